Context: an optimization exercise on an open-source flow, tuned for small area. The choices shown serve that exercise and are no tape-out recipe.
RTL that was checked went through simulation tests only; none was proved equivalent to the original.
Order is by start time. A run may have started before the one above it ended, and the first run may already hold edits.
The series may have gaps, and a smaller design here may also do less where the tests do not look.
No functional check of the RTL was part of runs 2 and 3.
Power is estimated from default activity; no workload was simulated.

$ cat config.mk
export PLATFORM = sky130hd
export DESIGN_NAME = can_rx_msgbuf
export DESIGN_NICKNAME = can_rx_msgbuf
export VERILOG_FILES = /design/flow/design.v
export SDC_FILE = /design/flow/constraint.sdc
export NUM_CORES = 4
export LEC_CHECK = 0
export CAP_MARGIN = 20
export CORE_AREA = 10 10 490 490
export DIE_AREA = 0 0 500 500
export SLEW_MARGIN = 20
$ cat constraint.sdc
create_clock -name core_clock -period 10.0 [get_ports {clk}]
set_input_delay 2.0000 -clock core_clock [delete_from_list [all_inputs] [get_ports {clk}]]
set_output_delay 2.0000 -clock core_clock [all_outputs]
set_load 0.01 [all_outputs]
$ cat design.v
package can_rx_pkg;
  localparam int unsigned ID_W      = 29;
  localparam int unsigned KEY_W     = 31;   
  localparam int unsigned MAX_BYTES = 8;
  localparam int unsigned FMI_MAX_W = 6;
  localparam int unsigned ENTRY_W   = ID_W + 2 + 4 + FMI_MAX_W + 8 * MAX_BYTES;
  typedef enum logic [2:0] {
    ST_IDLE,
    ST_SCAN,
    ST_HOLD,
    ST_PEND,
    ST_COMMIT
  } state_t;
  typedef struct packed {
    logic [ID_W-1:0]           id;
    logic                      rtr;
    logic                      ext;
    logic [3:0]                pkt_size;
    logic [FMI_MAX_W-1:0]      fmi;
    logic [MAX_BYTES-1:0][7:0] data;   
  } entry_t;
endpackage
import can_rx_pkg::*;
module can_rx_filter_match
(
  input  logic             i_en,
  input  logic [KEY_W-1:0] i_key,
  input  logic [KEY_W-1:0] i_filter,
  input  logic [KEY_W-1:0] i_mask,
  output logic             o_match_c
);
  assign o_match_c = i_en && (((i_key ^ i_filter) & i_mask) == '0);
endmodule
import can_rx_pkg::*;
module can_rx_msgbuf
#(
  parameter  int unsigned NUM_FILTERS = 20,
  parameter  int unsigned DEPTH       = 8,
  localparam int unsigned FMI_W       = $clog2(NUM_FILTERS + 1),
  localparam int unsigned OCC_W       = $clog2(DEPTH) + 1
) (
  input  logic                         clk,
  input  logic                         RST,
  input  logic                         clear,
  input  logic                         new_ID,
  input  logic [28:0]                  ID,
  input  logic                         RTR,
  input  logic                         EXT,
  input  logic [7:0]                   data,
  input  logic [3:0]                   data_index,
  input  logic                         load_data,
  input  logic [3:0]                   pkt_size,
  input  logic                         pkt_done,
  input  logic                         pkt_abort,
  input  logic                         enable_overrun,
  input  logic [NUM_FILTERS-1:0]       mask_enable,
  input  logic [KEY_W*NUM_FILTERS-1:0] filter_flat,
  input  logic [KEY_W*NUM_FILTERS-1:0] mask_flat,
  input  logic                         read_fifo,
  output logic [OCC_W-1:0]             occupancy,
  output logic                         full,
  output logic                         empty,
  output logic                         overrun,
  output logic [31:0]                  data_L,
  output logic [31:0]                  data_H,
  output logic [28:0]                  ID_out,
  output logic [3:0]                   pkt_size_out,
  output logic                         RTR_out,
  output logic                         EXT_out,
  output logic [FMI_W-1:0]             fmi_out,
  output logic                         fifo_read
);
  localparam int unsigned AW = $clog2(DEPTH);
  can_rx_pkg::state_t                    r_state;
  logic [ID_W-1:0]           r_id;
  logic                      r_rtr;
  logic                      r_ext;
  logic [3:0]                r_size;
  logic [MAX_BYTES-1:0][7:0] r_data;
  logic                      r_accept;
  logic [FMI_W-1:0]          r_fmi;
  always_ff @(posedge clk) begin
    if (RST) begin
      r_id   <= '0;
      r_rtr  <= 1'b0;
      r_ext  <= 1'b0;
      r_size <= '0;
      r_data <= '0;
    end else begin
      if (new_ID) begin
        r_id   <= ID;
        r_rtr  <= RTR;
        r_ext  <= EXT;
        r_size <= pkt_size;
        r_data <= '0;
      end else if (pkt_done && (r_state == ST_SCAN || r_state == ST_HOLD)) begin
        r_size <= pkt_size;
      end
      if (load_data && !data_index[3]) begin
        r_data[data_index[2:0]] <= data;
      end
    end
  end
  logic [KEY_W-1:0] w_key;
  logic [KEY_W-1:0] w_filt [NUM_FILTERS];
  logic [KEY_W-1:0] w_mask [NUM_FILTERS];
  logic             w_hit;
  logic             w_last;
  logic [FMI_W-1:0] w_hit_idx;
  assign w_key = {r_ext, r_rtr, r_id};
  for (genvar i = 0; i < NUM_FILTERS; i++) begin : g_slice
    assign w_filt[i] = filter_flat[KEY_W*i +: KEY_W];
    assign w_mask[i] = mask_flat[KEY_W*i +: KEY_W];
  end
  localparam int unsigned IDX_W = (NUM_FILTERS > 1) ? $clog2(NUM_FILTERS) : 1;
  logic [IDX_W-1:0] r_idx;
  can_rx_filter_match u_match (
    .i_en      (mask_enable[r_idx]),
    .i_key     (w_key),
    .i_filter  (w_filt[r_idx]),
    .i_mask    (w_mask[r_idx]),
    .o_match_c (w_hit)
  );
  assign w_hit_idx = FMI_W'(r_idx);
  assign w_last    = (r_idx == IDX_W'(NUM_FILTERS - 1));
  always_ff @(posedge clk) begin
    if (RST || new_ID) begin
      r_idx <= '0;
    end else if ((r_state == ST_SCAN || r_state == ST_PEND) && !w_hit && !w_last) begin
      r_idx <= r_idx + IDX_W'(1);
    end
  end
  logic w_done_seen;
  assign w_done_seen = pkt_done || (r_state == ST_PEND);
  always_ff @(posedge clk) begin
    if (RST) begin
      r_state  <= ST_IDLE;
      r_accept <= 1'b0;
      r_fmi    <= '0;
    end else if (new_ID) begin
      r_state  <= ST_SCAN;
      r_accept <= 1'b0;
      r_fmi    <= '0;
    end else if (pkt_abort && r_state != ST_COMMIT) begin
      r_state  <= ST_IDLE;
      r_accept <= 1'b0;
    end else begin
      case (r_state)
        ST_SCAN, ST_PEND: begin
          if (w_hit || w_last) begin
            r_accept <= w_hit || (mask_enable == '0);
            r_fmi    <= w_hit ? w_hit_idx : FMI_W'(NUM_FILTERS);
            r_state  <= w_done_seen ? ST_COMMIT : ST_HOLD;
          end else begin
            r_state  <= w_done_seen ? ST_PEND : ST_SCAN;
          end
        end
        ST_HOLD: begin
          if (pkt_done) r_state <= ST_COMMIT;
        end
        ST_COMMIT: begin
          r_state <= ST_IDLE;
        end
        default: begin
          r_state <= ST_IDLE;
        end
      endcase
    end
  end
  logic [ENTRY_W-1:0]           r_mem [DEPTH];
  can_rx_pkg::entry_t           r_head;
  can_rx_pkg::entry_t           w_entry;
  can_rx_pkg::entry_t           w_head_nxt;
  logic [AW-1:0]    r_wr_ptr;
  logic [AW-1:0]    r_rd_ptr;
  logic [OCC_W-1:0] r_count;
  logic             r_full;
  logic             r_empty;
  logic             r_overrun;
  logic             r_fifo_read;
  logic             w_push;
  logic             w_pop;
  logic             w_is_full;
  logic             w_wen;
  logic             w_ovr_nxt;
  logic [AW-1:0]    w_wr_nxt;
  logic [AW-1:0]    w_rd_nxt;
  logic [OCC_W-1:0] w_cnt_nxt;
  always_comb begin
    w_entry          = '0;
    w_entry.id       = r_id;
    w_entry.rtr      = r_rtr;
    w_entry.ext      = r_ext;
    w_entry.pkt_size = r_size;
    w_entry.fmi      = FMI_MAX_W'(r_fmi);
    w_entry.data     = r_data;
  end
  assign w_push    = (r_state == ST_COMMIT) && r_accept && !new_ID && !clear;
  assign w_pop     = read_fifo && (r_count != '0) && !clear;
  assign w_is_full = (r_count == OCC_W'(DEPTH));
  always_comb begin
    w_wen     = 1'b0;
    w_ovr_nxt = r_overrun;
    w_wr_nxt  = r_wr_ptr;
    w_rd_nxt  = r_rd_ptr;
    w_cnt_nxt = r_count;
    if (w_push) begin
      if (!w_is_full || w_pop) begin
        w_wen    = 1'b1;
        w_wr_nxt = r_wr_ptr + AW'(1);
        if (!w_pop) w_cnt_nxt = r_count + OCC_W'(1);
      end else if (enable_overrun) begin
        w_wen     = 1'b1;
        w_wr_nxt  = r_wr_ptr + AW'(1);
        w_rd_nxt  = r_rd_ptr + AW'(1);
        w_ovr_nxt = 1'b1;
      end else begin
        w_ovr_nxt = 1'b1;
      end
    end
    if (w_pop) begin
      w_rd_nxt = r_rd_ptr + AW'(1);
      if (!w_wen) w_cnt_nxt = r_count - OCC_W'(1);
    end
    if (clear) begin
      w_wr_nxt  = '0;
      w_rd_nxt  = '0;
      w_cnt_nxt = '0;
      w_ovr_nxt = 1'b0;
    end
  end
  always_comb begin
    if (w_cnt_nxt == '0) begin
      w_head_nxt = '0;
    end else if (w_wen && (r_wr_ptr == w_rd_nxt)) begin
      w_head_nxt = w_entry;
    end else begin
      w_head_nxt = r_mem[w_rd_nxt];
    end
  end
  always_ff @(posedge clk) begin
    if (w_wen) r_mem[r_wr_ptr] <= w_entry;
  end
  always_ff @(posedge clk) begin
    if (RST) begin
      r_wr_ptr    <= '0;
      r_rd_ptr    <= '0;
      r_count     <= '0;
      r_full      <= 1'b0;
      r_empty     <= 1'b1;
      r_overrun   <= 1'b0;
      r_fifo_read <= 1'b0;
      r_head      <= '0;
    end else begin
      r_wr_ptr    <= w_wr_nxt;
      r_rd_ptr    <= w_rd_nxt;
      r_count     <= w_cnt_nxt;
      r_full      <= (w_cnt_nxt == OCC_W'(DEPTH));
      r_empty     <= (w_cnt_nxt == '0);
      r_overrun   <= w_ovr_nxt;
      r_fifo_read <= w_pop;
      r_head      <= w_head_nxt;
    end
  end
  assign occupancy    = r_count;
  assign full         = r_full;
  assign empty        = r_empty;
  assign overrun      = r_overrun;
  assign fifo_read    = r_fifo_read;
  assign data_L       = r_head.data[3:0];
  assign data_H       = r_head.data[7:4];
  assign ID_out       = r_head.id;
  assign pkt_size_out = r_head.pkt_size;
  assign RTR_out      = r_head.rtr;
  assign EXT_out      = r_head.ext;
  assign fmi_out      = FMI_W'(r_head.fmi);
endmodule
$ cat run.sh
#!/bin/bash
# synth_recipe.tcl (not shown) runs the flow's synth.tcl, then flattens the netlist and writes it again
# the make line also repeats each setting of config.mk as NAME=value (left out here)
make -C /OpenROAD-flow-scripts/flow DESIGN_CONFIG=/design/flow/config.mk WORK_HOME=/design/flow/orfs CLKGATE_MAP_FILE= SYNTH_SCRIPT=/design/flow/synth_recipe.tcl finish
==> qor.txt, run 1 <==
Hold/Removal Path Class -> flip-flop to flip-flop
Worst VDD drop -> 0.118 mV
Sw frac -> 22.5%
Die W -> 500 microns
Die H -> 500 microns
Mapped Cells -> 3,561
Fillers -> 23,100
Final wirelength -> 409 mm
DRT iter0 DRCs -> 5,976
Sequential-to-total area share from yosys stat -> 59.5%
Hold-fix buffers at CTS -> 0
Post-CTS sizing -> 0
First-pass GRT wire length -> 498 mm
Clock sink count -> 1,063
Fin cells -> 8,304
Tcrit/Tclk final -> 68.2%
Least-Margin Pin Slew -> 1330 ps
Via-to-Cell Ratio -> 5.27
Synth top cells by count -> edfxtp_1, mux2i_1, nor2_1, dfxtp_1, a22oi_1
Ys async rst share -> 0%
Gpl congestion -> 0.989
Count leader, synth -> edfxtp_1
CTS Buffer Depth -> 3
Setup violators final -> 0
WHS Endpoint -> r_state[1]
Wire length per cell -> 49.2 microns
CTS Buf Count -> 110
Critical path peak fanout -> 20
Worst skew pair latency -> 760 ps
Total congestion overflow -> 0
FF-to-FF path depth -> 17
Syn_nets -> 4,891
Reg2reg setup slack -> 3180 ps
Yosys cell types -> 81
Clock group share of total power -> 43.1%
# Post-CTS Setup Buffers -> 0
DP Wirelength -> 332 mm
DP Area -> 68,000 sq um
Status -> no timing/DRC/antenna violations
Reg2Reg Launch Point -> r_idx[4]
DIE AREA -> 250,000 sq um
DRC -> 0
Syn avg cell area -> 14.0 sq um
Hold Slack -> 508 ps
Largest net degree at the start of global routing -> 125
Synth top area cells -> edfxtp_1, mux2i_1, dfxtp_1, mux4_2, a22oi_1
Rows -> 176
Crit path kind -> flip-flop to flip-flop
Synth warnings -> 5
Logic pwr share -> 9.3%
CTS root buf -> clkbuf_16
Total global-route track usage -> 31.1%
Worst r2r dst -> r_state[1]
Synth-to-Final Area Change -> 45.5%
RSZ-0062 raised after global routing -> no
Final ANT Viol Nets -> 0
Layout Nets -> 6,291
Slew Limit Headroom -> 10.1%
Cells on Worst Hold Path -> 1
Reg clk slew, reported paths -> 60 ps
Share of cells above drive strength 1 -> 10.8%
Post-Place Cells -> 7,875
Final Util -> 31.5%
Sequential fraction of design power -> 47.6%
Top-area cell type share of the netlist area -> 50.2%
Internal power -> 7.77 mW
Worst setup SP type -> flip-flop
DRT Pass-1 Iters -> 6
Number of flops mapped to enable cells by yosys -> 832
Worst EP arrival -> 7440 ps
PD cells -> 139 nW/um^2
Most used DFF post-synth -> edfxtp_1
Crit. End Element -> flip-flop
Fmax achieved -> 147 MHz
Core area -> 230,000 sq um
Post-Syn Area -> 49,700 sq um
Maxcap violations -> 0
Initial antenna violation count -> 421
WP data required -> 10,620 ps
Final hold viol count -> 0
Skew final -> 68.2 ps
Max Slew Vio Count -> 0
Routed via count -> 43,700
Leading area contributor after synthesis -> edfxtp_1
IO buf count -> 1,427
NetSw -> 2.25 mW
Ports -> 1,428
Crit path time final -> 6820 ps
LEAKAGE -> 21.7 nW
Final instance area -> 72,400 sq um
Number of global-route vias before repair -> 41,200
Hold Path Origin -> r_state[2]
Setup TNS -> 0 ps
H-Tree Depth -> 3
Initial Util -> 21.7%
CTS tree -> built
Yosys reg bits -> 1,063
worst max path at each step:
stage | from | to | slack, ps | cells past startpoint
finish | r_idx[4] | r_state[1] | 3180 | 17
global route | clear | r_head[5] | 3030 | 14
CTS | r_idx[4] | r_state[1] | 3140 | 17
detailed placement | clear | r_head[29] | 2690 | 14
global placement | clear | r_head[21] | 2750 | 14
floorplan | clear | r_mem[1][0] | 1740 | 5
cell families after synthesis:
kind of cell	share of synthesized area, %
AOI/OAI and AO/OA	11.5
xor gates and xnor gates	1.16
adders and majority gates	0.352
buffers and inverters	3.25
DFF	59.5
muxes	18.1
and+or+nand+nor	6.04
metal layers:
layer | vias to the layer above | track usage [%] | wire, microns
met1 | 22100 | 34.9 | 146000
met5 | - | 0 | 943
met4 | 148 | 19.1 | 27600
met3 | 888 | 9.65 | 38300
met2 | 3180 | 51.6 | 196000
li1 | 17400 | - | -
worst max-delay path: stages (launching register included):
cell       delay [ps]
dfxtp_2           540
buf_4             420
buf_4             420
nand3b_1          810
buf_4             420
o22ai_1           110
a221o_1           430
a2111oi_2         970
nand4_1           490
xnor2_2           660
o2111ai_1         190
o21ai_1           240
and4b_1           330
nor2_1             60
inv_1              70
ha_1              220
a21oi_1           160
nor4_1             60
per-stage QoR:
step / setup slack (ps) / power (mW)
6_report: 3180 / 10.0
5_1_grt: 3030 / 10.3
4_1_cts: 3140 / 10.0
3_5_place_dp: 2690 / 5.78
3_3_place_gp: 2750 / 5.78
2_1_floorplan: 1740 / 4.99
registers in the layout (all words and copies together), names as in the netlist, 3 cells and up:
| signal | count |
|---|---|
| r_mem | 832 |
| r_head | 104 |
| r_data | 64 |
| r_id | 29 |
| r_fmi | 5 |
| r_idx | 5 |
| r_count | 4 |
| r_size | 4 |
| r_rd_ptr | 3 |
| r_state | 3 |
| r_wr_ptr | 3 |
cell usage in the layout, fill, tap and decap left out, types with 57 or more instances in the layout:
cell	count
clkdlybuf4s50_1	1425
edfxtp_1	832
mux2i_1	597
nor2_1	252
dfxtp_1	228
diode_2	219
a22oi_1	219
buf_4	140
mux4_2	121
nand2_1	115
a211oi_1	111
clkbuf_16	110
o21ai_0	63
a222oi_1	59
a221oi_1	57
power by group through the flow:
stage	clock, mW	sequential, mW	combinational (mW)
final	4.32	4.77	0.929
after global placement	0	4.86	0.913
after detailed placement	0	4.87	0.916
after CTS	4.36	4.77	0.922
after global routing	4.54	4.77	0.947
after floorplan	0	4.85	0.144
area by class of cell:
type                    instances  area [sq um]  share of cell area, %
diodes                        219           548                  0.757
clock buffers                 156          3080                   4.25
clock inverters                54           768                   1.06
inverters                      17          66.3                 0.0916
multi-input cells            2189         18900                   26.2
flip-flops and latches       1063         29600                   40.9
well taps                    3026          3790                   5.23
repair buffers               1580         15600                   21.5
==> run 2: changes to the inputs <==
==> design.v (replaced) <==
package can_rx_pkg;
  localparam int unsigned ID_W      = 29;
  localparam int unsigned KEY_W     = 31;   
  localparam int unsigned MAX_BYTES = 8;
  localparam int unsigned FMI_W     = 5;    
  localparam int unsigned ENTRY_W   = 8 * MAX_BYTES + FMI_W + 4 + 2 + ID_W;
endpackage
import can_rx_pkg::*;
module can_rx_filter_match
(
  input  logic             i_en,
  input  logic [KEY_W-1:0] i_key,
  input  logic [KEY_W-1:0] i_filter,
  input  logic [KEY_W-1:0] i_mask,
  output logic             o_match_c
);
  assign o_match_c = i_en && (((i_key ^ i_filter) & i_mask) == '0);
endmodule
import can_rx_pkg::*;
module can_rx_msgbuf
#(
  parameter  int unsigned NUM_FILTERS = 20,
  parameter  int unsigned DEPTH       = 8,
  localparam int unsigned FMI_W       = $clog2(NUM_FILTERS + 1),
  localparam int unsigned OCC_W       = $clog2(DEPTH) + 1
) (
  input  logic                         clk,
  input  logic                         RST,
  input  logic                         clear,
  input  logic                         new_ID,
  input  logic [28:0]                  ID,
  input  logic                         RTR,
  input  logic                         EXT,
  input  logic [7:0]                   data,
  input  logic [3:0]                   data_index,
  input  logic                         load_data,
  input  logic [3:0]                   pkt_size,
  input  logic                         pkt_done,
  input  logic                         pkt_abort,
  input  logic                         enable_overrun,
  input  logic [NUM_FILTERS-1:0]       mask_enable,
  input  logic [KEY_W*NUM_FILTERS-1:0] filter_flat,
  input  logic [KEY_W*NUM_FILTERS-1:0] mask_flat,
  input  logic                         read_fifo,
  output logic [OCC_W-1:0]             occupancy,
  output logic                         full,
  output logic                         empty,
  output logic                         overrun,
  output logic [31:0]                  data_L,
  output logic [31:0]                  data_H,
  output logic [28:0]                  ID_out,
  output logic [3:0]                   pkt_size_out,
  output logic                         RTR_out,
  output logic                         EXT_out,
  output logic [FMI_W-1:0]             fmi_out,
  output logic                         fifo_read
);
  localparam int unsigned AW  = $clog2(DEPTH);
  localparam int unsigned EW  = 8 * MAX_BYTES + FMI_W + 4 + 2 + ID_W;
  logic r_scan, r_dseen, r_post;
  logic w_commit, w_hold, w_hit, w_last, w_accept, w_done_seen;
  assign w_commit    = r_post & r_dseen;
  assign w_hold      = r_post & ~r_dseen;
  assign w_done_seen = pkt_done | r_dseen;
  assign w_accept    = w_hit | ~(|mask_enable);
  always_ff @(posedge clk) begin
    if (RST) begin
      {r_scan, r_dseen, r_post} <= 3'b000;
    end else if (new_ID) begin
      {r_scan, r_dseen, r_post} <= 3'b100;
    end else if (pkt_abort && !w_commit) begin
      {r_scan, r_dseen, r_post} <= 3'b000;
    end else if (r_scan) begin
      if (w_hit || w_last) begin
        {r_scan, r_dseen, r_post} <= w_accept ? {1'b0, w_done_seen, 1'b1} : 3'b000;
      end else begin
        {r_scan, r_dseen, r_post} <= {1'b1, w_done_seen, 1'b0};
      end
    end else if (w_hold) begin
      r_dseen <= pkt_done;
    end else begin
      {r_scan, r_dseen, r_post} <= 3'b000;
    end
  end
  logic [ID_W-1:0]           r_id;
  logic                      r_rtr;
  logic                      r_ext;
  logic [3:0]                r_size;
  logic [MAX_BYTES-1:0][7:0] r_data;
  logic [FMI_W-1:0]          r_idx;
  always_ff @(posedge clk) begin
    if (new_ID) begin
      r_id  <= ID;
      r_rtr <= RTR;
      r_ext <= EXT;
    end
    if (new_ID || (pkt_done && !(r_scan && r_dseen))) begin
      r_size <= pkt_size;
    end
  end
  for (genvar k = 0; k < MAX_BYTES; k++) begin : g_byte
    always_ff @(posedge clk) begin
      if (load_data && data_index == 4'(k)) begin
        r_data[k] <= data;
      end else if (new_ID) begin
        r_data[k] <= '0;
      end
    end
  end
  logic [KEY_W-1:0]       w_key;
  logic [NUM_FILTERS-1:0] w_sel;
  logic [KEY_W-1:0]       w_filt;
  logic [KEY_W-1:0]       w_mask;
  logic                   w_en;
  assign w_key = {r_ext, r_rtr, r_id};
  for (genvar i = 0; i < NUM_FILTERS; i++) begin : g_sel
    assign w_sel[i] = (r_idx == FMI_W'(i));
  end
  always_comb begin
    w_filt = '0;
    w_mask = '0;
    for (int i = 0; i < int'(NUM_FILTERS); i++) begin
      w_filt = w_filt | (filter_flat[KEY_W*i +: KEY_W] & {KEY_W{w_sel[i]}});
      w_mask = w_mask | (mask_flat[KEY_W*i +: KEY_W] & {KEY_W{w_sel[i]}});
    end
  end
  assign w_en = |(mask_enable & w_sel);
  can_rx_filter_match u_match (
    .i_en      (w_en),
    .i_key     (w_key),
    .i_filter  (w_filt),
    .i_mask    (w_mask),
    .o_match_c (w_hit)
  );
  assign w_last = (r_idx == FMI_W'(NUM_FILTERS - 1));
  always_ff @(posedge clk) begin
    if (new_ID) begin
      r_idx <= '0;
    end else if (r_scan && !w_hit) begin
      r_idx <= r_idx + FMI_W'(1);
    end
  end
  logic [EW-1:0]    r_mem [DEPTH];
  logic [EW-1:0]    w_entry;
  logic [EW-1:0]    w_head;
  logic [AW-1:0]    r_rd_ptr;
  logic [AW-1:0]    w_wr_ptr;
  logic [OCC_W-1:0] r_count;
  logic             r_overrun;
  logic             r_fifo_read;
  logic [DEPTH-1:0] w_rsel;
  logic             w_push;
  logic             w_pop;
  logic             w_full;
  logic             w_empty;
  logic             w_wen;
  assign w_entry = {r_id, r_rtr, r_ext, r_size, r_idx, r_data};
  assign w_full  = (r_count == OCC_W'(DEPTH));
  assign w_empty = (r_count == '0);
  assign w_push  = w_commit && !new_ID && !clear;
  assign w_pop   = read_fifo && !w_empty && !clear;
  assign w_wen   = w_push && (!w_full || w_pop || enable_overrun);
  assign w_wr_ptr = r_rd_ptr + AW'(r_count);
  always_ff @(posedge clk) begin
    if (RST) begin
      r_rd_ptr    <= '0;
      r_count     <= '0;
      r_overrun   <= 1'b0;
      r_fifo_read <= 1'b0;
    end else begin
      r_fifo_read <= w_pop;
      if (w_pop || (w_wen && w_full)) begin
        r_rd_ptr <= r_rd_ptr + AW'(1);
      end
      if (clear) begin
        r_count   <= '0;
        r_overrun <= 1'b0;
      end else begin
        if (w_wen && !w_pop && !w_full) begin
          r_count <= r_count + OCC_W'(1);
        end else if (w_pop && !w_wen) begin
          r_count <= r_count - OCC_W'(1);
        end
        if (w_push && w_full && !w_pop) begin
          r_overrun <= 1'b1;
        end
      end
    end
  end
  for (genvar j = 0; j < DEPTH; j++) begin : g_slot
    always_ff @(posedge clk) begin
      if (w_wen && w_wr_ptr == AW'(j)) r_mem[j] <= w_entry;
    end
    assign w_rsel[j] = !w_empty && (r_rd_ptr == AW'(j));
  end
  always_comb begin
    w_head = '0;
    for (int j = 0; j < int'(DEPTH); j++) begin
      w_head = w_head | (r_mem[j] & {EW{w_rsel[j]}});
    end
  end
  assign occupancy    = r_count;
  assign full         = w_full;
  assign empty        = w_empty;
  assign overrun      = r_overrun;
  assign fifo_read    = r_fifo_read;
  assign data_L       = w_head[31:0];
  assign data_H       = w_head[63:32];
  assign fmi_out      = w_head[64 +: FMI_W];
  assign pkt_size_out = w_head[64 + FMI_W +: 4];
  assign EXT_out      = w_head[68 + FMI_W];
  assign RTR_out      = w_head[69 + FMI_W];
  assign ID_out       = w_head[70 + FMI_W +: ID_W];
endmodule
==> flow/run.sh (new file) <==
#!/bin/bash
# Standard ORFS layout with smaller port buffers and a lighter clock tree.
set -euo pipefail
# Port buffers: the smallest buffer instead of the default delay-cell pick
export BUFFER_PORTS_ARGS="-buffer_cell sky130_fd_sc_hd__buf_1"
# Clock tree: small clock buffers, no dummy loads
export CTS_ARGS="-sink_clustering_enable -repair_clock_nets -dont_use_dummy_load -buf_list {sky130_fd_sc_hd__clkbuf_4 sky130_fd_sc_hd__clkbuf_8}"
bash standard.sh > standard_flow.log 2>&1
==> standard.sh (new file) <==
#!/bin/bash
# synth_recipe.tcl (not shown) runs the flow's synth.tcl, then flattens the netlist and writes it again
# the make line also repeats each setting of config.mk as NAME=value (left out here)
make -C /OpenROAD-flow-scripts/flow DESIGN_CONFIG=/design/flow/config.mk WORK_HOME=/design/flow/orfs CLKGATE_MAP_FILE= SYNTH_SCRIPT=/design/flow/synth_recipe.tcl "${@:-finish}"
removed: run.sh
==> run 2 against run 1 <==
Still clean on timing, DRC and antenna. Combinational power rose by 5.1%. Fmax is 6.5% higher. Global-route usage up 0.071 points. Final cell count decreased by 8.3%. Critical path type is now flip-flop to output port.
==> qor.txt, run 2 <==
Status -> no timing/DRC/antenna violations
Total congestion overflow -> 0
Syn_nets -> 4,257
CTS Buf Count -> 154
Top-area cell type share of the netlist area -> 65.6%
Initial Util -> 18.6%
Mapped Cells -> 2,925
RSZ-0062 raised after global routing -> no
Die W -> 500 microns
Yosys reg bits -> 948
Reg clk slew, reported paths -> 60 ps
Setup TNS -> 0 ps
Post-Syn Area -> 42,600 sq um
Worst VDD drop -> 0.0930 mV
Fin cells -> 7,614
Commonest non-fill, non-tap cells in the layout -> buf_1, edfxtp_1, a22oi_1
Number of global-route vias before repair -> 39,100
WP data required -> 8000 ps
Rows -> 176
Largest Register -> r_mem
Synth warnings -> 2
Final ANT Viol Nets -> 0
Core area -> 230,000 sq um
Crit path kind -> flip-flop to output port
Worst EP arrival -> 4400 ps
Slew Limit Headroom -> 15.5%
Syn avg cell area -> 14.6 sq um
Fmax achieved -> 156 MHz
Worst setup SP type -> flip-flop
LEAKAGE -> 15.9 nW
Crit path time final -> 6400 ps
PD cells -> 150 nW/um^2
DRC -> 0
CTS Buffer Depth -> 3
Setup violators final -> 0
Yosys cell types -> 81
Die H -> 500 microns
H-Tree Depth -> 4
Ports -> 1,428
Sequential-to-total area share from yosys stat -> 66.3%
Max Slew Vio Count -> 0
DRT Pass-1 Iters -> 7
Slowest stage cell, crit path -> and3_4
Number of flops mapped to enable cells by yosys -> 931
Share of cells above drive strength 1 -> 10.2%
Synth top area cells -> edfxtp_1, a22oi_1, a222oi_1, mux2i_1, mux2_2
Final wirelength -> 411 mm
Initial antenna violation count -> 377
CTS tree -> built
Maxcap violations -> 0
DIE AREA -> 250,000 sq um
Clock sink count -> 948
DRT iter0 DRCs -> 7,297
Wire length per cell -> 53.9 microns
Post-Place Cells -> 7,252
Via-to-Cell Ratio -> 5.41
First-pass GRT wire length -> 494 mm
Worst-path cell chain -> nor3_1, nand2b_1, and3_4, buf_4, a222oi_1, nand3_1, buf_1
Hold Slack -> 553 ps
DP Wirelength -> 333 mm
Total global-route track usage -> 31.2%
Gpl congestion -> 1.03
Most common cell after layout, fill and taps aside -> buf_1
Regs by FF count -> r_mem: 832 flops, r_data: 64 flops, r_id: 29 flops
Synth-to-Final Area Change -> 28.4%
Ys async rst share -> 0%
Critical path peak fanout -> 53
# Post-CTS Setup Buffers -> 0
Hold/Removal Path Class -> flip-flop to flip-flop
Layout Nets -> 5,714
Tcrit/Tclk final -> 64.0%
Leading area contributor after synthesis -> edfxtp_1
Largest net degree at the start of global routing -> 86
Max reg flops -> 832
Routed via count -> 41,200
IO buf count -> 1,427
Crit. End Element -> output port
Post-CTS sizing -> 0
Most used DFF post-synth -> edfxtp_1
Count leader, synth -> edfxtp_1
Hold-fix buffers at CTS -> 0
CTS root buf -> clkbuf_8
Skew final -> 93.7 ps
Final hold viol count -> 0
Synth top cells by count -> edfxtp_1, a22oi_1, a222oi_1, clkbuf_1, mux2i_1
Worst skew pair latency -> 850 ps
Worst path max stage delay -> 890 ps
Least-Margin Pin Slew -> 1260 ps
run 2: cells by family after synthesis:
kind of cell / share of synthesized area, %
DFF: 66.3
AOI/OAI and AO/OA: 18.1
and+or+nand+nor: 7.21
buffers and inverters: 2.71
muxes: 4.80
xor gates and xnor gates: 0.370
adders and majority gates: 0.505
run 2: worst paths after layout:
kind | slack, ps | end | depth (start not counted) | startpoint
setup / recovery | 3600 | data_H[31] | 7 | r_count[1]
hold / removal | 550 | r_mem[4][1] | 0 | r_data[1]
setup reg to reg | 3690 | r_idx[3] | 13 | r_idx[4]
hold reg to reg | 550 | r_mem[4][1] | 0 | r_data[1]
run 2: per-stage QoR:
stage | util [%] | power (mW) | instance area, sq um | setup WS (ps)
floorplan | - | 4.79 | 42700 | 2160
global placement | 22.7 | 5.53 | 52100 | 3300
detailed placement | 22.7 | 5.54 | 52100 | 3540
CTS | 23.6 | 8.22 | 54300 | 3520
global route | 23.7 | 8.40 | 54500 | 3440
finish | 23.8 | 8.21 | 54800 | 3600
run 2: per-layer routing:
| layer | global-route usage [%] | wire length, microns | up-vias |
|---|---|---|---|
| met5 | 0 | 1240 | - |
| met4 | 15.5 | 21300 | 190 |
| met3 | 13.5 | 52600 | 808 |
| met2 | 49.5 | 189000 | 3603 |
| met1 | 35.8 | 147000 | 20900 |
| li1 | - | - | 15700 |
run 2: critical path: cells and delay by family (launching register included):
kind / cells / cell delay [ps]
AND/OR/NAND/NOR: 4 / 1480
flip-flops: 1 / 490
buffers and inverters: 2 / 1210
AO/OA/AOI/OAI: 1 / 250
run 2: power by group:
part | internal, mW | switching [mW]
Combinational | 0.287 | 0.689
Sequential | 4.41 | 0.0897
Clock | 1.35 | 1.38
Total | 6.05 | 2.16
run 2: area by class of cell:
class	instances	area (sq um)
flip-flops and latches	948	28300
fillers	24500	175000
inverters	13	48.8
clock buffers	154	2120
repair buffers	1549	6350
multi-input cells	1716	13600
well taps	3026	3790
diodes	208	520
==> run 3: changes to the inputs <==
--- a/config.mk
+++ b/config.mk
@@ -6,6 +6,6 @@
 export NUM_CORES = 4
 export LEC_CHECK = 0
 export CAP_MARGIN = 20
-export CORE_AREA = 10 10 490 490
-export DIE_AREA = 0 0 500 500
+export CORE_MARGIN = 2
+export CORE_UTILIZATION = 50
 export SLEW_MARGIN = 20
==> run 3 against run 2 <==
The run now fails in 3_2_place_iop. Synthesized area unchanged. Synthesized cell count unchanged.
==> qor.txt, run 3 <==
Status -> stopped before the end
Failing step -> 3_2_place_iop
First Err -> [ERROR PPL-0024] Number of IO pins (1428) exceeds maximum number of available positions (1068). Increase the die perimeter from 1184.22um to 1942.08um.
Synth top cells by count -> edfxtp_1, a22oi_1, a222oi_1, clkbuf_1, mux2i_1
Synth warnings -> 2
Post-Syn Area -> 42,600 sq um
Syn_nets -> 4,257
Number of flops mapped to enable cells by yosys -> 931
Ys async rst share -> 0%
Rows -> 107
Die H -> 296 microns
Yosys cell types -> 81
Synth top area cells -> edfxtp_1, a22oi_1, a222oi_1, mux2i_1, mux2_2
Sequential-to-total area share from yosys stat -> 66.3%
Yosys reg bits -> 948
Die W -> 296 microns
Leading area contributor after synthesis -> edfxtp_1
Initial Util -> 50.2%
Top-area cell type share of the netlist area -> 65.6%
Syn avg cell area -> 14.6 sq um
Mapped Cells -> 2,925
Count leader, synth -> edfxtp_1
Most used DFF post-synth -> edfxtp_1
## run 3: cell counts after synthesis
Identical to the previous run, type by type.
## run 3: logic make-up after synthesis
family / count (synthesis) / synth area share, %
xor gates and xnor gates: 18 / 0.370
buffers and inverters: 261 / 2.71
muxes: 194 / 4.80
DFF: 948 / 66.3
AOI/OAI and AO/OA: 942 / 18.1
and+or+nand+nor: 546 / 7.21
adders and majority gates: 16 / 0.505
==> run 4: changes to the inputs <==
--- a/design.v
+++ b/design.v
@@ -94,13 +94,13 @@
       r_rtr <= RTR;
       r_ext <= EXT;
     end
-    if (new_ID || (pkt_done && !(r_scan && r_dseen))) begin
+    if (new_ID || (pkt_done && !r_dseen)) begin
       r_size <= pkt_size;
     end
   end
   for (genvar k = 0; k < MAX_BYTES; k++) begin : g_byte
     always_ff @(posedge clk) begin
-      if (load_data && data_index == 4'(k)) begin
+      if (load_data && data_index == 4'(k) && (!w_commit || new_ID)) begin
         r_data[k] <= data;
       end else if (new_ID) begin
         r_data[k] <= '0;
@@ -140,37 +140,51 @@
       r_idx <= r_idx + FMI_W'(1);
     end
   end
-  logic [EW-1:0]    r_mem [DEPTH];
+  logic [EW-1:0]    r_cell [DEPTH];
   logic [EW-1:0]    w_entry;
   logic [EW-1:0]    w_head;
-  logic [AW-1:0]    r_rd_ptr;
-  logic [AW-1:0]    w_wr_ptr;
+  logic [AW-1:0]    r_hp;         
+  logic             r_pend;       
   logic [OCC_W-1:0] r_count;
   logic             r_overrun;
   logic             r_fifo_read;
   logic [DEPTH-1:0] w_rsel;
+  logic [DEPTH-1:0] w_wsel;
   logic             w_push;
   logic             w_pop;
   logic             w_full;
   logic             w_empty;
   logic             w_wen;
+  logic             w_rd_inc;
+  logic             w_to_head;
+  logic [AW-1:0]    w_tgt;
+  logic [AW-1:0]    w_wcell;
+  logic             w_write;
   assign w_entry = {r_id, r_rtr, r_ext, r_size, r_idx, r_data};
   assign w_full  = (r_count == OCC_W'(DEPTH));
   assign w_empty = (r_count == '0);
   assign w_push  = w_commit && !new_ID && !clear;
   assign w_pop   = read_fifo && !w_empty && !clear;
   assign w_wen   = w_push && (!w_full || w_pop || enable_overrun);
-  assign w_wr_ptr = r_rd_ptr + AW'(r_count);
+  assign w_rd_inc = w_pop || (w_wen && w_full);
+  assign w_to_head = w_empty || (r_count == OCC_W'(1) && w_pop);
+  assign w_tgt   = r_hp + AW'(r_count) - AW'(r_pend);
+  assign w_wcell = (w_wen && w_to_head) ? AW'(DEPTH - 1) : w_tgt - AW'(1);
+  assign w_write = r_pend || (w_wen && (w_to_head || !w_tgt[0]));
   always_ff @(posedge clk) begin
     if (RST) begin
-      r_rd_ptr    <= '0;
+      r_hp        <= '0;
+      r_pend      <= 1'b0;
       r_count     <= '0;
       r_overrun   <= 1'b0;
       r_fifo_read <= 1'b0;
     end else begin
       r_fifo_read <= w_pop;
-      if (w_pop || (w_wen && w_full)) begin
-        r_rd_ptr <= r_rd_ptr + AW'(1);
+      r_pend      <= w_wen && !w_to_head && w_tgt[0];
+      if (w_wen && w_to_head) begin
+        r_hp <= AW'(DEPTH - 1);
+      end else if (!w_rd_inc) begin
+        r_hp <= r_hp - AW'(1);
       end
       if (clear) begin
         r_count   <= '0;
@@ -187,16 +201,24 @@
       end
     end
   end
-  for (genvar j = 0; j < DEPTH; j++) begin : g_slot
-    always_ff @(posedge clk) begin
-      if (w_wen && w_wr_ptr == AW'(j)) r_mem[j] <= w_entry;
-    end
-    assign w_rsel[j] = !w_empty && (r_rd_ptr == AW'(j));
+  for (genvar j = 0; j < DEPTH; j++) begin : g_cell
+    if (j % 2 == 1) begin : g_wr
+      assign w_wsel[j] = w_write && (w_wcell == AW'(j));
+      always_ff @(posedge clk) begin
+        r_cell[j] <= w_wsel[j] ? w_entry : r_cell[(j + 1) % DEPTH];
+      end
+    end else begin : g_pass
+      assign w_wsel[j] = 1'b0;
+      always_ff @(posedge clk) begin
+        r_cell[j] <= r_cell[(j + 1) % DEPTH];
+      end
+    end
+    assign w_rsel[j] = !w_empty && (r_hp == AW'(j));
   end
   always_comb begin
     w_head = '0;
     for (int j = 0; j < int'(DEPTH); j++) begin
-      w_head = w_head | (r_mem[j] & {EW{w_rsel[j]}});
+      w_head = w_head | (r_cell[j] & {EW{w_rsel[j]}});
     end
   end
   assign occupancy    = r_count;
==> flow/run.sh (replaced) <==
#!/bin/bash
# Standard ORFS layout with smaller port buffers and a lighter clock tree.
set -euo pipefail
# Port buffers: the smallest buffer instead of the default delay-cell pick
export BUFFER_PORTS_ARGS="-buffer_cell sky130_fd_sc_hd__buf_1"
# Clock tree: small clock buffers, no dummy loads
export CTS_ARGS="-sink_clustering_enable -sink_clustering_size 30 -sink_clustering_max_diameter 100 -repair_clock_nets -dont_use_dummy_load -buf_list {sky130_fd_sc_hd__clkbuf_8 sky130_fd_sc_hd__clkbuf_16}"
bash standard.sh > standard_flow.log 2>&1
--- a/config.mk
+++ b/config.mk
@@ -6,6 +6,6 @@
 export NUM_CORES = 4
 export LEC_CHECK = 0
 export CAP_MARGIN = 20
-export CORE_MARGIN = 2
-export CORE_UTILIZATION = 50
+export CORE_AREA = 10 10 490 490
+export DIE_AREA = 0 0 500 500
 export SLEW_MARGIN = 20
==> run 4 against run 3 <==
The run now finishes clean. Synthesized area shrank 10%. Synthesized cell count increased by 13%.
==> qor.txt, run 4 <==
Crit. End Element -> flip-flop
DP Worst Slack -> 3070 ps
Share of cells above drive strength 1 -> 14.4%
Hold/Removal Path Class -> flip-flop to flip-flop
Hold-fix buffers at CTS -> 0
H-Tree Depth -> 2
DP Wirelength -> 335 mm
Skew final -> 71.5 ps
Rows -> 176
Final Util -> 21.4%
Routed via count -> 41,600
Post-CTS sizing -> 0
Die W -> 500 microns
DRC -> 0
Commonest non-fill, non-tap cells in the layout -> buf_1, dfxtp_1, a22oi_1
Final wirelength -> 400 mm
Syn avg cell area -> 11.5 sq um
Setup violators final -> 0
Number of global-route vias before repair -> 38,900
Max Slew Vio Count -> 0
Sequential-to-total area share from yosys stat -> 52.3%
LEAKAGE -> 16.7 nW
Wire length on met2 -> 175 mm
Yosys cell types -> 69
Clock sink count -> 949
Yosys reg bits -> 949
Final ANT Viol Nets -> 0
Setup TNS -> 0 ps
Sequential fraction of design power -> 59.2%
Ys async rst share -> 0%
Met1 wire length -> 147 mm
Final hold viol count -> 0
Ports -> 1,428
Worst EP arrival -> 7140 ps
Crit path time final -> 6610 ps
Total congestion overflow -> 0
Hold Slack -> 310 ps
Logic pwr share -> 11.3%
Largest net degree at the start of global routing -> 105
Slowest stage cell, crit path -> a22oi_1
Total global-route track usage -> 30.1%
Clock group share of total power -> 29.4%
Via-to-Cell Ratio -> 5.31
Largest Register -> r_cell
Die H -> 500 microns
Least-Margin Pin Slew -> 1320 ps
Initial Util -> 16.6%
Leading area contributor after synthesis -> dfxtp_1
Status -> no timing/DRC/antenna violations
Synth top cells by count -> dfxtp_1, a22oi_1, mux2_2, clkbuf_1, a221oi_1
Reg clk slew, reported paths -> 110 ps
WP data required -> 10,530 ps
Setup WS post-layout -> 3390 ps
Post-Syn Area -> 38,200 sq um
CTS Buf Count -> 41
Internal power -> 4.85 mW
Mapped Cells -> 3,314
Worst-path cell chain -> buf_4, inv_1, ha_4, buf_12, a22oi_1, nand4_1, nor4_1, a211oi_1, a2111oi_0, o2111ai_1, o41ai_4, nor2_1, mux2_1
Highest Signal Layer -> met5
Max reg flops -> 832
DRT Pass-1 Iters -> 10
Count leader, synth -> dfxtp_1
Worst path max stage delay -> 860 ps
Syn_nets -> 4,648
CTS Buffer Depth -> 3
Worst setup SP type -> flip-flop
DRT iter0 DRCs -> 6,273
# Post-CTS Setup Buffers -> 0
Fmax achieved -> 151 MHz
Most used DFF post-synth -> dfxtp_1
Critical path peak fanout -> 45
Fin cells -> 7,831
Met3 routed WL -> 43.4 mm
Core area -> 230,000 sq um
Sw frac -> 26.8%
Regs by FF count -> r_cell: 832 flops, r_data: 64 flops, r_id: 29 flops
IO buf count -> 1,427
Crit path kind -> flip-flop to flip-flop
RSZ-0062 raised after global routing -> no
CTS tree -> built
Top-area cell type share of the netlist area -> 44.5%
Most common cell after layout, fill and taps aside -> buf_1
Tcrit/Tclk final -> 66.1%
Layout Nets -> 5,946
Synth top area cells -> dfxtp_1, mux2_2, a22oi_1, edfxtp_1, a221oi_1
First-pass GRT wire length -> 483 mm
Post-Place Cells -> 7,594
CP delay by family, top -> compound AO/OA/AOI/OAI gates
CTS root buf -> clkbuf_16
PD cells -> 135 nW/um^2
Number of flops mapped to enable cells by yosys -> 99
Gpl congestion -> 1.03
Worst VDD drop -> 0.115 mV
Initial antenna violation count -> 431
Buffers plus inverters on the worst setup path -> 3
Slew Limit Headroom -> 12.2%
Synth warnings -> 2
Worst skew pair latency -> 660 ps
NetSw -> 1.78 mW
Wire length per cell -> 51.1 microns
Maxcap violations -> 0
Synth-to-Final Area Change -> 28.4%
DIE AREA -> 250,000 sq um
==> run 4: cell count changes after synthesis, sizes merged, moves of 25 or more <==
cell	change
mux2i	-113
nand3	+29
dfxtp	+833
nand2	-44
mux2	+365
a222oi	-146
o22ai	-25
a22oi	+125
a22o	+139
a221oi	+126
edfxtp	-832
==> run 4: path summary, 6_finish.rpt <==
path | slack, ps | to | cells after the start | from
worst max-delay path | 3390 | r_idx[3] | 13 | r_idx[4]
worst min-delay path | 310 | r_cell[2][4] | 0 | r_cell[3][4]
worst max register to register | 3390 | r_idx[3] | 13 | r_idx[4]
worst min register to register | 310 | r_cell[2][4] | 0 | r_cell[3][4]
==> run 4: kinds of logic after synthesis <==
family,after synthesis,synth area share [%]
and+or+nand+nor,495,7.32
muxes,446,13.1
buffers and inverters,312,3.36
DFF,949,52.3
xor gates and xnor gates,31,0.711
AOI/OAI and AO/OA,1063,22.5
adders and majority gates,18,0.609
==> run 4: worst register-to-register path, delay by kind of cell, from the launching register on <==
family,cells,cell delay [ps]
buffers and inverters,3,890
AND/OR/NAND/NOR,3,1220
multiplexers,1,350
flip-flops,1,700
adder cells (fa/ha/maj),1,340
AO/OA/AOI/OAI,5,3010
==> run 4: routing by layer <==
metal	GRT usage, %	vias up
met4	20.9	164
met3	11.9	1040
li1	-	16000
met1	33.7	21000
met5	0	-
met2	46.7	3381
==> run 4: power by group through the flow <==
stage	Clock [mW]	Combinational, mW	Sequential (mW)
2_1_floorplan	0	0.187	3.98
3_3_place_gp	0	0.728	4.01
3_5_place_dp	0	0.730	4.01
4_1_cts	1.98	0.735	3.93
5_1_grt	2.08	0.763	3.93
6_report	1.95	0.752	3.93
==> run 4: stage by stage <==
step / total power, mW / instance area (sq um)
2_1_floorplan: 4.17 / 38200
3_5_place_dp: 4.74 / 47500
3_3_place_gp: 4.74 / 47500
4_1_cts: 6.64 / 48500
5_1_grt: 6.77 / 48900
6_report: 6.63 / 49000
==> run 4: layout make-up <==
cell class | count | area, sq um
Tap cell | 3026 | 3790
Timing Repair Buffer | 1545 | 6380
Fill cell | 25400 | 181000
Clock buffer | 41 | 1030
Antenna cell | 195 | 488
Sequential cell | 949 | 20000
Multi-Input combinational cell | 2053 | 17300
Inverter | 22 | 82.6
==> run 5: changes to the inputs <==
==> flow/run.sh (replaced) <==
#!/bin/bash
# Standard ORFS layout with smaller port buffers and a lighter clock tree.
set -euo pipefail
# Port buffers: the smallest buffer instead of the default delay-cell pick
export BUFFER_PORTS_ARGS="-buffer_cell sky130_fd_sc_hd__buf_1"
# Clock tree: small clock buffers, no dummy loads
export CTS_ARGS="-sink_clustering_enable -sink_clustering_size 24 -sink_clustering_max_diameter 80 -repair_clock_nets -dont_use_dummy_load -buf_list {sky130_fd_sc_hd__clkbuf_8 sky130_fd_sc_hd__clkbuf_16}"
bash standard.sh > standard_flow.log 2>&1
--- a/config.mk
+++ b/config.mk
@@ -5,7 +5,7 @@
 export SDC_FILE = /design/flow/constraint.sdc
 export NUM_CORES = 4
 export LEC_CHECK = 0
-export CAP_MARGIN = 20
+export CAP_MARGIN = 10
 export CORE_AREA = 10 10 490 490
 export DIE_AREA = 0 0 500 500
-export SLEW_MARGIN = 20
+export SLEW_MARGIN = 10
==> run 5 against run 4 <==
Register-to-register slack worse by 30 ps. Via count is 0.14% higher. Routed wire length hardly changed. Sequential cell count stayed put. Final area is 0.58% higher. First-iteration DRC count is 6.2% lower. Sequential power hardly changed. Clock skew is 31 ps higher. Critical path type unchanged. Largest power group unchanged.
==> qor.txt, run 5 <==
Fin cells -> 7,860
Number of flops mapped to enable cells by yosys -> 99
Synth-to-Final Area Change -> 29.1%
Layout Nets -> 5,953
Final hold viol count -> 0
Share of cells above drive strength 1 -> 14.5%
Final wirelength -> 400 mm
Die H -> 500 microns
Setup WS post-layout -> 3360 ps
DIE AREA -> 250,000 sq um
Hold/Removal Path Class -> flip-flop to flip-flop
Critical path peak fanout -> 23
Most used DFF post-synth -> dfxtp_1
Synth top area cells -> dfxtp_1, mux2_2, a22oi_1, edfxtp_1, a221oi_1
Post-Syn Area -> 38,200 sq um
Most common cell after layout, fill and taps aside -> buf_1
Leading area contributor after synthesis -> dfxtp_1
NetSw -> 1.82 mW
Worst skew pair latency -> 700 ps
Final Util -> 21.5%
Reg clk slew, reported paths -> 100 ps
CTS tree -> built
Reg2Reg Launch Point -> r_idx[0]
DP Worst Slack -> 3070 ps
Highest Signal Layer -> met5
CTS Buffer Depth -> 3
RSZ-0062 raised after global routing -> no
Top-area cell type share of the netlist area -> 44.5%
Final instance area -> 49,300 sq um
Syn avg cell area -> 11.5 sq um
Routed via count -> 41,600
Regs by FF count -> r_cell: 832 flops, r_data: 64 flops, r_id: 29 flops
Crit path kind -> flip-flop to flip-flop
Count leader, synth -> dfxtp_1
Crit path time final -> 6640 ps
Final ANT Viol Nets -> 0
Internal power -> 5.01 mW
PD cells -> 138 nW/um^2
Worst EP arrival -> 7160 ps
Tcrit/Tclk final -> 66.4%
Gpl congestion -> 1.03
Commonest non-fill, non-tap cells in the layout -> buf_1, dfxtp_1, a22oi_1
Max Slew Vio Count -> 0
Sequential fraction of design power -> 57.5%
Synth top cells by count -> dfxtp_1, a22oi_1, mux2_2, clkbuf_1, a221oi_1
Total global-route track usage -> 30.1%
Sw frac -> 26.6%
Largest net degree at the start of global routing -> 105
Initial Util -> 16.6%
Ys async rst share -> 0%
DP Area -> 47,500 sq um
DRT Pass-1 Iters -> 9
Yosys cell types -> 69
Wire length on met2 -> 178 mm
Total Power -> 6.83 mW
Clock sink count -> 949
Least-Margin Pin Slew -> 1260 ps
LEAKAGE -> 16.8 nW
CTS root buf -> clkbuf_16
Fmax achieved -> 151 MHz
WP data required -> 10,520 ps
Hold-fix buffers at CTS -> 0
Initial antenna violation count -> 437
Total congestion overflow -> 0
Hold Slack -> 300 ps
Worst VDD drop -> 0.143 mV
Clock group share of total power -> 31.5%
Crit. Startpoint -> r_idx[0]
Core area -> 230,000 sq um
Setup violators final -> 0
Ports -> 1,428
Largest Register -> r_cell
Wire length per cell -> 50.9 microns
Die W -> 500 microns
Via-to-Cell Ratio -> 5.30
H-Tree Depth -> 2
Mapped Cells -> 3,314
DRC -> 0
Yosys reg bits -> 949
Max reg flops -> 832
Sequential-to-total area share from yosys stat -> 52.3%
Crit. End Element -> flip-flop
Logic pwr share -> 11.0%
Worst setup SP type -> flip-flop
Met3 routed WL -> 44.4 mm
IO buf count -> 1,427
Slew Limit Headroom -> 16.1%
DRT iter0 DRCs -> 5,886
Hold Path Origin -> r_cell[5][91]
Setup TNS -> 0 ps
Post-Place Cells -> 7,591
Post-CTS sizing -> 0
Met1 wire length -> 146 mm
Number of global-route vias before repair -> 39,500
Maxcap violations -> 0
Rows -> 176
Status -> no timing/DRC/antenna violations
Skew final -> 102 ps
Syn_nets -> 4,648
Synth warnings -> 2
# Post-CTS Setup Buffers -> 0
First-pass GRT wire length -> 484 mm
DP Wirelength -> 335 mm
CTS Buf Count -> 51
run 5: cells by family after synthesis:
| group | synth area share, % |
|---|---|
| XOR/XNOR | 0.711 |
| buffers and inverters | 3.36 |
| AND/OR/NAND/NOR | 7.32 |
| flip-flops | 52.3 |
| AO/OA/AOI/OAI | 22.5 |
| adder cells (fa/ha/maj) | 0.609 |
| multiplexers | 13.1 |
run 5: power by group through the flow:
| stage | Clock (mW) | Sequential [mW] | Combinational [mW] |
|---|---|---|---|
| floorplan | 0 | 3.98 | 0.187 |
| global route | 2.28 | 3.93 | 0.762 |
| finish | 2.15 | 3.93 | 0.751 |
| CTS | 2.18 | 3.92 | 0.733 |
| detailed placement | 0 | 4.01 | 0.728 |
| global placement | 0 | 4.01 | 0.728 |
run 5: path summary, 6_finish.rpt:
path / depth (start not counted) / to / slack, ps
setup / recovery: 14 / r_idx[3] / 3360
hold reg to reg: 0 / r_cell[4][91] / 300
hold / removal: 0 / r_cell[4][91] / 300
setup reg to reg: 14 / r_idx[3] / 3360
run 5: critical path: stages (launching register included):
cell,delay (ps)
dfxtp_1,420
inv_1,160
ha_1,390
nor4b_2,230
buf_4,360
buf_4,340
a22o_1,280
a221oi_1,560
nand4_1,970
nor2_1,430
o32ai_1,120
or4_1,730
o41ai_4,970
nor2_1,160
mux2_1,350
run 5: final cells by class:
class | instances | area, sq um
fill | 25200 | 180000
clock buffer | 51 | 1280
sequential | 949 | 20000
inverter | 22 | 82.6
timing repair buffer | 1542 | 6360
antenna | 217 | 543
tap | 3026 | 3790
multi-input combinational | 2053 | 17300
run 5: metal layers:
layer / global-route usage (%) / vias up
met5: 0 / -
met4: 20.7 / 182
met3: 12.1 / 1096
met2: 47.0 / 3367
met1: 33.6 / 20900
li1: - / 16100
==> run 6: changes to the inputs <==
==> flow/run.sh (replaced) <==
#!/bin/bash
# Standard ORFS layout with an area-oriented abc mapping script, smaller port
# buffers and a lighter clock tree.
set -euo pipefail
work=$PWD
# ORFS scripts with abc's mapping script replaced (registers are untouched:
# abc only maps the logic between them)
rm -rf "$work/scripts_area"
cp -r "$FLOW_HOME/scripts" "$work/scripts_area"
cp "$work/flow/abc_area.script" "$work/scripts_area/abc_speed.script"
# Port buffers: the smallest buffer instead of the default delay-cell pick
export BUFFER_PORTS_ARGS="-buffer_cell sky130_fd_sc_hd__buf_1"
# Clock tree: larger sink clusters on clkbuf_8/16, no dummy loads
export CTS_ARGS="-sink_clustering_enable -sink_clustering_size 24 -sink_clustering_max_diameter 80 -repair_clock_nets -dont_use_dummy_load -buf_list {sky130_fd_sc_hd__clkbuf_8 sky130_fd_sc_hd__clkbuf_16}"
bash standard.sh SCRIPTS_DIR="$work/scripts_area" synth > synth_flow.log 2>&1
bash standard.sh > standard_flow.log 2>&1
==> flow/abc_area.script (new file) <==
&get -n
&st
&syn2
&dch
&nf -a
&st
&syn2
&dch
&nf -a
&st
&dch -f
&nf -a
&put
topo
--- a/config.mk
+++ b/config.mk
@@ -8,4 +8,5 @@
 export CAP_MARGIN = 10
 export CORE_AREA = 10 10 490 490
 export DIE_AREA = 0 0 500 500
+export GPL_TIMING_DRIVEN = 0
 export SLEW_MARGIN = 10
==> run 6 against run 5 <==
Final cell count increased by 3.8%. Utilization increased by 1.1 points. Synthesized cell count decreased by 8.4%. Sequential share of layout area decreased by 2.0 points. Highest routed layer unchanged. Clock power increased by 7%. Non-clock buffer count increased by 162. Combinational power increased by 26%. Final area increased by 5.3%. Critical path depth increased by 1. Clock-buffer cell count increased by 7. First-iteration DRC count increased by 32%.
==> qor.txt, run 6 <==
Die W -> 500 microns
Fmax achieved -> 126 MHz
Hold-fix buffers at CTS -> 0
Worst path max stage delay -> 1130 ps
Total global-route track usage -> 30.5%
Largest net degree at the start of global routing -> 48
IO buf count -> 1,427
DRT Pass-1 Iters -> 12
Fillers -> 25,200
Worst-path cell chain -> buf_16, nor4bb_4, buf_6, buf_6, buf_6, buf_6, a22oi_1, nand4_1, nor3_1, nor3_1, a2111oi_2, nand4_1, o31ai_1, o21ai_0, nor2b_1
PD cells -> 138 nW/um^2
CTS Buf Count -> 58
Max reg flops -> 832
Worst setup SP type -> flip-flop
Crit path kind -> flip-flop to flip-flop
Initial Util -> 15.9%
Rows -> 176
Commonest non-fill, non-tap cells in the layout -> buf_1, dfxtp_1, mux2_1
Max Slew Vio Count -> 0
DP Wirelength -> 354 mm
Multi-input gate area -> 16,900 sq um
Synth warnings -> 2
Count leader, synth -> dfxtp_1
# Post-CTS Setup Buffers -> 0
DP Area -> 49,600 sq um
First-pass GRT wire length -> 489 mm
Post-Syn Area -> 36,600 sq um
Number of flops mapped to enable cells by yosys -> 99
Maxcap violations -> 0
Skew final -> 103 ps
LEAKAGE -> 18.4 nW
H-Tree Depth -> 2
Routed via count -> 42,500
Synth top area cells -> dfxtp_1, mux2_1, a222oi_1, edfxtp_1, a22oi_1
Top-area cell type share of the netlist area -> 46.5%
Total congestion overflow -> 0
Most used DFF post-synth -> dfxtp_1
Crit path time final -> 7960 ps
Most common cell after layout, fill and taps aside -> buf_1
CTS tree -> built
Crit. End Element -> flip-flop
CTS root buf -> clkbuf_16
CP delay by family, top -> compound AO/OA/AOI/OAI gates
Via-to-Cell Ratio -> 5.21
Largest Register -> r_cell
Syn_nets -> 4,371
Buffers plus inverters on the worst setup path -> 5
DRT iter0 DRCs -> 7,788
DIE AREA -> 250,000 sq um
Hold/Removal Path Class -> flip-flop to flip-flop
Core area -> 230,000 sq um
Leading area contributor after synthesis -> dfxtp_1
Wire length per cell -> 49.5 microns
Yosys cell types -> 49
Ys async rst share -> 0%
Status -> no timing/DRC/antenna violations
Die H -> 500 microns
CP most frequent cell -> buf_6
Post-CTS sizing -> 0
Least-Margin Pin Slew -> 1410 ps
Final hold viol count -> 0
Regs by FF count -> r_cell: 832 flops, r_data: 64 flops, r_id: 29 flops
DRC -> 0
Final Util -> 22.6%
Clock sink count -> 949
Final instance area -> 51,900 sq um
Initial antenna violation count -> 432
Total Power -> 7.18 mW
Slew Limit Headroom -> 6.28%
WP data required -> 10,630 ps
Ports -> 1,428
Worst VDD drop -> 0.187 mV
CTS Buffer Depth -> 3
Post-Place Cells -> 7,766
Sequential-to-total area share from yosys stat -> 54.6%
Worst skew pair latency -> 740 ps
Mapped Cells -> 3,037
Gpl congestion -> 1.04
Share of cells above drive strength 1 -> 8.06%
Fin cells -> 8,156
Setup violators final -> 0
Reg area -> 20,000 sq um
RSZ-0062 raised after global routing -> no
Tcrit/Tclk final -> 79.6%
Number of global-route vias before repair -> 40,100
Synth top cells by count -> dfxtp_1, mux2_1, a22oi_1, a222oi_1, nand2_1
Yosys reg bits -> 949
Syn avg cell area -> 12.0 sq um
Slowest stage cell, crit path -> o31ai_1
Reg clk slew, reported paths -> 100 ps
Layout Nets -> 6,135
Worst EP arrival -> 8590 ps
Critical path peak fanout -> 29
Final wirelength -> 404 mm
Final ANT Viol Nets -> 0
Synth-to-Final Area Change -> 41.9%
-- run 6: cell count changes after synthesis, sizes merged, moves of 122 or more --
cell / delta
nand2: +156
a221oi: -123
a22o: -122
a22oi: -157
a222oi: +231
clkbuf: -183
-- run 6: worst reg2reg max path, delay by kind of cell, from the launching register on --
family | cells | cell delay (ps)
DFF | 1 | 760
buffers and inverters | 5 | 1060
AOI/OAI and AO/OA | 4 | 3100
and+or+nand+nor | 6 | 2940
-- run 6: where the power goes --
| group | switching (mW) | internal [mW] |
|---|---|---|
| combinational | 0.631 | 0.319 |
| sequential | 0.0500 | 3.87 |
| clock | 1.29 | 1.02 |
-- run 6: cells by family after synthesis --
| kind of cell | Yosys count | synth area share [%] |
|---|---|---|
| flops | 949 | 54.6 |
| simple gates | 683 | 9.65 |
| compound gates | 882 | 20.2 |
| fa+ha+maj | 18 | 0.636 |
| buf+inv | 24 | 0.246 |
| mux | 459 | 14.1 |
| xor+xnor | 22 | 0.527 |
-- run 6: area by class of cell --
cell class,instances,area share [%]
timing repair buffer,1704,17.1
clock buffer,58,2.79
sequential,949,38.5
antenna,331,1.59
multi-input combinational,2064,32.5
inverter,24,0.173
tap,3026,7.29
-- run 6: stage by stage --
stage	TNS, ps	setup slack (ps)	hold slack [ps]
global placement	-3278650	-26100	331
CTS	0	1860	304
global route	0	1770	301
detailed placement	0	1670	336
floorplan	0	1030	330
finish	0	2040	302
-- run 6: worst paths after layout --
path                     to            from  slack (ps)  cells past startpoint
max                r_idx[3]        r_idx[4]        2040                     15
min          r_cell[4][100]  r_cell[5][100]         300                      0
min reg2reg  r_cell[4][100]  r_cell[5][100]         300                      0
max reg2reg        r_idx[3]        r_idx[4]        2040                     15
-- run 6: metal layers --
layer	up-vias	global-route usage [%]	wire length, microns
met5	-	0	996
met4	136	24.3	38800
met3	1087	10.3	41400
met2	3582	47.5	178000
met1	21000	33.9	145000
li1	16600	-	-
==> run 7: changes to the inputs <==
--- a/config.mk
+++ b/config.mk
@@ -8,5 +8,4 @@
 export CAP_MARGIN = 10
 export CORE_AREA = 10 10 490 490
 export DIE_AREA = 0 0 500 500
-export GPL_TIMING_DRIVEN = 0
 export SLEW_MARGIN = 10
==> run 7 against run 6 <==
Still clean. Utilization shrank 1.2 points. Synthesized cell count unchanged. Sequential power barely moved. Clock skew is 8.9 ps lower. Global-route usage hardly changed.
==> qor.txt, run 7 <==
Setup violators final -> 0
Clock sink count -> 949
Final hold viol count -> 0
Most common cell after layout, fill and taps aside -> buf_1
CTS Buffer Depth -> 3
Reg2Reg Launch Point -> r_idx[4]
Wire length per cell -> 50.8 microns
Largest net degree at the start of global routing -> 76
RSZ-0062 raised after global routing -> no
Worst setup SP type -> flip-flop
Yosys cell types -> 49
Gpl congestion -> 1.06
Sequential-to-total area share from yosys stat -> 54.6%
DP Area -> 47,100 sq um
Mapped Cells -> 3,037
IO buf count -> 1,427
Synth warnings -> 2
Maxcap violations -> 0
Worst path max stage delay -> 1120 ps
DP Worst Slack -> 2500 ps
H-Tree Depth -> 2
Setup WS post-layout -> 2670 ps
Total global-route track usage -> 30.5%
Hold/Removal Path Class -> flip-flop to flip-flop
Skew final -> 94.2 ps
Crit. End Element -> flip-flop
Worst EP arrival -> 7890 ps
Final wirelength -> 406 mm
Routed via count -> 42,100
Synth top cells by count -> dfxtp_1, mux2_1, a22oi_1, a222oi_1, nand2_1
Post-CTS sizing -> 0
Regs by FF count -> r_cell: 832 flops, r_data: 64 flops, r_id: 29 flops
DIE AREA -> 250,000 sq um
Synth-to-Final Area Change -> 34.6%
Leading area contributor after synthesis -> dfxtp_1
Reg clk slew, reported paths -> 100 ps
DP Wirelength -> 338 mm
Yosys reg bits -> 949
Crit. Startpoint -> r_idx[4]
Worst VDD drop -> 0.125 mV
LEAKAGE -> 17.1 nW
Slowest stage cell, crit path -> o31ai_1
Largest Register -> r_cell
Die W -> 500 microns
Worst-path cell chain -> buf_4, and4b_4, buf_4, a222oi_1, nand4_1, nor4_1, nor3_1, a2111oi_1, nand4_1, o31ai_1, o21ai_0, nor2b_1
Crit path kind -> flip-flop to flip-flop
Share of cells above drive strength 1 -> 4.70%
PD cells -> 143 nW/um^2
Crit path time final -> 7330 ps
DRT Pass-1 Iters -> 10
Tcrit/Tclk final -> 73.3%
CTS root buf -> clkbuf_16
CTS Buf Count -> 54
Most used DFF post-synth -> dfxtp_1
Commonest non-fill, non-tap cells in the layout -> buf_1, dfxtp_1, mux2_1
Post-Syn Area -> 36,600 sq um
Max reg flops -> 832
Syn avg cell area -> 12.0 sq um
Critical path peak fanout -> 30
Synth top area cells -> dfxtp_1, mux2_1, a222oi_1, edfxtp_1, a22oi_1
Final ANT Viol Nets -> 0
Initial Util -> 15.9%
DRT iter0 DRCs -> 7,709
Max Slew Vio Count -> 0
Ports -> 1,428
Slew Limit Headroom -> 9.61%
Number of global-route vias before repair -> 39,400
Status -> no timing/DRC/antenna violations
# Post-CTS Setup Buffers -> 0
Count leader, synth -> dfxtp_1
Initial antenna violation count -> 448
CTS tree -> built
DRC -> 0
Die H -> 500 microns
Setup TNS -> 0 ps
First-pass GRT wire length -> 489 mm
Fmax achieved -> 137 MHz
Core area -> 230,000 sq um
Hold-fix buffers at CTS -> 0
Hold Path Origin -> r_cell[3][89]
Via-to-Cell Ratio -> 5.28
Ys async rst share -> 0%
Fillers -> 25,500
Syn_nets -> 4,371
Top-area cell type share of the netlist area -> 46.5%
Total congestion overflow -> 0
Number of flops mapped to enable cells by yosys -> 99
Worst skew pair latency -> 690 ps
Final instance area -> 49,300 sq um
Rows -> 176
WP data required -> 10,560 ps
Layout Nets -> 5,971
Least-Margin Pin Slew -> 1340 ps
-- run 7: kinds of logic (layout without fill, tap and decap cells) --
group / Yosys count / in the layout / share of synthesized area (%)
flops: 949 / 949 / 54.6
buf+inv: 24 / 1622 / 0.246
fa+ha+maj: 18 / 18 / 0.636
simple gates: 683 / 683 / 9.65
other cells: 0 / 320 / 0
compound gates: 882 / 882 / 20.2
xor+xnor: 22 / 22 / 0.527
mux: 459 / 459 / 14.1
-- run 7: through the flow --
step / hold WS (ps) / std cells / util [%] / power, mW
global placement: 331 / 7606 / 20.5 / 4.89
floorplan: 330 / 3037 / - / 4.23
detailed placement: 336 / 7607 / 20.5 / 4.90
CTS: 301 / 7661 / 21.1 / 7.05
finish: 297 / 7981 / 21.5 / 7.03
global route: 302 / 7905 / 21.4 / 7.19
-- run 7: worst max-delay path: cells and delay by family (launching register included) --
family                 cells  cell delay [ps]
DFF                        1              590
AOI/OAI and AO/OA          4             3280
and+or+nand+nor            6             2190
buffers and inverters      2             1040
-- run 7: report_power, final --
part | switching [mW] | leakage (nW) | internal, mW
clock network | 1.25 | 0.667 | 0.954
registers | 0.0480 | 7.88 | 3.87
logic | 0.627 | 8.53 | 0.278
-- run 7: layout make-up --
type | count | area (sq um) | area share [%]
Timing Repair Buffer | 1544 | 6380 | 12.9
Tap cell | 3026 | 3790 | 7.68
Antenna cell | 320 | 801 | 1.63
Multi-Input combinational cell | 2064 | 16900 | 34.2
Sequential cell | 949 | 20000 | 40.6
Inverter | 24 | 90.1 | 0.183
Clock buffer | 54 | 1350 | 2.74
-- run 7: path summary, 6_finish.rpt --
check / to / slack [ps] / cells past startpoint
min: r_cell[2][89] / 300 / 0
max reg2reg: r_idx[3] / 2670 / 12
min reg2reg: r_cell[2][89] / 300 / 0
max: r_idx[3] / 2670 / 12
-- run 7: per-layer routing --
metal  vias to the layer above  wire length, microns  global-route usage [%]
li1                      16200                     -                       -
met1                     21100                144000                    33.9
met2                      3620                179000                    47.3
met3                      1092                 43300                    10.7
met4                       132                 38100                    24.4
met5                         -                   931                       0
==> run 8: changes to the inputs <==
==> flow/run.sh (replaced) <==
#!/bin/bash
# Standard ORFS layout with smaller port buffers and a lighter clock tree.
set -euo pipefail
# Port buffers: the smallest buffer instead of the default delay-cell pick
export BUFFER_PORTS_ARGS="-buffer_cell sky130_fd_sc_hd__buf_1"
# Clock tree: small clock buffers, no dummy loads
export CTS_ARGS="-sink_clustering_enable -sink_clustering_size 16 -sink_clustering_max_diameter 50 -repair_clock_nets -dont_use_dummy_load -buf_list {sky130_fd_sc_hd__clkbuf_8}"
bash standard.sh > standard_flow.log 2>&1
removed: flow/abc_area.script
==> run 8 against run 7 <==
Final area is 0.32% lower. Synthesized cell count is 9.1% higher. Utilization is 0.069 points lower. Total power is 5.1% lower. Non-clock buffer count is 2 lower. Clock skew is 10 ps higher. Via count is 1.9% lower. Fmax is 8.0% higher. Synthesized area is 4.4% higher. Register-to-register slack better by 550 ps. Clock power is 9.5% lower. Largest power group unchanged. Highest routed layer unchanged.
==> qor.txt, run 8 <==
Critical path peak fanout -> 38
CTS root buf -> clkbuf_8
Rows -> 176
Regs by FF count -> r_cell: 832 flops, r_data: 64 flops, r_id: 29 flops
Commonest non-fill, non-tap cells in the layout -> buf_1, dfxtp_1, a22oi_1
Total global-route track usage -> 30.2%
Worst EP arrival -> 7430 ps
Final instance area -> 49,100 sq um
RSZ-0062 raised after global routing -> no
Post-synthesis adder-cell area fraction -> 0.609%
Die H -> 500 microns
First-pass GRT wire length -> 486 mm
DRT Pass-1 Iters -> 12
Sequential-to-total area share from yosys stat -> 52.3%
Gpl congestion -> 1.03
Tcrit/Tclk final -> 67.8%
DP Area -> 47,500 sq um
Reg clk slew, reported paths -> 100 ps
Total congestion overflow -> 0
Most used DFF post-synth -> dfxtp_1
Maxcap violations -> 0
Reg area -> 20,000 sq um
Synth-to-Final Area Change -> 28.5%
PD cells -> 136 nW/um^2
Worst VDD drop -> 0.113 mV
Via-to-Cell Ratio -> 5.25
Final hold viol count -> 0
Simple logic cell fraction of the synthesized area -> 7.32%
Worst path max stage delay -> 990 ps
Mapped Cells -> 3,314
Clock sink count -> 949
H-Tree Depth -> 3
Leading area contributor after synthesis -> dfxtp_1
Least-Margin Pin Slew -> 1200 ps
Status -> no timing/DRC/antenna violations
DP Wirelength -> 335 mm
Initial antenna violation count -> 432
Ports -> 1,428
Largest family of logic cells by synthesized area -> compound AO/OA/AOI/OAI gates
Synth top area cells -> dfxtp_1, mux2_2, a22oi_1, edfxtp_1, a221oi_1
Skew final -> 104 ps
Post-CTS sizing -> 0
Hold-fix buffers at CTS -> 0
Multiplexer share of the synthesized area -> 13.1%
Final wirelength -> 401 mm
Core area -> 230,000 sq um
Layout Nets -> 5,982
CP most frequent cell -> buf_4
Max reg flops -> 832
Multi-input gate area -> 17,300 sq um
Setup TNS -> 0 ps
Most common cell after layout, fill and taps aside -> buf_1
Largest Register -> r_cell
Syn avg cell area -> 11.5 sq um
Largest net degree at the start of global routing -> 105
Die W -> 500 microns
IO buf count -> 1,427
Hold Slack -> 270 ps
Yosys reg bits -> 949
Compound-Gate Fraction of Synth Area -> 22.5%
Count leader, synth -> dfxtp_1
# Post-CTS Setup Buffers -> 0
Hold/Removal Path Class -> flip-flop to flip-flop
Top-area cell type share of the netlist area -> 44.5%
DRC -> 0
LEAKAGE -> 16.7 nW
Worst-path cell chain -> buf_4, nor4b_4, buf_4, a32o_1, a221oi_1, nand4_1, nor4b_1, o22ai_1, or4_1, o41ai_4, nor2_1, mux2_1
CTS Buffer Depth -> 3
Worst skew pair latency -> 860 ps
Yosys cell types -> 69
Slew Limit Headroom -> 19.8%
Crit. End Element -> flip-flop
Fmax achieved -> 147 MHz
WP data required -> 10,650 ps
Worst setup SP type -> flip-flop
Ys async rst share -> 0%
Final ANT Viol Nets -> 0
Slowest stage cell, crit path -> o41ai_4
Synth warnings -> 2
Max Slew Vio Count -> 0
Number of global-route vias before repair -> 39,800
Number of flops mapped to enable cells by yosys -> 99
Setup violators final -> 0
CTS Buf Count -> 80
DP Worst Slack -> 3070 ps
Fillers -> 25,300
XOR/XNOR share of the synthesized area -> 0.711%
Post-Syn Area -> 38,200 sq um
Setup WS post-layout -> 3220 ps
CTS tree -> built
Routed via count -> 41,300
DRT iter0 DRCs -> 6,212
Crit path time final -> 6780 ps
Crit path kind -> flip-flop to flip-flop
Syn_nets -> 4,648
Wire length per cell -> 50.9 microns
Synth top cells by count -> dfxtp_1, a22oi_1, mux2_2, clkbuf_1, a221oi_1
DIE AREA -> 250,000 sq um
Share of cells above drive strength 1 -> 15.1%
Initial Util -> 16.6%
run 8: changes by cell type after synthesis, moves of 24 or more:
| cell | before | now |
|---|---|---|
| a221oi_1 | 38 | 161 |
| a222oi_1 | 322 | 91 |
| a22o_1 | 38 | 160 |
| a22oi_1 | 384 | 540 |
| and2_0 | 69 | 0 |
| and2_1 | 0 | 69 |
| buf_1 | 0 | 46 |
| buf_2 | 0 | 53 |
| clkbuf_1 | 0 | 183 |
| clkinv_1 | 24 | 0 |
| mux2_1 | 457 | 2 |
| mux2_2 | 0 | 443 |
| nand2_1 | 208 | 52 |
| nand4_1 | 111 | 73 |
run 8: final cells by class:
type	count	area share [%]
clock buffer	80	2.24
antenna	200	1.02
tap	3026	7.71
sequential	949	40.7
timing repair buffer	1542	12.9
multi-input combinational	2053	35.2
inverter	22	0.168
run 8: layer usage:
metal / part of all wire, % / up-vias / wire, microns / GRT usage, %
met5: 0.28 / - / 1130 / 0
met4: 8.3 / 174 / 33200 / 22.0
met3: 11 / 1046 / 45400 / 12.9
met2: 44 / 3198 / 176000 / 46.5
met1: 36 / 20800 / 146000 / 33.3
li1: - / 16100 / - / -
run 8: path summary, 6_finish.rpt:
path	slack (ps)	to	depth (start not counted)	from
worst max-delay path	3220	r_idx[3]	12	r_idx[3]
worst min-delay path	270	r_cell[6][60]	0	r_cell[7][60]
worst max register to register	3220	r_idx[3]	12	r_idx[3]
worst min register to register	270	r_cell[6][60]	0	r_cell[7][60]
run 8: power breakdown:
part / internal [mW] / switching [mW]
registers: 3.87 / 0.0538
logic: 0.236 / 0.515
clock network: 0.714 / 1.28
total: 4.82 / 1.85
run 8: kinds of logic after synthesis:
family,Yosys count
AOI/OAI and AO/OA,1063
DFF,949
and+or+nand+nor,495
muxes,446
buffers and inverters,312
xor gates and xnor gates,31
adders and majority gates,18
run 8: through the flow:
stage	cells	power [mW]	util, %
after CTS	7671	6.67	21.2
after floorplan	3314	4.17	-
final	7872	6.67	21.4
after global placement	7589	4.74	20.7
after global routing	7816	6.83	21.3
after detailed placement	7591	4.74	20.7
run 8: critical path: cells and delay by family (launching register included):
family          cells  cell delay [ps]
compound gates      4             2520
simple gates        5             2060
buf+inv             2             1060
flops               1              530
mux                 1              350
==> run 9: changes to the inputs <==
==> flow/run.sh (replaced) <==
#!/bin/bash
# Standard ORFS layout with an area-oriented abc mapping script, smaller port
# buffers and a lighter clock tree.
set -euo pipefail
work=$PWD
# ORFS scripts with abc's mapping script replaced (registers are untouched:
# abc only maps the logic between them)
rm -rf "$work/scripts_area"
cp -r "$FLOW_HOME/scripts" "$work/scripts_area"
cp "$work/flow/abc_area.script" "$work/scripts_area/abc_speed.script"
# Port buffers: the smallest buffer instead of the default delay-cell pick
export BUFFER_PORTS_ARGS="-buffer_cell sky130_fd_sc_hd__buf_1"
# Clock tree: larger sink clusters on clkbuf_8/16, no dummy loads
export CTS_ARGS="-sink_clustering_enable -sink_clustering_size 24 -sink_clustering_max_diameter 80 -repair_clock_nets -dont_use_dummy_load -buf_list {sky130_fd_sc_hd__clkbuf_8 sky130_fd_sc_hd__clkbuf_16}"
bash standard.sh SCRIPTS_DIR="$work/scripts_area" synth > synth_flow.log 2>&1
bash standard.sh > standard_flow.log 2>&1
==> flow/abc_area.script (new file) <==
&get -n
&st
&syn2
&dch
&nf -a
&st
&syn2
&dch
&nf -a
&st
&dch -f
&nf -a
&put
topo
--- a/config.mk
+++ b/config.mk
@@ -8,4 +8,5 @@
 export CAP_MARGIN = 10
 export CORE_AREA = 10 10 490 490
 export DIE_AREA = 0 0 500 500
+export PLACE_DENSITY = 0.8
 export SLEW_MARGIN = 10
==> run 9 against run 8 <==
The layout now fails its checks (slew limit). Die area stayed put. Fmax is 8.7% lower. Final area is 0.55% higher. Critical path depth is 1 higher. Final cell count is 1.5% higher. Critical path type unchanged. Critical endpoint unchanged.
==> qor.txt, run 9 <==
CTS Buf Count -> 57
CTS Buffer Depth -> 3
Least-Margin Pin Slew -> 1550 ps
Synth top cells by count -> dfxtp_1, mux2_1, a22oi_1, a222oi_1, nand2_1
Largest net degree at the start of global routing -> 111
Reg area -> 20,000 sq um
Worst setup SP type -> flip-flop
DRT Pass-1 Iters -> 14
Leading area contributor after synthesis -> dfxtp_1
Number of flops mapped to enable cells by yosys -> 99
Syn avg cell area -> 12.0 sq um
Count leader, synth -> dfxtp_1
Final wirelength -> 389 mm
Fin cells -> 7,990
Most used DFF post-synth -> dfxtp_1
WP data required -> 10,560 ps
Multi-input gate area -> 16,900 sq um
Routed via count -> 42,400
Fmax achieved -> 135 MHz
Number of global-route vias before repair -> 38,900
Layout Nets -> 5,978
CTS root buf -> clkbuf_16
Rows -> 176
Setup violators final -> 0
Final hold viol count -> 0
Max reg flops -> 832
Crit path to -> r_idx[3]
Top-area cell type share of the netlist area -> 46.5%
LEAKAGE -> 17.1 nW
Worst path max stage delay -> 1100 ps
Wire length per cell -> 48.7 microns
Largest Register -> r_cell
SO Faults -> slew limit
Buffers plus inverters on the worst setup path -> 3
FF-to-FF path depth -> 13
Post-CTS sizing -> 0
PD cells -> 143 nW/um^2
DRC -> 0
Total congestion overflow -> 0
Slew Limit Headroom -> -3.36%
Worst-path cell chain -> buf_4, nor4bb_4, buf_4, buf_4, a22oi_1, nand4_1, nor3_1, nor3_1, a2111oi_2, nand4_1, o31ai_1, o21ai_0, nor2b_1
Crit path kind -> flip-flop to flip-flop
Crit path time final -> 7430 ps
Tcrit/Tclk final -> 74.3%
Die W -> 500 microns
Initial antenna violation count -> 450
Skew final -> 107 ps
CP delay by family, top -> compound AO/OA/AOI/OAI gates
Commonest non-fill, non-tap cells in the layout -> buf_1, dfxtp_1, mux2_1
Die H -> 500 microns
Total global-route track usage -> 29.1%
Gpl congestion -> 1.09
Final ANT Viol Nets -> 0
Critical path peak fanout -> 32
Regs by FF count -> r_cell: 832 flops, r_data: 64 flops, r_id: 29 flops
# Post-CTS Setup Buffers -> 0
Post-Place Cells -> 7,611
Yosys cell types -> 49
Core area -> 230,000 sq um
Hold Slack -> 296 ps
Crit. End Element -> flip-flop
Mapped Cells -> 3,037
Max Slew Vio Count -> 1
Sequential-to-total area share from yosys stat -> 54.6%
Synth warnings -> 2
DIE AREA -> 250,000 sq um
Worst skew pair latency -> 730 ps
Status -> failed layout checks
Reg2reg setup slack -> 2570 ps
Via-to-Cell Ratio -> 5.31
IO buf count -> 1,427
Crit. Startpoint -> r_idx[2]
Most common cell after layout, fill and taps aside -> buf_1
Reg2Reg Launch Point -> r_idx[2]
H-Tree Depth -> 2
Maxcap violations -> 0
CP most frequent cell -> buf_4
Clock sink count -> 949
First-pass GRT wire length -> 469 mm
Number of cells on the critical path -> 13
Reg clk slew, reported paths -> 100 ps
Worst r2r dst -> r_idx[3]
Fillers -> 25,200
CTS tree -> built
Initial Util -> 15.9%
Setup TNS -> 0 ps
DP Area -> 47,100 sq um
Syn_nets -> 4,371
Final Util -> 21.5%
Share of cells above drive strength 1 -> 4.87%
DRT iter0 DRCs -> 9,072
Ys async rst share -> 0%
RSZ-0062 raised after global routing -> no
Final instance area -> 49,400 sq um
Yosys reg bits -> 949
Hold-fix buffers at CTS -> 0
Worst VDD drop -> 0.150 mV
DP Wirelength -> 322 mm
Synth-to-Final Area Change -> 34.9%
Ports -> 1,428
Synth top area cells -> dfxtp_1, mux2_1, a222oi_1, edfxtp_1, a22oi_1
Slowest stage cell, crit path -> o31ai_1
Post-Syn Area -> 36,600 sq um
Hold/Removal Path Class -> flip-flop to flip-flop
Worst EP arrival -> 7990 ps
## run 9: cell count changes in the layout (fill, tap and decap cells not counted), moves of 156 or more
cell,before,now
mux2_1,2,457
mux2_2,443,0
a222oi_1,91,322
nand2_1,51,208
a22oi_1,540,384
## run 9: worst min-delay path by stage
| stage | startpoint | to | slack [ps] | cells past startpoint |
|---|---|---|---|---|
| floorplan | r_cell[1][11] | r_cell[0][11] | 330 | 0 |
| global placement | r_cell[7][13] | r_cell[6][13] | 330 | 0 |
| detailed placement | r_cell[3][89] | r_cell[2][89] | 340 | 0 |
| CTS | r_cell[7][78] | r_cell[6][78] | 300 | 0 |
| global route | r_cell[1][60] | r_cell[0][60] | 300 | 0 |
| finish | r_cell[1][60] | r_cell[0][60] | 300 | 0 |
## run 9: area by class of cell
class | instances | area share [%]
Timing Repair Buffer | 1548 | 13.0
Inverter | 24 | 0.182
Tap cell | 3026 | 7.67
Sequential cell | 949 | 40.5
Multi-Input combinational cell | 2064 | 34.2
Clock buffer | 57 | 2.89
Antenna cell | 322 | 1.63
## run 9: power by group
group / switching, mW / total (mW) / internal [mW]
clock network: 1.28 / 2.29 / 1.00
registers: 0.0519 / 3.92 / 3.87
logic: 0.591 / 0.873 / 0.282
total: 1.92 / 7.08 / 5.16
## run 9: logic make-up (layout without fill, tap and decap cells)
group / Yosys count / after routing / share of synthesized area, %
other: 0 / 322 / 0
muxes: 459 / 459 / 14.1
xor gates and xnor gates: 22 / 22 / 0.527
buffers and inverters: 24 / 1629 / 0.246
adders and majority gates: 18 / 18 / 0.636
DFF: 949 / 949 / 54.6
and+or+nand+nor: 683 / 683 / 9.65
AOI/OAI and AO/OA: 882 / 882 / 20.2
## run 9: metal layers
| layer | vias to the layer above | global-route usage [%] | wire length (microns) |
|---|---|---|---|
| li1 | 16200 | - | - |
| met1 | 20600 | 30.5 | 131000 |
| met2 | 4092 | 43.5 | 166000 |
| met3 | 1266 | 13.6 | 50900 |
| met4 | 180 | 26.1 | 40500 |
| met5 | - | 0.780 | 1190 |
## run 9: worst register-to-register path: cells and delay by family, from the launching register on
family                 cells  cell delay, ps
AO/OA/AOI/OAI              4            2930
AND/OR/NAND/NOR            6            2690
buffers and inverters      3            1190
flip-flops                 1             540
## run 9: stage by stage
step	setup slack [ps]	power, mW
after CTS	2680	7.08
after detailed placement	2280	4.86
after floorplan	1030	4.23
final	2570	7.08
after global placement	2220	4.86
after global routing	2340	7.23
==> run 10: changes to the inputs <==
==> flow/run.sh (replaced) <==
#!/bin/bash
# Standard ORFS layout with smaller port buffers and a lighter clock tree.
set -euo pipefail
# Port buffers: the smallest buffer instead of the default delay-cell pick
export BUFFER_PORTS_ARGS="-buffer_cell sky130_fd_sc_hd__buf_1"
# Clock tree: small clock buffers, no dummy loads
export CTS_ARGS="-sink_clustering_enable -sink_clustering_size 40 -sink_clustering_max_diameter 40 -repair_clock_nets -dont_use_dummy_load -buf_list {sky130_fd_sc_hd__clkbuf_16}"
bash standard.sh > standard_flow.log 2>&1
--- a/config.mk
+++ b/config.mk
@@ -8,5 +8,4 @@
 export CAP_MARGIN = 10
 export CORE_AREA = 10 10 490 490
 export DIE_AREA = 0 0 500 500
-export PLACE_DENSITY = 0.8
 export SLEW_MARGIN = 10
removed: flow/abc_area.script
==> run 10 against run 9 <==
Now clean on timing, DRC and antenna. Final cell count is 1.2% lower. Critical endpoint unchanged. Total power increased by 8.2%. Global-route usage rose by 1.1 points. Sequential power hardly changed. Sequential cell count unchanged. Largest cell class unchanged.
==> qor.txt, run 10 <==
Status -> no timing/DRC/antenna violations
Crit path kind -> flip-flop to flip-flop
LEAKAGE -> 17.3 nW
Synth-to-Final Area Change -> 31.7%
Initial Util -> 16.6%
Via-to-Cell Ratio -> 5.28
Setup WS post-layout -> 3240 ps
Crit. End Element -> flip-flop
Worst setup SP type -> flip-flop
Max Slew Vio Count -> 0
Wire length per cell -> 50.7 microns
Final ANT Viol Nets -> 0
Core area -> 230,000 sq um
DP Wirelength -> 335 mm
Mapped Cells -> 3,314
Reg2reg setup slack -> 3240 ps
Ports -> 1,428
Hold/Removal Path Class -> flip-flop to flip-flop
CTS root buf -> clkbuf_16
Most common cell after layout, fill and taps aside -> buf_1
Syn_nets -> 4,648
CTS Buffer Depth -> 3
Worst VDD drop -> 0.121 mV
Ys async rst share -> 0%
Synth warnings -> 2
Tcrit/Tclk final -> 67.6%
DRT Pass-1 Iters -> 10
DP Worst Slack -> 3070 ps
Most used DFF post-synth -> dfxtp_1
Reg2Reg Launch Point -> r_idx[3]
Post-CTS sizing -> 0
Final wirelength -> 401 mm
Worst-path cell chain -> buf_4, nor4b_4, buf_4, a32o_1, a221oi_1, nand4_1, nor4b_1, o22ai_1, or4_1, o41ai_4, nor2_1, mux2_1
Yosys reg bits -> 949
DP Area -> 47,500 sq um
DRT iter0 DRCs -> 6,102
FF-to-FF path depth -> 12
Fillers -> 25,200
Regs by FF count -> r_cell: 832 flops, r_data: 64 flops, r_id: 29 flops
Least-Margin Pin Slew -> 1260 ps
Synth top cells by count -> dfxtp_1, a22oi_1, mux2_2, clkbuf_1, a221oi_1
Clock sink count -> 949
Routed via count -> 41,700
Multi-input gate area -> 17,300 sq um
DRC -> 0
Setup TNS -> 0 ps
WHS Endpoint -> r_cell[2][37]
Hold Slack -> 292 ps
CTS tree -> built
Worst skew pair latency -> 710 ps
Critical path peak fanout -> 38
Largest Register -> r_cell
Initial antenna violation count -> 431
Setup violators final -> 0
Final instance area -> 50,300 sq um
RSZ-0062 raised after global routing -> no
H-Tree Depth -> 3
Worst path max stage delay -> 980 ps
Total congestion overflow -> 0
Crit. Startpoint -> r_idx[3]
Fin cells -> 7,896
Syn avg cell area -> 11.5 sq um
Share of cells above drive strength 1 -> 15.3%
Cells on Worst Hold Path -> 0
DIE AREA -> 250,000 sq um
Slowest stage cell, crit path -> o41ai_4
Reg area -> 20,000 sq um
IO buf count -> 1,427
Final Util -> 21.9%
Total Power -> 7.66 mW
Commonest non-fill, non-tap cells in the layout -> buf_1, dfxtp_1, a22oi_1
Number of global-route vias before repair -> 40,000
Gpl congestion -> 1.03
Number of flops mapped to enable cells by yosys -> 99
# Post-CTS Setup Buffers -> 0
CTS Buf Count -> 91
Largest net degree at the start of global routing -> 105
Fmax achieved -> 148 MHz
Hold Path Origin -> r_cell[3][37]
PD cells -> 152 nW/um^2
Die H -> 500 microns
Yosys cell types -> 69
Rows -> 176
Sequential-to-total area share from yosys stat -> 52.3%
Maxcap violations -> 0
Max reg flops -> 832
Leading area contributor after synthesis -> dfxtp_1
Reg clk slew, reported paths -> 90 ps
Synth top area cells -> dfxtp_1, mux2_2, a22oi_1, edfxtp_1, a221oi_1
Worst r2r dst -> r_idx[3]
Skew final -> 104 ps
Die W -> 500 microns
Slew Limit Headroom -> 16.1%
Post-Place Cells -> 7,591
Hold-fix buffers at CTS -> 0
Final hold viol count -> 0
Total global-route track usage -> 30.2%
WP data required -> 10,560 ps
Crit path time final -> 6760 ps
Count leader, synth -> dfxtp_1
Post-Syn Area -> 38,200 sq um
First-pass GRT wire length -> 486 mm
Layout Nets -> 5,994
Top-area cell type share of the netlist area -> 44.5%
Worst EP arrival -> 7320 ps
CP most frequent cell -> buf_4
-- run 10: area by class of cell --
cell class,count,area share (%)
Tap cell,3026,7.52
Antenna cell,212,1.05
Inverter,22,0.164
Clock buffer,91,4.52
Timing Repair Buffer,1543,12.7
Multi-Input combinational cell,2053,34.3
Sequential cell,949,39.7
-- run 10: critical path, delay by kind of cell, from the launching register on --
family          cells  cell delay (ps)
compound gates      4             2490
simple gates        5             2080
buf+inv             2             1060
flops               1              510
mux                 1              360
-- run 10: per-layer routing --
layer  up-vias  global-route usage [%]  part of all wire [%]
met5         -                       0                  0.25
met4       150                    21.6                   8.6
met3      1066                    12.0                    11
met2      3361                    46.8                    44
met1     21000                    33.8                    37
li1      16100                       -                     -
-- run 10: worst max-delay path by stage --
stage | endpoint | slack, ps | depth (start not counted)
6_report | r_idx[3] | 3240 | 12
5_1_grt | data_L[6] | 3430 | 11
4_1_cts | ID_out[17] | 3530 | 8
3_5_place_dp | r_idx[3] | 3070 | 11
3_3_place_gp | r_idx[3] | 3080 | 11
2_1_floorplan | r_idx[3] | 5200 | 10
-- run 10: kinds of logic (layout without fill, tap and decap cells) --
group	Yosys count	in the layout	share of synthesized area (%)
AOI/OAI and AO/OA	1063	1063	22.5
xor gates and xnor gates	31	31	0.711
adders and majority gates	18	18	0.609
buffers and inverters	312	1656	3.36
DFF	949	949	52.3
muxes	446	446	13.1
other	0	212	0
and+or+nand+nor	495	495	7.32
-- run 10: where the power goes --
part           switching (mW)  internal [mW]  total (mW)
clock network            1.39           1.59        2.98
registers              0.0540           3.88        3.93
logic                   0.514          0.237       0.752
==> run 11: changes to the inputs <==
--- a/design.v
+++ b/design.v
@@ -99,12 +99,12 @@
     end
   end
   for (genvar k = 0; k < MAX_BYTES; k++) begin : g_byte
+    logic w_ld;     
+    logic w_keep;   
+    assign w_ld   = load_data && data_index == 4'(k) && (!w_commit || new_ID);
+    assign w_keep = !w_ld && !new_ID;
     always_ff @(posedge clk) begin
-      if (load_data && data_index == 4'(k) && (!w_commit || new_ID)) begin
-        r_data[k] <= data;
-      end else if (new_ID) begin
-        r_data[k] <= '0;
-      end
+      r_data[k] <= (data & {8{w_ld}}) | (r_data[k] & {8{w_keep}});
     end
   end
   logic [KEY_W-1:0]       w_key;
@@ -144,12 +144,14 @@
   logic [EW-1:0]    w_entry;
   logic [EW-1:0]    w_head;
   logic [AW-1:0]    r_hp;         
+  logic [AW-1:0]    r_hp_n;       
   logic             r_pend;       
   logic [OCC_W-1:0] r_count;
   logic             r_overrun;
   logic             r_fifo_read;
   logic [DEPTH-1:0] w_rsel;
   logic [DEPTH-1:0] w_wsel;
+  logic [DEPTH-1:0] w_wkeep;
   logic             w_push;
   logic             w_pop;
   logic             w_full;
@@ -159,6 +161,7 @@
   logic             w_to_head;
   logic [AW-1:0]    w_tgt;
   logic [AW-1:0]    w_wcell;
+  logic [AW-1:0]    w_wcell_c;
   logic             w_write;
   assign w_entry = {r_id, r_rtr, r_ext, r_size, r_idx, r_data};
   assign w_full  = (r_count == OCC_W'(DEPTH));
@@ -171,9 +174,12 @@
   assign w_tgt   = r_hp + AW'(r_count) - AW'(r_pend);
   assign w_wcell = (w_wen && w_to_head) ? AW'(DEPTH - 1) : w_tgt - AW'(1);
   assign w_write = r_pend || (w_wen && (w_to_head || !w_tgt[0]));
+  assign w_wcell_c = (w_wen && w_to_head) ? AW'(DEPTH - 1)
+                                          : ~r_hp_n + AW'(r_count) - AW'(r_pend) - AW'(1);
   always_ff @(posedge clk) begin
     if (RST) begin
       r_hp        <= '0;
+      r_hp_n      <= '1;
       r_pend      <= 1'b0;
       r_count     <= '0;
       r_overrun   <= 1'b0;
@@ -182,9 +188,11 @@
       r_fifo_read <= w_pop;
       r_pend      <= w_wen && !w_to_head && w_tgt[0];
       if (w_wen && w_to_head) begin
-        r_hp <= AW'(DEPTH - 1);
+        r_hp   <= AW'(DEPTH - 1);
+        r_hp_n <= '0;
       end else if (!w_rd_inc) begin
-        r_hp <= r_hp - AW'(1);
+        r_hp   <= r_hp - AW'(1);
+        r_hp_n <= r_hp_n + AW'(1);
       end
       if (clear) begin
         r_count   <= '0;
@@ -203,12 +211,14 @@
   end
   for (genvar j = 0; j < DEPTH; j++) begin : g_cell
     if (j % 2 == 1) begin : g_wr
-      assign w_wsel[j] = w_write && (w_wcell == AW'(j));
+      assign w_wsel[j]  = w_write && (w_wcell == AW'(j));
+      assign w_wkeep[j] = !(w_write && (w_wcell_c == AW'(j)));
       always_ff @(posedge clk) begin
-        r_cell[j] <= w_wsel[j] ? w_entry : r_cell[(j + 1) % DEPTH];
+        r_cell[j] <= (w_entry & {EW{w_wsel[j]}}) | (r_cell[(j + 1) % DEPTH] & {EW{w_wkeep[j]}});
       end
     end else begin : g_pass
-      assign w_wsel[j] = 1'b0;
+      assign w_wsel[j]  = 1'b0;
+      assign w_wkeep[j] = 1'b1;
       always_ff @(posedge clk) begin
         r_cell[j] <= r_cell[(j + 1) % DEPTH];
       end
==> flow/run.sh (replaced) <==
#!/bin/bash
# Standard ORFS layout with an area-oriented abc mapping script, smaller port
# buffers and a lighter clock tree.
set -euo pipefail
work=$PWD
# ORFS scripts with abc's mapping script replaced (registers are untouched:
# abc only maps the logic between them)
rm -rf "$work/scripts_area"
cp -r "$FLOW_HOME/scripts" "$work/scripts_area"
cp "$work/flow/abc_area.script" "$work/scripts_area/abc_speed.script"
# Port buffers: the smallest buffer instead of the default delay-cell pick
export BUFFER_PORTS_ARGS="-buffer_cell sky130_fd_sc_hd__buf_1"
# Clock tree: sink clusters of up to 16 on clkbuf_8, no dummy loads
export CTS_ARGS="-sink_clustering_enable -sink_clustering_size 16 -sink_clustering_max_diameter 50 -repair_clock_nets -dont_use_dummy_load -buf_list {sky130_fd_sc_hd__clkbuf_8}"
bash standard.sh SCRIPTS_DIR="$work/scripts_area" synth > synth_flow.log 2>&1
bash standard.sh > standard_flow.log 2>&1
==> flow/abc_area.script (new file) <==
&get -n
&st
&syn2
&dch
&nf -a
&st
&syn2
&dch
&nf -a
&st
&dch -f
&nf -a
&put
topo
==> run 11 against run 10 <==
Still clean. Largest power group unchanged. Largest cell class unchanged. Clock skew grew 47 ps. Critical path type is now flip-flop to output port. Sequential share of layout area grew 0.84 points. Clock power shrank 28%. Fmax shrank 7.3%. Routed wire length shrank 3.8%.
==> qor.txt, run 11 <==
Worst EP arrival -> 5290 ps
Slowest stage cell, crit path -> buf_4
Hold-fix buffers at CTS -> 0
Tcrit/Tclk final -> 72.9%
RSZ-0062 raised after global routing -> no
Multi-input gate area -> 16,400 sq um
Total Power -> 6.81 mW
Crit path kind -> flip-flop to output port
Leading area contributor after synthesis -> dfxtp_1
Critical path peak fanout -> 50
Crit. End Element -> output port
Top-area cell type share of the netlist area -> 51.7%
Maxcap violations -> 0
Die H -> 500 microns
PD cells -> 142 nW/um^2
DIE AREA -> 250,000 sq um
Reg clk slew, reported paths -> 80 ps
DRT Pass-1 Iters -> 11
Synth top cells by count -> dfxtp_1, a22o_1, a22oi_1, a222oi_1, nand2_1
Skew final -> 152 ps
Final instance area -> 47,800 sq um
Largest net degree at the start of global routing -> 90
Fmax achieved -> 137 MHz
Regs by FF count -> r_cell: 832 flops, r_data: 64 flops, r_id: 29 flops
IO buf count -> 1,427
DRT iter0 DRCs -> 8,792
Worst-path cell chain -> clkinv_1, ha_1, nand2_1, clkinv_1, nor2_1, and2_4, buf_4, buf_4, a222oi_1, nand3_1, buf_1
Total global-route track usage -> 28.9%
Synth warnings -> 2
Worst path max stage delay -> 760 ps
Max Slew Vio Count -> 0
Clock sink count -> 952
Worst skew pair latency -> 880 ps
Final ANT Viol Nets -> 0
Initial Util -> 15.5%
Final hold viol count -> 0
Syn avg cell area -> 11.3 sq um
LEAKAGE -> 15.8 nW
Mapped Cells -> 3,145
Rows -> 176
H-Tree Depth -> 3
Wire length per cell -> 48.1 microns
Most used DFF post-synth -> dfxtp_1
DP Wirelength -> 311 mm
WP data required -> 8000 ps
Status -> no timing/DRC/antenna violations
Setup violators final -> 0
Ports -> 1,428
First-pass GRT wire length -> 471 mm
Routed via count -> 43,800
Syn_nets -> 4,483
Max reg flops -> 832
Layout Nets -> 6,117
Reg area -> 19,400 sq um
DRC -> 0
Fillers -> 25,500
# Post-CTS Setup Buffers -> 0
Core area -> 230,000 sq um
Yosys reg bits -> 952
CTS Buf Count -> 94
Hold Slack -> 255 ps
Number of global-route vias before repair -> 40,800
Sequential-to-total area share from yosys stat -> 54.7%
Synth-to-Final Area Change -> 34.8%
Commonest non-fill, non-tap cells in the layout -> buf_1, dfxtp_1, a22o_1
Final wirelength -> 385 mm
Crit path time final -> 7290 ps
Die W -> 500 microns
Hold/Removal Path Class -> flip-flop to flip-flop
Least-Margin Pin Slew -> 1330 ps
DP Area -> 46,000 sq um
Initial antenna violation count -> 349
Slew Limit Headroom -> 11.1%
CTS Buffer Depth -> 3
Gpl congestion -> 1.09
Number of flops mapped to enable cells by yosys -> 35
Setup TNS -> 0 ps
Via-to-Cell Ratio -> 5.47
Count leader, synth -> dfxtp_1
Yosys cell types -> 55
Worst setup SP type -> flip-flop
Post-CTS sizing -> 0
Post-Syn Area -> 35,500 sq um
Most common cell after layout, fill and taps aside -> buf_1
Share of cells above drive strength 1 -> 5.48%
Worst VDD drop -> 0.118 mV
CTS root buf -> clkbuf_8
Ys async rst share -> 0%
Total congestion overflow -> 0
Synth top area cells -> dfxtp_1, a22o_1, a222oi_1, a22oi_1, nand2_1
CTS tree -> built
Largest Register -> r_cell
[run 11: final timing paths]
check	depth (start not counted)	slack, ps	startpoint	end
setup / recovery	11	2710	r_count[0]	data_H[23]
hold / removal	0	250	r_cell[5][33]	r_cell[4][33]
setup reg to reg	12	2880	r_idx[2]	r_idx[3]
hold reg to reg	0	250	r_cell[5][33]	r_cell[4][33]
[run 11: critical path: cells and delay by family, from the launching register on]
kind                     cells  cell delay (ps)
buffers and inverters        5             2100
AND/OR/NAND/NOR              4             1210
flip-flops                   1              510
adder cells (fa/ha/maj)      1              290
AO/OA/AOI/OAI                1              190
[run 11: cells by family after synthesis]
family | synth area share (%)
mux | 1.74
compound gates | 32.3
fa+ha+maj | 0.818
buf+inv | 0.296
flops | 54.7
xor+xnor | 0.469
simple gates | 9.65
[run 11: power breakdown]
| group | total [mW] | switching (mW) | internal, mW |
|---|---|---|---|
| logic | 0.774 | 0.527 | 0.247 |
| registers | 3.89 | 0.0557 | 3.84 |
| clock network | 2.14 | 1.31 | 0.829 |
| total | 6.81 | 1.90 | 4.91 |
[run 11: final cells by class]
class                   count  share of cell area (%)
clock buffers              94                    2.70
inverters                  28                   0.222
flip-flops and latches    952                    40.6
well taps                3026                    7.91
repair buffers           1538                    13.3
multi-input cells        2165                    34.2
diodes                    208                    1.09
[run 11: stage by stage]
| stage | utilization, % | worst slack (ps) | instances |
|---|---|---|---|
| 6_report | 20.8 | 2710 | 8011 |
| 5_1_grt | 20.7 | 2580 | 7880 |
| 4_1_cts | 20.6 | 2750 | 7803 |
| 3_5_place_dp | 20.0 | 2730 | 7709 |
| 3_3_place_gp | 20.0 | 2800 | 7708 |
| 2_1_floorplan | - | 203 | 3145 |
[run 11: layer usage]
metal	global-route usage (%)	part of all wire, %
met1	34.6	39
met2	40.8	41
met4	13.0	4.8
met5	0	0.35
met3	17.6	16
==> run 12: changes to the inputs <==
--- a/flow/run.sh
+++ b/flow/run.sh
@@ -11,6 +11,6 @@
 # Port buffers: the smallest buffer instead of the default delay-cell pick
 export BUFFER_PORTS_ARGS="-buffer_cell sky130_fd_sc_hd__buf_1"
 # Clock tree: sink clusters of up to 16 on clkbuf_8, no dummy loads
-export CTS_ARGS="-sink_clustering_enable -sink_clustering_size 16 -sink_clustering_max_diameter 50 -repair_clock_nets -dont_use_dummy_load -buf_list {sky130_fd_sc_hd__clkbuf_8}"
+export CTS_ARGS="-sink_clustering_enable -sink_clustering_size 16 -sink_clustering_max_diameter 70 -repair_clock_nets -dont_use_dummy_load -buf_list {sky130_fd_sc_hd__clkbuf_8}"
 bash standard.sh SCRIPTS_DIR="$work/scripts_area" synth > synth_flow.log 2>&1
 bash standard.sh > standard_flow.log 2>&1
==> flow/abc_area.script (replaced) <==
&get -n
&st
&syn2
&dch
&nf -a -p -R 1000 -F 8 -A 4
&st
&syn2
&dch
&nf -a -p -R 1000 -F 8 -A 4
&st
&dch -f
&nf -a -p -R 1000 -F 8 -A 4
&put
topo
==> run 12 against run 11 <==
Still clean. Global-route usage hardly changed. Final cell count is 0.69% lower. Clock power is 5% lower.
==> qor.txt, run 12 <==
Status -> no timing/DRC/antenna violations
DRT iter0 DRCs -> 9,107
Logic pwr share -> 13.9%
Count leader, synth -> dfxtp_1
H-Tree Depth -> 3
Final instance area -> 47,500 sq um
Maxcap violations -> 0
Setup violators final -> 0
Tcrit/Tclk final -> 76.9%
Largest Register -> r_cell
RSZ-0062 raised after global routing -> no
Clock sink count -> 952
Multiplexer share of the synthesized area -> 1.61%
Most common cell after layout, fill and taps aside -> buf_1
Crit path kind -> flip-flop to flip-flop
Final Util -> 20.7%
Buffers plus inverters on the worst setup path -> 3
Crit. Startpoint -> r_idx[1]
Fmax achieved -> 130 MHz
Core area -> 230,000 sq um
Worst skew pair latency -> 840 ps
Sequential fraction of design power -> 56.5%
Wire length per cell -> 48.4 microns
Max reg flops -> 832
Post-Syn Area -> 35,300 sq um
Crit path time final -> 7690 ps
Largest family of logic cells by synthesized area -> compound AO/OA/AOI/OAI gates
Slew Limit Headroom -> 15.8%
Gpl congestion -> 1.03
CTS root buf -> clkbuf_8
Worst setup SP type -> flip-flop
Setup TNS -> 0 ps
CTS Buf Count -> 82
Clock group share of total power -> 29.6%
Top-area cell type share of the netlist area -> 51.9%
Post-synthesis adder-cell area fraction -> 0.821%
Leading area contributor after synthesis -> dfxtp_1
Total congestion overflow -> 0
Worst path max stage delay -> 1000 ps
Worst-path cell chain -> clkinv_1, ha_1, nand2_1, nor2_4, buf_4, buf_4, a22oi_1, nand4_1, nor3_2, xor2_1, a31oi_1, a2111oi_0, nand4_1, nor4_1, nand2b_1, nor2_1, a21oi_1, o21a_1
Synth top area cells -> dfxtp_1, a22o_1, a222oi_1, a22oi_1, edfxtp_1
Hold-fix buffers at CTS -> 0
LEAKAGE -> 15.5 nW
Hold Path Origin -> r_cell[3][20]
Number of flops mapped to enable cells by yosys -> 35
Simple logic cell fraction of the synthesized area -> 9.29%
Layout Nets -> 6,089
Crit. End Element -> flip-flop
Most used DFF post-synth -> dfxtp_1
Initial Util -> 15.4%
Internal power -> 4.85 mW
Initial antenna violation count -> 327
CP delay by family, top -> simple AND/OR/NAND/NOR gates
DP Wirelength -> 311 mm
Yosys cell types -> 45
Total global-route track usage -> 28.9%
Regs by FF count -> r_cell: 832 flops, r_data: 64 flops, r_id: 29 flops
Max Slew Vio Count -> 0
DIE AREA -> 250,000 sq um
Critical path peak fanout -> 24
Least-Margin Pin Slew -> 1260 ps
PD cells -> 145 nW/um^2
Total Power -> 6.87 mW
DP Area -> 45,900 sq um
DRT Pass-1 Iters -> 13
Routed via count -> 44,300
XOR/XNOR share of the synthesized area -> 0.892%
Yosys reg bits -> 952
Commonest non-fill, non-tap cells in the layout -> buf_1, dfxtp_1, a22o_1
Final hold viol count -> 0
Compound-Gate Fraction of Synth Area -> 32.2%
Ys async rst share -> 0%
Number of global-route vias before repair -> 40,800
Skew final -> 101 ps
Reg2Reg Launch Point -> r_idx[1]
Synth-to-Final Area Change -> 34.3%
NetSw -> 2.02 mW
Final ANT Viol Nets -> 0
Mapped Cells -> 3,114
Syn_nets -> 4,452
First-pass GRT wire length -> 473 mm
Largest net degree at the start of global routing -> 105
Synth warnings -> 2
Final wirelength -> 385 mm
WP data required -> 10,730 ps
Syn avg cell area -> 11.3 sq um
CTS Buffer Depth -> 3
Synth top cells by count -> dfxtp_1, a22o_1, a222oi_1, a22oi_1, nand2_1
# Post-CTS Setup Buffers -> 0
Slowest stage cell, crit path -> nor4_1
Ports -> 1,428
Reg clk slew, reported paths -> 100 ps
IO buf count -> 1,427
Fillers -> 25,500
Post-CTS sizing -> 0
Sequential-to-total area share from yosys stat -> 54.9%
Rows -> 176
Via-to-Cell Ratio -> 5.57
CTS tree -> built
Die W -> 500 microns
DRC -> 0
Sw frac -> 29.4%
Worst EP arrival -> 8420 ps
Hold/Removal Path Class -> flip-flop to flip-flop
Worst VDD drop -> 0.0919 mV
Share of cells above drive strength 1 -> 5.56%
Die H -> 500 microns
## run 12: final timing paths
check | endpoint | slack (ps) | cells after the start
setup / recovery | r_idx[3] | 2310 | 18
hold / removal | r_cell[2][20] | 260 | 0
setup reg to reg | r_idx[3] | 2310 | 18
hold reg to reg | r_cell[2][20] | 260 | 0
## run 12: power groups by stage
stage                     registers (mW)  logic, mW  clock network (mW)
final                               3.88      0.953                2.04
after CTS                           3.88      0.936                2.08
after floorplan                     3.95      0.249                   0
after global routing                3.89      0.968                2.20
after detailed placement            3.97      0.931                   0
after global placement              3.97      0.927                   0
## run 12: metal layers
layer / global-route usage, % / vias to the layer above / wire length (microns)
li1: - / 16700 / -
met1: 35.6 / 22200 / 153000
met2: 40.8 / 4380 / 153000
met3: 16.7 / 886 / 57400
met4: 11.6 / 164 / 20300
met5: 0 / - / 1050
## run 12: cell families (layout without fill, tap and decap cells)
logic type / after synthesis / after routing
AO/OA/AOI/OAI: 1350 / 1350
XOR/XNOR: 36 / 36
adder cells (fa/ha/maj): 22 / 22
buffers and inverters: 23 / 1658
flip-flops: 952 / 952
multiplexers: 55 / 55
other: 0 / 181
AND/OR/NAND/NOR: 676 / 676
## run 12: layout make-up
cell class	count	area [sq um]	share of cell area (%)
antenna	181	453	0.954
clock buffer	82	1130	2.38
inverter	23	86.3	0.182
multi-input combinational	2139	16200	34.1
sequential	952	19400	40.9
tap	3026	3790	7.98
timing repair buffer	1553	6430	13.5
## run 12: metrics by stage
| stage | cells | setup slack [ps] | hold slack [ps] |
|---|---|---|---|
| floorplan | 3114 | 1320 | 330 |
| finish | 7956 | 2310 | 258 |
| global placement | 7686 | 1850 | 330 |
| CTS | 7775 | 2000 | 270 |
| global route | 7866 | 1820 | 277 |
| detailed placement | 7693 | 2030 | 335 |
==> run 13: changes to the inputs <==
--- a/flow/run.sh
+++ b/flow/run.sh
@@ -11,6 +11,6 @@
 # Port buffers: the smallest buffer instead of the default delay-cell pick
 export BUFFER_PORTS_ARGS="-buffer_cell sky130_fd_sc_hd__buf_1"
 # Clock tree: sink clusters of up to 16 on clkbuf_8, no dummy loads
-export CTS_ARGS="-sink_clustering_enable -sink_clustering_size 16 -sink_clustering_max_diameter 70 -repair_clock_nets -dont_use_dummy_load -buf_list {sky130_fd_sc_hd__clkbuf_8}"
+export CTS_ARGS="-sink_clustering_enable -sink_clustering_size 16 -sink_clustering_max_diameter 50 -repair_clock_nets -dont_use_dummy_load -buf_list {sky130_fd_sc_hd__clkbuf_8}"
 bash standard.sh SCRIPTS_DIR="$work/scripts_area" synth > synth_flow.log 2>&1
 bash standard.sh > standard_flow.log 2>&1
==> run 13 against run 12 <==
Still clean on timing, DRC and antenna. Routed wire length is essentially flat. Setup slack got worse by 120 ps. Clock-buffer cell count rose by 19. Register-to-register slack worse by 120 ps. Sequential share of layout area decreased by 0.28 points. Highest routed layer unchanged.
==> qor.txt, run 13 <==
Worst VDD drop -> 0.115 mV
CP delay by family, top -> simple AND/OR/NAND/NOR gates
Leading area contributor after synthesis -> dfxtp_1
DIE AREA -> 250,000 sq um
Final Util -> 20.8%
H-Tree Depth -> 3
Worst path max stage delay -> 1080 ps
Crit path kind -> flip-flop to flip-flop
Multi-input gate area -> 16,200 sq um
# Post-CTS Setup Buffers -> 0
Die H -> 500 microns
Synth warnings -> 2
Share of cells above drive strength 1 -> 5.94%
Via-to-Cell Ratio -> 5.52
Count leader, synth -> dfxtp_1
Final wirelength -> 385 mm
Least-Margin Pin Slew -> 1380 ps
Fmax achieved -> 128 MHz
Synth top cells by count -> dfxtp_1, a22o_1, a222oi_1, a22oi_1, nand2_1
Max reg flops -> 832
Reg clk slew, reported paths -> 100 ps
Crit path time final -> 7810 ps
Clock sink count -> 952
Syn_nets -> 4,452
Hold/Removal Path Class -> flip-flop to flip-flop
Most common cell after layout, fill and taps aside -> buf_1
Commonest non-fill, non-tap cells in the layout -> buf_1, dfxtp_1, a22o_1
DRT iter0 DRCs -> 9,281
Setup violators final -> 0
IO buf count -> 1,427
Worst skew pair latency -> 900 ps
Rows -> 176
Total global-route track usage -> 28.8%
Regs by FF count -> r_cell: 832 flops, r_data: 64 flops, r_id: 29 flops
Syn avg cell area -> 11.3 sq um
CTS Buf Count -> 101
Tcrit/Tclk final -> 78.1%
Initial Util -> 15.4%
Worst EP arrival -> 8550 ps
Crit. End Element -> flip-flop
Layout Nets -> 6,108
Largest net degree at the start of global routing -> 105
Post-CTS sizing -> 0
Yosys reg bits -> 952
PD cells -> 148 nW/um^2
Worst setup SP type -> flip-flop
Fillers -> 25,500
Wire length per cell -> 48.1 microns
RSZ-0062 raised after global routing -> no
Initial antenna violation count -> 328
Slew Limit Headroom -> 8.15%
First-pass GRT wire length -> 472 mm
Post-Syn Area -> 35,300 sq um
Buffers plus inverters on the worst setup path -> 3
Worst-path cell chain -> clkinv_1, ha_1, nand2_1, nor2_4, buf_4, buf_4, a22oi_1, nand4_1, nor3_2, xor2_1, a31oi_1, a2111oi_0, nand4_1, nor4_1, nand2b_1, nor2_1, a21oi_1, o21a_1
Final ANT Viol Nets -> 0
Number of global-route vias before repair -> 41,000
Synth top area cells -> dfxtp_1, a22o_1, a222oi_1, a22oi_1, edfxtp_1
Max Slew Vio Count -> 0
Final hold viol count -> 0
Reg area -> 19,400 sq um
DRC -> 0
CTS tree -> built
Gpl congestion -> 1.03
Hold-fix buffers at CTS -> 0
WP data required -> 10,740 ps
Largest Register -> r_cell
Routed via count -> 44,100
Core area -> 230,000 sq um
Setup TNS -> 0 ps
Sequential-to-total area share from yosys stat -> 54.9%
DP Wirelength -> 311 mm
Number of flops mapped to enable cells by yosys -> 35
Critical path peak fanout -> 24
Mapped Cells -> 3,114
Yosys cell types -> 45
Synth-to-Final Area Change -> 35.2%
Slowest stage cell, crit path -> nor4_1
DRT Pass-1 Iters -> 15
Total congestion overflow -> 0
Status -> no timing/DRC/antenna violations
Most used DFF post-synth -> dfxtp_1
LEAKAGE -> 15.7 nW
CTS Buffer Depth -> 3
Top-area cell type share of the netlist area -> 51.9%
Die W -> 500 microns
Skew final -> 129 ps
Maxcap violations -> 0
CTS root buf -> clkbuf_8
Ports -> 1,428
Ys async rst share -> 0%
run 13: changes by cell type in the layout (fill, tap and decap cells not counted), sizes merged:
cell | previous run | this run
diode | 181 | 208
clkbuf | 86 | 105
run 13: layout make-up:
class	instances	area share, %
timing repair buffer	1553	13.4
antenna	208	1.09
inverter	23	0.181
multi-input combinational	2139	33.8
clock buffer	101	2.91
sequential	952	40.6
tap	3026	7.92
run 13: path summary, 6_finish.rpt:
check,cells past startpoint,startpoint,end,slack (ps)
worst max-delay path,18,r_idx[1],r_idx[3],2190
worst min register to register,0,r_cell[3][3],r_cell[2][3],230
worst max register to register,18,r_idx[1],r_idx[3],2190
worst min-delay path,0,r_cell[3][3],r_cell[2][3],230
run 13: worst reg2reg max path, delay by kind of cell (launching register included):
kind | cells | cell delay, ps
adders and majority gates | 1 | 240
DFF | 1 | 510
AOI/OAI and AO/OA | 5 | 1680
and+or+nand+nor | 8 | 4050
buffers and inverters | 3 | 1030
xor gates and xnor gates | 1 | 240
run 13: through the flow:
| stage | instances | power (mW) | worst slack (ps) | hold slack (ps) | instance area, sq um |
|---|---|---|---|---|---|
| 2_1_floorplan | 3114 | 4.20 | 1320 | 330 | 35400 |
| 3_3_place_gp | 7686 | 4.89 | 1850 | 330 | 45800 |
| 3_5_place_dp | 7693 | 4.90 | 2030 | 335 | 45900 |
| 4_1_cts | 7794 | 7.09 | 2000 | 238 | 47300 |
| 5_1_grt | 7897 | 7.25 | 1890 | 241 | 47500 |
| 6_report | 8002 | 7.06 | 2190 | 225 | 47800 |
run 13: cells by family after synthesis:
family          Yosys count  synth area share, %
compound gates         1350                 32.2
flops                   952                 54.9
simple gates            676                 9.29
mux                      55                 1.61
xor+xnor                 36                0.892
buf+inv                  23                0.244
fa+ha+maj                22                0.821
run 13: power by group:
part / leakage, nW / internal, mW / switching, mW
logic: 7.19 / 0.283 / 0.663
clock network: 0.727 / 0.888 / 1.34
registers: 7.73 / 3.84 / 0.0449
total: 15.7 / 5.01 / 2.05
run 13: metal layers:
metal | vias up | track usage [%] | wire [microns]
li1 | 16800 | - | -
met1 | 22000 | 35.2 | 150000
met2 | 4295 | 39.8 | 153000
met3 | 880 | 17.3 | 60200
met4 | 172 | 13.5 | 20900
met5 | - | 0 | 1200
==> run 14: changes to the inputs <==
==> flow/abc_area.script (replaced) <==
&get -n
&st
&syn2
&dch
&nf -a
&st
&syn2
&dch
&nf -a
&st
&dch -f
&nf -a
&put
topo
--- a/config.mk
+++ b/config.mk
@@ -5,7 +5,7 @@
 export SDC_FILE = /design/flow/constraint.sdc
 export NUM_CORES = 4
 export LEC_CHECK = 0
-export CAP_MARGIN = 10
+export CAP_MARGIN = 5
 export CORE_AREA = 10 10 490 490
 export DIE_AREA = 0 0 500 500
-export SLEW_MARGIN = 10
+export SLEW_MARGIN = 5
==> run 14 against run 13 <==
Largest cell class unchanged. Clock skew increased by 6.3 ps. Non-clock buffer count fell by 14. Highest routed layer unchanged. Critical endpoint is now data_H[23]. First-iteration DRC count down 3.5%. Setup slack improved by 560 ps. Sequential share of layout area shrank 0.059 points. Total power is 2.8% lower. Clock power shrank 2%. Register-to-register slack gained 1000 ps. Via count decreased by 0.65%. Synthesized cell count is 1.0% higher. Die area is the same. Synthesized area increased by 0.40%.
==> qor.txt, run 14 <==
Status -> no timing/DRC/antenna violations
Skew final -> 136 ps
Post-Syn Area -> 35,500 sq um
NetSw -> 1.93 mW
Worst r2r dst -> r_idx[3]
Fmax achieved -> 138 MHz
PD cells -> 143 nW/um^2
Slew Limit Headroom -> 10.5%
Fin cells -> 8,013
Worst EP arrival -> 5250 ps
Crit. End Element -> output port
Total congestion overflow -> 0
Slowest stage cell, crit path -> buf_4
Mapped Cells -> 3,145
CTS Buffer Depth -> 3
Worst setup SP type -> flip-flop
Yosys reg bits -> 952
Layout Nets -> 6,120
Worst-path cell chain -> clkinv_1, ha_1, nand2_1, clkinv_1, nor2_1, and2_4, buf_4, buf_4, a222oi_1, nand3_1, buf_1
DP Wirelength -> 312 mm
Most common cell after layout, fill and taps aside -> buf_1
Total Power -> 6.86 mW
Final wirelength -> 386 mm
Initial antenna violation count -> 340
Rows -> 176
Initial Util -> 15.5%
Die H -> 500 microns
Leading area contributor after synthesis -> dfxtp_1
WHS Endpoint -> r_cell[4][54]
Commonest non-fill, non-tap cells in the layout -> buf_1, dfxtp_1, a22o_1
Final ANT Viol Nets -> 0
Hold-fix buffers at CTS -> 0
Yosys cell types -> 55
Wire length per cell -> 48.1 microns
Buffers plus inverters on the worst setup path -> 5
DRT Pass-1 Iters -> 8
Maxcap violations -> 0
WP data required -> 8000 ps
DIE AREA -> 250,000 sq um
Setup TNS -> 0 ps
Most used DFF post-synth -> dfxtp_1
FF-to-FF path depth -> 12
Post-CTS sizing -> 0
Critical path peak fanout -> 50
Total global-route track usage -> 28.9%
Reg clk slew, reported paths -> 100 ps
Top-area cell type share of the netlist area -> 51.7%
Internal power -> 4.93 mW
Hold/Removal Path Class -> flip-flop to flip-flop
Logic pwr share -> 11.4%
First-pass GRT wire length -> 472 mm
Syn_nets -> 4,483
Post-Place Cells -> 7,709
# Post-CTS Setup Buffers -> 0
CTS root buf -> clkbuf_8
Clock sink count -> 952
Sequential-to-total area share from yosys stat -> 54.7%
Least-Margin Pin Slew -> 1340 ps
DRC -> 0
Ys async rst share -> 0%
Synth top cells by count -> dfxtp_1, a22o_1, a22oi_1, a222oi_1, nand2_1
Regs by FF count -> r_cell: 832 flops, r_data: 64 flops, r_id: 29 flops
Max reg flops -> 832
Synth-to-Final Area Change -> 34.9%
CP delay by family, top -> buffers and inverters
Ports -> 1,428
Final Util -> 20.8%
Worst path max stage delay -> 760 ps
Worst skew pair latency -> 890 ps
Tcrit/Tclk final -> 72.5%
RSZ-0062 raised after global routing -> no
Crit path kind -> flip-flop to output port
Setup violators final -> 0
Reg2Reg Launch Point -> r_idx[2]
Core area -> 230,000 sq um
Number of global-route vias before repair -> 40,800
Via-to-Cell Ratio -> 5.47
Sw frac -> 28.1%
Max Slew Vio Count -> 0
Reg2reg setup slack -> 3210 ps
Routed via count -> 43,900
Syn avg cell area -> 11.3 sq um
Number of flops mapped to enable cells by yosys -> 35
H-Tree Depth -> 3
Crit path time final -> 7250 ps
Cells on Worst Hold Path -> 0
Largest Register -> r_cell
Sequential fraction of design power -> 56.8%
Largest net degree at the start of global routing -> 90
Share of cells above drive strength 1 -> 5.54%
Final hold viol count -> 0
Worst VDD drop -> 0.0940 mV
IO buf count -> 1,427
Synth top area cells -> dfxtp_1, a22o_1, a222oi_1, a22oi_1, nand2_1
CTS Buf Count -> 96
DRT iter0 DRCs -> 8,953
Clock group share of total power -> 31.9%
LEAKAGE -> 15.8 nW
CTS tree -> built
Hold Path Origin -> r_cell[5][54]
Count leader, synth -> dfxtp_1
Synth warnings -> 2
Gpl congestion -> 1.09
Die W -> 500 microns
==> run 14: cell type report <==
class / count / area [sq um]
inverters: 28 / 106
repair buffers: 1539 / 6370
diodes: 207 / 518
multi-input cells: 2165 / 16400
flip-flops and latches: 952 / 19400
clock buffers: 96 / 1320
fillers: 25500 / 182000
well taps: 3026 / 3790
==> run 14: through the flow <==
stage          area, sq um  hold WS, ps  setup WS (ps)
2_1_floorplan        35500          330            203
3_3_place_gp         46000          331           2800
3_5_place_dp         46000          336           2670
4_1_cts              47400          294           2750
5_1_grt              47500          296           2580
6_report             47900          294           2750
==> run 14: worst register-to-register path: stages, from the launching register on <==
cell	delay, ps
dfxtp_4	850
buf_12	420
nor4bb_4	870
buf_4	590
a22oi_1	190
nand3_1	280
nor3_1	200
xnor2_1	180
a2111oi_0	950
nand4_1	560
o31ai_1	1150
o21ai_0	240
nor2b_1	190
==> run 14: power groups by stage <==
stage	Combinational, mW	Clock, mW	Sequential (mW)
after floorplan	0.210	0	3.95
after CTS	0.768	2.20	3.89
after global placement	0.760	0	3.98
final	0.779	2.19	3.89
after global routing	0.795	2.33	3.90
after detailed placement	0.764	0	3.98
==> run 14: kinds of logic after synthesis <==
family,share of synthesized area (%)
DFF,54.7
xor gates and xnor gates,0.469
muxes,1.74
AOI/OAI and AO/OA,32.3
adders and majority gates,0.818
and+or+nand+nor,9.65
buffers and inverters,0.296
==> run 14: worst max path at each step <==
stage                         end  cells past startpoint        from  slack, ps
floorplan            r_cell[7][0]                      8      new_ID        200
global placement    r_cell[5][52]                      9      new_ID       2800
detailed placement  r_cell[1][52]                      9      new_ID       2670
CTS                     data_L[9]                     11  r_count[0]       2750
global route           data_H[23]                     11  r_count[0]       2580
finish                 data_H[23]                     11  r_count[0]       2750
==> run 14: routing by layer <==
| layer | track usage, % | vias to the layer above | share of wire [%] |
|---|---|---|---|
| met5 | 0 | - | 0.32 |
| met4 | 12.0 | 198 | 4.5 |
| met3 | 17.6 | 878 | 16 |
| met2 | 41.1 | 4088 | 41 |
| met1 | 34.8 | 21700 | 39 |
| li1 | - | 16900 | - |
==> run 15: changes to the inputs <==
--- a/flow/run.sh
+++ b/flow/run.sh
@@ -11,6 +11,6 @@
 # Port buffers: the smallest buffer instead of the default delay-cell pick
 export BUFFER_PORTS_ARGS="-buffer_cell sky130_fd_sc_hd__buf_1"
 # Clock tree: sink clusters of up to 16 on clkbuf_8, no dummy loads
-export CTS_ARGS="-sink_clustering_enable -sink_clustering_size 16 -sink_clustering_max_diameter 50 -repair_clock_nets -dont_use_dummy_load -buf_list {sky130_fd_sc_hd__clkbuf_8}"
+export CTS_ARGS="-sink_clustering_enable -sink_clustering_size 14 -sink_clustering_max_diameter 80 -repair_clock_nets -dont_use_dummy_load -buf_list {sky130_fd_sc_hd__clkbuf_8}"
 bash standard.sh SCRIPTS_DIR="$work/scripts_area" synth > synth_flow.log 2>&1
 bash standard.sh > standard_flow.log 2>&1
--- a/config.mk
+++ b/config.mk
@@ -5,7 +5,7 @@
 export SDC_FILE = /design/flow/constraint.sdc
 export NUM_CORES = 4
 export LEC_CHECK = 0
-export CAP_MARGIN = 5
+export CAP_MARGIN = 10
 export CORE_AREA = 10 10 490 490
 export DIE_AREA = 0 0 500 500
-export SLEW_MARGIN = 5
+export SLEW_MARGIN = 10
==> run 15 against run 14 <==
Now fails the layout checks on antenna rules. Final area fell by 0.23%. Final cell count barely moved. Utilization barely moved. Sequential power barely moved. Clock-buffer cell count fell by 10. Sequential share of layout area rose by 0.092 points. Total power fell by 1.5%. Sequential cell count did not move. Register-to-register slack got worse by 330 ps. Via count fell by 0.59%. Setup slack got worse by 140 ps. Critical path type unchanged.
==> qor.txt, run 15 <==
Status -> failed layout checks
SO Faults -> antenna rules
Tcrit/Tclk final -> 73.9%
Buffers plus inverters on the worst setup path -> 5
Leading area contributor after synthesis -> dfxtp_1
Setup violators final -> 0
Synth warnings -> 2
Number of global-route vias before repair -> 40,600
Reg clk slew, reported paths -> 90 ps
Post-Syn Area -> 35,500 sq um
Reg2reg setup slack -> 2880 ps
Hold Slack -> 298 ps
Max reg flops -> 832
Total congestion overflow -> 0
Ys async rst share -> 0%
LEAKAGE -> 15.7 nW
H-Tree Depth -> 3
Synth top cells by count -> dfxtp_1, a22o_1, a22oi_1, a222oi_1, nand2_1
DRT Pass-1 Iters -> 11
DRC -> 0
Via-to-Cell Ratio -> 5.44
DP Wirelength -> 311 mm
Worst EP arrival -> 5390 ps
Slowest stage cell, crit path -> buf_4
Highest Signal Layer -> met5
Count leader, synth -> dfxtp_1
Crit. End Element -> output port
Met3 routed WL -> 63.3 mm
Hold/Removal Path Class -> flip-flop to flip-flop
Max Slew Vio Count -> 0
Ports -> 1,428
DIE AREA -> 250,000 sq um
Post-CTS sizing -> 0
Worst VDD drop -> 0.103 mV
Final ANT Viol Nets -> 1
Worst-path cell chain -> clkinv_1, ha_1, nand2_1, clkinv_1, nor2_1, and2_4, buf_4, buf_4, a222oi_1, nand3_1, buf_1
Syn_nets -> 4,483
Most used DFF post-synth -> dfxtp_1
Most common cell after layout, fill and taps aside -> buf_1
Worst skew pair latency -> 860 ps
Worst setup SP type -> flip-flop
Yosys reg bits -> 952
WP data required -> 8000 ps
Wire length per cell -> 48.1 microns
CTS Buffer Depth -> 3
Rows -> 176
Routed via count -> 43,600
Top-area cell type share of the netlist area -> 51.7%
CP delay by family, top -> buffers and inverters
Number of flops mapped to enable cells by yosys -> 35
Die W -> 500 microns
Worst path max stage delay -> 770 ps
CTS tree -> built
Met1 wire length -> 146 mm
Maxcap violations -> 0
CTS Buf Count -> 86
Commonest non-fill, non-tap cells in the layout -> buf_1, dfxtp_1, a22o_1
Share of cells above drive strength 1 -> 5.33%
Skew final -> 152 ps
Gpl congestion -> 1.09
Synth-to-Final Area Change -> 34.6%
Regs by FF count -> r_cell: 832 flops, r_data: 64 flops, r_id: 29 flops
Wire length on met2 -> 156 mm
# Post-CTS Setup Buffers -> 0
Sequential-to-total area share from yosys stat -> 54.7%
Setup TNS -> 0 ps
Slew Limit Headroom -> 15.4%
Crit path kind -> flip-flop to output port
RSZ-0062 raised after global routing -> no
Syn avg cell area -> 11.3 sq um
Layout Nets -> 6,109
Hold-fix buffers at CTS -> 0
Crit path time final -> 7390 ps
Initial Util -> 15.5%
Fmax achieved -> 135 MHz
Initial antenna violation count -> 338
Synth top area cells -> dfxtp_1, a22o_1, a222oi_1, a22oi_1, nand2_1
Clock sink count -> 952
Core area -> 230,000 sq um
Critical path peak fanout -> 50
Mapped Cells -> 3,145
Largest net degree at the start of global routing -> 90
Final wirelength -> 386 mm
Largest Register -> r_cell
Yosys cell types -> 55
Total global-route track usage -> 28.9%
Die H -> 500 microns
PD cells -> 142 nW/um^2
Final hold viol count -> 0
DRT iter0 DRCs -> 8,937
CTS root buf -> clkbuf_8
IO buf count -> 1,427
First-pass GRT wire length -> 471 mm
Least-Margin Pin Slew -> 1260 ps
## run 15: cell count changes in the layout (fill, tap and decap cells not counted), sizes merged
cell	previous run	this run
diode	207	219
clkbuf	101	90
## run 15: worst register-to-register path, cell delays in order (launching register included)
cell,delay [ps]
dfxtp_4,860
buf_12,470
nor4bb_4,820
buf_4,600
a22oi_1,350
nand4_1,370
o21a_1,190
nor3_1,50
a2111oi_0,980
nand4_1,670
o31ai_1,1210
o21ai_0,260
nor2b_1,190
## run 15: kinds of logic after synthesis
| logic type | after synthesis | synth area share, % |
|---|---|---|
| adders and majority gates | 22 | 0.818 |
| and+or+nand+nor | 704 | 9.65 |
| muxes | 55 | 1.74 |
| xor gates and xnor gates | 19 | 0.469 |
| AOI/OAI and AO/OA | 1365 | 32.3 |
| buffers and inverters | 28 | 0.296 |
| DFF | 952 | 54.7 |
## run 15: metrics by stage
step / power (mW) / util (%) / cell area, sq um / cells / setup slack, ps
4_1_cts: 6.76 / 20.6 / 47200 / 7795 / 2650
6_report: 6.76 / 20.8 / 47800 / 8014 / 2610
3_5_place_dp: 4.74 / 20.0 / 46000 / 7709 / 2730
2_1_floorplan: 4.16 / - / 35500 / 3145 / 203
5_1_grt: 6.92 / 20.7 / 47400 / 7883 / 2480
3_3_place_gp: 4.74 / 20.0 / 46000 / 7708 / 2800
## run 15: per-layer routing
layer  track usage (%)  vias to the layer above
met1              34.7                    21600
met2              40.7                     3964
met4              13.1                      212
met3              17.5                      878
met5                 0                        -
li1                  -                    16900
## run 15: path summary, 6_finish.rpt
| path | from | endpoint | cells past startpoint |
|---|---|---|---|
| max reg2reg | r_idx[2] | r_idx[3] | 12 |
| min | r_cell[1][98] | r_cell[0][98] | 0 |
| min reg2reg | r_cell[1][98] | r_cell[0][98] | 0 |
| max | r_count[0] | data_H[23] | 11 |
## run 15: cell type report
cell class	count	area, sq um
repair buffers	1538	6360
well taps	3026	3790
fillers	25500	182000
inverters	28	106
flip-flops and latches	952	19400
diodes	219	548
clock buffers	86	1180
multi-input cells	2165	16400
## run 15: report_power, final
part	leakage (nW)	internal [mW]	switching, mW
logic	7.35	0.247	0.529
registers	7.73	3.84	0.0558
clock network	0.620	0.763	1.33
total	15.7	4.85	1.91
==> run 16: changes to the inputs <==
--- a/flow/run.sh
+++ b/flow/run.sh
@@ -11,6 +11,6 @@
 # Port buffers: the smallest buffer instead of the default delay-cell pick
 export BUFFER_PORTS_ARGS="-buffer_cell sky130_fd_sc_hd__buf_1"
 # Clock tree: sink clusters of up to 16 on clkbuf_8, no dummy loads
-export CTS_ARGS="-sink_clustering_enable -sink_clustering_size 14 -sink_clustering_max_diameter 80 -repair_clock_nets -dont_use_dummy_load -buf_list {sky130_fd_sc_hd__clkbuf_8}"
+export CTS_ARGS="-sink_clustering_enable -sink_clustering_size 30 -sink_clustering_max_diameter 60 -repair_clock_nets -dont_use_dummy_load -buf_list {sky130_fd_sc_hd__clkbuf_16}"
 bash standard.sh SCRIPTS_DIR="$work/scripts_area" synth > synth_flow.log 2>&1
 bash standard.sh > standard_flow.log 2>&1
==> run 16 against run 15 <==
The run now finishes clean. Sequential power is essentially flat. First-iteration DRC count grew 0.44%. Sequential cell count is the same. Global-route usage is essentially flat. Clock skew shrank 2.1 ps. Critical path type unchanged.
==> qor.txt, run 16 <==
Worst EP arrival -> 5130 ps
Cells on Worst Hold Path -> 0
LEAKAGE -> 16.0 nW
Count leader, synth -> dfxtp_1
WP data required -> 8000 ps
Final hold viol count -> 0
Layout Nets -> 6,097
Max Slew Vio Count -> 0
Number of flops mapped to enable cells by yosys -> 35
FF-to-FF path depth -> 13
Share of cells above drive strength 1 -> 5.09%
# Post-CTS Setup Buffers -> 0
Total congestion overflow -> 0
Crit path time final -> 7130 ps
Syn avg cell area -> 11.3 sq um
Synth-to-Final Area Change -> 36.6%
Die H -> 500 microns
Reg clk slew, reported paths -> 110 ps
Most used DFF post-synth -> dfxtp_1
Setup WS post-layout -> 2870 ps
Fillers -> 25,400
Top-area cell type share of the netlist area -> 51.7%
Yosys cell types -> 55
Hold-fix buffers at CTS -> 0
Ports -> 1,428
Multi-input gate area -> 16,400 sq um
Worst skew pair latency -> 780 ps
Buffers plus inverters on the worst setup path -> 5
Syn_nets -> 4,483
Status -> no timing/DRC/antenna violations
CTS tree -> built
Sequential-to-total area share from yosys stat -> 54.7%
Skew final -> 150 ps
Largest Register -> r_cell
CTS root buf -> clkbuf_16
Worst path max stage delay -> 760 ps
Post-CTS sizing -> 0
Least-Margin Pin Slew -> 1320 ps
RSZ-0062 raised after global routing -> no
Reg2reg setup slack -> 2880 ps
Total Power -> 7.33 mW
Setup violators final -> 0
Regs by FF count -> r_cell: 832 flops, r_data: 64 flops, r_id: 29 flops
Worst-path cell chain -> clkinv_1, ha_1, nand2_1, clkinv_1, nor2_1, and2_4, buf_4, buf_4, a222oi_1, nand4_1, buf_1
Ys async rst share -> 0%
Post-Syn Area -> 35,500 sq um
Routed via count -> 43,900
First-pass GRT wire length -> 471 mm
DP Worst Slack -> 2730 ps
DIE AREA -> 250,000 sq um
Initial antenna violation count -> 331
Wire length per cell -> 48.1 microns
DRT Pass-1 Iters -> 10
Synth top cells by count -> dfxtp_1, a22o_1, a22oi_1, a222oi_1, nand2_1
Hold Path Origin -> r_cell[7][66]
Slew Limit Headroom -> 11.3%
Maxcap violations -> 0
PD cells -> 151 nW/um^2
Worst setup SP type -> flip-flop
Reg2Reg Launch Point -> r_idx[2]
Reg area -> 19,400 sq um
Rows -> 176
Mapped Cells -> 3,145
Clock sink count -> 952
Via-to-Cell Ratio -> 5.48
Crit path kind -> flip-flop to output port
Worst VDD drop -> 0.176 mV
Final wirelength -> 386 mm
Final ANT Viol Nets -> 0
Critical path peak fanout -> 50
IO buf count -> 1,427
Fmax achieved -> 140 MHz
Tcrit/Tclk final -> 71.3%
Synth warnings -> 2
Die W -> 500 microns
DRC -> 0
Most common cell after layout, fill and taps aside -> buf_1
Initial Util -> 15.5%
Largest net degree at the start of global routing -> 90
Gpl congestion -> 1.09
CTS Buffer Depth -> 3
Commonest non-fill, non-tap cells in the layout -> buf_1, dfxtp_1, a22o_1
Core area -> 230,000 sq um
CTS Buf Count -> 74
Leading area contributor after synthesis -> dfxtp_1
Hold/Removal Path Class -> flip-flop to flip-flop
Synth top area cells -> dfxtp_1, a22o_1, a222oi_1, a22oi_1, nand2_1
Hold Slack -> 226 ps
H-Tree Depth -> 3
CP delay by family, top -> buffers and inverters
Slowest stage cell, crit path -> buf_4
DP Wirelength -> 311 mm
Crit. End Element -> output port
Setup TNS -> 0 ps
WHS Endpoint -> r_cell[6][66]
Total global-route track usage -> 28.9%
Number of global-route vias before repair -> 40,600
Worst r2r dst -> r_idx[3]
DRT iter0 DRCs -> 8,976
Max reg flops -> 832
Yosys reg bits -> 952
[run 16: cell counts after synthesis]
No cell type changed its count.
[run 16: worst max path at each step]
stage          startpoint            end  slack (ps)  cells past startpoint
2_1_floorplan      new_ID   r_cell[7][0]         200                      8
3_3_place_gp       new_ID  r_cell[5][52]        2800                      9
3_5_place_dp       new_ID  r_cell[1][52]        2730                      9
4_1_cts        r_count[0]      data_L[9]        2890                     11
5_1_grt        r_count[0]      data_L[9]        2720                     11
6_report       r_count[0]      data_L[9]        2870                     11
[run 16: routing by layer]
layer  GRT usage, %  wire length, microns  share of wire (%)  up-vias
met5              0                  1160               0.30        -
li1               -                     -                  -    17000
met1           34.4                149000                 39    22000
met4           13.3                 18500                4.8      178
met2           40.7                157000                 41     4002
met3           17.8                 60100                 16      849
[run 16: where the power goes]
group	leakage, nW	switching, mW	internal (mW)
sequential	7.73	0.0561	3.84
clock	0.913	1.36	1.30
combinational	7.35	0.530	0.247
[run 16: through the flow]
stage | util [%] | std cells | area (sq um)
2_1_floorplan | - | 3145 | 35500
3_3_place_gp | 20.0 | 7708 | 46000
3_5_place_dp | 20.0 | 7709 | 46000
4_1_cts | 20.8 | 7783 | 47900
5_1_grt | 20.9 | 7863 | 48100
6_report | 21.1 | 8019 | 48500
[run 16: worst reg2reg max path, stage by stage, from the launching register on]
cell and delay [ps]:
dfxtp_4 810, buf_12 460, nor4b_2 160, buf_4 220, buf_4 340, a222oi_1 430, nand2_1 170, nor4_1 830
nor3_1 270, a2111oi_0 970, nand4_1 640, o31ai_1 1250, o21ai_0 260, nor2b_1 190
[run 16: cell families after synthesis]
kind of cell / share of synthesized area (%)
compound gates: 32.3
xor+xnor: 0.469
fa+ha+maj: 0.818
buf+inv: 0.296
flops: 54.7
mux: 1.74
simple gates: 9.65
[run 16: area by class of cell]
| class | instances | area share (%) |
|---|---|---|
| flip-flops and latches | 952 | 40.1 |
| diodes | 236 | 1.22 |
| inverters | 28 | 0.219 |
| multi-input cells | 2165 | 33.8 |
| clock buffers | 74 | 3.82 |
| repair buffers | 1538 | 13.1 |
| well taps | 3026 | 7.81 |
==> run 17: changes to the inputs <==
--- a/design.v
+++ b/design.v
@@ -58,29 +58,35 @@
   localparam int unsigned AW  = $clog2(DEPTH);
   localparam int unsigned EW  = 8 * MAX_BYTES + FMI_W + 4 + 2 + ID_W;
   logic r_scan, r_dseen, r_post;
+  logic r_commit_n;   
   logic w_commit, w_hold, w_hit, w_last, w_accept, w_done_seen;
+  logic [2:0] w_st_nxt;
   assign w_commit    = r_post & r_dseen;
   assign w_hold      = r_post & ~r_dseen;
   assign w_done_seen = pkt_done | r_dseen;
   assign w_accept    = w_hit | ~(|mask_enable);
-  always_ff @(posedge clk) begin
+  always_comb begin
     if (RST) begin
-      {r_scan, r_dseen, r_post} <= 3'b000;
+      w_st_nxt = 3'b000;
     end else if (new_ID) begin
-      {r_scan, r_dseen, r_post} <= 3'b100;
+      w_st_nxt = 3'b100;
     end else if (pkt_abort && !w_commit) begin
-      {r_scan, r_dseen, r_post} <= 3'b000;
+      w_st_nxt = 3'b000;
     end else if (r_scan) begin
       if (w_hit || w_last) begin
-        {r_scan, r_dseen, r_post} <= w_accept ? {1'b0, w_done_seen, 1'b1} : 3'b000;
+        w_st_nxt = w_accept ? {1'b0, w_done_seen, 1'b1} : 3'b000;
       end else begin
-        {r_scan, r_dseen, r_post} <= {1'b1, w_done_seen, 1'b0};
+        w_st_nxt = {1'b1, w_done_seen, 1'b0};
       end
     end else if (w_hold) begin
-      r_dseen <= pkt_done;
+      w_st_nxt = {1'b0, pkt_done, 1'b1};
     end else begin
-      {r_scan, r_dseen, r_post} <= 3'b000;
-    end
+      w_st_nxt = 3'b000;
+    end
+  end
+  always_ff @(posedge clk) begin
+    {r_scan, r_dseen, r_post} <= w_st_nxt;
+    r_commit_n                <= !(w_st_nxt[1] && w_st_nxt[0]);
   end
   logic [ID_W-1:0]           r_id;
   logic                      r_rtr;
@@ -102,7 +108,7 @@
     logic w_ld;     
     logic w_keep;   
     assign w_ld   = load_data && data_index == 4'(k) && (!w_commit || new_ID);
-    assign w_keep = !w_ld && !new_ID;
+    assign w_keep = !(load_data && data_index == 4'(k) && r_commit_n) && !new_ID;
     always_ff @(posedge clk) begin
       r_data[k] <= (data & {8{w_ld}}) | (r_data[k] & {8{w_keep}});
     end
--- a/flow/run.sh
+++ b/flow/run.sh
@@ -11,6 +11,6 @@
 # Port buffers: the smallest buffer instead of the default delay-cell pick
 export BUFFER_PORTS_ARGS="-buffer_cell sky130_fd_sc_hd__buf_1"
 # Clock tree: sink clusters of up to 16 on clkbuf_8, no dummy loads
-export CTS_ARGS="-sink_clustering_enable -sink_clustering_size 30 -sink_clustering_max_diameter 60 -repair_clock_nets -dont_use_dummy_load -buf_list {sky130_fd_sc_hd__clkbuf_16}"
+export CTS_ARGS="-sink_clustering_enable -sink_clustering_size 16 -sink_clustering_max_diameter 50 -repair_clock_nets -dont_use_dummy_load -buf_list {sky130_fd_sc_hd__clkbuf_8}"
 bash standard.sh SCRIPTS_DIR="$work/scripts_area" synth > synth_flow.log 2>&1
 bash standard.sh > standard_flow.log 2>&1
==> flow/abc_area.script (replaced) <==
&get -n
&st
&syn2
&dch
&nf -a -p -R 1000 -F 8 -A 4
&st
&syn2
&dch
&nf -a -p -R 1000 -F 8 -A 4
&st
&dch -f
&nf -a -p -R 1000 -F 8 -A 4
&put
topo
==> run 17 against run 16 <==
Critical path type is now flip-flop to flip-flop. Critical path depth increased by 6. Still clean. Via count decreased by 2.5%. Largest power group unchanged. Utilization decreased by 0.51 points. Fmax decreased by 3.9%.
==> qor.txt, run 17 <==
Yosys reg bits -> 953
Sw frac -> 28.7%
Number of global-route vias before repair -> 40,500
Worst EP arrival -> 8100 ps
Syn_nets -> 4,361
Synth-to-Final Area Change -> 35.1%
CTS Buffer Depth -> 3
Gpl congestion -> 1.05
Final hold viol count -> 0
Reg2Reg Launch Point -> r_idx[2]
LEAKAGE -> 15.5 nW
Crit. End Element -> flip-flop
Synth warnings -> 2
Commonest non-fill, non-tap cells in the layout -> buf_1, dfxtp_1, a22o_1
CTS root buf -> clkbuf_8
Die W -> 500 microns
Cells on Worst Hold Path -> 0
DP Wirelength -> 304 mm
Mapped Cells -> 3,023
Largest Register -> r_cell
Internal power -> 4.98 mW
DRT iter0 DRCs -> 8,917
Ports -> 1,428
Worst r2r dst -> r_commit_n
Fillers -> 25,500
Largest net degree at the start of global routing -> 105
Yosys cell types -> 43
Critical path peak fanout -> 23
Sequential-to-total area share from yosys stat -> 55.5%
# Post-CTS Setup Buffers -> 0
PD cells -> 148 nW/um^2
Share of cells above drive strength 1 -> 5.76%
Regs by FF count -> r_cell: 832 flops, r_data: 64 flops, r_id: 29 flops
Status -> no timing/DRC/antenna violations
Leading area contributor after synthesis -> dfxtp_1
First-pass GRT wire length -> 461 mm
CTS Buf Count -> 99
Number of flops mapped to enable cells by yosys -> 35
Max Slew Vio Count -> 0
IO buf count -> 1,427
Layout Nets -> 6,009
DIE AREA -> 250,000 sq um
WP data required -> 10,690 ps
WHS Endpoint -> r_cell[4][39]
Hold/Removal Path Class -> flip-flop to flip-flop
Maxcap violations -> 0
Sequential fraction of design power -> 55.6%
Setup TNS -> 0 ps
Post-Syn Area -> 35,000 sq um
Worst skew pair latency -> 920 ps
Top-area cell type share of the netlist area -> 52.5%
Clock group share of total power -> 31.7%
Most used DFF post-synth -> dfxtp_1
Least-Margin Pin Slew -> 1240 ps
Initial antenna violation count -> 281
Clock sink count -> 953
Via-to-Cell Ratio -> 5.44
Synth top area cells -> dfxtp_1, a22o_1, a222oi_1, a22oi_1, edfxtp_1
NetSw -> 2.01 mW
H-Tree Depth -> 3
Synth top cells by count -> dfxtp_1, a22o_1, a22oi_1, a222oi_1, nand2_1
Routed via count -> 42,800
Slew Limit Headroom -> 15.2%
Final wirelength -> 375 mm
Syn avg cell area -> 11.6 sq um
Fmax achieved -> 135 MHz
Skew final -> 140 ps
Crit path kind -> flip-flop to flip-flop
Most common cell after layout, fill and taps aside -> buf_1
FF-to-FF path depth -> 17
Die H -> 500 microns
Final Util -> 20.6%
Ys async rst share -> 0%
Core area -> 230,000 sq um
Hold Path Origin -> r_cell[5][39]
Tcrit/Tclk final -> 74.1%
DRT Pass-1 Iters -> 10
Setup violators final -> 0
Wire length per cell -> 47.6 microns
Max reg flops -> 832
Total global-route track usage -> 28.1%
RSZ-0062 raised after global routing -> no
CTS tree -> built
Worst setup SP type -> flip-flop
Final ANT Viol Nets -> 0
Rows -> 176
Hold-fix buffers at CTS -> 0
Post-CTS sizing -> 0
Count leader, synth -> dfxtp_1
Total congestion overflow -> 0
DRC -> 0
Worst VDD drop -> 0.0861 mV
Reg clk slew, reported paths -> 100 ps
Initial Util -> 15.2%
Crit path time final -> 7410 ps
Logic pwr share -> 12.7%
Reg2reg setup slack -> 2590 ps
-- run 17: cell count changes in the layout (fill, tap and decap cells not counted), moves of 37 or more --
| cell | previous run | this run |
|---|---|---|
| nand2_1 | 292 | 171 |
| clkbuf_8 | 0 | 99 |
| a22o_1 | 454 | 539 |
| clkbuf_16 | 74 | 0 |
| a22oi_1 | 379 | 319 |
| diode_2 | 236 | 183 |
| mux2_1 | 53 | 0 |
| a221oi_1 | 34 | 81 |
| mux2i_1 | 2 | 39 |
-- run 17: stage by stage --
stage / worst slack [ps] / hold WS (ps) / cells / cell area [sq um] / power [mW]
3_5_place_dp: 2310 / 336 / 7596 / 45500 / 4.85
5_1_grt: 2390 / 289 / 7784 / 47100 / 7.16
6_report: 2590 / 283 / 7878 / 47300 / 6.98
2_1_floorplan: 902 / 330 / 3023 / 35000 / 4.17
4_1_cts: 2290 / 270 / 7695 / 46900 / 7.01
3_3_place_gp: 2100 / 331 / 7594 / 45500 / 4.85
-- run 17: cells by family (layout without fill, tap and decap cells) --
group                      Yosys count  in the layout  synth area share, %
xor gates and xnor gates            38             38                0.951
buffers and inverters               20           1666                0.214
other                                0            183                    0
and+or+nand+nor                    571            571                 7.95
muxes                               40             40                 1.14
AOI/OAI and AO/OA                 1379           1379                 33.4
DFF                                953            953                 55.5
adders and majority gates           22             22                0.829
-- run 17: worst max-delay path, stage by stage, from the launching register on --
cell      delay, ps
dfxtp_4         640
or2_0           950
nor2_4           60
buf_4           290
buf_4           400
a222oi_1        950
nand2_1         330
a221oi_1        400
nand3_1         610
o22ai_1         320
a21oi_1          60
or4_1           580
nor4_2          370
nand4_1         240
and2_0          440
o31ai_1         160
o21ai_0         190
nand2b_1        190
-- run 17: metal layers --
metal | share of wire, % | global-route usage, % | wire (microns) | vias to the layer above
li1 | - | - | - | 16500
met1 | 39 | 33.8 | 145000 | 21400
met2 | 42 | 41.2 | 156000 | 3926
met3 | 14 | 14.3 | 52100 | 849
met4 | 5.6 | 13.8 | 20900 | 106
met5 | 0.19 | 0 | 712 | -
-- run 17: layout make-up --
cell class	instances	area (sq um)	area share, %
Sequential cell	953	19400	41.1
Multi-Input combinational cell	2050	15800	33.4
Antenna cell	183	458	0.968
Tap cell	3026	3790	8.00
Inverter	20	75.1	0.159
Timing Repair Buffer	1547	6390	13.5
Clock buffer	99	1360	2.88
-- run 17: how the worst max path moves through the flow --
stage          slack (ps)  startpoint            to  cells after the start
6_report             2590    r_idx[2]    r_commit_n                     17
3_5_place_dp         2310    r_idx[2]    r_commit_n                     17
4_1_cts              2290    r_idx[2]    r_commit_n                     17
2_1_floorplan         900   read_fifo  r_cell[7][0]                      8
3_3_place_gp         2100    r_idx[2]    r_commit_n                     17
5_1_grt              2390    r_idx[2]    r_commit_n                     17
-- run 17: power by group through the flow --
stage / clock network (mW) / logic, mW / registers [mW]
5_1_grt: 2.36 / 0.910 / 3.89
2_1_floorplan: 0 / 0.223 / 3.95
4_1_cts: 2.24 / 0.886 / 3.88
6_report: 2.21 / 0.885 / 3.88
3_5_place_dp: 0 / 0.882 / 3.97
3_3_place_gp: 0 / 0.881 / 3.97
==> run 18: changes to the inputs <==
--- a/flow/run.sh
+++ b/flow/run.sh
@@ -11,6 +11,6 @@
 # Port buffers: the smallest buffer instead of the default delay-cell pick
 export BUFFER_PORTS_ARGS="-buffer_cell sky130_fd_sc_hd__buf_1"
 # Clock tree: sink clusters of up to 16 on clkbuf_8, no dummy loads
-export CTS_ARGS="-sink_clustering_enable -sink_clustering_size 16 -sink_clustering_max_diameter 50 -repair_clock_nets -dont_use_dummy_load -buf_list {sky130_fd_sc_hd__clkbuf_8}"
+export CTS_ARGS="-sink_clustering_enable -sink_clustering_size 16 -sink_clustering_max_diameter 60 -repair_clock_nets -dont_use_dummy_load -buf_list {sky130_fd_sc_hd__clkbuf_8}"
 bash standard.sh SCRIPTS_DIR="$work/scripts_area" synth > synth_flow.log 2>&1
 bash standard.sh > standard_flow.log 2>&1
==> run 18 against run 17 <==
Still clean. Sequential power about the same. Fmax up 0.27%. Setup slack better by 20 ps. Critical path type unchanged. Largest cell class unchanged. Largest power group unchanged.
==> qor.txt, run 18 <==
Status -> no timing/DRC/antenna violations
Clock sink count -> 953
IO buf count -> 1,427
Skew final -> 181 ps
Leading area contributor after synthesis -> dfxtp_1
Commonest non-fill, non-tap cells in the layout -> buf_1, dfxtp_1, a22o_1
Slowest stage cell, crit path -> or2_0
PD cells -> 145 nW/um^2
Syn_nets -> 4,361
Total Power -> 6.84 mW
CTS Buffer Depth -> 3
Ys async rst share -> 0%
CTS Buf Count -> 86
Regs by FF count -> r_cell: 832 flops, r_data: 64 flops, r_id: 29 flops
Slew Limit Headroom -> 16.2%
Hold/Removal Path Class -> flip-flop to flip-flop
First-pass GRT wire length -> 460 mm
Yosys cell types -> 43
Rows -> 176
Share of cells above drive strength 1 -> 5.50%
Largest Register -> r_cell
Syn avg cell area -> 11.6 sq um
Max reg flops -> 832
Synth-to-Final Area Change -> 34.5%
RSZ-0062 raised after global routing -> no
Number of global-route vias before repair -> 40,400
CP delay by family, top -> simple AND/OR/NAND/NOR gates
Crit path time final -> 7390 ps
Tcrit/Tclk final -> 73.9%
Critical path peak fanout -> 23
DP Wirelength -> 304 mm
Synth top area cells -> dfxtp_1, a22o_1, a222oi_1, a22oi_1, edfxtp_1
Total global-route track usage -> 28.1%
LEAKAGE -> 15.4 nW
Buffers plus inverters on the worst setup path -> 2
Die W -> 500 microns
Final hold viol count -> 0
Ports -> 1,428
Number of flops mapped to enable cells by yosys -> 35
Reg clk slew, reported paths -> 100 ps
Via-to-Cell Ratio -> 5.46
Initial antenna violation count -> 285
CTS root buf -> clkbuf_8
Setup TNS -> 0 ps
DRC -> 0
Fmax achieved -> 135 MHz
Setup violators final -> 0
Worst-path cell chain -> or2_0, nor2_4, buf_4, buf_4, a222oi_1, nand2_1, a221oi_1, nand3_1, o22ai_1, a21oi_1, or4_1, nor4_2, nand4_1, and2_0, o31ai_1, o21ai_0, nand2b_1
CP most frequent cell -> buf_4
Worst EP arrival -> 7990 ps
Core area -> 230,000 sq um
Worst skew pair latency -> 870 ps
Final ANT Viol Nets -> 0
Final wirelength -> 375 mm
Worst setup SP type -> flip-flop
Maxcap violations -> 0
Sequential-to-total area share from yosys stat -> 55.5%
Top-area cell type share of the netlist area -> 52.5%
Synth warnings -> 2
Initial Util -> 15.2%
Mapped Cells -> 3,023
CTS tree -> built
Least-Margin Pin Slew -> 1250 ps
Layout Nets -> 5,996
Yosys reg bits -> 953
Crit path kind -> flip-flop to flip-flop
WP data required -> 10,600 ps
Gpl congestion -> 1.05
Largest net degree at the start of global routing -> 105
Fillers -> 25,500
Post-Syn Area -> 35,000 sq um
H-Tree Depth -> 3
Max Slew Vio Count -> 0
Crit. End Element -> flip-flop
Total congestion overflow -> 0
Wire length per cell -> 47.8 microns
Worst path max stage delay -> 960 ps
DIE AREA -> 250,000 sq um
Worst VDD drop -> 0.101 mV
DRT Pass-1 Iters -> 11
Synth top cells by count -> dfxtp_1, a22o_1, a22oi_1, a222oi_1, nand2_1
Most common cell after layout, fill and taps aside -> buf_1
Hold-fix buffers at CTS -> 0
Die H -> 500 microns
DRT iter0 DRCs -> 8,456
Count leader, synth -> dfxtp_1
Post-CTS sizing -> 0
# Post-CTS Setup Buffers -> 0
Most used DFF post-synth -> dfxtp_1
Routed via count -> 42,800
run 18: cell types whose count changed in the layout (fill, tap and decap cells not counted), sizes merged:
cell    change
clkbuf     -13
diode      -21
run 18: final timing paths:
path                     start            to  slack, ps  cells after the start
setup reg to reg      r_idx[2]    r_commit_n       2610                     17
hold reg to reg   r_cell[7][0]  r_cell[6][0]        180                      0
setup / recovery      r_idx[2]    r_commit_n       2610                     17
hold / removal    r_cell[7][0]  r_cell[6][0]        180                      0
run 18: worst reg2reg max path, stage by stage, from the launching register on:
cell	delay, ps
dfxtp_4	640
or2_0	960
nor2_4	70
buf_4	290
buf_4	420
a222oi_1	930
nand2_1	350
a221oi_1	380
nand3_1	680
o22ai_1	380
a21oi_1	60
or4_1	580
nor4_2	360
nand4_1	220
and2_0	430
o31ai_1	150
o21ai_0	180
nand2b_1	200
run 18: layout make-up:
| class | count | area, sq um | area share, % |
|---|---|---|---|
| repair buffers | 1547 | 6390 | 13.6 |
| inverters | 20 | 75.1 | 0.159 |
| flip-flops and latches | 953 | 19400 | 41.3 |
| multi-input cells | 2050 | 15800 | 33.6 |
| clock buffers | 86 | 1180 | 2.51 |
| well taps | 3026 | 3790 | 8.04 |
| diodes | 162 | 405 | 0.861 |
run 18: stage by stage:
step | cell area (sq um) | hold slack, ps | instances | worst slack [ps] | util, %
after floorplan | 35000 | 330 | 3023 | 902 | -
after global placement | 45500 | 331 | 7594 | 2100 | 19.8
after detailed placement | 45500 | 336 | 7596 | 2310 | 19.8
after CTS | 46700 | 179 | 7682 | 2290 | 20.3
after global routing | 46900 | 174 | 7753 | 2370 | 20.4
final | 47100 | 184 | 7844 | 2610 | 20.5
run 18: metal layers:
metal / part of all wire [%] / GRT usage [%] / vias to the layer above
met5: 0.21 / 0 / -
met4: 5.2 / 12.5 / 126
met3: 14 / 13.5 / 843
met2: 42 / 41.6 / 4000
met1: 39 / 34.4 / 21300
li1: - / - / 16500
run 18: kinds of logic after synthesis:
kind of cell / count (synthesis) / synth area share, %
AOI/OAI and AO/OA: 1379 / 33.4
xor gates and xnor gates: 38 / 0.951
adders and majority gates: 22 / 0.829
buffers and inverters: 20 / 0.214
DFF: 953 / 55.5
muxes: 40 / 1.14
and+or+nand+nor: 571 / 7.95
run 18: power by group:
group	switching (mW)	leakage (nW)	internal [mW]	total, mW
Sequential	0.0441	7.74	3.84	3.88
Combinational	0.618	7.06	0.267	0.886
Clock	1.31	0.619	0.763	2.07
==> run 19: changes to the inputs <==
--- a/flow/run.sh
+++ b/flow/run.sh
@@ -11,6 +11,6 @@
 # Port buffers: the smallest buffer instead of the default delay-cell pick
 export BUFFER_PORTS_ARGS="-buffer_cell sky130_fd_sc_hd__buf_1"
 # Clock tree: sink clusters of up to 16 on clkbuf_8, no dummy loads
-export CTS_ARGS="-sink_clustering_enable -sink_clustering_size 16 -sink_clustering_max_diameter 60 -repair_clock_nets -dont_use_dummy_load -buf_list {sky130_fd_sc_hd__clkbuf_8}"
+export CTS_ARGS="-sink_clustering_enable -sink_clustering_size 14 -sink_clustering_max_diameter 80 -repair_clock_nets -dont_use_dummy_load -buf_list {sky130_fd_sc_hd__clkbuf_8}"
 bash standard.sh SCRIPTS_DIR="$work/scripts_area" synth > synth_flow.log 2>&1
 bash standard.sh > standard_flow.log 2>&1
==> run 19 against run 18 <==
Still clean on timing, DRC and antenna. Final cell count grew 0.28%. Synthesized area is the same. Non-clock buffer count is the same. Clock skew shrank 22 ps. Register-to-register slack lost 20 ps. Die area is the same. Clock-buffer cell count shrank 2. Sequential power is essentially flat. Clock power is essentially flat. Combinational power is essentially flat. Critical endpoint unchanged. Largest power group unchanged. Highest routed layer unchanged.
==> qor.txt, run 19 <==
Skew final -> 158 ps
PD cells -> 145 nW/um^2
Initial Util -> 15.2%
IO buf count -> 1,427
Post-CTS sizing -> 0
Crit path time final -> 7410 ps
H-Tree Depth -> 3
Maxcap violations -> 0
Setup WS post-layout -> 2590 ps
Post-Place Cells -> 7,596
Synth top cells by count -> dfxtp_1, a22o_1, a22oi_1, a222oi_1, nand2_1
Reg area -> 19,400 sq um
Largest net degree at the start of global routing -> 105
Number of global-route vias before repair -> 40,500
Worst VDD drop -> 0.0929 mV
Gpl congestion -> 1.05
WP data required -> 10,580 ps
Post-Syn Area -> 35,000 sq um
Setup violators final -> 0
Die W -> 500 microns
Regs by FF count -> r_cell: 832 flops, r_data: 64 flops, r_id: 29 flops
Max Slew Vio Count -> 0
Ys async rst share -> 0%
Hold/Removal Path Class -> flip-flop to flip-flop
Number of flops mapped to enable cells by yosys -> 35
Buffers plus inverters on the worst setup path -> 2
Synth warnings -> 2
Hold-fix buffers at CTS -> 0
Least-Margin Pin Slew -> 1330 ps
Status -> no timing/DRC/antenna violations
Hold Slack -> 225 ps
Most common cell after layout, fill and taps aside -> buf_1
Syn avg cell area -> 11.6 sq um
Fillers -> 25,500
DP Wirelength -> 304 mm
Worst skew pair latency -> 860 ps
Hold Path Origin -> r_cell[3][0]
Largest Register -> r_cell
# Post-CTS Setup Buffers -> 0
Setup TNS -> 0 ps
CTS Buf Count -> 84
Critical path peak fanout -> 23
Synth top area cells -> dfxtp_1, a22o_1, a222oi_1, a22oi_1, edfxtp_1
CTS root buf -> clkbuf_8
Final ANT Viol Nets -> 0
Worst EP arrival -> 8000 ps
Core area -> 230,000 sq um
Yosys cell types -> 43
Crit. End Element -> flip-flop
DP Worst Slack -> 2310 ps
Top-area cell type share of the netlist area -> 52.5%
CP most frequent cell -> buf_4
Yosys reg bits -> 953
Crit path kind -> flip-flop to flip-flop
Initial antenna violation count -> 284
DRT iter0 DRCs -> 8,479
Leading area contributor after synthesis -> dfxtp_1
Synth-to-Final Area Change -> 34.6%
Final wirelength -> 376 mm
CTS Buffer Depth -> 3
Ports -> 1,428
Clock sink count -> 953
DRC -> 0
Commonest non-fill, non-tap cells in the layout -> buf_1, dfxtp_1, a22o_1
Sequential-to-total area share from yosys stat -> 55.5%
Fmax achieved -> 135 MHz
Worst path max stage delay -> 950 ps
Reg2Reg Launch Point -> r_idx[2]
Total global-route track usage -> 28.2%
Count leader, synth -> dfxtp_1
Via-to-Cell Ratio -> 5.43
Total congestion overflow -> 0
CTS tree -> built
First-pass GRT wire length -> 461 mm
Worst-path cell chain -> or2_0, nor2_4, buf_4, buf_4, a222oi_1, nand2_1, a221oi_1, nand3_1, o22ai_1, a21oi_1, or4_1, nor4_2, nand4_1, and2_0, o31ai_1, o21ai_0, nand2b_1
Routed via count -> 42,700
Slew Limit Headroom -> 10.4%
Layout Nets -> 5,994
Max reg flops -> 832
Multi-input gate area -> 15,800 sq um
DRT Pass-1 Iters -> 14
Mapped Cells -> 3,023
Wire length per cell -> 47.8 microns
Rows -> 176
Final hold viol count -> 0
RSZ-0062 raised after global routing -> no
Tcrit/Tclk final -> 74.1%
CP delay by family, top -> simple AND/OR/NAND/NOR gates
Die H -> 500 microns
Fin cells -> 7,866
Crit. Startpoint -> r_idx[2]
Worst setup SP type -> flip-flop
LEAKAGE -> 15.4 nW
DIE AREA -> 250,000 sq um
Share of cells above drive strength 1 -> 5.46%
Slowest stage cell, crit path -> or2_0
Most used DFF post-synth -> dfxtp_1
Syn_nets -> 4,361
Reg clk slew, reported paths -> 90 ps
[run 19: worst paths after layout]
path | to | slack [ps] | cells past startpoint
worst min register to register | r_cell[2][0] | 230 | 0
worst max-delay path | r_commit_n | 2590 | 17
worst min-delay path | r_cell[2][0] | 230 | 0
worst max register to register | r_commit_n | 2590 | 17
[run 19: worst reg2reg max path, cell delays in order (launching register included)]
cell and delay, ps:
dfxtp_4 640, or2_0 950, nor2_4 70, buf_4 290
buf_4 420, a222oi_1 950, nand2_1 350, a221oi_1 370
nand3_1 670, o22ai_1 370, a21oi_1 60, or4_1 580
nor4_2 370, nand4_1 230, and2_0 430, o31ai_1 150
o21ai_0 190, nand2b_1 200
[run 19: cells by family after synthesis]
logic type / after synthesis / synth area share (%)
AOI/OAI and AO/OA: 1379 / 33.4
xor gates and xnor gates: 38 / 0.951
buffers and inverters: 20 / 0.214
muxes: 40 / 1.14
DFF: 953 / 55.5
and+or+nand+nor: 571 / 7.95
adders and majority gates: 22 / 0.829
[run 19: through the flow]
| step | area, sq um | total power, mW | utilization, % |
|---|---|---|---|
| 5_1_grt | 46900 | 7.03 | 20.4 |
| 4_1_cts | 46600 | 6.88 | 20.3 |
| 6_report | 47100 | 6.84 | 20.5 |
| 3_5_place_dp | 45500 | 4.85 | 19.8 |
| 2_1_floorplan | 35000 | 4.17 | - |
| 3_3_place_gp | 45500 | 4.85 | 19.8 |
[run 19: cell type report]
cell class	instances	area share, %
Clock buffer	84	2.45
Multi-Input combinational cell	2050	33.5
Tap cell	3026	8.04
Timing Repair Buffer	1547	13.6
Inverter	20	0.159
Sequential cell	953	41.2
Antenna cell	186	0.988
[run 19: power by group]
group	total, mW	internal (mW)	switching, mW	leakage, nW
combinational	0.885	0.267	0.617	7.06
sequential	3.88	3.84	0.0433	7.74
clock	2.08	0.747	1.33	0.605
[run 19: routing by layer]
| layer | part of all wire (%) | up-vias | global-route usage (%) | wire, microns |
|---|---|---|---|---|
| met4 | 5.4 | 126 | 14.3 | 20400 |
| met3 | 14 | 804 | 14.4 | 50900 |
| met5 | 0.22 | - | 0 | 827 |
| met2 | 42 | 3895 | 40.8 | 156000 |
| li1 | - | 16500 | - | - |
| met1 | 39 | 21400 | 34.0 | 147000 |
==> run 20: changes to the inputs <==
--- a/flow/run.sh
+++ b/flow/run.sh
@@ -10,7 +10,7 @@
 cp "$work/flow/abc_area.script" "$work/scripts_area/abc_speed.script"
 # Port buffers: the smallest buffer instead of the default delay-cell pick
 export BUFFER_PORTS_ARGS="-buffer_cell sky130_fd_sc_hd__buf_1"
-# Clock tree: sink clusters of up to 16 on clkbuf_8, no dummy loads
+# Clock tree: sink clusters of up to 14 on clkbuf_8, no dummy loads
 export CTS_ARGS="-sink_clustering_enable -sink_clustering_size 14 -sink_clustering_max_diameter 80 -repair_clock_nets -dont_use_dummy_load -buf_list {sky130_fd_sc_hd__clkbuf_8}"
 bash standard.sh SCRIPTS_DIR="$work/scripts_area" synth > synth_flow.log 2>&1
 bash standard.sh > standard_flow.log 2>&1
==> run 20 against run 19 <==
Synthesized area unchanged. Sequential power hardly changed. Largest power group unchanged. Largest cell class unchanged. Fmax unchanged. Non-clock buffer count stayed put. Final area stayed put.
==> qor.txt, run 20 <==
CTS tree -> built
Internal power -> 4.85 mW
PD cells -> 145 nW/um^2
Initial antenna violation count -> 284
Slew Limit Headroom -> 10.4%
Met3 routed WL -> 50.9 mm
Number of flops mapped to enable cells by yosys -> 35
Synth-to-Final Area Change -> 34.6%
Sequential-to-total area share from yosys stat -> 55.5%
Reg clk slew, reported paths -> 90 ps
Routed via count -> 42,700
DRT Pass-1 Iters -> 14
Synth warnings -> 2
Total congestion overflow -> 0
Logic pwr share -> 12.9%
WHS Endpoint -> r_cell[2][0]
Via-to-Cell Ratio -> 5.43
Final instance area -> 47,100 sq um
Most used DFF post-synth -> dfxtp_1
DRT iter0 DRCs -> 8,479
Gpl congestion -> 1.05
Top-area cell type share of the netlist area -> 52.5%
Hold/Removal Path Class -> flip-flop to flip-flop
NetSw -> 1.99 mW
Commonest non-fill, non-tap cells in the layout -> buf_1, dfxtp_1, a22o_1
Setup TNS -> 0 ps
Worst r2r dst -> r_commit_n
Rows -> 176
Syn avg cell area -> 11.6 sq um
Regs by FF count -> r_cell: 832 flops, r_data: 64 flops, r_id: 29 flops
Status -> no timing/DRC/antenna violations
Crit. End Element -> flip-flop
Maxcap violations -> 0
Post-Syn Area -> 35,000 sq um
Wire length per cell -> 47.8 microns
Die W -> 500 microns
CTS root buf -> clkbuf_8
Ys async rst share -> 0%
Yosys cell types -> 43
Initial Util -> 15.2%
Fmax achieved -> 135 MHz
Yosys reg bits -> 953
Largest Register -> r_cell
Fillers -> 25,500
Crit path time final -> 7410 ps
First-pass GRT wire length -> 461 mm
Share of cells above drive strength 1 -> 5.46%
Max reg flops -> 832
Worst VDD drop -> 0.0929 mV
Count leader, synth -> dfxtp_1
Total global-route track usage -> 28.2%
H-Tree Depth -> 3
Reg2Reg Launch Point -> r_idx[2]
Hold Path Origin -> r_cell[3][0]
Die H -> 500 microns
DRC -> 0
Largest net degree at the start of global routing -> 105
Final hold viol count -> 0
Reg2reg setup slack -> 2590 ps
Core area -> 230,000 sq um
Mapped Cells -> 3,023
Worst EP arrival -> 8000 ps
Cells on Worst Hold Path -> 0
Clock group share of total power -> 30.4%
Synth top area cells -> dfxtp_1, a22o_1, a222oi_1, a22oi_1, edfxtp_1
Highest Signal Layer -> met5
Post-CTS sizing -> 0
Tcrit/Tclk final -> 74.1%
DIE AREA -> 250,000 sq um
Least-Margin Pin Slew -> 1330 ps
IO buf count -> 1,427
Sw frac -> 29.1%
DP Area -> 45,500 sq um
Synth top cells by count -> dfxtp_1, a22o_1, a22oi_1, a222oi_1, nand2_1
Fin cells -> 7,866
Max Slew Vio Count -> 0
Setup violators final -> 0
Multi-input gate area -> 15,800 sq um
Sequential fraction of design power -> 56.7%
RSZ-0062 raised after global routing -> no
CTS Buf Count -> 84
Wire length on met2 -> 156 mm
Skew final -> 158 ps
CTS Buffer Depth -> 3
Worst skew pair latency -> 860 ps
Leading area contributor after synthesis -> dfxtp_1
Hold-fix buffers at CTS -> 0
Final ANT Viol Nets -> 0
Post-Place Cells -> 7,596
Crit path kind -> flip-flop to flip-flop
# Post-CTS Setup Buffers -> 0
Most common cell after layout, fill and taps aside -> buf_1
Clock sink count -> 953
Final wirelength -> 376 mm
Met1 wire length -> 147 mm
FF-to-FF path depth -> 17
Number of global-route vias before repair -> 40,500
LEAKAGE -> 15.4 nW
Layout Nets -> 5,994
DP Wirelength -> 304 mm
Ports -> 1,428
WP data required -> 10,580 ps
Syn_nets -> 4,361
Worst setup SP type -> flip-flop
Reg area -> 19,400 sq um
Critical path peak fanout -> 23
run 20: cell counts in the layout (fill, tap and decap cells not counted):
No cell type changed its count.
run 20: power by group through the flow:
stage          logic (mW)  registers [mW]  clock network, mW
2_1_floorplan       0.223            3.95                  0
3_3_place_gp        0.881            3.97                  0
6_report            0.885            3.88               2.08
5_1_grt             0.910            3.89               2.24
4_1_cts             0.886            3.88               2.11
3_5_place_dp        0.882            3.97                  0
run 20: kinds of logic after synthesis:
family	count (synthesis)	synth area share [%]
compound gates	1379	33.4
flops	953	55.5
simple gates	571	7.95
mux	40	1.14
xor+xnor	38	0.951
fa+ha+maj	22	0.829
buf+inv	20	0.214
run 20: stage by stage:
step,hold slack [ps],utilization (%),power (mW),setup slack (ps)
after detailed placement,336,19.8,4.85,2310
after global routing,236,20.4,7.03,2380
after floorplan,330,-,4.17,902
final,225,20.5,6.84,2590
after global placement,331,19.8,4.85,2100
after CTS,228,20.3,6.88,2290
run 20: critical path, stage by stage (launching register included):
cell and delay, ps:
dfxtp_4 640, or2_0 950, nor2_4 60, buf_4 290, buf_4 400, a222oi_1 910
nand2_1 350, a221oi_1 370, nand3_1 670, o22ai_1 340, a21oi_1 60, or4_1 580
nor4_2 360, nand4_1 230, and2_0 420, o31ai_1 150, o21ai_0 190, nand2b_1 200
run 20: area by class of cell:
cell class	count	area share, %
clock buffers	84	2.45
flip-flops and latches	953	41.2
diodes	186	0.988
repair buffers	1547	13.6
multi-input cells	2050	33.5
inverters	20	0.159
well taps	3026	8.04
run 20: how the worst max path moves through the flow:
stage              start            to  slack [ps]  depth (start not counted)
6_report        r_idx[2]    r_commit_n        2590                         17
5_1_grt         r_idx[2]    r_commit_n        2380                         17
4_1_cts         r_idx[2]    r_commit_n        2290                         17
3_5_place_dp    r_idx[2]    r_commit_n        2310                         17
3_3_place_gp    r_idx[2]    r_commit_n        2100                         17
2_1_floorplan  read_fifo  r_cell[7][0]         900                          8
run 20: routing by layer:
metal | track usage, % | vias up
met1 | 34.0 | 21400
li1 | - | 16500
met4 | 14.3 | 126
met5 | 0 | -
met2 | 40.8 | 3895
met3 | 14.4 | 804

==> what the ideal ports hide <==
Ports are ideal in the flow. The routed layouts listed here were re-timed in OpenROAD.
Step 1, drivers: a clkbuf_16 drives clk and a buf_2 each remaining input, both assumed.
Step 2 times the ports against the registers' clock, not the clock port: input delays grow and output delays shrink by t, the midpoint of the rising clock arrivals with the driver on.
Three values: ideal ports, drivers, drivers and shift; two values: the first two.
run	t (ns)	setup WS [ns]	worst setup path at the end	cell pins on the clock port's net
run 1	0.819	3.179 / 3.179 / 2.529	input to register	1
run 2	0.883	3.598 / 3.514 / 3.529	input to register	1
run 4	0.705	3.387 / 3.387 / 3.034	input to register	1
run 5	0.719	3.358 / 3.358 / 2.977	input to register	1
run 6	0.761	2.043 / 2.043 / 1.918	input to register	1
run 7	0.741	2.674 / 2.674 / 2.674	register to register	1
run 8	0.856	3.220 / 3.220 / 2.691	input to register	1
run 9	0.746	2.572 / 2.572 / 2.358	input to register	1
run 10	0.757	3.238 / 3.238 / 2.694	input to register	1
run 11	0.887	2.707 / 2.622 / 2.591	input to register	1
run 12	0.860	2.312 / 2.312 / 2.312	register to register	1
run 13	0.895	2.189 / 2.189 / 2.189	register to register	1
run 14	0.898	2.752 / 2.665 / 2.658	input to register	1
run 15	0.871	2.612 / 2.525 / 2.726	input to register	1
run 16	0.779	2.873 / 2.785 / 2.533	input to register	1
run 17	0.903	2.585 / 2.585 / 2.585	register to register	1
run 18	0.869	2.605 / 2.605 / 2.605	register to register	1
run 19	0.870	2.586 / 2.586 / 2.586	register to register	1
run 20	0.870	2.586 / 2.586 / 2.586	register to register	1
For run 1, which loses most, drivers alone change the setup slack by 0.000 ns; drivers and shift together by -0.650 ns.
